Background: an optimization exercise with open tools, aiming at small area. Do not read the settings as production practice.
In this exercise RTL edits were held to simulation tests only and were not proved equivalent to the original.
Runs are listed by start time; runs that overlapped did not see each other's results, and the first one shown may already differ from the original design.
Some runs may be left out. An edit can pass the tests and still lose a function that they never use.
Power is estimated from default activity; no workload was simulated. No driver is modelled on the clock port, so clocking that relies on it looks cheaper here than on a real chip.

$ cat flow/design.v
module vram_scanout #(
  parameter int          H_ACTIVE = 640,
  parameter int          H_FP     = 16,
  parameter int          H_SYNC   = 96,
  parameter int          H_BP     = 48,
  parameter int          V_ACTIVE = 480,
  parameter int          V_FP     = 10,
  parameter int          V_SYNC   = 2,
  parameter int          V_BP     = 33,
  parameter int          PIX_DIV  = 4,
  parameter logic [7:0]  FG_COLOR = 8'hFF,
  parameter logic [7:0]  BG_COLOR = 8'h00
) (
  input  logic                clk_i,
  input  logic                rst_ni,
  input  logic [H_ACTIVE-1:0] vram_rd_data_i,
  output logic [8:0]          vram_addr_o,
  output logic                vram_turn_o,
  output logic                pix_en_o,
  output logic                hsync_o,
  output logic                vsync_o,
  output logic [7:0]          rgb_o,
  output logic                frame_start_o
);
  localparam int H_TOTAL = H_ACTIVE + H_FP + H_SYNC + H_BP;
  localparam int V_TOTAL = V_ACTIVE + V_FP + V_SYNC + V_BP;
  localparam int HW = $clog2(H_TOTAL);
  localparam int VW = $clog2(V_TOTAL);
  localparam int XW = $clog2(H_ACTIVE);
  localparam int DW = (PIX_DIV > 1) ? $clog2(PIX_DIV) : 1;
  localparam logic [DW-1:0] DIV_LAST = DW'(PIX_DIV - 1);
  localparam logic [HW-1:0] H_LAST   = HW'(H_TOTAL - 1);
  localparam logic [HW-1:0] H_ACT    = HW'(H_ACTIVE);
  localparam logic [HW-1:0] HS_BEG   = HW'(H_ACTIVE + H_FP);
  localparam logic [HW-1:0] HS_END   = HW'(H_ACTIVE + H_FP + H_SYNC);
  localparam logic [VW-1:0] V_LAST   = VW'(V_TOTAL - 1);
  localparam logic [VW-1:0] V_ACT    = VW'(V_ACTIVE);
  localparam logic [VW-1:0] VS_BEG   = VW'(V_ACTIVE + V_FP);
  localparam logic [VW-1:0] VS_END   = VW'(V_ACTIVE + V_FP + V_SYNC);
  typedef enum logic [2:0] {
    S_IDLE,
    S_GRANT,
    S_ADDR,
    S_WAIT,
    S_LATCH
  } state_t;
  state_t              state_q, state_d;
  logic [DW-1:0]       div_q, div_d;
  logic [HW-1:0]       hcnt_q, hcnt_d;
  logic [VW-1:0]       vcnt_q, vcnt_d;
  logic [8:0]          tgt_q, tgt_d;
  logic [8:0]          addr_q, addr_d;
  logic                turn_q, turn_d;
  logic [H_ACTIVE-1:0] lbuf_q, lbuf_d;
  logic [7:0]          rgb_q, rgb_d;
  logic                hs_q, hs_d;
  logic                vs_q, vs_d;
  logic                fs_q, fs_d;
  logic                pix_en;
  logic                active;
  logic [XW-1:0]       px;
  logic [VW-1:0]       v_next;
  logic                trigger;
  logic [7:0]          pix_rgb;
  assign pix_en  = (div_q == DIV_LAST);
  assign active  = (hcnt_q < H_ACT) && (vcnt_q < V_ACT);
  assign px      = hcnt_q[XW-1:0];
  assign v_next  = (vcnt_q == V_LAST) ? '0 : vcnt_q + 1'b1;
  assign trigger = pix_en && (hcnt_q == H_ACT) && (v_next < V_ACT);
  always_comb begin
    div_d  = pix_en ? '0 : div_q + 1'b1;
    hcnt_d = hcnt_q;
    vcnt_d = vcnt_q;
    if (pix_en) begin
      if (hcnt_q == H_LAST) begin
        hcnt_d = '0;
        vcnt_d = v_next;
      end else begin
        hcnt_d = hcnt_q + 1'b1;
      end
    end
  end
  always_comb begin
    pix_rgb = 8'h00;
    rgb_d   = rgb_q;
    hs_d    = hs_q;
    vs_d    = vs_q;
    if (active) begin
      pix_rgb = lbuf_q[px] ? FG_COLOR : BG_COLOR;
    end
    if (pix_en) begin
      rgb_d = pix_rgb;
      hs_d  = !((hcnt_q >= HS_BEG) && (hcnt_q < HS_END));
      vs_d  = !((vcnt_q >= VS_BEG) && (vcnt_q < VS_END));
    end
    fs_d = pix_en && (hcnt_q == '0) && (vcnt_q == '0);
  end
  always_comb begin
    state_d = state_q;
    tgt_d   = tgt_q;
    addr_d  = addr_q;
    turn_d  = turn_q;
    lbuf_d  = lbuf_q;
    unique case (state_q)
      S_IDLE: begin
        if (trigger) begin
          state_d = S_GRANT;
          tgt_d   = 9'(v_next);
          turn_d  = 1'b0;
        end
      end
      S_GRANT: begin
        state_d = S_ADDR;
        addr_d  = tgt_q;
      end
      S_ADDR:  state_d = S_WAIT;
      S_WAIT:  state_d = S_LATCH;
      S_LATCH: begin
        state_d = S_IDLE;
        lbuf_d  = vram_rd_data_i;
        turn_d  = 1'b1;
      end
      default: state_d = S_IDLE;
    endcase
  end
  always_ff @(posedge clk_i) begin
    if (!rst_ni) begin
      state_q <= S_IDLE;
      div_q   <= '0;
      hcnt_q  <= '0;
      vcnt_q  <= '0;
      tgt_q   <= '0;
      addr_q  <= '0;
      turn_q  <= 1'b1;
      lbuf_q  <= '0;
      rgb_q   <= 8'h00;
      hs_q    <= 1'b1;
      vs_q    <= 1'b1;
      fs_q    <= 1'b0;
    end else begin
      state_q <= state_d;
      div_q   <= div_d;
      hcnt_q  <= hcnt_d;
      vcnt_q  <= vcnt_d;
      tgt_q   <= tgt_d;
      addr_q  <= addr_d;
      turn_q  <= turn_d;
      lbuf_q  <= lbuf_d;
      rgb_q   <= rgb_d;
      hs_q    <= hs_d;
      vs_q    <= vs_d;
      fs_q    <= fs_d;
    end
  end
  assign vram_addr_o   = addr_q;
  assign vram_turn_o   = turn_q;
  assign pix_en_o      = pix_en;
  assign hsync_o       = hs_q;
  assign vsync_o       = vs_q;
  assign rgb_o         = rgb_q;
  assign frame_start_o = fs_q;
endmodule
$ cat flow/run.sh
#!/bin/bash
# synth_recipe.tcl (not shown) runs the flow's synth.tcl, then flattens the netlist and writes it again
# the make line also repeats each setting of config.mk as NAME=value (left out here)
make -C /OpenROAD-flow-scripts/flow DESIGN_CONFIG=/design/flow/config.mk WORK_HOME=/design/flow/orfs CLKGATE_MAP_FILE= SYNTH_SCRIPT=/design/flow/synth_recipe.tcl finish
$ cat flow/config.mk
export PLATFORM = sky130hd
export DESIGN_NAME = vram_scanout
export DESIGN_NICKNAME = vram_scanout
export VERILOG_FILES = /design/flow/design.v
export SDC_FILE = /design/flow/constraint.sdc
export NUM_CORES = 4
export LEC_CHECK = 0
export CAP_MARGIN = 20
export CORE_MARGIN = 2
export CORE_UTILIZATION = 50
export SLEW_MARGIN = 20
$ cat flow/constraint.sdc
create_clock -name core_clock -period 10.0 [get_ports {clk_i}]
set_input_delay 2.0000 -clock core_clock [delete_from_list [all_inputs] [get_ports {clk_i}]]
set_output_delay 2.0000 -clock core_clock [all_outputs]
set_load 0.01 [all_outputs]
==> qor.txt, run 1 <==
========================================================================================
Result of the run                                       no timing/DRC/antenna violations
Stage delay of the slowest cell on the critical path                             0.98 ns
Crit Path Category                                                               reg2reg
Fraction of layout instances using a drive strength above 1                        8.26%
Nature of the critical path startpoint                                              flop
Post-detail-place hpwl                                                           69.4 mm
Count of synthesis-stage warnings from yosys                                           1
Number of search-and-repair iterations in the first detailed-routing pass              7
DRT iter0 DRCs                                                                      1955
# Post-CTS Setup Buffers                                                               0
Critical Path Fanout Max                                                              63
CTS sink cnt                                                                         688
Fmax                                                                             230 MHz
Number of distinct library cells after synthesis                                      60
EDFF count, synth                                                                      0
Dominant register cell in the synthesized netlist                                dfxtp_1
TNS Setup                                                                           0 ns
Hold Startpoint                                                             div_q[0]$_SDFF_PP0_
Final cell count without fillers                                                    4766
Residual antenna-violating net count after detailed routing                            0
Area added between synthesis and finish                                            29.8%
Source of the worst register-to-register timing path                        hcnt_q[1]$_SDFFE_PN0P_
Routed via count divided by cell count                                              5.51
Clk Latency, worst-skew pair                                                     0.62 ns
Level count of the clock H-tree                                                        3
CTS tree                                                                            done
Starting density of the core                                                       50.2%
Die Y                                                                             252 um
Detailed-route wire length per cell                                              20.9 um
Data arrival time at the worst-slack endpoint                                    4.84 ns
Nets@finish                                                                         4553
Final critical-path share of the clock period                                      43.5%
Synth top area cells                                                        dfxtp_1, nand2_1, a21boi_0
Number of failing setup endpoints in the final timing report                           0
Vias in the first global route                                                     26200
Synthesized net count                                                               4083
Width of the die                                                                  252 um
Clock tree root driver cell                                                    clkbuf_16
Syn Std Cell Area                                                             0.0308 mm2
Hold-fix buffers, CTS                                                                  0
Tightest slew margin relative to the limit                                         17.5%
Leakage power total                                                              12.8 nW
Placed cell count                                                                   4615
Reg clk slew, reported paths                                                     0.06 ns
Wire length of the first global-routing pass                                      150 mm
Crit path launch                                                            hcnt_q[1]$_SDFFE_PN0P_
Post-Syn Area per Cell                                                          8.97 um2
Total global routing track utilization                                             30.6%
Slowest stage cell on the critical path                                          dfxtp_4
Capturing element type of the critical path                                         flop
Final worst path period need                                                     4.35 ns
Total clock buffers created by CTS                                                    75
Number of slew-limit violations in the final report                                    0
Setup Skew                                                                     0.0187 ns
Area share of the largest cell type after synthesis                                44.7%
Number of standard cells after synthesis                                            3436
Die ar.                                                                       0.0636 mm2
Sequential element share of the synthesized area                                   44.7%
Cell-by-cell trace of the critical path                                     buf_4 -> mux4_2 -> mux4_2 -> a2111oi_0 -> buf_4 -> a31oi_1 -> a311oi_1 -> o31ai_1
Post-CTS resize count                                                                  0
Number of synthesized register bits                                                  688
Total power                                                                    0.00589 W
R2r worst-path depth                                                                   8
Port Buffer Count                                                                    663
Largest area contributor in the netlist                                          dfxtp_1
Max-cap check violation count                                                          0
Post-route DRC                                                                         0
Final Hold Vio Count                                                                   0
Core Region                                                                   0.0614 mm2
Final GP Congestion                                                                0.862
Fraction of synthesis flops using an asynchronous set or reset pin                    0%
Setup repair after global routing missed its margin                                false
Buffer levels on the longest clock path                                                3
Pin count of the biggest net entering global routing                                 298
Power density normalized to cell area                                         147 mW/mm2
Worst hold stages                                                                      1
Total overflow reported by the global router                                           0
Dominant delay contributor by cell family on the critical path              buffers and inverters
Detailed-route wire length                                                       99.6 mm
Combined buffer and inverter count along the critical path                             2
Number of core rows                                                                   91
Total number of vias                                                               26300
Type of the most critical hold path                                              reg2reg
Slew of the pin with the lowest slew margin                                      1.24 ns
Count of pins on the block boundary                                                  664
Antenna violations before repair                                                      26
Count of cell instances traversed by the critical path                                 8
Peak supply drop                                                                  119 uV
Required time of the critical path                                              10.48 ns
========================================================================================
==> metal layers <==
layer,vias up,part of all wire (%),global-route usage (%)
met3,201,6.6,5.60
met5,-,0.16,0
li1,12500,-,-
met1,12700,41,38.9
met2,844,48,50.9
met4,26,4.2,13.7
==> worst register-to-register path, delay by kind of cell (launching register included) <==
family	cells	cell delay (ns)
flip-flops	1	0.98
buffers and inverters	2	1.17
multiplexers	2	1.13
AO/OA/AOI/OAI	4	0.94
==> per-stage QoR <==
step	util [%]	hold slack, ns	area, um2	worst slack (ns)
floorplan	-	0.398	30800	7.01
global placement	61.0	0.412	37400	5.14
detailed placement	61.0	0.419	37400	5.11
CTS	64.9	0.427	39900	5.56
global route	65.2	0.452	40000	5.28
finish	65.2	0.425	40000	5.65
==> synthesized netlist by cell type (3+ instances only) <==
cell type and n:
a211oi_1 5, a22oi_1 10, a21oi_1 9, o32ai_1 3
o21bai_1 3, nand2_1 1336, or3_1 5, a21boi_0 648
nor4_1 6, xor2_1 7, nor2b_1 30, and2_1 11
or2_2 3, nand3b_1 3, buf_2 24, nand2b_1 6
and3_1 3, nand3_1 15, xnor2_1 15, inv_2 3
inv_1 5, nor3_1 10, o22ai_1 5, o21ai_0 10
ha_1 5, a311oi_1 3, mux2i_1 43, buf_1 15
clkbuf_1 231, dfxtp_1 688, nand4_1 6, a221o_1 4
a31oi_1 10, mux4_2 171, buf_4 21, nor2_1 33
==> state kept, by name (all words and copies together), names as in the netlist <==
register  cells
hcnt_q       10
vs_q          1
turn_q        1
div_q         2
fs_q          1
vcnt_q       10
hs_q          1
addr_q        9
state_q       3
lbuf_q      640
rgb_q         1
tgt_q         9
==> cell type report <==
| type | instances | area, um2 |
|---|---|---|
| clock inverter | 12 | 75.1 |
| inverter | 8 | 30.0 |
| tap | 790 | 988 |
| timing repair buffer | 687 | 6940 |
| multi-input combinational | 2446 | 15800 |
| antenna | 16 | 40.0 |
| clock buffer | 119 | 2350 |
| fill | 5110 | 21400 |
| sequential | 688 | 13800 |
==> kinds of logic (layout without fill, tap and decap cells) <==
| logic type | after synthesis | after routing | share of synthesized area, % |
|---|---|---|---|
| and+or+nand+nor | 1479 | 1479 | 18.9 |
| AOI/OAI and AO/OA | 726 | 726 | 17.6 |
| DFF | 688 | 688 | 44.7 |
| buffers and inverters | 302 | 826 | 4.09 |
| muxes | 214 | 214 | 13.9 |
| xor gates and xnor gates | 22 | 22 | 0.625 |
| adders and majority gates | 5 | 5 | 0.203 |
| other | 0 | 16 | 0 |
==> cell usage in the layout, fill, tap and decap left out, types with 14 or more instances in the layout <==
cell type        count
nand2_1           1335
clkdlybuf4s50_1    662
xnor2_1             15
nand3_1             15
nor2b_1             29
clkbuf_1            18
dfxtp_1            683
nor2_1              33
clkbuf_16           79
clkbuf_8            22
a21boi_0           648
mux2i_1             43
buf_4               14
mux4_2             171
diode_2             16
==> power by group <==
group | internal, W | leakage, nW | switching [W]
combinational | 0.000285 | 6.02 | 0.000144
sequential | 0.00274 | 5.54 | 0.00000256
clock | 0.00161 | 1.20 | 0.00111
total | 0.00463 | 12.8 | 0.00126
==> path summary, 6_finish.rpt <==
| kind | slack, ns | to |
|---|---|---|
| min reg2reg | 0.43 | div_q[0]$_SDFF_PP0_ |
| max reg2reg | 5.65 | rgb_q[6]$_SDFFE_PN0P_ |
| max | 5.65 | rgb_q[6]$_SDFFE_PN0P_ |
| min | 0.43 | div_q[0]$_SDFF_PP0_ |
==> run 2, diff against run 1 <==
==> flow/design.v (replaced) <==
module vram_scanout #(
  parameter int          H_ACTIVE = 640,
  parameter int          H_FP     = 16,
  parameter int          H_SYNC   = 96,
  parameter int          H_BP     = 48,
  parameter int          V_ACTIVE = 480,
  parameter int          V_FP     = 10,
  parameter int          V_SYNC   = 2,
  parameter int          V_BP     = 33,
  parameter int          PIX_DIV  = 4,
  parameter logic [7:0]  FG_COLOR = 8'hFF,
  parameter logic [7:0]  BG_COLOR = 8'h00
) (
  input  logic                clk_i,
  input  logic                rst_ni,
  input  logic [H_ACTIVE-1:0] vram_rd_data_i,
  output logic [8:0]          vram_addr_o,
  output logic                vram_turn_o,
  output logic                pix_en_o,
  output logic                hsync_o,
  output logic                vsync_o,
  output logic [7:0]          rgb_o,
  output logic                frame_start_o
);
  localparam int H_TOTAL = H_ACTIVE + H_FP + H_SYNC + H_BP;
  localparam int V_TOTAL = V_ACTIVE + V_FP + V_SYNC + V_BP;
  localparam int HW = $clog2(H_TOTAL);
  localparam int VW = $clog2(V_TOTAL);
  localparam int DW = (PIX_DIV > 1) ? $clog2(PIX_DIV) : 1;
  localparam logic [DW-1:0] DIV_LAST = DW'(PIX_DIV - 1);
  localparam logic [HW-1:0] H_LAST   = HW'(H_TOTAL - 1);
  localparam logic [HW-1:0] H_ACT    = HW'(H_ACTIVE);
  localparam logic [HW-1:0] H_FETCH  = HW'(H_ACTIVE + 1);
  localparam logic [HW-1:0] HS_BEG   = HW'(H_ACTIVE + H_FP);
  localparam logic [HW-1:0] HS_END   = HW'(H_ACTIVE + H_FP + H_SYNC);
  localparam logic [VW-1:0] V_LAST   = VW'(V_TOTAL - 1);
  localparam logic [VW-1:0] V_ACT    = VW'(V_ACTIVE);
  localparam logic [VW-1:0] VS_BEG   = VW'(V_ACTIVE + V_FP);
  localparam logic [VW-1:0] VS_END   = VW'(V_ACTIVE + V_FP + V_SYNC);
  localparam int RL    = H_ACTIVE + 1;
  localparam int ROT0  = PIX_DIV * (H_TOTAL - H_ACTIVE) - 5;   
  localparam int TAP   = RL - 1;
  localparam int DINV = RL - (RL - 1) / PIX_DIV;
  localparam bit TAP_INV = ((1 + ROT0) % 2) == 1;
  logic [DW-1:0]       div_q;
  logic [HW-1:0]       hcnt_q;
  logic [VW-1:0]       vcnt_q;
  logic [8:0]          addr_q;
  logic                turn_q;
  logic                ld_q, nld_q;
  logic                valid_q;
  logic                pix_q;
  logic                hs_q, vs_q, fs_q;
  logic [RL-1:0]       ring_q, ring_d;
  logic                pix_en;
  logic                active;
  logic [VW-1:0]       v_next;
  logic                fetch_line;
  logic                fetching;
  logic                tap;
  assign pix_en     = (div_q == DIV_LAST);
  assign active     = (hcnt_q < H_ACT) && (vcnt_q < V_ACT);
  assign v_next     = (vcnt_q == V_LAST) ? '0 : vcnt_q + 1'b1;
  assign fetch_line = (v_next < V_ACT);
  assign fetching   = (hcnt_q == H_FETCH) && fetch_line;
  assign tap        = ring_q[TAP] ^ TAP_INV;
  for (genvar p = 0; p < RL; p++) begin : g_ring
    localparam int H = ((((TAP - ROT0 - p) % RL + RL) % RL) * DINV) % RL;
    localparam int PREV = (p + RL - 1) % RL;
    if (H >= H_ACTIVE) begin : g_pass
      assign ring_d[p] = ~ring_q[PREV];
    end else begin : g_load
      assign ring_d[p] = ~((vram_rd_data_i[H] | nld_q) & (ring_q[PREV] | ld_q));
    end
  end
  always_ff @(posedge clk_i) begin
    ring_q <= ring_d;
  end
  always_ff @(posedge clk_i) begin
    if (!rst_ni) begin
      div_q   <= '0;
      hcnt_q  <= '0;
      vcnt_q  <= '0;
      addr_q  <= '0;
      turn_q  <= 1'b1;
      ld_q    <= 1'b0;
      nld_q   <= 1'b1;
      valid_q <= 1'b0;
      pix_q   <= 1'b0;
      hs_q    <= 1'b1;
      vs_q    <= 1'b1;
      fs_q    <= 1'b0;
    end else begin
      div_q <= pix_en ? '0 : div_q + 1'b1;
      if (pix_en) begin
        if (hcnt_q == H_LAST) begin
          hcnt_q <= '0;
          vcnt_q <= v_next;
        end else begin
          hcnt_q <= hcnt_q + 1'b1;
        end
        pix_q <= active && valid_q && tap;
        hs_q  <= !((hcnt_q >= HS_BEG) && (hcnt_q < HS_END));
        vs_q  <= !((vcnt_q >= VS_BEG) && (vcnt_q < VS_END));
      end
      fs_q <= pix_en && (hcnt_q == '0) && (vcnt_q == '0);
      if (fetching && div_q == DW'(0)) addr_q <= 9'(v_next);
      turn_q <= !(pix_en ? (hcnt_q == H_ACT) && fetch_line : fetching && !pix_en);
      ld_q   <= fetching && (div_q == DW'(2));
      nld_q  <= !(fetching && (div_q == DW'(2)));
      if (ld_q) valid_q <= 1'b1;
    end
  end
  assign vram_addr_o   = addr_q;
  assign vram_turn_o   = turn_q;
  assign pix_en_o      = pix_en;
  assign hsync_o       = hs_q;
  assign vsync_o       = vs_q;
  assign rgb_o         = pix_q ? FG_COLOR : BG_COLOR;
  assign frame_start_o = fs_q;
endmodule
==> run 2 against run 1 <==
Sequential power hardly changed. Largest cell class is now registers. Still clean. Flip-flop and latch count fell by 8. Critical endpoint is now vcnt_q[2]$_SDFFE_PN0P_. Largest power group unchanged. Design area down 29%. Sequential share of layout area is 13 points higher. Global-route usage increased by 0.76 points. Combinational power down 37%. Register-to-register slack improved by 1.1 ns.
==> qor.txt, run 2 <==
========================================================================================
Result of the run                                       no timing/DRC/antenna violations
Crit Reg-Reg Endpoint                                                       ring_q[168]$_DFF_P_
Most common library cell in the layout ignoring fill and taps                    dfxtp_1
Die Y                                                                             201 um   -20%
Slew of the pin with the lowest slew margin                                      1.21 ns   -0.0297 ns
Post-place setup slack                                                           5.30 ns   +0.190 ns
Post-detail-place hpwl                                                           47.0 mm   -32%
Final critical-path share of the clock period                                      41.5%   -2.0 points
Part of the power in the clock network                                             45.3%   -0.8 points
Level count of the clock H-tree                                                        3   unchanged
Starting density of the core                                                       50.5%   +0.25 points
Power density normalized to cell area                                         192 mW/mm2   +30%
Reg clk slew, reported paths                                                     0.06 ns   about the same
Sequential element share of the synthesized area                                   70.1%   +25 points
# Post-CTS Setup Buffers                                                               0   unchanged
Number of standard cells after synthesis                                            1659   -52%
Placed Area                                                                   0.0262 mm2   -30%
R2r worst-path depth                                                                   3   -5
TNS Setup                                                                           0 ns   unchanged
Register with the most flip-flops                                                 ring_q
Detailed-route wire length per cell                                              23.3 um   +12%
Port Buffer Count                                                                    663   unchanged
Peak supply drop                                                                  159 uV   +33%
Dominant register cell in the synthesized netlist                                dfxtp_1
Width of the die                                                                  201 um   -20%
Count of synthesis-stage warnings from yosys                                           1   unchanged
XOR/XNOR Fraction of Synth Area                                                   0.587%   -0.039 points
Syn Std Cell Area                                                             0.0194 mm2   -37%
Final std cell area, no fill                                                  0.0284 mm2   -29%
Required time of the critical path                                              10.51 ns   +0.03 ns
Critical Path Fanout Max                                                              23   -63%
Number of search-and-repair iterations in the first detailed-routing pass              5   -2
Buffer levels on the longest clock path                                                3   unchanged
EDFF count, synth                                                                      0   unchanged
Fraction of power spent switching nets                                             19.4%   -1.9 points
Largest registers                                                           ring_q: 641 flops, hcnt_q: 10 flops, vcnt_q: 10 flops
Area share of the largest cell type after synthesis                                70.1%   +25 points
Fraction of synthesis flops using an asynchronous set or reset pin                    0%   unchanged
Post-synthesis simple-gate area fraction                                           2.69%   -16 points
Commonest cells in the netlist                                              dfxtp_1, o22ai_1, clkbuf_1
Die ar.                                                                       0.0404 mm2   -36%
Critical Path End                                                           vcnt_q[2]$_SDFFE_PN0P_
Flop pwr share                                                                     49.7%   +3.1 points
Number of core rows                                                                   72   -21%
Combinational family with the most area after synthesis                     compound AO/OA/AOI/OAI gates
Compound-gate portion of the synthesized area                                      22.2%   +4.6 points
Capturing element type of the critical path                                         flop
Total number of vias                                                               15700   -40%
Max-cap check violation count                                                          0   unchanged
Wire length of the first global-routing pass                                     96.1 mm   -36%
Hold-fix buffers, CTS                                                                  0   unchanged
Vias in the first global route                                                     15500   -41%
Share of cell area taken by muxes after synthesis                                 0.413%   -13 points
Source of the worst register-to-register timing path                        nld_q$_SDFF_PN1_
Type of the most critical hold path                                              reg2reg
Leakage power total                                                              10.8 nW   -16%
Count of pins on the block boundary                                                  664   unchanged
Final GP Congestion                                                                0.927   +7.5%
Largest area contributor in the netlist                                          dfxtp_1
Nature of the critical path startpoint                                      primary input
Number of flip-flops under the largest register name                                 641   +0.16%
Internal Power                                                                 0.00439 W   -5.2%
Data arrival time at the worst-slack endpoint                                    4.66 ns   -0.18 ns
Setup repair after global routing missed its margin                                false
Number of slew-limit violations in the final report                                    0   unchanged
CTS tree                                                                            done
Number of synthesized register bits                                                  680   -1.2%
Worst-case setup margin in the final layout                                      5.85 ns   +0.199 ns
Placed cell count                                                                   2688   -42%
Nets@finish                                                                         2890   -37%
Detailed-route wire length                                                       66.0 mm   -34%
Adder-cell share of the synthesized area                                          0.516%   +0.31 points
Crit Path Category                                                                in2reg
Total overflow reported by the global router                                           0   unchanged
Slack of the worst reg-to-reg path                                               6.78 ns   +1.13 ns
Post-CTS resize count                                                                  0   unchanged
DRT iter0 DRCs                                                                       993   -49%
Number of distinct library cells after synthesis                                      47   -22%
Sw Pwr                                                                         0.00106 W   -16%
Area added between synthesis and finish                                            46.4%
Fraction of layout instances using a drive strength above 1                        5.08%   -3.2 points
Synth top area cells                                                        dfxtp_1, o22ai_1, clkbuf_1
Post-route DRC                                                                         0   unchanged
Final Hold Vio Count                                                                   0   unchanged
Post-Syn Area per Cell                                                          11.7 um2   +30%
CTS sink cnt                                                                         680   -1.2%
Routed via count divided by cell count                                              5.56   +0.83%
Top library cells by usage in the layout, fill and taps aside               dfxtp_1, clkdlybuf4s50_1, o22ai_1
Final cell count without fillers                                                    2826   -41%
Power share of the combinational group                                              5.0%   -2.3 points
Clk Latency, worst-skew pair                                                     0.57 ns   -0.05 ns
Synthesized net count                                                               2309   -43%
Number of failing setup endpoints in the final timing report                           0   unchanged
Fmax                                                                             241 MHz   +4.8%
Total clock buffers created by CTS                                                    67   -11%
Antenna violations before repair                                                      36   +38%
Setup Skew                                                                     0.0113 ns   -0.00735 ns
Clock tree root driver cell                                                    clkbuf_16
Total global routing track utilization                                             31.4%   +0.76 points
Residual antenna-violating net count after detailed routing                            0   unchanged
Crit path launch                                                                  rst_ni
Final-layout worst hold slack                                                   0.367 ns   -0.0581 ns
Most frequently used cell type in the post-synthesis netlist                     dfxtp_1
Tightest slew margin relative to the limit                                         19.5%   +2.0 points
Final worst path period need                                                     4.15 ns   -0.199 ns
Pin count of the biggest net entering global routing                                 268   -10%
Core Region                                                                   0.0385 mm2   -37%
========================================================================================
run 2: changes by cell type after synthesis, sizes merged, moves of 10 or more:
cell,delta
a21boi,-648
a22oi,-10
buf,-48
clkbuf,-87
mux2i,-35
mux4,-171
nand2,-1313
nor2,-12
nor2b,-28
o22ai,+635
xnor2,-11
run 2: routing by layer:
layer	vias to the layer above	wire length (um)	global-route usage, %
met1	7531	24600	34.5
li1	7484	-	-
met3	119	5970	11.7
met5	-	120	0
met2	559	33500	54.7
met4	20	1700	12.6
run 2: worst min-delay path by stage:
stage	start	to	cells past startpoint
2_1_floorplan	ring_q[8]$_DFF_P_	ring_q[9]$_DFF_P_	1
3_3_place_gp	ring_q[8]$_DFF_P_	ring_q[9]$_DFF_P_	1
3_5_place_dp	ring_q[8]$_DFF_P_	ring_q[9]$_DFF_P_	1
4_1_cts	ring_q[8]$_DFF_P_	ring_q[9]$_DFF_P_	1
5_1_grt	ring_q[8]$_DFF_P_	ring_q[9]$_DFF_P_	1
6_report	ring_q[8]$_DFF_P_	ring_q[9]$_DFF_P_	1
run 2: logic make-up (layout without fill, tap and decap cells):
| kind of cell | after synthesis | count (layout) |
|---|---|---|
| buffers and inverters | 171 | 796 |
| other | 0 | 24 |
| adder cells (fa/ha/maj) | 8 | 8 |
| multiplexers | 8 | 8 |
| flip-flops | 680 | 680 |
| XOR/XNOR | 13 | 13 |
| AND/OR/NAND/NOR | 99 | 99 |
| AO/OA/AOI/OAI | 680 | 680 |
run 2: cell type report:
class / instances / area [um2]
timing repair buffer: 671 / 6760
inverter: 12 / 45.0
fill: 2761 / 10100
clock buffer: 99 / 2000
tap: 518 / 648
clock inverter: 14 / 154
sequential: 680 / 13600
multi-input combinational: 808 / 5120
antenna: 24 / 60.1
run 2: metrics by stage:
stage,util (%),power [W]
after detailed placement,68.0,0.00304
after global placement,68.0,0.00304
after floorplan,-,0.00278
after global routing,73.8,0.00562
after CTS,73.6,0.00548
final,73.9,0.00545
run 2: worst max-delay path, stage by stage:
cell,delay (ns)
clkdlybuf4s50_1,0.97
clkinv_1,0.49
or4_1,0.65
a31o_2,0.24
o21ai_0,0.15
a22o_1,0.16
run 2: power groups by stage:
stage | sequential, W | clock (W) | combinational (W)
after floorplan | 0.00277 | 0 | 0.00000865
after global placement | 0.00277 | 0 | 0.000266
after detailed placement | 0.00277 | 0 | 0.000270
after CTS | 0.00271 | 0.00250 | 0.000273
after global routing | 0.00271 | 0.00262 | 0.000286
final | 0.00271 | 0.00247 | 0.000271
==> run 3, diff against run 2 <==
==> flow/flow/run.sh (new file) <==
#!/bin/bash
# Standard ORFS layout, with the smallest buffer on each port and no CTS dummy loads.
set -euo pipefail
export BUFFER_PORTS_ARGS="-buffer_cell sky130_fd_sc_hd__buf_1"
export CTS_ARGS="-sink_clustering_enable -repair_clock_nets -dont_use_dummy_load"
bash standard.sh > make_flow.log 2>&1
==> flow/standard.sh (new file) <==
#!/bin/bash
# synth_recipe.tcl (not shown) runs the flow's synth.tcl, then flattens the netlist and writes it again
# the make line also repeats each setting of config.mk as NAME=value (left out here)
make -C /OpenROAD-flow-scripts/flow DESIGN_CONFIG=/design/flow/config.mk WORK_HOME=/design/flow/orfs CLKGATE_MAP_FILE= SYNTH_SCRIPT=/design/flow/synth_recipe.tcl "${@:-finish}"
removed: flow/run.sh
==> run 3 against run 2 <==
Flip-flop and latch count is the same. Setup slack gained 0.22 ns. Die area did not move. Clock skew up 0.021 ns. Final cell count shrank 1.6%. Synthesized cell count stayed put. Hold slack gained 0.0038 ns. Sequential share of layout area is 9.3 points higher. Highest routed layer unchanged.
==> qor.txt, run 3 <==
========================================================================================
Fillcell total                                                                      3418   +24%
Level count of the clock H-tree                                                        3   unchanged
Die ar.                                                                       0.0404 mm2   unchanged
Final cell count without fillers                                                    2782   -1.6%
Data arrival time at the worst-slack endpoint                                    4.43 ns   -0.23 ns
CTS tree                                                                            done
Width of the die                                                                  201 um   unchanged
Worst hold stages                                                                      1   unchanged
# Post-CTS Setup Buffers                                                               0   unchanged
Number of distinct library cells after synthesis                                      47   unchanged
Residual antenna-violating net count after detailed routing                            0   unchanged
Largest area contributor in the netlist                                          dfxtp_1
Fraction of synthesis flops using an asynchronous set or reset pin                    0%   unchanged
Area share of the largest cell type after synthesis                                70.1%   unchanged
Commonest cells in the netlist                                              dfxtp_1, o22ai_1, clkbuf_1
Top library cells by usage in the layout, fill and taps aside               dfxtp_1, buf_1, o22ai_1
Final GP Congestion                                                                0.964   +4.1%
Starting density of the core                                                       50.5%   unchanged
Setup Skew                                                                     0.0324 ns   +0.0211 ns
Tightest slew margin relative to the limit                                         27.7%   +8.2 points
Most common library cell in the layout ignoring fill and taps                    dfxtp_1
Post-CTS resize count                                                                  0   unchanged
Final Hold Vio Count                                                                   0   unchanged
Syn Std Cell Area                                                             0.0194 mm2   unchanged
Final worst path period need                                                     3.93 ns   -0.218 ns
Post-synthesis simple-gate area fraction                                           2.69%   unchanged
Slew of the pin with the lowest slew margin                                      1.08 ns   -0.123 ns
Required time of the critical path                                              10.50 ns   about the same
Share of cell area taken by muxes after synthesis                                 0.413%   unchanged
Post-route DRC                                                                         0   unchanged
Synthesized net count                                                               2309   unchanged
Total clock buffers created by CTS                                                    67   unchanged
Slack of the worst reg-to-reg path                                               6.60 ns   -0.18 ns
Nature of the critical path startpoint                                      primary input
Count of pins on the block boundary                                                  664   unchanged
Wire length of the first global-routing pass                                     92.7 mm   -3.5%
Clock tree root driver cell                                                    clkbuf_16
Number of standard cells after synthesis                                            1659   unchanged
Combinational family with the most area after synthesis                     compound AO/OA/AOI/OAI gates
DRT iter0 DRCs                                                                       902   -9.2%
Post-detail-place hpwl                                                           46.0 mm   -2.1%
Adder-cell share of the synthesized area                                          0.516%   unchanged
Port Buffer Count                                                                    663   unchanged
Final std cell area, no fill                                                  0.0238 mm2   -16%
CTS sink cnt                                                                         680   unchanged
Compound-gate portion of the synthesized area                                      22.2%   unchanged
Synth top area cells                                                        dfxtp_1, o22ai_1, clkbuf_1
Max-cap check violation count                                                          0   unchanged
Register with the most flip-flops                                                 ring_q
Sequential element share of the synthesized area                                   70.1%   unchanged
Number of slew-limit violations in the final report                                    0   unchanged
Core Region                                                                   0.0385 mm2   unchanged
Clk Latency, worst-skew pair                                                     0.57 ns   about the same
Crit Reg-Reg Endpoint                                                       ring_q[133]$_DFF_P_
Fraction of layout instances using a drive strength above 1                        3.89%   -1.2 points
Number of synthesized register bits                                                  680   unchanged
Capturing element type of the critical path                                         flop
Vias in the first global route                                                     14900   -3.8%
Count of synthesis-stage warnings from yosys                                           1   unchanged
EDFF count, synth                                                                      0   unchanged
Peak supply drop                                                                  123 uV   -23%
Hold Startpoint                                                             ring_q[8]$_DFF_P_
Post-Syn Area per Cell                                                          11.7 um2   unchanged
Hold-fix buffers, CTS                                                                  0   unchanged
TNS Setup                                                                           0 ns   unchanged
Critical Path Fanout Max                                                              23   unchanged
Routed via count divided by cell count                                              5.55   -0.23%
Detailed-route wire length                                                       63.3 mm   -4.0%
Total overflow reported by the global router                                           0   unchanged
Number of failing setup endpoints in the final timing report                           0   unchanged
Result of the run                                       no timing/DRC/antenna violations
Final critical-path share of the clock period                                      39.3%   -2.2 points
Reg clk slew, reported paths                                                     0.06 ns   about the same
Placed cell count                                                                   2689   +0.037%
Power density normalized to cell area                                         207 mW/mm2   +7.9%
Number of search-and-repair iterations in the first detailed-routing pass              5   unchanged
Source of the worst register-to-register timing path                        nld_q$_SDFF_PN1_
Fmax                                                                             254 MHz   +5.5%
Total number of vias                                                               15400   -1.8%
Number of flip-flops under the largest register name                                 641   unchanged
Buffer levels on the longest clock path                                                3   unchanged
Setup repair after global routing missed its margin                                false
Placed Area                                                                   0.0220 mm2   -16%
Largest registers                                                           ring_q: 641 flops, hcnt_q: 10 flops, vcnt_q: 10 flops
Terminating pin of the worst hold path                                      ring_q[9]$_DFF_P_
Area added between synthesis and finish                                            22.5%
R2r worst-path depth                                                                   3   unchanged
Crit Path Category                                                                in2reg
Die Y                                                                             201 um   unchanged
Most frequently used cell type in the post-synthesis netlist                     dfxtp_1
Number of core rows                                                                   72   unchanged
Detailed-route wire length per cell                                              22.8 um   -2.5%
Total global routing track utilization                                             30.3%   -1.1 points
Antenna violations before repair                                                      42   +17%
Leakage power total                                                              8.74 nW   -19%
Nets@finish                                                                         2891   +0.035%
Type of the most critical hold path                                              reg2reg
Dominant register cell in the synthesized netlist                                dfxtp_1
XOR/XNOR Fraction of Synth Area                                                   0.587%   unchanged
Pin count of the biggest net entering global routing                                 272   +1.5%
========================================================================================
## run 3: cell counts after synthesis
Identical to the previous run, type by type.
## run 3: logic make-up after synthesis
kind of cell,after synthesis
AOI/OAI and AO/OA,680
xor gates and xnor gates,13
adders and majority gates,8
buffers and inverters,171
DFF,680
muxes,8
and+or+nand+nor,99
## run 3: metal layers
layer	part of all wire, %	track usage, %
met5	0.24	0
met4	2.8	11.3
met3	9.1	11.4
met2	50	52.1
met1	38	34.1
## run 3: cell type report
cell class              instances  area, um2  area share [%]
flip-flops and latches        680      13600            57.3
well taps                     518        648            2.73
inverters                      12       45.0           0.189
clock buffers                  67       1680            7.05
repair buffers                672       2610            11.0
multi-input cells             808       5120            21.5
diodes                         25       62.6           0.263
## run 3: worst max path at each step
| stage | from | endpoint | slack (ns) | depth (start not counted) |
|---|---|---|---|---|
| floorplan | rst_ni | vcnt_q[2]$_SDFFE_PN0P_ | 6.75 | 5 |
| global placement | rst_ni | vcnt_q[2]$_SDFFE_PN0P_ | 5.57 | 6 |
| detailed placement | rst_ni | vcnt_q[2]$_SDFFE_PN0P_ | 5.51 | 6 |
| finish | rst_ni | vcnt_q[2]$_SDFFE_PN0P_ | 6.07 | 6 |
| CTS | rst_ni | vcnt_q[2]$_SDFFE_PN0P_ | 6.10 | 6 |
| global route | rst_ni | vcnt_q[2]$_SDFFE_PN0P_ | 5.82 | 6 |
## run 3: stage by stage
stage	setup slack, ns	hold WS, ns	power (W)	util [%]
6_report	6.07	0.371	0.00492	61.8
5_1_grt	5.82	0.387	0.00510	61.8
4_1_cts	6.10	0.370	0.00496	61.6
3_5_place_dp	5.51	0.345	0.00288	57.2
3_3_place_gp	5.57	0.356	0.00288	57.2
2_1_floorplan	6.75	0.338	0.00278	-
## run 3: power by group
group          switching (W)  leakage, nW  internal [W]
sequential        0.00000123         6.20       0.00271
combinational      0.0000502         1.72     0.0000594
clock               0.000925        0.826       0.00118
## run 3: critical path, stage by stage
cell and delay, ns:
buf_1 0.71, clkinv_1 0.53, or4_1 0.65, a31o_2 0.24, o21ai_0 0.14, a22o_1 0.16
==> run 4, diff against run 3 <==
==> flow/run.sh (new file) <==
#!/bin/bash
# synth_recipe.tcl (not shown) runs the flow's synth.tcl, then flattens the netlist and writes it again
# the make line also repeats each setting of config.mk as NAME=value (left out here)
make -C /OpenROAD-flow-scripts/flow DESIGN_CONFIG=/design/flow/config.mk WORK_HOME=/design/flow/orfs CLKGATE_MAP_FILE= SYNTH_SCRIPT=/design/flow/synth_recipe.tcl finish
--- a/flow/config.mk
+++ b/flow/config.mk
@@ -8,4 +8,5 @@
 export CAP_MARGIN = 20
 export CORE_MARGIN = 2
 export CORE_UTILIZATION = 50
+export CTS_BUF_LIST = sky130_fd_sc_hd__clkbuf_4 sky130_fd_sc_hd__clkbuf_8
 export SLEW_MARGIN = 20
removed: flow/flow/run.sh
removed: flow/standard.sh
==> run 4 against run 3 <==
Design area is 20% higher. Largest power group unchanged. Global-route usage is 1.2 points higher. Setup slack lost 0.28 ns. Hold slack better by 0.00075 ns. Synthesized cell count unchanged. Clock power increased by 14%. Register-to-register slack better by 0.05 ns. Final cell count is 4.2% higher. First-iteration DRC count is 0.44% higher. Largest cell class unchanged. Routed wire length up 4.7%.
==> qor.txt, run 4 <==
========================================================================================
Clock tree root driver cell                                                     clkbuf_8
Data arrival time at the worst-slack endpoint                                    2.22 ns   -2.21 ns
Post-route DRC                                                                         0   unchanged
Adder-cell share of the synthesized area                                          0.516%   unchanged
Final Hold Vio Count                                                                   0   unchanged
TNS Setup                                                                           0 ns   unchanged
Capturing element type of the critical path                                   output pin
# Post-CTS Setup Buffers                                                               0   unchanged
Area share of the largest cell type after synthesis                                70.1%   unchanged
Share of cell area taken by muxes after synthesis                                 0.413%   unchanged
Total overflow reported by the global router                                           0   unchanged
Setup Skew                                                                     0.0234 ns   -0.00898 ns
CTS sink cnt                                                                         680   unchanged
Placed cell count                                                                   2688   -0.037%
Final-layout worst hold slack                                                   0.372 ns   +0.000754 ns
Fillcell total                                                                      2762   -19%
Buffer levels on the longest clock path                                                3   unchanged
Compound-gate portion of the synthesized area                                      22.2%   unchanged
Port Buffer Count                                                                    663   unchanged
Die ar.                                                                       0.0404 mm2   unchanged
Power density normalized to cell area                                         189 mW/mm2   -8.9%
Post-synthesis simple-gate area fraction                                           2.69%   unchanged
Combinational family with the most area after synthesis                     compound AO/OA/AOI/OAI gates
Post-Syn Area per Cell                                                          11.7 um2   unchanged
Leakage power total                                                              10.9 nW   +25%
Nets@finish                                                                         2929   +1.3%
Clk Latency, worst-skew pair                                                     0.66 ns   +0.09 ns
Die Y                                                                             201 um   unchanged
Final critical-path share of the clock period                                      42.2%   +2.8 points
Worst hold stages                                                                      1   unchanged
Number of standard cells after synthesis                                            1659   unchanged
Crit Path Category                                                               reg2out
EDFF count, synth                                                                      0   unchanged
Final cell count without fillers                                                    2898   +4.2%
Type of the most critical hold path                                              reg2reg
Peak supply drop                                                                  133 uV   +8.6%
Fmax                                                                             237 MHz   -6.7%
Critical Path Fanout Max                                                              16   -30%
Result of the run                                       no timing/DRC/antenna violations
Detailed-route wire length                                                       66.3 mm   +4.7%
Core Region                                                                   0.0385 mm2   unchanged
Final std cell area, no fill                                                  0.0285 mm2   +20%
Reg clk slew, reported paths                                                     0.06 ns   about the same
Number of flip-flops under the largest register name                                 641   unchanged
Placed Area                                                                   0.0262 mm2   +19%
Final GP Congestion                                                                0.927   -3.9%
Sequential element share of the synthesized area                                   70.1%   unchanged
Total global routing track utilization                                             31.5%   +1.2 points
XOR/XNOR Fraction of Synth Area                                                   0.587%   unchanged
Count of synthesis-stage warnings from yosys                                           1   unchanged
DRT iter0 DRCs                                                                       906   +0.44%
Number of failing setup endpoints in the final timing report                           0   unchanged
Total clock buffers created by CTS                                                   105   +57%
Wire length of the first global-routing pass                                     96.4 mm   +4.0%
Starting density of the core                                                       50.5%   unchanged
Utilization after layout                                                           74.1%   +12 points
Tightest slew margin relative to the limit                                         6.54%   -21 points
Number of synthesized register bits                                                  680   unchanged
Post-detail-place hpwl                                                           47.0 mm   +2.1%
Residual antenna-violating net count after detailed routing                            0   unchanged
Number of slew-limit violations in the final report                                    0   unchanged
CTS tree                                                                            done
Synth top area cells                                                        dfxtp_1, o22ai_1, clkbuf_1
Fraction of layout instances using a drive strength above 1                        8.66%   +4.8 points
Count of pins on the block boundary                                                  664   unchanged
Most frequently used cell type in the post-synthesis netlist                     dfxtp_1
Width of the die                                                                  201 um   unchanged
Dominant register cell in the synthesized netlist                                dfxtp_1
Largest registers                                                           ring_q: 641 flops, hcnt_q: 10 flops, vcnt_q: 10 flops
Hold-fix buffers, CTS                                                                  0   unchanged
Fraction of synthesis flops using an asynchronous set or reset pin                    0%   unchanged
Antenna violations before repair                                                      36   -14%
Number of core rows                                                                   72   unchanged
Syn Std Cell Area                                                             0.0194 mm2   unchanged
Synthesized net count                                                               2309   unchanged
Nature of the critical path startpoint                                              flop
Routed via count divided by cell count                                              5.51   -0.71%
R2r worst-path depth                                                                   3   unchanged
Number of distinct library cells after synthesis                                      47   unchanged
Largest area contributor in the netlist                                          dfxtp_1
Most common library cell in the layout ignoring fill and taps                    dfxtp_1
Detailed-route wire length per cell                                              22.9 um   +0.48%
Setup repair after global routing missed its margin                                false
Area added between synthesis and finish                                            46.8%
Total number of vias                                                               16000   +3.4%
Slew of the pin with the lowest slew margin                                      1.40 ns   +0.318 ns
Vias in the first global route                                                     15900   +6.6%
Register with the most flip-flops                                                 ring_q
Number of search-and-repair iterations in the first detailed-routing pass              5   unchanged
Level count of the clock H-tree                                                        3   unchanged
Pin count of the biggest net entering global routing                                 268   -1.5%
Required time of the critical path                                               8.00 ns   -2.50 ns
Post-CTS resize count                                                                  0   unchanged
Top library cells by usage in the layout, fill and taps aside               dfxtp_1, clkdlybuf4s50_1, o22ai_1
Max-cap check violation count                                                          0   unchanged
Final worst path period need                                                     4.22 ns   +0.283 ns
Commonest cells in the netlist                                              dfxtp_1, o22ai_1, clkbuf_1
========================================================================================
## run 4: area by class of cell
class | instances | area, um2 | area share, %
antenna | 24 | 60.1 | 0.211
clock buffer | 172 | 2150 | 7.56
clock inverter | 12 | 68.8 | 0.241
inverter | 12 | 45.0 | 0.158
multi-input combinational | 808 | 5120 | 18.0
sequential | 680 | 13600 | 47.8
tap | 518 | 648 | 2.27
timing repair buffer | 672 | 6780 | 23.8
## run 4: where the power goes
part	switching [W]	internal, W
Combinational	0.0000499	0.000221
Clock	0.00104	0.00135
Sequential	0.00000128	0.00271
Total	0.00109	0.00428
## run 4: logic make-up (layout without fill, tap and decap cells)
| group | Yosys count | after routing |
|---|---|---|
| multiplexers | 8 | 8 |
| AND/OR/NAND/NOR | 99 | 99 |
| XOR/XNOR | 13 | 13 |
| other | 0 | 24 |
| AO/OA/AOI/OAI | 680 | 680 |
| adder cells (fa/ha/maj) | 8 | 8 |
| buffers and inverters | 171 | 868 |
| flip-flops | 680 | 680 |
## run 4: final timing paths
check	slack, ns	to	from
setup reg to reg	6.65	ring_q[261]$_DFF_P_	nld_q$_SDFF_PN1_
hold / removal	0.37	ring_q[9]$_DFF_P_	ring_q[8]$_DFF_P_
setup / recovery	5.78	pix_en_o	div_q[1]$_SDFF_PP0_
hold reg to reg	0.37	ring_q[9]$_DFF_P_	ring_q[8]$_DFF_P_
## run 4: worst max-delay path, stage by stage (launching register included)
cell	delay, ns
dfxtp_1	0.36
ha_1	0.53
clkdlybuf4s50_1	0.67
## run 4: per-layer routing
layer / track usage (%) / share of wire, % / up-vias
met4: 13.8 / 3.0 / 20
met3: 12.4 / 9.1 / 124
met2: 54.6 / 50 / 594
met1: 33.9 / 37 / 7632
met5: 0 / 0.20 / -
li1: - / - / 7592
## run 4: through the flow
stage / setup WS [ns] / total power, W
after floorplan: 6.75 / 0.00278
after global placement: 5.32 / 0.00304
after CTS: 5.76 / 0.00541
after detailed placement: 5.30 / 0.00304
after global routing: 5.70 / 0.00554
final: 5.78 / 0.00537
==> run 5, diff against run 4 <==
==> flow/flow/run.sh (new file) <==
#!/bin/bash
set -euo pipefail
export BUFFER_PORTS_ARGS="-buffer_cell sky130_fd_sc_hd__buf_1"
export CTS_ARGS="-sink_clustering_enable -repair_clock_nets -dont_use_dummy_load -sink_clustering_size 30 -sink_clustering_max_diameter 150"
bash standard.sh > make_flow.log 2>&1
==> flow/standard.sh (new file) <==
#!/bin/bash
# synth_recipe.tcl (not shown) runs the flow's synth.tcl, then flattens the netlist and writes it again
# the make line also repeats each setting of config.mk as NAME=value (left out here)
make -C /OpenROAD-flow-scripts/flow DESIGN_CONFIG=/design/flow/config.mk WORK_HOME=/design/flow/orfs CLKGATE_MAP_FILE= SYNTH_SCRIPT=/design/flow/synth_recipe.tcl "${@:-finish}"
--- a/flow/config.mk
+++ b/flow/config.mk
@@ -8,5 +8,4 @@
 export CAP_MARGIN = 20
 export CORE_MARGIN = 2
 export CORE_UTILIZATION = 50
-export CTS_BUF_LIST = sky130_fd_sc_hd__clkbuf_4 sky130_fd_sc_hd__clkbuf_8
 export SLEW_MARGIN = 20
removed: flow/run.sh
==> run 5 against run 4 <==
Still clean. Hold slack worse by 0.0048 ns. Design area shrank 20%. Critical path depth rose by 4. Global-route usage decreased by 1.9 points. Critical endpoint is now vcnt_q[2]$_SDFFE_PN0P_.
==> qor.txt, run 5 <==
========================================================================================
Result of the run                                       no timing/DRC/antenna violations
Power density normalized to cell area                                         179 mW/mm2   -5.2%
Core Region                                                                   0.0385 mm2   unchanged
Count of synthesis-stage warnings from yosys                                           1   unchanged
Buffer levels on the longest clock path                                                3   unchanged
Vias in the first global route                                                     14400   -9.3%
Register with the most flip-flops                                                 ring_q
# Post-CTS Setup Buffers                                                               0   unchanged
Commonest cells in the netlist                                              dfxtp_1, o22ai_1, clkbuf_1
Largest registers                                                           ring_q: 641 flops, hcnt_q: 10 flops, vcnt_q: 10 flops
Fraction of synthesis flops using an asynchronous set or reset pin                    0%   unchanged
Fraction of layout instances using a drive strength above 1                        2.09%   -6.6 points
Largest area contributor in the netlist                                          dfxtp_1
Wire length of the first global-routing pass                                     90.9 mm   -5.7%
Critical Path Fanout Max                                                              23   +7
Source of the worst register-to-register timing path                        nld_q$_SDFF_PN1_
Routed via count divided by cell count                                              5.54   +0.61%
Slack of the worst reg-to-reg path                                               6.57 ns   -0.08 ns
Die ar.                                                                       0.0404 mm2   unchanged
Total number of vias                                                               15200   -5.0%
Antenna violations before repair                                                      40   +11%
Leakage power total                                                              8.23 nW   -25%
Port Buffer Count                                                                    663   unchanged
Number of slew-limit violations in the final report                                    0   unchanged
CTS sink cnt                                                                         680   unchanged
Crit Path Category                                                                in2reg
EDFF count, synth                                                                      0   unchanged
Most common library cell in the layout ignoring fill and taps                    dfxtp_1
Nature of the critical path startpoint                                      primary input
Post-CTS resize count                                                                  0   unchanged
Synth top area cells                                                        dfxtp_1, o22ai_1, clkbuf_1
Peak supply drop                                                                  141 uV   +5.4%
Fmax                                                                             256 MHz   +7.9%
Total overflow reported by the global router                                           0   unchanged
Final worst path period need                                                     3.91 ns   -0.308 ns
Number of search-and-repair iterations in the first detailed-routing pass              5   unchanged
Clock tree root driver cell                                                    clkbuf_16
Pin count of the biggest net entering global routing                                 272   +1.5%
Width of the die                                                                  201 um   unchanged
Max-cap check violation count                                                          0   unchanged
Hold Startpoint                                                             ring_q[8]$_DFF_P_
Number of core rows                                                                   72   unchanged
Dominant register cell in the synthesized netlist                                dfxtp_1
Final GP Congestion                                                                0.964   +4.1%
Synthesized net count                                                               2309   unchanged
Detailed-route wire length per cell                                              22.8 um   -0.44%
DRT iter0 DRCs                                                                       908   +0.22%
Level count of the clock H-tree                                                        1   -2
Post-detail-place hpwl                                                           46.0 mm   -2.1%
Required time of the critical path                                              10.53 ns   +2.53 ns
Most frequently used cell type in the post-synthesis netlist                     dfxtp_1
Crit path launch                                                                  rst_ni
Setup repair after global routing missed its margin                                false
Total clock buffers created by CTS                                                    26   -75%
Final critical-path share of the clock period                                      39.1%   -3.1 points
Syn Std Cell Area                                                             0.0194 mm2   unchanged
Sequential element share of the synthesized area                                   70.1%   unchanged
Slew of the pin with the lowest slew margin                                      1.07 ns   -0.329 ns
Area share of the largest cell type after synthesis                                70.1%   unchanged
Total global routing track utilization                                             29.5%   -1.9 points
Area added between synthesis and finish                                            17.2%
Die Y                                                                             201 um   unchanged
CTS tree                                                                            done
Number of synthesized register bits                                                  680   unchanged
Clk Latency, worst-skew pair                                                     0.59 ns   -0.07 ns
Starting density of the core                                                       50.5%   unchanged
Post-route DRC                                                                         0   unchanged
Top library cells by usage in the layout, fill and taps aside               dfxtp_1, buf_1, o22ai_1
Number of standard cells after synthesis                                            1659   unchanged
Number of distinct library cells after synthesis                                      47   unchanged
Type of the most critical hold path                                              reg2reg
Hold-fix buffers, CTS                                                                  0   unchanged
Reg clk slew, reported paths                                                     0.12 ns   +0.06 ns
Number of failing setup endpoints in the final timing report                           0   unchanged
Nets@finish                                                                         2850   -2.7%
Setup Skew                                                                     0.0317 ns   +0.00827 ns
Detailed-route wire length                                                       62.3 mm   -6.0%
Capturing element type of the critical path                                         flop
Final Hold Vio Count                                                                   0   unchanged
Data arrival time at the worst-slack endpoint                                    4.43 ns   +2.21 ns
Residual antenna-violating net count after detailed routing                            0   unchanged
Post-Syn Area per Cell                                                          11.7 um2   unchanged
Utilization after layout                                                           59.1%   -15 points
Count of pins on the block boundary                                                  664   unchanged
TNS Setup                                                                           0 ns   unchanged
Tightest slew margin relative to the limit                                         28.5%   +22 points
Number of flip-flops under the largest register name                                 641   unchanged
========================================================================================
-- run 5: cell counts after synthesis --
No cell type changed its count.
-- run 5: layout make-up --
cell class | instances | area (um2)
Timing Repair Buffer | 672 | 2610
Clock buffer | 26 | 651
Sequential cell | 680 | 13600
Multi-Input combinational cell | 808 | 5120
Fill cell | 3536 | 15700
Inverter | 12 | 45.0
Tap cell | 518 | 648
Antenna cell | 21 | 52.6
-- run 5: final timing paths --
kind,cells after the start,endpoint
max,6,vcnt_q[2]$_SDFFE_PN0P_
min reg2reg,1,ring_q[9]$_DFF_P_
min,1,ring_q[9]$_DFF_P_
max reg2reg,3,ring_q[77]$_DFF_P_
-- run 5: critical path, cell delays in order --
cell	delay, ns
buf_1	0.71
clkinv_1	0.53
or4_1	0.65
a31o_2	0.24
o21ai_0	0.14
a22o_1	0.16
-- run 5: kinds of logic after synthesis --
kind of cell | Yosys count | share of synthesized area (%)
and+or+nand+nor | 99 | 2.69
adders and majority gates | 8 | 0.516
muxes | 8 | 0.413
buffers and inverters | 171 | 3.47
AOI/OAI and AO/OA | 680 | 22.2
xor gates and xnor gates | 13 | 0.587
DFF | 680 | 70.1
-- run 5: layer usage --
metal  share of wire (%)  global-route usage (%)  up-vias
met1                  38                    34.2     7209
li1                    -                       -     7363
met3                 8.4                    10.1       91
met5                0.28                       0        -
met2                  51                    52.1      478
met4                 2.2                    7.80       26
-- run 5: stage by stage --
stage	hold WS, ns	instance area [um2]	worst slack [ns]	total power (W)	instances
after floorplan	0.338	19400	6.75	0.00278	1659
after global placement	0.356	22000	5.57	0.00288	2689
after detailed placement	0.345	22000	5.51	0.00288	2689
after CTS	0.364	22700	6.13	0.00410	2715
after global routing	0.389	22700	5.86	0.00421	2729
final	0.367	22700	6.09	0.00407	2737
-- run 5: power breakdown --
group | switching (W) | leakage (nW) | total [W] | internal, W
Sequential | 0.00000122 | 6.20 | 0.00271 | 0.00271
Combinational | 0.0000501 | 1.72 | 0.000109 | 0.0000594
Clock | 0.000778 | 0.321 | 0.00125 | 0.000470
==> run 6, diff against run 5 <==
--- a/flow/design.v
+++ b/flow/design.v
@@ -45,23 +45,22 @@
   logic [DW-1:0]       div_q;
   logic [HW-1:0]       hcnt_q;
   logic [VW-1:0]       vcnt_q;
-  logic [8:0]          addr_q;
-  logic                turn_q;
   logic                ld_q, nld_q;
   logic                valid_q;
   logic                pix_q;
-  logic                hs_q, vs_q, fs_q;
   logic [RL-1:0]       ring_q, ring_d;
   logic                pix_en;
+  logic                line_end;
   logic                active;
   logic [VW-1:0]       v_next;
   logic                fetch_line;
   logic                fetching;
   logic                tap;
   assign pix_en     = (div_q == DIV_LAST);
+  assign line_end   = pix_en && (hcnt_q == H_LAST);
   assign active     = (hcnt_q < H_ACT) && (vcnt_q < V_ACT);
   assign v_next     = (vcnt_q == V_LAST) ? '0 : vcnt_q + 1'b1;
-  assign fetch_line = (v_next < V_ACT);
+  assign fetch_line = (vcnt_q < V_ACT - 1) || (vcnt_q == V_LAST);
   assign fetching   = (hcnt_q == H_FETCH) && fetch_line;
   assign tap        = ring_q[TAP] ^ TAP_INV;
   for (genvar p = 0; p < RL; p++) begin : g_ring
@@ -81,41 +80,32 @@
       div_q   <= '0;
       hcnt_q  <= '0;
       vcnt_q  <= '0;
-      addr_q  <= '0;
-      turn_q  <= 1'b1;
       ld_q    <= 1'b0;
       nld_q   <= 1'b1;
       valid_q <= 1'b0;
       pix_q   <= 1'b0;
-      hs_q    <= 1'b1;
-      vs_q    <= 1'b1;
-      fs_q    <= 1'b0;
     end else begin
-      div_q <= pix_en ? '0 : div_q + 1'b1;
-      if (pix_en) begin
-        if (hcnt_q == H_LAST) begin
-          hcnt_q <= '0;
-          vcnt_q <= v_next;
-        end else begin
-          hcnt_q <= hcnt_q + 1'b1;
-        end
-        pix_q <= active && valid_q && tap;
-        hs_q  <= !((hcnt_q >= HS_BEG) && (hcnt_q < HS_END));
-        vs_q  <= !((vcnt_q >= VS_BEG) && (vcnt_q < VS_END));
-      end
-      fs_q <= pix_en && (hcnt_q == '0) && (vcnt_q == '0);
-      if (fetching && div_q == DW'(0)) addr_q <= 9'(v_next);
-      turn_q <= !(pix_en ? (hcnt_q == H_ACT) && fetch_line : fetching && !pix_en);
-      ld_q   <= fetching && (div_q == DW'(2));
-      nld_q  <= !(fetching && (div_q == DW'(2)));
+      if (line_end) {hcnt_q, div_q} <= '0;
+      else          {hcnt_q, div_q} <= {hcnt_q, div_q} + 1'b1;
+      if (line_end) vcnt_q <= v_next;
+      if (pix_en) pix_q <= active && valid_q && tap;
+      ld_q    <= (hcnt_q == H_FETCH) && (div_q == DW'(2));
+      nld_q   <= !((hcnt_q == H_FETCH) && (div_q == DW'(2)));
       if (ld_q) valid_q <= 1'b1;
     end
   end
-  assign vram_addr_o   = addr_q;
-  assign vram_turn_o   = turn_q;
+  logic hs_n, vs_n;
+  assign hs_n = (hcnt_q > HS_BEG) && (hcnt_q <= HS_END);
+  assign vs_n = (hcnt_q == '0) ? (vcnt_q > VS_BEG) && (vcnt_q <= VS_END)
+                               : (vcnt_q >= VS_BEG) && (vcnt_q < VS_END);
+  logic past_fetch;
+  assign past_fetch  = (hcnt_q > H_FETCH) || ((hcnt_q == H_FETCH) && (div_q != '0));
+  assign vram_addr_o = (vcnt_q >= V_ACT - 1) ? ((past_fetch && vcnt_q == V_LAST) ? '0 : 9'(V_ACTIVE - 1))
+                                             : 9'(past_fetch ? v_next : vcnt_q);
+  assign vram_turn_o   = !fetching;
   assign pix_en_o      = pix_en;
-  assign hsync_o       = hs_q;
-  assign vsync_o       = vs_q;
+  assign hsync_o       = !hs_n;
+  assign vsync_o       = !vs_n;
   assign rgb_o         = pix_q ? FG_COLOR : BG_COLOR;
-  assign frame_start_o = fs_q;
+  assign frame_start_o = (div_q == '0) && (hcnt_q == HW'(1)) && (vcnt_q == '0);
 endmodule
==> flow/flow/run.sh (replaced) <==
#!/bin/bash
set -euo pipefail
export BUFFER_PORTS_ARGS="-buffer_cell sky130_fd_sc_hd__buf_1"
export CTS_ARGS="-sink_clustering_enable -repair_clock_nets -dont_use_dummy_load -sink_clustering_size 18 -sink_clustering_max_diameter 80 -buf_list sky130_fd_sc_hd__clkbuf_8 -root_buf sky130_fd_sc_hd__clkbuf_16"
bash standard.sh > make_flow.log 2>&1
==> run 6 against run 5 <==
Still clean on timing, DRC and antenna. Count of clock-buffer cells in the layout rose by 17. Setup slack got worse by 0.77 ns. Final cell count rose by 0.11%. Sequential share of layout area fell by 0.23 points. Via count fell by 1.5%. First-iteration DRC count rose by 8.0%. Critical path type is now reg2out.
==> qor.txt, run 6 <==
========================================================================================
Nets@finish                                                                         2840   -0.35%
Crit Path Category                                                               reg2out
Data arrival time at the worst-slack endpoint                                    2.68 ns   -1.75 ns
Number of synthesized register bits                                                  667   -1.9%
Power density normalized to cell area                                         178 mW/mm2   -0.48%
Final worst path period need                                                     4.68 ns   +0.767 ns
Final critical-path share of the clock period                                      46.8%   +7.7 points
Port Buffer Count                                                                    663   unchanged
Post-CTS resize count                                                                  0   unchanged
Die ar.                                                                       0.0398 mm2   -1.6%
Fraction of synthesis flops using an asynchronous set or reset pin                    0%   unchanged
Core Region                                                                   0.0377 mm2   -2.1%
Syn Std Cell Area                                                             0.0191 mm2   -1.6%
Largest registers                                                           ring_q: 641 flops, hcnt_q: 10 flops, vcnt_q: 10 flops
Detailed-route wire length per cell                                              22.0 um   -3.5%
Required time of the critical path                                               8.00 ns   -2.53 ns
Multi-input logic area                                                       0.00504 mm2   -1.6%
Total global routing track utilization                                             28.1%   -1.5 points
Number of core rows                                                                   71   -1.4%
Most frequently used cell type in the post-synthesis netlist                     dfxtp_1
Clk Latency, worst-skew pair                                                     0.56 ns   -0.03 ns
Total overflow reported by the global router                                           0   unchanged
Type of the most critical hold path                                              reg2reg
Post-route DRC                                                                         0   unchanged
Sequential element share of the synthesized area                                   69.9%   -0.22 points
Setup repair after global routing missed its margin                                false
Share of cell area taken by muxes after synthesis                                0.0524%   -0.36 points
Routed via count divided by cell count                                              5.46   -1.6%
DRT iter0 DRCs                                                                       981   +8.0%
Buffer levels on the longest clock path                                                3   unchanged
Count of synthesis-stage warnings from yosys                                           1   unchanged
Slack of the worst reg-to-reg path                                               7.06 ns   +0.49 ns
Most common library cell in the layout ignoring fill and taps                    dfxtp_1
Detailed-route wire length                                                       60.2 mm   -3.4%
Peak supply drop                                                                  144 uV   +2.0%
Number of slew-limit violations in the final report                                    0   unchanged
Wire length of the first global-routing pass                                     82.9 mm   -8.9%
Slew of the pin with the lowest slew margin                                      1.00 ns   -0.0722 ns
Crit path launch                                                            vcnt_q[0]$_SDFFE_PN0P_
Residual antenna-violating net count after detailed routing                            0   unchanged
Total power                                                                    0.00398 W   -2.0%
Compound-gate portion of the synthesized area                                      22.0%   -0.20 points
Fraction of layout instances using a drive strength above 1                        3.24%   +1.1 points
Dominant register cell in the synthesized netlist                                dfxtp_1
Combinational family with the most area after synthesis                     compound AO/OA/AOI/OAI gates
Number of flip-flops under the largest register name                                 641   unchanged
Count of pins on the block boundary                                                  664   unchanged
Area added between synthesis and finish                                            17.3%   about the same
Top library cells by usage in the layout, fill and taps aside               dfxtp_1, buf_1, o22ai_1
Fmax                                                                             214 MHz   -16%
Critical Path Fanout Max                                                               9   -61%
Starting density of the core                                                       50.7%   +0.25 points
Number of search-and-repair iterations in the first detailed-routing pass              4   -1
Antenna violations before repair                                                      49   +23%
XOR/XNOR Fraction of Synth Area                                                   0.825%   +0.24 points
Total clock buffers created by CTS                                                    43   +65%
Area share of the largest cell type after synthesis                                69.9%   -0.22 points
Tightest slew margin relative to the limit                                         33.3%   +4.8 points
CTS sink cnt                                                                         667   -1.9%
Hold Startpoint                                                             ring_q[540]$_DFF_P_
Synthesized net count                                                               2286   -1.0%
Commonest cells in the netlist                                              dfxtp_1, o22ai_1, clkbuf_1
Terminating pin of the worst hold path                                      ring_q[541]$_DFF_P_
CTS tree                                                                            done
Synth top area cells                                                        dfxtp_1, o22ai_1, clkbuf_1
Largest area contributor in the netlist                                          dfxtp_1
Result of the run                                       no timing/DRC/antenna violations
# Post-CTS Setup Buffers                                                               0   unchanged
Final GP Congestion                                                                0.871   -9.6%
TNS Setup                                                                           0 ns   unchanged
Die Y                                                                             199 um   -0.79%
Capturing element type of the critical path                                   output pin
Final Hold Vio Count                                                                   0   unchanged
Width of the die                                                                  199 um   -0.79%
Clock tree root driver cell                                                    clkbuf_16
Worst hold stages                                                                      1   unchanged
FF/Latch Area                                                                 0.0134 mm2   -1.9%
Total number of vias                                                               14900   -1.5%
R2r worst-path depth                                                                   3   unchanged
Fillcell total                                                                      3437   -2.8%
Pin count of the biggest net entering global routing                                 211   -22%
Source of the worst register-to-register timing path                        nld_q$_SDFF_PN1_
Nature of the critical path startpoint                                              flop
Leakage power total                                                              8.11 nW   -1.5%
Post-synthesis simple-gate area fraction                                           3.20%   +0.51 points
Number of distinct library cells after synthesis                                      53   +13%
Number of failing setup endpoints in the final timing report                           0   unchanged
Hold-fix buffers, CTS                                                                  0   unchanged
Setup Skew                                                                     0.0566 ns   +0.0249 ns
Reg clk slew, reported paths                                                     0.11 ns   about the same
Vias in the first global route                                                     13800   -4.6%
Post-detail-place hpwl                                                           43.4 mm   -5.7%
Crit Reg-Reg Endpoint                                                       ring_q[537]$_DFF_P_
Max-cap check violation count                                                          0   unchanged
EDFF count, synth                                                                      0   unchanged
Adder-cell share of the synthesized area                                          0.328%   -0.19 points
Register with the most flip-flops                                                 ring_q
Level count of the clock H-tree                                                        2   +1
Number of standard cells after synthesis                                            1639   -1.2%
Post-Syn Area per Cell                                                          11.7 um2   -0.40%
========================================================================================
## run 6: how the worst max path moves through the flow
stage,endpoint,cells past startpoint
floorplan,vram_addr_o[6],6
global placement,vram_addr_o[8],7
detailed placement,vram_addr_o[0],7
CTS,vram_addr_o[0],7
global route,vram_addr_o[8],7
finish,vram_addr_o[0],7
## run 6: cell families after synthesis
logic type	Yosys count
adders and majority gates	5
DFF	667
AOI/OAI and AO/OA	670
buffers and inverters	170
xor gates and xnor gates	18
and+or+nand+nor	108
muxes	1
## run 6: per-stage QoR
stage | setup slack (ns) | instance area (um2) | cells | hold WS [ns] | utilization, %
after floorplan | 6.26 | 19100 | 1639 | 0.338 | -
after CTS | 5.28 | 22300 | 2702 | 0.387 | 59.2
after global routing | 5.15 | 22400 | 2731 | 0.405 | 59.4
after detailed placement | 5.91 | 21700 | 2659 | 0.350 | 57.5
after global placement | 5.92 | 21700 | 2659 | 0.345 | 57.5
final | 5.32 | 22400 | 2740 | 0.384 | 59.5
## run 6: area by class of cell
class | instances | area share (%)
antenna | 38 | 0.425
clock buffer | 43 | 2.89
inverter | 6 | 0.101
multi-input combinational | 802 | 22.5
sequential | 667 | 59.7
tap | 511 | 2.85
timing repair buffer | 673 | 11.6
## run 6: where the power goes
part           switching, W  internal (W)  leakage, nW  total (W)
registers        0.00000172       0.00265         6.09    0.00266
logic             0.0000454     0.0000586         1.68   0.000104
clock network      0.000787      0.000437        0.335    0.00122
total              0.000834       0.00315         8.11    0.00398
## run 6: critical path, stage by stage (launching register included)
cell and delay, ns:
dfxtp_1 0.42, inv_1 0.11, ha_1 0.16, and2b_2 0.15, nand4_1 0.31, nor3_1 0.68, nor3_2 0.11, buf_1 0.17
## run 6: layer usage
layer  GRT usage, %  wire, um  vias to the layer above  part of all wire [%]
met1           31.6     23000                     6972                    38
met2           45.1     29000                      501                    48
met3           10.9      5650                      129                   9.4
li1               -         -                     7321                     -
met4           16.8      2430                       24                   4.0
met5           1.02       159                        -                  0.26
==> run 7, diff against run 6 <==
==> flow/flow/run.sh (replaced) <==
#!/bin/bash
set -euo pipefail
export BUFFER_PORTS_ARGS="-buffer_cell sky130_fd_sc_hd__buf_1"
export CTS_ARGS="-sink_clustering_enable -repair_clock_nets -dont_use_dummy_load -sink_clustering_size 30 -sink_clustering_max_diameter 80"
bash standard.sh > make_flow.log 2>&1
==> run 7 against run 6 <==
Combinational power barely moved. Area after synthesis did not move. Routed wire length fell by 0.69%. Design area rose by 0.40%. Power rose by 2.8%. Final cell count fell by 0.99%. Count of clock-buffer cells in the layout fell by 12. Still clean. Non-clock buffer count did not move. Hold slack got worse by 0.042 ns. Synthesized cell count did not move. Register-to-register slack got worse by 0.04 ns.
==> qor.txt, run 7 <==
========================================================================================
Total global routing track utilization                                             27.7%   -0.36 points
Hold-fix buffers, CTS                                                                  0   unchanged
Setup repair after global routing missed its margin                                false
Number of core rows                                                                   71   unchanged
Final cell count without fillers                                                    2713   -0.99%
Most common library cell in the layout ignoring fill and taps                    dfxtp_1
# Post-CTS Setup Buffers                                                               0   unchanged
Register with the most flip-flops                                                 ring_q
Number of failing setup endpoints in the final timing report                           0   unchanged
Terminating pin of the worst hold path                                      ring_q[15]$_DFF_P_
Clk Latency, worst-skew pair                                                     0.60 ns   +0.04 ns
Combined buffer and inverter count along the critical path                             2   unchanged
Synth top area cells                                                        dfxtp_1, o22ai_1, clkbuf_1
R2r worst-path depth                                                                   3   unchanged
Fraction of layout instances using a drive strength above 1                        2.71%   -0.53 points
Utilization after layout                                                           59.7%   +0.24 points
Detailed-route wire length                                                       59.8 mm   -0.69%
Final GP Congestion                                                                0.871   unchanged
Total number of vias                                                               15000   +0.074%
Starting density of the core                                                       50.7%   unchanged
Final Hold Vio Count                                                                   0   unchanged
Worst hold stages                                                                      1   unchanged
Top library cells by usage in the layout, fill and taps aside               dfxtp_1, buf_1, o22ai_1
Final-layout worst hold slack                                                   0.342 ns   -0.0422 ns
CTS tree                                                                            done
Clock tree root driver cell                                                    clkbuf_16
Wire length of the first global-routing pass                                     83.2 mm   +0.46%
Die ar.                                                                       0.0398 mm2   unchanged
Peak supply drop                                                                  144 uV   +0.14%
Width of the die                                                                  199 um   unchanged
Post-Syn Area per Cell                                                          11.7 um2   unchanged
Worst-case setup margin in the final layout                                      5.30 ns   -0.0209 ns
Post-route DRC                                                                         0   unchanged
Number of flip-flops under the largest register name                                 641   unchanged
Source of the worst register-to-register timing path                        nld_q$_SDFF_PN1_
Leakage power total                                                              8.15 nW   +0.58%
Area share of the largest cell type after synthesis                                69.9%   unchanged
Capturing element type of the critical path                                   output pin
Post-detail-place hpwl                                                           43.4 mm   unchanged
Vias in the first global route                                                     13700   -0.82%
Sequential element share of the synthesized area                                   69.9%   unchanged
Total clock buffers created by CTS                                                    31   -28%
Largest area contributor in the netlist                                          dfxtp_1
Slack of the worst reg-to-reg path                                               7.02 ns   -0.04 ns
Post-place setup slack                                                           5.91 ns   unchanged
Largest registers                                                           ring_q: 641 flops, hcnt_q: 10 flops, vcnt_q: 10 flops
Crit Reg-Reg Endpoint                                                       ring_q[537]$_DFF_P_
Slew of the pin with the lowest slew margin                                      1.01 ns   +0.00941 ns
Nets@finish                                                                         2828   -0.42%
Type of the most critical hold path                                              reg2reg
Critical Path Fanout Max                                                               9   unchanged
Pin count of the biggest net entering global routing                                 211   unchanged
Core Region                                                                   0.0377 mm2   unchanged
Final worst path period need                                                     4.70 ns   +0.0209 ns
Number of search-and-repair iterations in the first detailed-routing pass              5   +1
Total overflow reported by the global router                                           0   unchanged
Max-cap check violation count                                                          0   unchanged
Nature of the critical path startpoint                                              flop
Placed cell count                                                                   2659   unchanged
Cell-by-cell trace of the critical path                                     inv_1 -> ha_1 -> and2b_2 -> nand4_1 -> nor3_1 -> nor3_2 -> buf_1
Routed via count divided by cell count                                              5.51   +1.1%
Required time of the critical path                                               8.00 ns   about the same
Reg clk slew, reported paths                                                     0.10 ns   about the same
Fmax                                                                             213 MHz   -0.44%
Tightest slew margin relative to the limit                                         32.7%   -0.63 points
Dominant delay contributor by cell family on the critical path              simple AND/OR/NAND/NOR gates
DRT iter0 DRCs                                                                       887   -9.6%
Detailed-route wire length per cell                                              22.0 um   +0.30%
Crit Path Category                                                               reg2out
Syn Std Cell Area                                                             0.0191 mm2   unchanged
Port Buffer Count                                                                    663   unchanged
Commonest cells in the netlist                                              dfxtp_1, o22ai_1, clkbuf_1
Setup Skew                                                                     0.0659 ns   +0.00930 ns
Stage delay of the slowest cell on the critical path                             0.69 ns   about the same
Number of distinct library cells after synthesis                                      53   unchanged
Result of the run                                       no timing/DRC/antenna violations
Number of slew-limit violations in the final report                                    0   unchanged
Data arrival time at the worst-slack endpoint                                    2.70 ns   +0.02 ns
Level count of the clock H-tree                                                        1   -1
Post-CTS resize count                                                                  0   unchanged
Most frequently used cell type in the post-synthesis netlist                     dfxtp_1
Slowest stage cell on the critical path                                           nor3_1
Synthesized net count                                                               2286   unchanged
Count of pins on the block boundary                                                  664   unchanged
Number of standard cells after synthesis                                            1639   unchanged
Residual antenna-violating net count after detailed routing                            0   unchanged
Antenna violations before repair                                                      33   -33%
Number of synthesized register bits                                                  667   unchanged
TNS Setup                                                                           0 ns   unchanged
Die Y                                                                             199 um   unchanged
Dominant register cell in the synthesized netlist                                dfxtp_1
Area added between synthesis and finish                                            17.7%
Fraction of synthesis flops using an asynchronous set or reset pin                    0%   unchanged
EDFF count, synth                                                                      0   unchanged
Buffer levels on the longest clock path                                                3   unchanged
CTS sink cnt                                                                         667   unchanged
Hold Startpoint                                                             ring_q[14]$_DFF_P_
Final critical-path share of the clock period                                      47.0%   +0.21 points
Power density normalized to cell area                                         182 mW/mm2   +2.4%
Count of synthesis-stage warnings from yosys                                           1   unchanged
========================================================================================
-- run 7: cell counts after synthesis --
Identical to the previous run, type by type.
-- run 7: area by class of cell --
| cell class | instances | area, um2 |
|---|---|---|
| fillers | 3410 | 15200 |
| clock buffers | 31 | 776 |
| well taps | 511 | 639 |
| diodes | 23 | 57.6 |
| inverters | 6 | 22.5 |
| multi-input cells | 802 | 5040 |
| flip-flops and latches | 667 | 13400 |
| repair buffers | 673 | 2590 |
-- run 7: power by group --
part	switching (W)	total (W)	internal [W]
combinational	0.0000455	0.000104	0.0000586
sequential	0.00000171	0.00266	0.00266
clock	0.000782	0.00133	0.000552
total	0.000830	0.00409	0.00327
-- run 7: metrics by stage --
stage          instance area, um2  total power [W]
2_1_floorplan               19100          0.00272
3_3_place_gp                21700          0.00282
3_5_place_dp                21700          0.00282
4_1_cts                     22400          0.00413
5_1_grt                     22500          0.00423
6_report                    22500          0.00409
-- run 7: kinds of logic after synthesis --
kind of cell	after synthesis	share of synthesized area, %
buf+inv	170	3.69
compound gates	670	22.0
flops	667	69.9
fa+ha+maj	5	0.328
mux	1	0.0524
xor+xnor	18	0.825
simple gates	108	3.20
-- run 7: layer usage --
metal | vias up | global-route usage [%] | part of all wire [%]
li1 | 7283 | - | -
met1 | 7071 | 32.8 | 39
met2 | 485 | 48.0 | 50
met3 | 99 | 8.93 | 8.4
met4 | 20 | 8.42 | 2.3
met5 | - | 0 | 0.21
-- run 7: how the worst max path moves through the flow --
stage	startpoint	endpoint	slack, ns	depth (start not counted)
2_1_floorplan	hcnt_q[5]$_SDFF_PP0_	vram_addr_o[6]	6.26	6
3_3_place_gp	vcnt_q[0]$_SDFFE_PN0P_	vram_addr_o[8]	5.92	7
3_5_place_dp	vcnt_q[0]$_SDFFE_PN0P_	vram_addr_o[0]	5.91	7
4_1_cts	vcnt_q[0]$_SDFFE_PN0P_	vram_addr_o[0]	5.28	7
5_1_grt	vcnt_q[0]$_SDFFE_PN0P_	vram_addr_o[8]	5.14	7
6_report	vcnt_q[0]$_SDFFE_PN0P_	vram_addr_o[0]	5.30	7
-- run 7: worst register-to-register path, cell delays in order (launching register included) --
cell	delay [ns]
dfxtp_4	0.99
buf_12	0.66
buf_4	0.91
o22ai_1	0.23
==> run 8, diff against run 7 <==
==> flow/flow/run.sh (replaced) <==
#!/bin/bash
# The standard ORFS layout (standard.sh), with two changes:
#  - each port gets the smallest buffer (buf_1) instead of the default one;
#  - CTS clusters up to 18 flip-flops per clkbuf_8 and inserts no dummy loads.
set -euo pipefail
export BUFFER_PORTS_ARGS="-buffer_cell sky130_fd_sc_hd__buf_1"
export CTS_ARGS="-sink_clustering_enable -repair_clock_nets -dont_use_dummy_load -sink_clustering_size 18 -sink_clustering_max_diameter 80 -buf_list sky130_fd_sc_hd__clkbuf_8 -root_buf sky130_fd_sc_hd__clkbuf_16"
bash standard.sh > make_flow.log 2>&1
==> run 8 against run 7 <==
Synthesized cell count unchanged. Flip-flop and latch count unchanged. Final cell count increased by 1.0%. Critical path depth unchanged. Design area decreased by 0.40%. Routed wire length increased by 0.69%. Clock skew decreased by 0.0093 ns.
==> qor.txt, run 8 <==
========================================================================================
Final Hold Vio Count                                                                   0   unchanged
Sw Pwr                                                                        0.000834 W   +0.56%
Top library cells by usage in the layout, fill and taps aside               dfxtp_1, buf_1, o22ai_1
Count of pins on the block boundary                                                  664   unchanged
Area added between synthesis and finish                                            17.3%
Slew of the pin with the lowest slew margin                                      1.00 ns   -0.00941 ns
Final-layout worst hold slack                                                   0.384 ns   +0.0422 ns
Reg clk slew, reported paths                                                     0.11 ns   about the same
Power share of the combinational group                                              2.6%   about the same
Starting density of the core                                                       50.7%   unchanged
Nets@finish                                                                         2840   +0.42%
Data arrival time at the worst-slack endpoint                                    2.68 ns   -0.02 ns
Pin count of the biggest net entering global routing                                 211   unchanged
Number of synthesized register bits                                                  667   unchanged
CTS tree                                                                            done
Final GP Congestion                                                                0.871   unchanged
Crit Path Category                                                               reg2out
Total global routing track utilization                                             28.1%   +0.36 points
Number of failing setup endpoints in the final timing report                           0   unchanged
Most frequently used cell type in the post-synthesis netlist                     dfxtp_1
Total number of vias                                                               14900   -0.074%
Antenna violations before repair                                                      49   +48%
Detailed-route wire length per cell                                              22.0 um   -0.30%
Synthesized net count                                                               2286   unchanged
Largest area contributor in the netlist                                          dfxtp_1
Commonest cells in the netlist                                              dfxtp_1, o22ai_1, clkbuf_1
Leakage power total                                                              8.11 nW   -0.58%
CTS sink cnt                                                                         667   unchanged
Clock tree root driver cell                                                    clkbuf_16
Post-detail-place hpwl                                                           43.4 mm   unchanged
Post-CTS resize count                                                                  0   unchanged
Post-route DRC                                                                         0   unchanged
Final cell count without fillers                                                    2740   +1.0%
Total clock buffers created by CTS                                                    43   +39%
DRT iter0 DRCs                                                                       981   +11%
Power density normalized to cell area                                         178 mW/mm2   -2.3%
Placed cell count                                                                   2659   unchanged
Final worst path period need                                                     4.68 ns   -0.0209 ns
Cell-by-cell trace of the critical path                                     inv_1 -> ha_1 -> and2b_2 -> nand4_1 -> nor3_1 -> nor3_2 -> buf_1
Final critical-path share of the clock period                                      46.8%   -0.21 points
Critical Path Fanout Max                                                               9   unchanged
EDFF count, synth                                                                      0   unchanged
Routed via count divided by cell count                                              5.46   -1.1%
Fraction of synthesis flops using an asynchronous set or reset pin                    0%   unchanged
Sequential element share of the synthesized area                                   69.9%   unchanged
Most common library cell in the layout ignoring fill and taps                    dfxtp_1
Number of standard cells after synthesis                                            1639   unchanged
Core Region                                                                   0.0377 mm2   unchanged
Count of synthesis-stage warnings from yosys                                           1   unchanged
Number of core rows                                                                   71   unchanged
Fmax                                                                             214 MHz   +0.45%
Nature of the critical path startpoint                                              flop
Buffer levels on the longest clock path                                                3   unchanged
Total overflow reported by the global router                                           0   unchanged
Syn Std Cell Area                                                             0.0191 mm2   unchanged
Die ar.                                                                       0.0398 mm2   unchanged
Tightest slew margin relative to the limit                                         33.3%   +0.63 points
Number of search-and-repair iterations in the first detailed-routing pass              4   -1
Synth top area cells                                                        dfxtp_1, o22ai_1, clkbuf_1
Total power                                                                    0.00398 W   -2.7%
Hold Startpoint                                                             ring_q[540]$_DFF_P_
Slowest stage cell on the critical path                                           nor3_1
Fraction of power spent switching nets                                             20.9%   +0.68 points
Setup repair after global routing missed its margin                                false
Source of the worst register-to-register timing path                        nld_q$_SDFF_PN1_
Result of the run                                       no timing/DRC/antenna violations
Type of the most critical hold path                                              reg2reg
Level count of the clock H-tree                                                        2   +1
Part of the power in the clock network                                             30.7%   -1.9 points
Register with the most flip-flops                                                 ring_q
Required time of the critical path                                               8.00 ns   about the same
# Post-CTS Setup Buffers                                                               0   unchanged
Capturing element type of the critical path                                   output pin
Wire length of the first global-routing pass                                     82.9 mm   -0.46%
Die Y                                                                             199 um   unchanged
Hold-fix buffers, CTS                                                                  0   unchanged
Stage delay of the slowest cell on the critical path                             0.68 ns   about the same
Setup Skew                                                                     0.0566 ns   -0.00930 ns
Flop pwr share                                                                     66.7%   +1.8 points
Internal Power                                                                 0.00315 W   -3.5%
Width of the die                                                                  199 um   unchanged
Vias in the first global route                                                     13800   +0.83%
Largest registers                                                           ring_q: 641 flops, hcnt_q: 10 flops, vcnt_q: 10 flops
Peak supply drop                                                                  144 uV   -0.14%
Max-cap check violation count                                                          0   unchanged
Area share of the largest cell type after synthesis                                69.9%   unchanged
Post-Syn Area per Cell                                                          11.7 um2   unchanged
Dominant register cell in the synthesized netlist                                dfxtp_1
Number of flip-flops under the largest register name                                 641   unchanged
Residual antenna-violating net count after detailed routing                            0   unchanged
Number of slew-limit violations in the final report                                    0   unchanged
TNS Setup                                                                           0 ns   unchanged
Detailed-route wire length                                                       60.2 mm   +0.69%
Port Buffer Count                                                                    663   unchanged
Crit path launch                                                            vcnt_q[0]$_SDFFE_PN0P_
Clk Latency, worst-skew pair                                                     0.56 ns   -0.04 ns
Fraction of layout instances using a drive strength above 1                        3.24%   +0.53 points
Number of distinct library cells after synthesis                                      53   unchanged
========================================================================================
## run 8: routing by layer
metal / track usage (%) / up-vias / part of all wire (%)
li1: - / 7321 / -
met1: 31.6 / 6972 / 38
met2: 45.1 / 501 / 48
met3: 10.9 / 129 / 9.4
met4: 16.8 / 24 / 4.0
met5: 1.02 / - / 0.26
## run 8: power groups by stage
stage | combinational [W] | sequential, W | clock (W)
2_1_floorplan | 0.00000719 | 0.00272 | 0
3_3_place_gp | 0.000102 | 0.00272 | 0
3_5_place_dp | 0.000104 | 0.00272 | 0
4_1_cts | 0.000105 | 0.00266 | 0.00126
5_1_grt | 0.000117 | 0.00266 | 0.00135
6_report | 0.000104 | 0.00266 | 0.00122
## run 8: area by class of cell
| type | count | area (um2) |
|---|---|---|
| Fill cell | 3437 | 15300 |
| Sequential cell | 667 | 13400 |
| Multi-Input combinational cell | 802 | 5040 |
| Timing Repair Buffer | 673 | 2590 |
| Clock buffer | 43 | 648 |
| Tap cell | 511 | 639 |
| Antenna cell | 38 | 95.1 |
| Inverter | 6 | 22.5 |
## run 8: cells by family after synthesis
family | share of synthesized area, %
flops | 69.9
fa+ha+maj | 0.328
mux | 0.0524
xor+xnor | 0.825
compound gates | 22.0
simple gates | 3.20
buf+inv | 3.69
## run 8: per-stage QoR
stage	util, %	instance area [um2]	worst slack, ns
4_1_cts	59.2	22300	5.28
6_report	59.5	22400	5.32
3_5_place_dp	57.5	21700	5.91
5_1_grt	59.4	22400	5.15
3_3_place_gp	57.5	21700	5.92
2_1_floorplan	-	19100	6.26
## run 8: worst max-delay path: cells and delay by family (launching register included)
kind	cells	cell delay, ns
buffers and inverters	2	0.28
DFF	1	0.42
and+or+nand+nor	4	1.25
adders and majority gates	1	0.16
## run 8: final timing paths
check                           slack (ns)                  end  cells after the start
worst max-delay path                  5.32       vram_addr_o[0]                      7
worst min-delay path                  0.38  ring_q[541]$_DFF_P_                      1
worst max register to register        7.06  ring_q[537]$_DFF_P_                      3
worst min register to register        0.38  ring_q[541]$_DFF_P_                      1
==> run 9, diff against run 8 <==
==> flow/flow/run.sh (replaced) <==
#!/bin/bash
set -euo pipefail
export BUFFER_PORTS_ARGS="-buffer_cell sky130_fd_sc_hd__buf_1"
export CTS_ARGS="-sink_clustering_enable -repair_clock_nets -dont_use_dummy_load -sink_clustering_size 10 -sink_clustering_max_diameter 50 -buf_list sky130_fd_sc_hd__clkbuf_4 -root_buf sky130_fd_sc_hd__clkbuf_8"
bash standard.sh > make_flow.log 2>&1
==> run 9 against run 8 <==
Non-clock buffer count unchanged. Via count rose by 1.6%. Hold slack worse by 0.011 ns. Highest routed layer unchanged.
==> qor.txt, run 9 <==
========================================================================================
Pin count of the biggest net entering global routing                                 211   unchanged
Met1 Use GR                                                                        31.4%   -0.23 points
Port Buffer Count                                                                    663   unchanged
Dominant register cell in the synthesized netlist                                dfxtp_1
Largest registers                                                           ring_q: 641 flops, hcnt_q: 10 flops, vcnt_q: 10 flops
Result of the run                                       no timing/DRC/antenna violations
Max-cap check violation count                                                          0   unchanged
Final critical-path share of the clock period                                      47.7%   +0.96 points
Final worst path period need                                                     4.77 ns   +0.0961 ns
Nets@finish                                                                         2874   +1.2%
Count of synthesis-stage warnings from yosys                                           1   unchanged
Number of slew-limit violations in the final report                                    0   unchanged
Tightest slew margin relative to the limit                                         32.9%   -0.38 points
Routed via count divided by cell count                                              5.47   +0.33%
Commonest cells in the netlist                                              dfxtp_1, o22ai_1, clkbuf_1
CTS sink cnt                                                                         667   unchanged
Most frequently used cell type in the post-synthesis netlist                     dfxtp_1
Die Y                                                                             199 um   unchanged
Placed cell count                                                                   2659   unchanged
Clk Latency, worst-skew pair                                                     0.62 ns   +0.06 ns
Total global routing track utilization                                             28.4%   +0.36 points
Most Crowded Layer GR                                                               met2
Dominant delay contributor by cell family on the critical path              simple AND/OR/NAND/NOR gates
Nature of the critical path startpoint                                              flop
Top library cells by usage in the layout, fill and taps aside               dfxtp_1, buf_1, o22ai_1
Fillcell total                                                                      3474   +1.1%
Residual antenna-violating net count after detailed routing                            0   unchanged
Post-route DRC                                                                         0   unchanged
Post-detail-place hpwl                                                           43.4 mm   unchanged
Hold-fix buffers, CTS                                                                  0   unchanged
Crit Path Category                                                               reg2out
Crit path launch                                                            vcnt_q[0]$_SDFFE_PN0P_
Clock tree root driver cell                                                     clkbuf_8
Reg clk slew, reported paths                                                     0.10 ns   about the same
Post-Syn Area per Cell                                                          11.7 um2   unchanged
Largest area contributor in the netlist                                          dfxtp_1
Total clock buffers created by CTS                                                    77   +79%
Combined buffer and inverter count along the critical path                             2   unchanged
Number of flip-flops under the largest register name                                 641   unchanged
Fmax                                                                             210 MHz   -2.0%
Die ar.                                                                       0.0398 mm2   unchanged
Final GP Congestion                                                                0.871   unchanged
Register with the most flip-flops                                                 ring_q
Number of search-and-repair iterations in the first detailed-routing pass              4   unchanged
Starting density of the core                                                       50.7%   unchanged
# Post-CTS Setup Buffers                                                               0   unchanged
Final cell count without fillers                                                    2774   +1.2%
Vias in the first global route                                                     14100   +2.1%
Fraction of layout instances using a drive strength above 1                        4.72%   +1.5 points
CTS tree                                                                            done
Crit Reg-Reg Endpoint                                                       ring_q[559]$_DFF_P_
Source of the worst register-to-register timing path                        nld_q$_SDFF_PN1_
Hold Startpoint                                                             ring_q[8]$_DFF_P_
Total number of vias                                                               15200   +1.6%
Post-CTS resize count                                                                  0   unchanged
Sequential element share of the synthesized area                                   69.9%   unchanged
Peak supply drop                                                                  124 uV   -14%
Number of core rows                                                                   71   unchanged
R2r worst-path depth                                                                   3   unchanged
Detailed-route wire length per cell                                              21.8 um   -0.74%
Capturing element type of the critical path                                   output pin
Wire length of the first global-routing pass                                     83.7 mm   +1.1%
Data arrival time at the worst-slack endpoint                                    2.77 ns   +0.09 ns
Met3 Resource Use GR                                                               12.2%   +1.4 points
Number of standard cells after synthesis                                            1639   unchanged
Level count of the clock H-tree                                                        3   +1
Area share of the largest cell type after synthesis                                69.9%   unchanged
Final Hold Vio Count                                                                   0   unchanged
Total overflow reported by the global router                                           0   unchanged
Slew of the pin with the lowest slew margin                                      1.01 ns   +0.00564 ns
Core Region                                                                   0.0377 mm2   unchanged
Terminating pin of the worst hold path                                      ring_q[9]$_DFF_P_
Antenna violations before repair                                                      46   -6.1%
Worst hold stages                                                                      1   unchanged
Fraction of synthesis flops using an asynchronous set or reset pin                    0%   unchanged
Synthesized net count                                                               2286   unchanged
Syn Std Cell Area                                                             0.0191 mm2   unchanged
Setup repair after global routing missed its margin                                false
Stage delay of the slowest cell on the critical path                             0.69 ns   about the same
Power density normalized to cell area                                         177 mW/mm2   -0.43%
Buffer levels on the longest clock path                                                3   unchanged
DRT iter0 DRCs                                                                       902   -8.1%
EDFF count, synth                                                                      0   unchanged
Width of the die                                                                  199 um   unchanged
Critical Path Fanout Max                                                               9   unchanged
Number of synthesized register bits                                                  667   unchanged
Most common library cell in the layout ignoring fill and taps                    dfxtp_1
Utilization after layout                                                           59.4%   about the same
TNS Setup                                                                           0 ns   unchanged
Setup Skew                                                                     0.0632 ns   +0.00658 ns
Area added between synthesis and finish                                            17.2%   about the same
Detailed-route wire length                                                       60.5 mm   +0.50%
Slack of the worst reg-to-reg path                                               7.02 ns   -0.04 ns
Number of failing setup endpoints in the final timing report                           0   unchanged
Count of pins on the block boundary                                                  664   unchanged
Met2 Resource Use GR                                                               45.7%   +0.54 points
Type of the most critical hold path                                              reg2reg
Required time of the critical path                                               8.00 ns   about the same
Cell-by-cell trace of the critical path                                     inv_1 -> ha_1 -> and2b_2 -> nand4_1 -> nor3_1 -> nor3_2 -> buf_1
Leakage power total                                                              8.15 nW   +0.53%
Synth top area cells                                                        dfxtp_1, o22ai_1, clkbuf_1
Slowest stage cell on the critical path                                           nor3_1
Number of distinct library cells after synthesis                                      53   unchanged
========================================================================================
run 9: cell counts after synthesis:
Identical to the previous run, type by type.
run 9: area by class of cell:
cell class	count	area, um2	area share [%]
well taps	511	639	2.86
repair buffers	673	2590	11.6
multi-input cells	802	5040	22.5
inverters	6	22.5	0.101
diodes	38	95.1	0.425
flip-flops and latches	667	13400	59.7
clock buffers	77	634	2.83
run 9: per-stage QoR:
stage / total power (W) / hold slack [ns] / cell area (um2) / setup WS [ns]
after detailed placement: 0.00282 / 0.350 / 21700 / 5.91
after global routing: 0.00413 / 0.381 / 22400 / 5.05
after CTS: 0.00401 / 0.376 / 22300 / 5.19
final: 0.00397 / 0.373 / 22400 / 5.23
after floorplan: 0.00272 / 0.338 / 19100 / 6.26
after global placement: 0.00282 / 0.345 / 21700 / 5.92
run 9: kinds of logic (layout without fill, tap and decap cells):
group                    Yosys count  in the layout  synth area share, %
AO/OA/AOI/OAI                    670            670                 22.0
XOR/XNOR                          18             18                0.825
adder cells (fa/ha/maj)            5              5                0.328
buffers and inverters            170            756                 3.69
flip-flops                       667            667                 69.9
multiplexers                       1              1               0.0524
other                              0             38                    0
AND/OR/NAND/NOR                  108            108                 3.20
run 9: where the power goes:
part,switching (W),internal (W),leakage (nW)
sequential,0.00000171,0.00265,6.09
combinational,0.0000455,0.0000586,1.68
clock,0.000806,0.000399,0.378
run 9: how the worst max path moves through the flow:
stage	endpoint	slack, ns	cells past startpoint
5_1_grt	vram_addr_o[8]	5.05	7
4_1_cts	vram_addr_o[0]	5.19	7
3_5_place_dp	vram_addr_o[0]	5.91	7
6_report	vram_addr_o[0]	5.23	7
3_3_place_gp	vram_addr_o[8]	5.92	7
2_1_floorplan	vram_addr_o[6]	6.26	6
run 9: routing by layer:
| metal | vias up | part of all wire (%) |
|---|---|---|
| met5 | - | 0.31 |
| met3 | 130 | 9.7 |
| met1 | 7095 | 38 |
| met2 | 517 | 48 |
| li1 | 7417 | - |
| met4 | 24 | 3.9 |
==> run 10, diff against run 9 <==
--- a/flow/design.v
+++ b/flow/design.v
@@ -44,30 +44,30 @@
   localparam bit TAP_INV = ((1 + ROT0) % 2) == 1;
   logic [DW-1:0]       div_q;
   logic [HW-1:0]       hcnt_q;
-  logic [VW-1:0]       vcnt_q;
+  logic [VW-1:0]       lcnt_q;
   logic                ld_q, nld_q;
-  logic                valid_q;
   logic                pix_q;
   logic [RL-1:0]       ring_q, ring_d;
   logic                pix_en;
   logic                line_end;
   logic                active;
-  logic [VW-1:0]       v_next;
-  logic                fetch_line;
+  logic                guard;
+  logic                past_fetch;
   logic                fetching;
   logic                tap;
   assign pix_en     = (div_q == DIV_LAST);
   assign line_end   = pix_en && (hcnt_q == H_LAST);
-  assign active     = (hcnt_q < H_ACT) && (vcnt_q < V_ACT);
-  assign v_next     = (vcnt_q == V_LAST) ? '0 : vcnt_q + 1'b1;
-  assign fetch_line = (vcnt_q < V_ACT - 1) || (vcnt_q == V_LAST);
-  assign fetching   = (hcnt_q == H_FETCH) && fetch_line;
+  assign guard      = (hcnt_q == H_FETCH) && (div_q == '0);
+  assign past_fetch = (hcnt_q > H_FETCH) || ((hcnt_q == H_FETCH) && (div_q != '0));
+  assign active     = (hcnt_q < H_ACT) && (lcnt_q < V_ACT);
+  assign fetching   = (hcnt_q == H_FETCH) &&
+                      (guard ? (lcnt_q < V_ACT - 1) || (lcnt_q == V_LAST) : (lcnt_q < V_ACT));
   assign tap        = ring_q[TAP] ^ TAP_INV;
   for (genvar p = 0; p < RL; p++) begin : g_ring
     localparam int H = ((((TAP - ROT0 - p) % RL + RL) % RL) * DINV) % RL;
     localparam int PREV = (p + RL - 1) % RL;
     if (H >= H_ACTIVE) begin : g_pass
-      assign ring_d[p] = ~ring_q[PREV];
+      assign ring_d[p] = ~(ring_q[PREV] | ld_q);
     end else begin : g_load
       assign ring_d[p] = ~((vram_rd_data_i[H] | nld_q) & (ring_q[PREV] | ld_q));
     end
@@ -79,33 +79,28 @@
     if (!rst_ni) begin
       div_q   <= '0;
       hcnt_q  <= '0;
-      vcnt_q  <= '0;
-      ld_q    <= 1'b0;
+      lcnt_q  <= '0;
+      ld_q    <= 1'b1;
       nld_q   <= 1'b1;
-      valid_q <= 1'b0;
       pix_q   <= 1'b0;
     end else begin
       if (line_end) {hcnt_q, div_q} <= '0;
       else          {hcnt_q, div_q} <= {hcnt_q, div_q} + 1'b1;
-      if (line_end) vcnt_q <= v_next;
-      if (pix_en) pix_q <= active && valid_q && tap;
+      if (guard) lcnt_q <= (lcnt_q == V_LAST) ? '0 : lcnt_q + 1'b1;
+      if (pix_en) pix_q <= active && tap;
       ld_q    <= (hcnt_q == H_FETCH) && (div_q == DW'(2));
       nld_q   <= !((hcnt_q == H_FETCH) && (div_q == DW'(2)));
-      if (ld_q) valid_q <= 1'b1;
     end
   end
   logic hs_n, vs_n;
   assign hs_n = (hcnt_q > HS_BEG) && (hcnt_q <= HS_END);
-  assign vs_n = (hcnt_q == '0) ? (vcnt_q > VS_BEG) && (vcnt_q <= VS_END)
-                               : (vcnt_q >= VS_BEG) && (vcnt_q < VS_END);
-  logic past_fetch;
-  assign past_fetch  = (hcnt_q > H_FETCH) || ((hcnt_q == H_FETCH) && (div_q != '0));
-  assign vram_addr_o = (vcnt_q >= V_ACT - 1) ? ((past_fetch && vcnt_q == V_LAST) ? '0 : 9'(V_ACTIVE - 1))
-                                             : 9'(past_fetch ? v_next : vcnt_q);
+  assign vs_n = ((hcnt_q == '0) || past_fetch) ? (lcnt_q > VS_BEG) && (lcnt_q <= VS_END)
+                                               : (lcnt_q >= VS_BEG) && (lcnt_q < VS_END);
+  assign vram_addr_o = (lcnt_q < V_ACT) ? 9'(lcnt_q) : 9'(V_ACTIVE - 1);
   assign vram_turn_o   = !fetching;
   assign pix_en_o      = pix_en;
   assign hsync_o       = !hs_n;
   assign vsync_o       = !vs_n;
   assign rgb_o         = pix_q ? FG_COLOR : BG_COLOR;
-  assign frame_start_o = (div_q == '0) && (hcnt_q == HW'(1)) && (vcnt_q == '0);
+  assign frame_start_o = (div_q == '0) && (hcnt_q == HW'(1)) && (lcnt_q == '0);
 endmodule
==> flow/flow/run.sh (replaced) <==
#!/bin/bash
# The standard ORFS layout (standard.sh), with two changes:
#  - each port gets the smallest buffer (buf_1) instead of the default one;
#  - CTS clusters up to 18 flip-flops per clkbuf_8 and inserts no dummy loads.
set -euo pipefail
export BUFFER_PORTS_ARGS="-buffer_cell sky130_fd_sc_hd__buf_1"
export CTS_ARGS="-sink_clustering_enable -repair_clock_nets -dont_use_dummy_load -sink_clustering_size 18 -sink_clustering_max_diameter 80 -buf_list sky130_fd_sc_hd__clkbuf_8 -root_buf sky130_fd_sc_hd__clkbuf_16"
bash standard.sh > make_flow.log 2>&1
==> run 10 against run 9 <==
Area after synthesis down 0.64%. Design area down 0.18%. Routed wire length is 2.0% lower. Combinational power is 140% higher. Clock power is essentially flat. Flip-flop and latch count shrank 1. Clock skew decreased by 0.036 ns. Highest routed layer unchanged.
==> qor.txt, run 10 <==
========================================================================================
Detailed-route wire length                                                       59.3 mm   -2.0%
Level count of the clock H-tree                                                        2   -1
TNS Setup                                                                           0 ns   unchanged
Reg clk slew, reported paths                                                     0.11 ns   about the same
Buffer levels on the longest clock path                                                3   unchanged
Count of synthesis-stage warnings from yosys                                           1   unchanged
Antenna violations before repair                                                      53   +15%
Top library cells by usage in the layout, fill and taps aside               dfxtp_1, buf_1, o22ai_1
Crit path launch                                                            hcnt_q[3]$_SDFF_PP0_
Clk Latency, worst-skew pair                                                     0.56 ns   -0.06 ns
Multi-input logic area                                                       0.00495 mm2   -1.8%
Final Hold Vio Count                                                                   0   unchanged
Number of synthesized register bits                                                  666   -0.15%
Vias in the first global route                                                     13800   -2.1%
Residual antenna-violating net count after detailed routing                            0   unchanged
Number of search-and-repair iterations in the first detailed-routing pass              5   +1
Area share of the largest cell type after synthesis                                70.3%   +0.35 points
Fraction of synthesis flops using an asynchronous set or reset pin                    0%   unchanged
Routed via count divided by cell count                                              5.39   -1.5%
Post-Syn Area per Cell                                                          11.7 um2   +0.34%
Dominant delay contributor by cell family on the critical path              simple AND/OR/NAND/NOR gates
Slew of the pin with the lowest slew margin                                      1.09 ns   +0.0854 ns
Dominant register cell in the synthesized netlist                                dfxtp_1
Number of standard cells after synthesis                                            1623   -0.98%
Post-CTS resize count                                                                  0   unchanged
Area added between synthesis and finish                                            17.7%
Crit Path Category                                                               reg2out
Most common library cell in the layout ignoring fill and taps                    dfxtp_1
Worst-case setup margin in the final layout                                      5.48 ns   +0.251 ns
Final critical-path share of the clock period                                      45.2%   -2.5 points
Number of failing setup endpoints in the final timing report                           0   unchanged
Number of slew-limit violations in the final report                                    0   unchanged
Die Y                                                                             199 um   -0.31%
Post-route DRC                                                                         0   unchanged
Total clock buffers created by CTS                                                    42   -45%
Commonest cells in the netlist                                              dfxtp_1, o22ai_1, clkbuf_1
Source of the worst register-to-register timing path                        nld_q$_SDFF_PN1_
Width of the die                                                                  199 um   -0.31%
Max-cap check violation count                                                          0   unchanged
Die ar.                                                                       0.0395 mm2   -0.63%
Combined buffer and inverter count along the critical path                             1   -1
Required time of the critical path                                               8.00 ns   about the same
Fmax                                                                             221 MHz   +5.6%
Count of pins on the block boundary                                                  664   unchanged
Post-detail-place hpwl                                                           42.6 mm   -2.0%
Most frequently used cell type in the post-synthesis netlist                     dfxtp_1
Number of core rows                                                                   71   unchanged
FF/Latch Area                                                                 0.0133 mm2   -0.15%
Number of distinct library cells after synthesis                                      52   -1.9%
Hold-fix buffers, CTS                                                                  0   unchanged
Core Region                                                                   0.0375 mm2   -0.47%
Capturing element type of the critical path                                   output pin
Cell-by-cell trace of the critical path                                     nor4b_4 -> nand4_1 -> o21a_1 -> o21ai_0 -> buf_1
CTS sink cnt                                                                         666   -0.15%
Starting density of the core                                                       50.6%   -0.087 points
Sequential element share of the synthesized area                                   70.3%   +0.35 points
Type of the most critical hold path                                              reg2reg
Syn Std Cell Area                                                             0.0190 mm2   -0.64%
Largest registers                                                           ring_q: 641 flops, hcnt_q: 10 flops, lcnt_q: 10 flops
Tightest slew margin relative to the limit                                         27.2%   -5.7 points
Stage delay of the slowest cell on the critical path                             0.43 ns   -0.26 ns
Peak supply drop                                                                  169 uV   +37%
Register with the most flip-flops                                                 ring_q
Wire length of the first global-routing pass                                     82.7 mm   -1.2%
Final GP Congestion                                                                0.865   -0.70%
Detailed-route wire length per cell                                              21.7 um   -0.36%
Port Buffer Count                                                                    663   unchanged
Synth top area cells                                                        dfxtp_1, o22ai_1, clkbuf_1
Clock tree root driver cell                                                    clkbuf_16
Largest area contributor in the netlist                                          dfxtp_1
Nature of the critical path startpoint                                              flop
Number of flip-flops under the largest register name                                 641   unchanged
Post-place setup slack                                                           6.09 ns   +0.186 ns
Fraction of layout instances using a drive strength above 1                        3.08%   -1.6 points
Hold Startpoint                                                             ring_q[8]$_DFF_P_
Final worst path period need                                                     4.52 ns   -0.251 ns
Total overflow reported by the global router                                           0   unchanged
Data arrival time at the worst-slack endpoint                                    2.52 ns   -0.25 ns
CTS tree                                                                            done
Setup repair after global routing missed its margin                                false
Critical Path Fanout Max                                                              11   +2
Slowest stage cell on the critical path                                          nand4_1
# Post-CTS Setup Buffers                                                               0   unchanged
Leakage power total                                                              8.04 nW   -1.3%
Total number of vias                                                               14700   -3.1%
Total global routing track utilization                                             28.2%   -0.26 points
Synthesized net count                                                               2271   -0.66%
Setup Skew                                                                     0.0270 ns   -0.0362 ns
Pin count of the biggest net entering global routing                                 273   +29%
Power density normalized to cell area                                         195 mW/mm2   +10%
DRT iter0 DRCs                                                                       725   -20%
Fillcell total                                                                      3360   -3.3%
Result of the run                                       no timing/DRC/antenna violations
EDFF count, synth                                                                      0   unchanged
Nets@finish                                                                         2825   -1.7%
========================================================================================
run 10: changes by cell type after synthesis, moves of 6 or more:
cell	change
nand3_1	-6
xnor2_1	-6
clkbuf_1	+6
nand2_1	-9
nand4_1	+7
nor3_1	-8
run 10: final timing paths:
check	end	slack, ns	cells after the start
setup reg to reg	ring_q[43]$_DFF_P_	6.82	4
hold reg to reg	ring_q[9]$_DFF_P_	0.39	1
hold / removal	ring_q[9]$_DFF_P_	0.39	1
setup / recovery	vram_turn_o	5.48	5
run 10: layout make-up:
class	instances	share of cell area [%]
diodes	43	0.482
clock buffers	42	2.84
inverters	10	0.168
multi-input cells	784	22.2
flip-flops and latches	666	59.7
well taps	511	2.86
repair buffers	673	11.8
run 10: worst reg2reg max path, delay by kind of cell, from the launching register on:
family	cells	cell delay [ns]
buf+inv	3	1.87
compound gates	1	0.33
flops	1	0.83
run 10: routing by layer:
| layer | routed length [um] | track usage [%] | part of all wire (%) | up-vias |
|---|---|---|---|---|
| met3 | 5560 | 12.4 | 9.4 | 115 |
| met4 | 1910 | 15.5 | 3.2 | 28 |
| met2 | 28800 | 44.7 | 49 | 448 |
| met5 | 176 | 0 | 0.30 | - |
| li1 | - | - | - | 7266 |
| met1 | 22900 | 31.8 | 39 | 6858 |
run 10: cells by family after synthesis:
logic type      Yosys count  synth area share, %
mux                       2                0.112
fa+ha+maj                 6                0.396
flops                   666                 70.3
buf+inv                 173                 3.64
compound gates          675                 22.3
xor+xnor                 10                0.462
simple gates             91                 2.79
run 10: where the power goes:
part           switching [W]  internal (W)
Combinational       0.000120      0.000133
Clock               0.000787      0.000428
Sequential         0.0000615       0.00284
Total               0.000968       0.00340
run 10: per-stage QoR:
step                      total power (W)  std cells  util (%)  hold WS [ns]  instance area [um2]
after floorplan                   0.00307       1623         -         0.363                19000
after global placement            0.00320       2642      57.5         0.367                21500
after detailed placement          0.00320       2642      57.5         0.377                21500
after CTS                         0.00440       2684      59.2         0.394                22200
after global routing              0.00454       2718      59.5         0.402                22300
final                             0.00437       2729      59.6         0.388                22300
==> run 11, diff against run 10 <==
==> flow/flow/run.sh (replaced) <==
#!/bin/bash
# The standard ORFS layout (standard.sh), with two changes:
#  - each port gets the smallest buffer (buf_1) instead of the default one;
#  - CTS clusters up to 18 flip-flops per clkbuf_8 and inserts no dummy loads.
set -euo pipefail
export BUFFER_PORTS_ARGS="-buffer_cell sky130_fd_sc_hd__buf_1"
export CTS_ARGS="-sink_clustering_enable -repair_clock_nets -dont_use_dummy_load -sink_clustering_size 10 -sink_clustering_max_diameter 50 -buf_list sky130_fd_sc_hd__clkbuf_4 -root_buf sky130_fd_sc_hd__clkbuf_8"
bash standard.sh > make_flow.log 2>&1
==> run 11 against run 10 <==
Setup slack got worse by 0.057 ns. Core utilization shrank 0.11 points. Via count rose by 2.7%. Largest cell class unchanged. Sequential share of layout area increased by 0.11 points. Die area unchanged. Still clean.
==> qor.txt, run 11 <==
========================================================================================
Result of the run                                       no timing/DRC/antenna violations
Placed Area                                                                   0.0215 mm2   unchanged
Hold-fix buffers, CTS                                                                  0   unchanged
Detailed-route wire length per cell                                              21.7 um   -0.11%
Sequential element share of the synthesized area                                   70.3%   unchanged
Data arrival time at the worst-slack endpoint                                    2.58 ns   +0.06 ns
Most common library cell in the layout ignoring fill and taps                    dfxtp_1
Commonest cells in the netlist                                              dfxtp_1, o22ai_1, clkbuf_1
Final cell count without fillers                                                    2759   +1.1%
Register with the most flip-flops                                                 ring_q
Largest registers                                                           ring_q: 641 flops, hcnt_q: 10 flops, lcnt_q: 10 flops
Clk Latency, worst-skew pair                                                     0.62 ns   +0.06 ns
Critical Path Fanout Max                                                              11   unchanged
Required time of the critical path                                               8.00 ns   about the same
Compound-gate portion of the synthesized area                                      22.3%   unchanged
Crit Path Category                                                               reg2out
Port Buffer Count                                                                    663   unchanged
Die Y                                                                             199 um   unchanged
Core Region                                                                   0.0375 mm2   unchanged
Multi-input logic area                                                       0.00495 mm2   unchanged
Post-CTS resize count                                                                  0   unchanged
CTS tree                                                                            done
Vias in the first global route                                                     14100   +2.0%
Count of synthesis-stage warnings from yosys                                           1   unchanged
# Post-CTS Setup Buffers                                                               0   unchanged
Number of synthesized register bits                                                  666   unchanged
Routed via count divided by cell count                                              5.48   +1.6%
Final critical-path share of the clock period                                      45.8%   +0.57 points
Antenna violations before repair                                                      55   +3.8%
XOR/XNOR Fraction of Synth Area                                                   0.461%   unchanged
Level count of the clock H-tree                                                        3   +1
TNS Setup                                                                           0 ns   unchanged
Setup repair after global routing missed its margin                                false
Die ar.                                                                       0.0395 mm2   unchanged
Starting density of the core                                                       50.6%   unchanged
Total global routing track utilization                                             28.6%   +0.37 points
Dominant register cell in the synthesized netlist                                dfxtp_1
Tightest slew margin relative to the limit                                         21.2%   -6.0 points
Largest area contributor in the netlist                                          dfxtp_1
Capturing element type of the critical path                                   output pin
Max-cap check violation count                                                          0   unchanged
Slew of the pin with the lowest slew margin                                      1.18 ns   +0.0901 ns
Utilization after layout                                                           59.5%   -0.11 points
Wire length of the first global-routing pass                                     83.7 mm   +1.2%
Combinational family with the most area after synthesis                     compound AO/OA/AOI/OAI gates
Total overflow reported by the global router                                           0   unchanged
Type of the most critical hold path                                              reg2reg
Placed cell count                                                                   2642   unchanged
Nets@finish                                                                         2858   +1.2%
Number of distinct library cells after synthesis                                      52   unchanged
Residual antenna-violating net count after detailed routing                            0   unchanged
Final GP Congestion                                                                0.865   unchanged
Number of slew-limit violations in the final report                                    0   unchanged
FF/Latch Area                                                                 0.0133 mm2   unchanged
Post-route DRC                                                                         0   unchanged
Count of pins on the block boundary                                                  664   unchanged
Most frequently used cell type in the post-synthesis netlist                     dfxtp_1
Width of the die                                                                  199 um   unchanged
Post-detail-place hpwl                                                           42.6 mm   unchanged
Final std cell area, no fill                                                  0.0223 mm2   -0.19%
Leakage power total                                                              8.07 nW   +0.39%
Fillcell total                                                                      3394   +1.0%
Number of standard cells after synthesis                                            1623   unchanged
Share of cell area taken by muxes after synthesis                                 0.112%   unchanged
Final worst path period need                                                     4.58 ns   +0.0571 ns
DRT iter0 DRCs                                                                       661   -8.8%
Clock tree root driver cell                                                     clkbuf_8
Number of search-and-repair iterations in the first detailed-routing pass              7   +2
Fmax                                                                             218 MHz   -1.2%
Synthesized net count                                                               2271   unchanged
Fraction of layout instances using a drive strength above 1                        4.53%   +1.4 points
Area share of the largest cell type after synthesis                                70.3%   unchanged
CTS sink cnt                                                                         666   unchanged
Number of flip-flops under the largest register name                                 641   unchanged
Post-synthesis simple-gate area fraction                                           2.79%   unchanged
Setup Skew                                                                     0.0342 ns   +0.00721 ns
Total clock buffers created by CTS                                                    76   +81%
Area added between synthesis and finish                                            17.5%
Pin count of the biggest net entering global routing                                 273   unchanged
Adder-cell share of the synthesized area                                          0.396%   unchanged
Detailed-route wire length                                                       59.9 mm   +0.99%
Syn Std Cell Area                                                             0.0190 mm2   unchanged
EDFF count, synth                                                                      0   unchanged
Peak supply drop                                                                  122 uV   -28%
Number of failing setup endpoints in the final timing report                           0   unchanged
Nature of the critical path startpoint                                              flop
Number of core rows                                                                   71   unchanged
Reg clk slew, reported paths                                                     0.10 ns   about the same
Total number of vias                                                               15100   +2.7%
Final Hold Vio Count                                                                   0   unchanged
Power density normalized to cell area                                         195 mW/mm2   about the same
Synth top area cells                                                        dfxtp_1, o22ai_1, clkbuf_1
Buffer levels on the longest clock path                                                3   unchanged
Final-layout worst hold slack                                                   0.387 ns   -0.000813 ns
Post-Syn Area per Cell                                                          11.7 um2   unchanged
Top library cells by usage in the layout, fill and taps aside               dfxtp_1, buf_1, o22ai_1
Fraction of synthesis flops using an asynchronous set or reset pin                    0%   unchanged
========================================================================================
==> run 11: cell counts after synthesis <==
Identical to the previous run, type by type.
==> run 11: path summary, 6_finish.rpt <==
path,endpoint,slack [ns],from,cells after the start
max reg2reg,ring_q[79]$_DFF_P_,6.76,nld_q$_SDFF_PN1_,3
min reg2reg,ring_q[9]$_DFF_P_,0.39,ring_q[8]$_DFF_P_,1
min,ring_q[9]$_DFF_P_,0.39,ring_q[8]$_DFF_P_,1
max,vram_turn_o,5.42,hcnt_q[3]$_SDFF_PP0_,5
==> run 11: kinds of logic (layout without fill, tap and decap cells) <==
group,count (synthesis),after routing
AND/OR/NAND/NOR,91,91
flip-flops,666,666
AO/OA/AOI/OAI,675,675
adder cells (fa/ha/maj),6,6
buffers and inverters,173,758
other,0,40
XOR/XNOR,10,10
multiplexers,2,2
==> run 11: through the flow <==
stage,setup slack (ns),power (W)
after floorplan,6.49,0.00307
after global placement,6.14,0.00320
after detailed placement,6.09,0.00320
after CTS,5.38,0.00440
after global routing,5.27,0.00455
final,5.42,0.00435
==> run 11: final cells by class <==
class | count | share of cell area, %
well taps | 511 | 2.87
multi-input cells | 784 | 22.2
clock buffers | 76 | 2.81
flip-flops and latches | 666 | 59.8
repair buffers | 672 | 11.7
inverters | 10 | 0.168
diodes | 40 | 0.449
==> run 11: per-layer routing <==
metal / track usage, % / up-vias / share of wire [%]
li1: - / 7357 / -
met1: 31.4 / 7049 / 38
met2: 45.2 / 528 / 49
met3: 13.6 / 141 / 9.8
met4: 16.2 / 34 / 3.5
met5: 0 / - / 0.38
==> run 11: critical path: stages (launching register included) <==
cell and delay (ns):
dfxtp_1 0.41, nor4b_4 0.42, nand4_1 0.42, o21a_1 0.30, o21ai_0 0.17, buf_1 0.22
==> run 11: report_power, final <==
part | internal, W | switching (W) | leakage (nW)
sequential | 0.00284 | 0.0000617 | 5.58
combinational | 0.000133 | 0.000120 | 2.12
clock | 0.000394 | 0.000810 | 0.373
total | 0.00336 | 0.000991 | 8.07
==> run 12, diff against run 11 <==
--- a/flow/config.mk
+++ b/flow/config.mk
@@ -7,5 +7,5 @@
 export LEC_CHECK = 0
 export CAP_MARGIN = 20
 export CORE_MARGIN = 2
-export CORE_UTILIZATION = 50
+export CORE_UTILIZATION = 70
 export SLEW_MARGIN = 20
==> run 12 against run 11 <==
The run now fails in I/O pin placement (3_2_place_iop). Synthesized cell count stayed put. Area after synthesis is the same.
==> qor.txt, run 12 <==
=================================================================================
Number of standard cells after synthesis                                     1623   unchanged
Synthesized net count                                                        2271   unchanged
Die Y                                                                      169 um   -15%
Dominant register cell in the synthesized netlist                         dfxtp_1
Count of synthesis-stage warnings from yosys                                    1   unchanged
Area share of the largest cell type after synthesis                         70.3%   unchanged
Synth top area cells                                                 dfxtp_1, o22ai_1, clkbuf_1
Number of core rows                                                            60   -15%
Fraction of synthesis flops using an asynchronous set or reset pin             0%   unchanged
Post-Syn Area per Cell                                                   11.7 um2   unchanged
Stage at which the flow ended                                        I/O pin placement (3_2_place_iop)
Result of the run                                                    did not finish
First error in the log                                               [ERROR PPL-0024] Number of IO pins (664) exceeds maximum number of available positions (602). Increase the die perimeter from 674.62um to 903.04um.
Starting density of the core                                                70.8%   +20 points
Number of distinct library cells after synthesis                               52   unchanged
EDFF count, synth                                                               0   unchanged
Commonest cells in the netlist                                       dfxtp_1, o22ai_1, clkbuf_1
Most frequently used cell type in the post-synthesis netlist              dfxtp_1
Number of synthesized register bits                                           666   unchanged
Syn Std Cell Area                                                      0.0190 mm2   unchanged
Width of the die                                                           169 um   -15%
Largest area contributor in the netlist                                   dfxtp_1
Sequential element share of the synthesized area                            70.3%   unchanged
=================================================================================
-- run 12: kinds of logic after synthesis --
kind of cell	share of synthesized area [%]
and+or+nand+nor	2.79
muxes	0.112
xor gates and xnor gates	0.462
adders and majority gates	0.396
AOI/OAI and AO/OA	22.3
DFF	70.3
buffers and inverters	3.64
==> run 13, diff against run 12 <==
==> flow/config.mk (replaced) <==
export PLATFORM = sky130hd
export DESIGN_NAME = vram_scanout
export DESIGN_NICKNAME = vram_scanout
export VERILOG_FILES = /design/flow/design.v
export SDC_FILE = /design/flow/constraint.sdc
export NUM_CORES = 4
export LEC_CHECK = 0
export CAP_MARGIN = 0
export CORE_MARGIN = 2
export CORE_UTILIZATION = 50
export SLEW_MARGIN = 0
==> run 13 against run 12 <==
Area after synthesis did not move. Synthesized cell count did not move. Now clean on timing, DRC and antenna.
==> qor.txt, run 13 <==
========================================================================================
Result of the run                                       no timing/DRC/antenna violations
Final GP Congestion                                                                0.865
Placed cell count                                                                   2642
Critical Path Fanout Max                                                              11
Final cell count without fillers                                                    2763
Nature of the critical path startpoint                                              flop
Final critical-path share of the clock period                                      45.7%
Area added between synthesis and finish                                            17.4%
Fraction of layout instances using a drive strength above 1                        4.49%
Level count of the clock H-tree                                                        3
Starting density of the core                                                       50.6%   -20 points
Crit Path Category                                                               reg2out
Number of slew-limit violations in the final report                                    0
Area share of the largest cell type after synthesis                                70.3%   unchanged
Nets@finish                                                                         2857
Fillcell total                                                                      3394
Dominant register cell in the synthesized netlist                                dfxtp_1
Source of the worst register-to-register timing path                        ld_q$_SDFF_PN1_
Fraction of synthesis flops using an asynchronous set or reset pin                    0%   unchanged
Detailed-route wire length                                                       59.9 mm
Final worst path period need                                                     4.57 ns
Number of failing setup endpoints in the final timing report                           0
Routed via count divided by cell count                                              5.44
Port Buffer Count                                                                    663
Largest registers                                                           ring_q: 641 flops, hcnt_q: 10 flops, lcnt_q: 10 flops
Top library cells by usage in the layout, fill and taps aside               dfxtp_1, buf_1, o22ai_1
Cell-by-cell trace of the critical path                                     nor4b_4 -> nand4_1 -> o21a_1 -> o21ai_0 -> buf_1
Number of flip-flops under the largest register name                                 641
Count of synthesis-stage warnings from yosys                                           1   unchanged
Pin count of the biggest net entering global routing                                 273
Setup Skew                                                                     0.0342 ns
Commonest cells in the netlist                                              dfxtp_1, o22ai_1, clkbuf_1
Total number of vias                                                               15000
Peak supply drop                                                                  122 uV
Data arrival time at the worst-slack endpoint                                    2.57 ns
Slew of the pin with the lowest slew margin                                      1.17 ns
Hold-fix buffers, CTS                                                                  0
Hold Startpoint                                                             ring_q[8]$_DFF_P_
Residual antenna-violating net count after detailed routing                            0
Clock tree root driver cell                                                     clkbuf_8
EDFF count, synth                                                                      0   unchanged
Register with the most flip-flops                                                 ring_q
CTS tree                                                                            done
Wire length of the first global-routing pass                                     83.7 mm
Total overflow reported by the global router                                           0
Post-CTS resize count                                                                  0
Type of the most critical hold path                                              reg2reg
Syn Std Cell Area                                                             0.0190 mm2   unchanged
Buffer levels on the longest clock path                                                3
Tightest slew margin relative to the limit                                         21.8%
Clk Latency, worst-skew pair                                                     0.62 ns
Post-detail-place hpwl                                                           42.6 mm
Stage delay of the slowest cell on the critical path                             0.42 ns
Capturing element type of the critical path                                   output pin
Post-Syn Area per Cell                                                          11.7 um2   unchanged
Width of the die                                                                  199 um   +18%
Number of standard cells after synthesis                                            1623   unchanged
R2r worst-path depth                                                                   3
Power density normalized to cell area                                         195 mW/mm2
Detailed-route wire length per cell                                              21.7 um
Terminating pin of the worst hold path                                      ring_q[9]$_DFF_P_
Most common library cell in the layout ignoring fill and taps                    dfxtp_1
TNS Setup                                                                           0 ns
Die Y                                                                             199 um   +18%
Antenna violations before repair                                                      55
Fmax                                                                             219 MHz
Number of distinct library cells after synthesis                                      52   unchanged
Most frequently used cell type in the post-synthesis netlist                     dfxtp_1
Die ar.                                                                       0.0395 mm2
Synth top area cells                                                        dfxtp_1, o22ai_1, clkbuf_1
CTS sink cnt                                                                         666
Slack of the worst reg-to-reg path                                               6.64 ns
Max-cap check violation count                                                          0
Synthesized net count                                                               2271   unchanged
DRT iter0 DRCs                                                                       701
Vias in the first global route                                                     14100
Crit path launch                                                            hcnt_q[3]$_SDFF_PP0_
Count of pins on the block boundary                                                  664
Sequential element share of the synthesized area                                   70.3%   unchanged
Total clock buffers created by CTS                                                    76
Slowest stage cell on the critical path                                          nor4b_4
Core Region                                                                   0.0375 mm2
Post-route DRC                                                                         0
Leakage power total                                                              8.06 nW
Final Hold Vio Count                                                                   0
Largest area contributor in the netlist                                          dfxtp_1
Reg clk slew, reported paths                                                     0.10 ns
Crit Reg-Reg Endpoint                                                       ring_q[442]$_DFF_P_
# Post-CTS Setup Buffers                                                               0
Worst hold stages                                                                      1
Number of core rows                                                                   71   +18%
Total global routing track utilization                                             28.6%
Total power                                                                    0.00436 W
Number of synthesized register bits                                                  666   unchanged
Required time of the critical path                                               8.00 ns
Number of search-and-repair iterations in the first detailed-routing pass              6
Setup repair after global routing missed its margin                                false
========================================================================================
==> run 13: cell counts after synthesis <==
No cell type changed its count.
==> run 13: metal layers <==
metal	GRT usage (%)	share of wire [%]
met5	0	0.36
met3	13.6	9.7
met2	45.2	49
met4	16.2	3.4
met1	31.4	38
==> run 13: power breakdown <==
group          switching, W  internal [W]  total [W]
clock              0.000811      0.000394    0.00121
combinational      0.000120      0.000133   0.000253
sequential        0.0000618       0.00284    0.00290
==> run 13: cell type report <==
class	count	area [um2]	share of cell area [%]
Timing Repair Buffer	671	2570	11.5
Inverter	10	37.5	0.168
Antenna cell	45	113	0.505
Clock buffer	76	627	2.81
Tap cell	511	639	2.87
Sequential cell	666	13300	59.9
Multi-Input combinational cell	784	4950	22.2
==> run 13: worst max path at each step <==
stage	to	depth (start not counted)
3_5_place_dp	vram_turn_o	5
3_3_place_gp	vram_turn_o	5
4_1_cts	vram_turn_o	5
5_1_grt	vram_turn_o	5
6_report	vram_turn_o	5
2_1_floorplan	vram_turn_o	7
==> run 13: critical path: cells and delay by family (launching register included) <==
family                 cells  cell delay [ns]
flip-flops                 1             0.41
AND/OR/NAND/NOR            2             0.84
buffers and inverters      1             0.22
AO/OA/AOI/OAI              2             0.47
==> run 13: through the flow <==
step / cell area, um2 / utilization, % / hold WS (ns) / setup slack, ns
after floorplan: 19000 / - / 0.363 / 6.49
after global placement: 21500 / 57.5 / 0.367 / 6.14
after detailed placement: 21500 / 57.5 / 0.377 / 6.09
after CTS: 22200 / 59.1 / 0.394 / 5.38
after global routing: 22300 / 59.4 / 0.402 / 5.27
final: 22300 / 59.4 / 0.387 / 5.43
==> run 13: kinds of logic after synthesis <==
kind of cell    count (synthesis)  synth area share, %
compound gates                675                 22.3
xor+xnor                       10                0.462
fa+ha+maj                       6                0.396
buf+inv                       173                 3.64
flops                         666                 70.3
mux                             2                0.112
simple gates                   91                 2.79
==> run 14, diff against run 13 <==
==> flow/flow/run.sh (replaced) <==
#!/bin/bash
# The standard ORFS layout (standard.sh), with two changes:
#  - each port gets the smallest buffer (buf_1) instead of the default one;
#  - CTS clusters up to 18 flip-flops per clkbuf_8 and inserts no dummy loads.
set -euo pipefail
export BUFFER_PORTS_ARGS="-buffer_cell sky130_fd_sc_hd__buf_1"
export CTS_ARGS="-sink_clustering_enable -repair_clock_nets -dont_use_dummy_load -sink_clustering_size 11 -sink_clustering_max_diameter 50 -buf_list sky130_fd_sc_hd__clkbuf_4 -root_buf sky130_fd_sc_hd__clkbuf_4"
bash standard.sh > make_flow.log 2>&1
==> run 14 against run 13 <==
Maximum frequency down 3.3%. Via count decreased by 0.35%. Area after synthesis stayed put. Critical path depth stayed put. Hold slack worse by 0.022 ns. Non-clock buffer count stayed put. Flip-flop and latch count unchanged. Core utilization fell by 0.26 points. Global-route usage decreased by 0.11 points. Clock power down 7%. Combinational power about the same.
==> qor.txt, run 14 <==
========================================================================================
Final Hold Vio Count                                                                   0   unchanged
Post-route DRC                                                                         0   unchanged
Port Buffer Count                                                                    663   unchanged
Detailed-route wire length                                                       59.7 mm   -0.42%
Multi-input logic area                                                       0.00495 mm2   unchanged
Final critical-path share of the clock period                                      47.3%   +1.6 points
Commonest cells in the netlist                                              dfxtp_1, o22ai_1, clkbuf_1
Largest registers                                                           ring_q: 641 flops, hcnt_q: 10 flops, lcnt_q: 10 flops
Fraction of synthesis flops using an asynchronous set or reset pin                    0%   unchanged
Number of distinct library cells after synthesis                                      52   unchanged
Area added between synthesis and finish                                            16.9%
Detailed-route wire length per cell                                              21.6 um   -0.24%
Final std cell area, no fill                                                  0.0222 mm2   -0.44%
Data arrival time at the worst-slack endpoint                                    2.73 ns   +0.16 ns
Fillcell total                                                                      3393   -0.029%
Wire length of the first global-routing pass                                     83.4 mm   -0.39%
Max-cap check violation count                                                          0   unchanged
Width of the die                                                                  199 um   unchanged
Result of the run                                       no timing/DRC/antenna violations
Tightest slew margin relative to the limit                                         13.7%   -8.1 points
Setup repair after global routing missed its margin                                false
Hold-fix buffers, CTS                                                                  0   unchanged
Clk Latency, worst-skew pair                                                     0.78 ns   +0.16 ns
Count of pins on the block boundary                                                  664   unchanged
Starting density of the core                                                       50.6%   unchanged
Reg clk slew, reported paths                                                     0.11 ns   about the same
Largest area contributor in the netlist                                          dfxtp_1
Total number of vias                                                               15000   -0.35%
Register with the most flip-flops                                                 ring_q
CTS sink cnt                                                                         666   unchanged
Placed Area                                                                   0.0215 mm2   unchanged
Routed via count divided by cell count                                              5.43   -0.17%
DRT iter0 DRCs                                                                       718   +2.4%
Die Y                                                                             199 um   unchanged
Capturing element type of the critical path                                   output pin
Most frequently used cell type in the post-synthesis netlist                     dfxtp_1
Number of core rows                                                                   71   unchanged
Core Region                                                                   0.0375 mm2   unchanged
Number of search-and-repair iterations in the first detailed-routing pass              5   -1
Total overflow reported by the global router                                           0   unchanged
Number of flip-flops under the largest register name                                 641   unchanged
Post-CTS resize count                                                                  0   unchanged
Clock tree root driver cell                                                     clkbuf_4
Peak supply drop                                                                  107 uV   -13%
Post-place setup slack                                                           6.09 ns   unchanged
FF/Latch Area                                                                 0.0133 mm2   unchanged
Setup Skew                                                                     0.0680 ns   +0.0337 ns
Number of failing setup endpoints in the final timing report                           0   unchanged
Worst-case setup margin in the final layout                                      5.27 ns   -0.156 ns
EDFF count, synth                                                                      0   unchanged
Final GP Congestion                                                                0.865   unchanged
Dominant register cell in the synthesized netlist                                dfxtp_1
Total clock buffers created by CTS                                                    70   -7.9%
Utilization after layout                                                           59.2%   -0.26 points
Area share of the largest cell type after synthesis                                70.3%   unchanged
Top library cells by usage in the layout, fill and taps aside               dfxtp_1, buf_1, o22ai_1
CTS tree                                                                            done
Synth top area cells                                                        dfxtp_1, o22ai_1, clkbuf_1
Type of the most critical hold path                                              reg2reg
Crit Path Category                                                               reg2out
TNS Setup                                                                           0 ns   unchanged
Synthesized net count                                                               2271   unchanged
Leakage power total                                                              8.01 nW   -0.63%
Required time of the critical path                                               8.00 ns   about the same
Number of synthesized register bits                                                  666   unchanged
Post-detail-place hpwl                                                           42.6 mm   unchanged
Sequential element share of the synthesized area                                   70.3%   unchanged
Most common library cell in the layout ignoring fill and taps                    dfxtp_1
Antenna violations before repair                                                      58   +5.5%
Final worst path period need                                                     4.73 ns   +0.156 ns
Residual antenna-violating net count after detailed routing                            0   unchanged
Nets@finish                                                                         2851   -0.21%
Slew of the pin with the lowest slew margin                                      1.30 ns   +0.122 ns
Syn Std Cell Area                                                             0.0190 mm2   unchanged
Buffer levels on the longest clock path                                                3   unchanged
Total global routing track utilization                                             28.4%   -0.11 points
Fmax                                                                             212 MHz   -3.3%
Nature of the critical path startpoint                                              flop
Fraction of layout instances using a drive strength above 1                        4.23%   -0.26 points
Critical Path Fanout Max                                                              11   unchanged
Number of slew-limit violations in the final report                                    0   unchanged
Vias in the first global route                                                     14000   -0.41%
# Post-CTS Setup Buffers                                                               0   unchanged
Level count of the clock H-tree                                                        3   unchanged
Post-Syn Area per Cell                                                          11.7 um2   unchanged
Pin count of the biggest net entering global routing                                 273   unchanged
Die ar.                                                                       0.0395 mm2   unchanged
Power density normalized to cell area                                         192 mW/mm2   -1.6%
Number of standard cells after synthesis                                            1623   unchanged
Count of synthesis-stage warnings from yosys                                           1   unchanged
========================================================================================
==> run 14: cell counts after synthesis <==
Identical to the previous run, type by type.
==> run 14: worst max-delay path, stage by stage, from the launching register on <==
cell     delay (ns)
dfxtp_1        0.42
nor4b_4        0.42
nand4_1        0.43
o21a_1         0.31
o21ai_0        0.18
buf_1          0.22
==> run 14: layer usage <==
| metal | share of wire [%] | global-route usage (%) |
|---|---|---|
| met1 | 38 | 31.4 |
| met2 | 48 | 44.5 |
| met3 | 9.7 | 13.6 |
| met4 | 3.3 | 17.1 |
| met5 | 0.37 | 0 |
==> run 14: final cells by class <==
type | count | area share, %
Timing Repair Buffer | 671 | 11.6
Tap cell | 511 | 2.88
Antenna cell | 46 | 0.519
Clock buffer | 70 | 2.37
Sequential cell | 666 | 60.1
Inverter | 10 | 0.169
Multi-Input combinational cell | 784 | 22.3
==> run 14: final timing paths <==
check / start / cells after the start / to / slack (ns)
worst max-delay path: hcnt_q[3]$_SDFF_PP0_ / 5 / vram_turn_o / 5.27
worst min-delay path: ring_q[399]$_DFF_P_ / 1 / ring_q[400]$_DFF_P_ / 0.37
worst max register to register: ld_q$_SDFF_PN1_ / 3 / ring_q[605]$_DFF_P_ / 6.69
worst min register to register: ring_q[399]$_DFF_P_ / 1 / ring_q[400]$_DFF_P_ / 0.37
==> run 14: cells by family (layout without fill, tap and decap cells) <==
kind of cell               Yosys count  count (layout)  share of synthesized area [%]
AOI/OAI and AO/OA                  675             675                           22.3
DFF                                666             666                           70.3
buffers and inverters              173             751                           3.64
and+or+nand+nor                     91              91                           2.79
xor gates and xnor gates            10              10                          0.462
adders and majority gates            6               6                          0.396
muxes                                2               2                          0.112
other                                0              46                              0
==> run 14: metrics by stage <==
| stage | hold WS [ns] | total power, W | instances |
|---|---|---|---|
| final | 0.366 | 0.00427 | 2758 |
| after global routing | 0.395 | 0.00446 | 2747 |
| after CTS | 0.375 | 0.00431 | 2712 |
| after detailed placement | 0.377 | 0.00320 | 2642 |
| after global placement | 0.367 | 0.00320 | 2642 |
| after floorplan | 0.363 | 0.00307 | 1623 |
==> run 14: power by group <==
part	internal, W	total [W]	switching (W)
clock	0.000325	0.00112	0.000794
combinational	0.000133	0.000252	0.000120
sequential	0.00284	0.00290	0.0000616
==> run 15, diff against run 14 <==
==> flow/flow/run.sh (replaced) <==
#!/bin/bash
# The standard ORFS layout (standard.sh), with two changes:
#  - each port gets the smallest buffer (buf_1) instead of the default one;
#  - CTS builds the tree from clkbuf_4 only, clusters up to 11 flip-flops per
#    leaf buffer and inserts no dummy loads.
set -euo pipefail
export BUFFER_PORTS_ARGS="-buffer_cell sky130_fd_sc_hd__buf_1"
export CTS_ARGS="-sink_clustering_enable -repair_clock_nets -dont_use_dummy_load -sink_clustering_size 11 -sink_clustering_max_diameter 50 -buf_list sky130_fd_sc_hd__clkbuf_4 -root_buf sky130_fd_sc_hd__clkbuf_4"
bash standard.sh > make_flow.log 2>&1
==> run 15 against run 14 <==
Still clean on timing, DRC and antenna. Core utilization did not move. Critical path type unchanged. Global-route usage unchanged. Critical endpoint unchanged. Design area is the same.
==> qor.txt, run 15 <==
========================================================================================
Result of the run                                       no timing/DRC/antenna violations
Nets@finish                                                                         2851   unchanged
Number of standard cells after synthesis                                            1623   unchanged
Post-detail-place hpwl                                                           42.6 mm   unchanged
Post-CTS resize count                                                                  0   unchanged
Buffer levels on the longest clock path                                                3   unchanged
Total number of vias                                                               15000   unchanged
Count of synthesis-stage warnings from yosys                                           1   unchanged
Fraction of layout instances using a drive strength above 1                        4.23%   unchanged
Required time of the critical path                                               8.00 ns   about the same
Type of the most critical hold path                                              reg2reg
Count of pins on the block boundary                                                  664   unchanged
Met2 Routed Length                                                               28.9 mm   unchanged
Hold Startpoint                                                             ring_q[399]$_DFF_P_
Synth top area cells                                                        dfxtp_1, o22ai_1, clkbuf_1
Clock tree root driver cell                                                     clkbuf_4
Detailed-routed wire length on met3                                              5.79 mm   unchanged
Detailed-route wire length                                                       59.7 mm   unchanged
Synthesized net count                                                               2271   unchanged
Total global routing track utilization                                             28.4%   unchanged
Slew of the pin with the lowest slew margin                                      1.30 ns   unchanged
Length of routed wiring on met1                                                  22.8 mm   unchanged
Clk Latency, worst-skew pair                                                     0.78 ns   about the same
Number of flip-flops under the largest register name                                 641   unchanged
Width of the die                                                                  199 um   unchanged
Post-route DRC                                                                         0   unchanged
Final GP Congestion                                                                0.865   unchanged
Power density normalized to cell area                                         192 mW/mm2   unchanged
Setup Skew                                                                     0.0680 ns   unchanged
Crit Reg-Reg Endpoint                                                       ring_q[605]$_DFF_P_
Placed Area                                                                   0.0215 mm2   unchanged
TNS Setup                                                                           0 ns   unchanged
Leakage power total                                                              8.01 nW   unchanged
Starting density of the core                                                       50.6%   unchanged
Number of distinct library cells after synthesis                                      52   unchanged
Area added between synthesis and finish                                            16.9%   unchanged
Die Y                                                                             199 um   unchanged
Total overflow reported by the global router                                           0   unchanged
Final Hold Vio Count                                                                   0   unchanged
# Post-CTS Setup Buffers                                                               0   unchanged
Vias in the first global route                                                     14000   unchanged
Number of slew-limit violations in the final report                                    0   unchanged
Routed via count divided by cell count                                              5.43   unchanged
Crit Path Category                                                               reg2out
Final worst path period need                                                     4.73 ns   unchanged
Commonest cells in the netlist                                              dfxtp_1, o22ai_1, clkbuf_1
Highest layer used for signal routing                                               met5
Setup repair after global routing missed its margin                                false
Top library cells by usage in the layout, fill and taps aside               dfxtp_1, buf_1, o22ai_1
DRT iter0 DRCs                                                                       718   unchanged
Level count of the clock H-tree                                                        3   unchanged
Detailed-route wire length per cell                                              21.6 um   unchanged
Worst hold stages                                                                      1   unchanged
Final critical-path share of the clock period                                      47.3%   unchanged
Terminating pin of the worst hold path                                      ring_q[400]$_DFF_P_
Reg clk slew, reported paths                                                     0.11 ns   about the same
Area share of the largest cell type after synthesis                                70.3%   unchanged
Final std cell area, no fill                                                  0.0222 mm2   unchanged
Number of failing setup endpoints in the final timing report                           0   unchanged
Number of search-and-repair iterations in the first detailed-routing pass              5   unchanged
Pin count of the biggest net entering global routing                                 273   unchanged
Sequential element share of the synthesized area                                   70.3%   unchanged
Nature of the critical path startpoint                                              flop
CTS sink cnt                                                                         666   unchanged
Peak supply drop                                                                  107 uV   unchanged
Hold-fix buffers, CTS                                                                  0   unchanged
Dominant register cell in the synthesized netlist                                dfxtp_1
Critical Path Fanout Max                                                              11   unchanged
Data arrival time at the worst-slack endpoint                                    2.73 ns   about the same
Most frequently used cell type in the post-synthesis netlist                     dfxtp_1
Residual antenna-violating net count after detailed routing                            0   unchanged
Antenna violations before repair                                                      58   unchanged
R2r worst-path depth                                                                   3   unchanged
Capturing element type of the critical path                                   output pin
Register with the most flip-flops                                                 ring_q
Syn Std Cell Area                                                             0.0190 mm2   unchanged
Fmax                                                                             212 MHz   unchanged
Die ar.                                                                       0.0395 mm2   unchanged
Number of core rows                                                                   71   unchanged
Source of the worst register-to-register timing path                        ld_q$_SDFF_PN1_
Wire length of the first global-routing pass                                     83.4 mm   unchanged
Post-Syn Area per Cell                                                          11.7 um2   unchanged
Most common library cell in the layout ignoring fill and taps                    dfxtp_1
Fraction of synthesis flops using an asynchronous set or reset pin                    0%   unchanged
Number of synthesized register bits                                                  666   unchanged
Largest registers                                                           ring_q: 641 flops, hcnt_q: 10 flops, lcnt_q: 10 flops
Total clock buffers created by CTS                                                    70   unchanged
Port Buffer Count                                                                    663   unchanged
EDFF count, synth                                                                      0   unchanged
Core Region                                                                   0.0375 mm2   unchanged
Slack of the worst reg-to-reg path                                               6.69 ns   about the same
Tightest slew margin relative to the limit                                         13.7%   unchanged
Max-cap check violation count                                                          0   unchanged
CTS tree                                                                            done
Largest area contributor in the netlist                                          dfxtp_1
========================================================================================
==> run 15: cell counts after synthesis <==
Identical to the previous run, type by type.
==> run 15: cells by family after synthesis <==
kind of cell	after synthesis	share of synthesized area (%)
flip-flops	666	70.3
adder cells (fa/ha/maj)	6	0.396
AND/OR/NAND/NOR	91	2.79
multiplexers	2	0.112
AO/OA/AOI/OAI	675	22.3
XOR/XNOR	10	0.462
buffers and inverters	173	3.64
==> run 15: metrics by stage <==
stage / std cells / hold slack [ns] / setup slack, ns / utilization, % / power [W]
CTS: 2712 / 0.375 / 5.21 / 58.9 / 0.00431
floorplan: 1623 / 0.363 / 6.49 / - / 0.00307
detailed placement: 2642 / 0.377 / 6.09 / 57.5 / 0.00320
global route: 2747 / 0.395 / 5.09 / 59.1 / 0.00446
finish: 2758 / 0.366 / 5.27 / 59.2 / 0.00427
global placement: 2642 / 0.367 / 6.14 / 57.5 / 0.00320
==> run 15: report_power, final <==
group | switching (W) | internal (W)
clock | 0.000794 | 0.000325
sequential | 0.0000616 | 0.00284
combinational | 0.000120 | 0.000133
total | 0.000976 | 0.00329
==> run 15: critical path, stage by stage (launching register included) <==
cell	delay, ns
dfxtp_1	0.42
nor4b_4	0.42
nand4_1	0.43
o21a_1	0.31
o21ai_0	0.18
buf_1	0.22
==> run 15: final cells by class <==
cell class | count | area [um2]
diodes | 46 | 115
clock buffers | 70 | 526
flip-flops and latches | 666 | 13300
fillers | 3393 | 15300
well taps | 511 | 639
inverters | 10 | 37.5
multi-input cells | 784 | 4950
repair buffers | 671 | 2570
==> run 15: routing by layer <==
| metal | vias up | track usage, % |
|---|---|---|
| met5 | - | 0 |
| met4 | 34 | 17.1 |
| met2 | 516 | 44.5 |
| met1 | 6936 | 31.4 |
| li1 | 7351 | - |
| met3 | 140 | 13.6 |
==> run 15: how the worst max path moves through the flow <==
stage | start | end | cells after the start
3_3_place_gp | hcnt_q[0]$_SDFF_PP0_ | vram_turn_o | 5
4_1_cts | hcnt_q[3]$_SDFF_PP0_ | vram_turn_o | 5
5_1_grt | hcnt_q[3]$_SDFF_PP0_ | vram_turn_o | 5
3_5_place_dp | hcnt_q[1]$_SDFF_PP0_ | vram_turn_o | 5
2_1_floorplan | div_q[0]$_SDFF_PP0_ | vram_turn_o | 7
6_report | hcnt_q[3]$_SDFF_PP0_ | vram_turn_o | 5
==> run 16, diff against run 15 <==
--- a/flow/design.v
+++ b/flow/design.v
@@ -88,8 +88,8 @@
       else          {hcnt_q, div_q} <= {hcnt_q, div_q} + 1'b1;
       if (guard) lcnt_q <= (lcnt_q == V_LAST) ? '0 : lcnt_q + 1'b1;
       if (pix_en) pix_q <= active && tap;
-      ld_q    <= (hcnt_q == H_FETCH) && (div_q == DW'(2));
-      nld_q   <= !((hcnt_q == H_FETCH) && (div_q == DW'(2)));
+      ld_q    <= fetching && (div_q == DW'(2));
+      nld_q   <= !(fetching && (div_q == DW'(2)));
     end
   end
   logic hs_n, vs_n;
==> run 16 against run 15 <==
Still clean on timing, DRC and antenna. Sequential power is essentially flat. Combinational power increased by 2%. Setup slack better by 0.021 ns. Synthesized cell count did not move. Maximum frequency up 0.45%. Register-to-register slack improved by 0.09 ns. First-iteration DRC count fell by 3.3%. Global-route usage up 0.53 points. Final cell count fell by 0.25%. Design area fell by 0.15%. Die area shrank 0.13%. Highest routed layer unchanged.
==> qor.txt, run 16 <==
========================================================================================
Result of the run                                       no timing/DRC/antenna violations
Placed Area                                                                   0.0215 mm2   about the same
Worst hold stages                                                                      1   unchanged
Most frequently used cell type in the post-synthesis netlist                     dfxtp_1
Capturing element type of the critical path                                   output pin
Data arrival time at the worst-slack endpoint                                    2.70 ns   -0.03 ns
Total global routing track utilization                                             29.0%   +0.53 points
Residual antenna-violating net count after detailed routing                            0   unchanged
Setup repair after global routing missed its margin                                false
Total number of vias                                                               15100   +1.0%
Number of flip-flops under the largest register name                                 641   unchanged
Hold Startpoint                                                             ring_q[52]$_DFF_P_
# Post-CTS Setup Buffers                                                               0   unchanged
Hold-fix buffers, CTS                                                                  0   unchanged
Leakage power total                                                              8.03 nW   +0.27%
Terminating pin of the worst hold path                                      ring_q[53]$_DFF_P_
Clock tree root driver cell                                                     clkbuf_4
Slack of the worst reg-to-reg path                                               6.78 ns   +0.09 ns
Post-route DRC                                                                         0   unchanged
Synthesized net count                                                               2271   unchanged
Level count of the clock H-tree                                                        3   unchanged
DRT iter0 DRCs                                                                       694   -3.3%
Number of synthesized register bits                                                  666   unchanged
Final critical-path share of the clock period                                      47.0%   -0.21 points
Sequential element share of the synthesized area                                   70.3%   +0.093 points
Max-cap check violation count                                                          0   unchanged
Fraction of synthesis flops using an asynchronous set or reset pin                    0%   unchanged
Final worst path period need                                                     4.70 ns   -0.0211 ns
Vias in the first global route                                                     14200   +1.7%
Fmax                                                                             213 MHz   +0.45%
Width of the die                                                                  199 um   about the same
Most common library cell in the layout ignoring fill and taps                    dfxtp_1
Reg clk slew, reported paths                                                     0.12 ns   about the same
Commonest cells in the netlist                                              dfxtp_1, o22ai_1, clkbuf_1
Dominant register cell in the synthesized netlist                                dfxtp_1
Area added between synthesis and finish                                            16.9%   about the same
Routed via count divided by cell count                                              5.50   +1.3%
Number of standard cells after synthesis                                            1623   unchanged
Final-layout worst hold slack                                                   0.351 ns   -0.0144 ns
Total overflow reported by the global router                                           0   unchanged
Cell-by-cell trace of the critical path                                     nor4_1 -> nand4_1 -> and3_1 -> o211ai_1 -> buf_1
R2r worst-path depth                                                                   3   unchanged
Synth top area cells                                                        dfxtp_1, o22ai_1, clkbuf_1
Slew of the pin with the lowest slew margin                                      1.19 ns   -0.106 ns
Nets@finish                                                                         2859   +0.28%
Total clock buffers created by CTS                                                    71   +1.4%
Die Y                                                                             199 um   about the same
Final GP Congestion                                                                0.854   -1.2%
Source of the worst register-to-register timing path                        nld_q$_SDFF_PN1_
Count of synthesis-stage warnings from yosys                                           1   unchanged
Number of slew-limit violations in the final report                                    0   unchanged
Setup Skew                                                                      0.101 ns   +0.0333 ns
TNS Setup                                                                           0 ns   unchanged
Wire length of the first global-routing pass                                     85.1 mm   +2.0%
Nature of the critical path startpoint                                              flop
Final Hold Vio Count                                                                   0   unchanged
Post-place setup slack                                                           6.11 ns   +0.0171 ns
Slowest stage cell on the critical path                                           nor4_1
Fraction of layout instances using a drive strength above 1                        4.07%   -0.15 points
CTS tree                                                                            done
Detailed-route wire length                                                       60.5 mm   +1.4%
EDFF count, synth                                                                      0   unchanged
Largest registers                                                           ring_q: 641 flops, hcnt_q: 10 flops, lcnt_q: 10 flops
Critical Path Fanout Max                                                               5   -6
Register with the most flip-flops                                                 ring_q
Post-CTS resize count                                                                  0   unchanged
Buffer levels on the longest clock path                                                3   unchanged
Peak supply drop                                                                  132 uV   +24%
Number of core rows                                                                   71   unchanged
Area share of the largest cell type after synthesis                                70.3%   +0.093 points
Crit Path Category                                                               reg2out
Count of pins on the block boundary                                                  664   unchanged
Die ar.                                                                       0.0395 mm2   -0.13%
Syn Std Cell Area                                                             0.0190 mm2   -0.13%
Tightest slew margin relative to the limit                                         20.7%   +7.1 points
Worst-case setup margin in the final layout                                      5.30 ns   +0.0211 ns
Fillcell total                                                                      3437   +1.3%
Post-Syn Area per Cell                                                          11.7 um2   -0.13%
Utilization after layout                                                           59.1%   -0.090 points
Required time of the critical path                                               8.00 ns   about the same
Starting density of the core                                                       50.6%   -0.067 points
Type of the most critical hold path                                              reg2reg
Top library cells by usage in the layout, fill and taps aside               dfxtp_1, buf_1, o22ai_1
Final std cell area, no fill                                                  0.0222 mm2   -0.15%
Power density normalized to cell area                                         193 mW/mm2   +0.34%
Largest area contributor in the netlist                                          dfxtp_1
Clk Latency, worst-skew pair                                                     0.79 ns   about the same
Antenna violations before repair                                                      40   -31%
Core Region                                                                   0.0375 mm2   unchanged
Pin count of the biggest net entering global routing                                 262   -4.0%
Number of distinct library cells after synthesis                                      47   -9.6%
Crit Reg-Reg Endpoint                                                       ring_q[504]$_DFF_P_
Port Buffer Count                                                                    663   unchanged
Stage delay of the slowest cell on the critical path                             0.66 ns   +0.23 ns
CTS sink cnt                                                                         666   unchanged
Post-detail-place hpwl                                                           43.7 mm   +2.8%
Detailed-route wire length per cell                                              22.0 um   +1.6%
Number of failing setup endpoints in the final timing report                           0   unchanged
Number of search-and-repair iterations in the first detailed-routing pass              6   +1
========================================================================================
## run 16: changes by cell type after synthesis, moves of 3 or more
cell	delta
clkbuf_1	-7
or4_1	+3
xnor2_1	-3
nand3_1	+4
xor2_1	+3
nor2_1	+3
## run 16: how the worst max path moves through the flow
stage	slack, ns	to	cells after the start	start
after CTS	5.20	vsync_o	5	hcnt_q[1]$_SDFF_PP0_
after floorplan	6.59	vsync_o	5	hcnt_q[4]$_SDFF_PP0_
after detailed placement	6.11	vsync_o	5	hcnt_q[1]$_SDFF_PP0_
final	5.30	vsync_o	5	hcnt_q[1]$_SDFF_PP0_
after global routing	5.05	vsync_o	5	hcnt_q[2]$_SDFF_PP0_
after global placement	6.13	vsync_o	5	hcnt_q[1]$_SDFF_PP0_
## run 16: kinds of logic after synthesis
logic type,share of synthesized area [%]
AO/OA/AOI/OAI,22.4
flip-flops,70.3
buffers and inverters,3.55
AND/OR/NAND/NOR,2.90
XOR/XNOR,0.462
adder cells (fa/ha/maj),0.396
## run 16: routing by layer
metal | vias to the layer above | share of wire [%] | wire, um | track usage [%]
li1 | 7370 | - | - | -
met1 | 7134 | 39 | 23400 | 33.6
met2 | 502 | 49 | 29800 | 47.6
met3 | 101 | 9.6 | 5830 | 11.7
met4 | 26 | 2.1 | 1280 | 12.0
met5 | - | 0.28 | 171 | 0
## run 16: per-stage QoR
| step | total power, W | instances |
|---|---|---|
| CTS | 0.00432 | 2720 |
| finish | 0.00428 | 2751 |
| floorplan | 0.00307 | 1623 |
| detailed placement | 0.00321 | 2649 |
| global route | 0.00447 | 2741 |
| global placement | 0.00320 | 2649 |
## run 16: critical path: cells and delay by family, from the launching register on
| kind | cells | cell delay [ns] |
|---|---|---|
| compound gates | 1 | 0.28 |
| buf+inv | 1 | 0.19 |
| flops | 1 | 0.38 |
| simple gates | 3 | 1.10 |
## run 16: final cells by class
cell class	count	area [um2]	area share (%)
diodes	31	77.6	0.350
multi-input cells	789	4950	22.3
flip-flops and latches	666	13300	60.2
well taps	511	639	2.89
inverters	10	37.5	0.169
clock buffers	71	533	2.41
repair buffers	673	2580	11.6
## run 16: power breakdown
part,total [W],switching [W],internal (W)
registers,0.00290,0.0000598,0.00284
logic,0.000257,0.000125,0.000132
clock network,0.00112,0.000795,0.000329
==> run 17, diff against run 16 <==
--- a/flow/flow/run.sh
+++ b/flow/flow/run.sh
@@ -5,5 +5,6 @@
 #    leaf buffer and inserts no dummy loads.
 set -euo pipefail
 export BUFFER_PORTS_ARGS="-buffer_cell sky130_fd_sc_hd__buf_1"
+export RECOVER_POWER=100
 export CTS_ARGS="-sink_clustering_enable -repair_clock_nets -dont_use_dummy_load -sink_clustering_size 11 -sink_clustering_max_diameter 50 -buf_list sky130_fd_sc_hd__clkbuf_4 -root_buf sky130_fd_sc_hd__clkbuf_4"
 bash standard.sh > make_flow.log 2>&1
==> run 17 against run 16 <==
Sequential share of layout area is 0.099 points higher. Die area is the same. Core utilization shrank 0.11 points. Flip-flop and latch count did not move. Largest cell class unchanged. Combinational power about the same. Global-route usage did not move. Critical path depth decreased by 3. First-iteration DRC count down 2.6%. The layout now fails its checks (capacitance limit, slew limit).
==> qor.txt, run 17 <==
========================================================================================
Result of the run                                                           complete, but fails checks
Violated layout checks                                                      capacitance limit, slew limit
Setup Skew                                                                     0.0816 ns   -0.0196 ns
Tightest slew margin relative to the limit                                         -214%   -230 points
Residual antenna-violating net count after detailed routing                            0   unchanged
Post-route DRC                                                                         0   unchanged
Post-CTS resize count                                                                  0   unchanged
Number of standard cells after synthesis                                            1623   unchanged
Area share of the largest cell type after synthesis                                70.3%   unchanged
Fmax                                                                             161 MHz   -24%
Data arrival time at the worst-slack endpoint                                    6.50 ns   +3.80 ns
Vias in the first global route                                                     14200   unchanged
Clk Latency, worst-skew pair                                                     0.78 ns   about the same
Number of flip-flops under the largest register name                                 641   unchanged
Total number of vias                                                               15100   -0.28%
Final-layout worst hold slack                                                   0.361 ns   +0.00965 ns
Critical Path Fanout Max                                                             111   +106
Routed via count divided by cell count                                              5.49   -0.24%
Clock tree root driver cell                                                     clkbuf_4
Slew of the pin with the lowest slew margin                                      4.71 ns   +3.52 ns
Slowest stage cell on the critical path                                         clkbuf_1
Combined buffer and inverter count along the critical path                             1   unchanged
Length of routed wiring on met1                                                  23.6 mm   +0.81%
Setup repair after global routing missed its margin                                false
Nets@finish                                                                         2859   unchanged
Detailed-routed wire length on met3                                              5.69 mm   -2.4%
Die ar.                                                                       0.0395 mm2   unchanged
Power density normalized to cell area                                         194 mW/mm2   +0.25%
Post-detail-place hpwl                                                           43.7 mm   unchanged
Reg clk slew, reported paths                                                     0.11 ns   about the same
Antenna violations before repair                                                      40   unchanged
Placed Area                                                                   0.0215 mm2   unchanged
Number of synthesized register bits                                                  666   unchanged
Fraction of synthesis flops using an asynchronous set or reset pin                    0%   unchanged
Total overflow reported by the global router                                           0   unchanged
Area added between synthesis and finish                                            16.7%
Port Buffer Count                                                                    663   unchanged
Number of slew-limit violations in the final report                                  358   +358
Final critical-path share of the clock period                                      62.0%   +15 points
Number of failing setup endpoints in the final timing report                           0   unchanged
Number of search-and-repair iterations in the first detailed-routing pass              5   -1
Number of distinct library cells after synthesis                                      47   unchanged
Post-Syn Area per Cell                                                          11.7 um2   unchanged
Crit Path Category                                                               reg2reg
Count of pins on the block boundary                                                  664   unchanged
CTS sink cnt                                                                         666   unchanged
Total global routing track utilization                                             29.0%   unchanged
Utilization after layout                                                           59.0%   -0.11 points
Final GP Congestion                                                                0.854   unchanged
Dominant register cell in the synthesized netlist                                dfxtp_1
Final worst path period need                                                     6.20 ns   +1.49 ns
Largest area contributor in the netlist                                          dfxtp_1
Hold-fix buffers, CTS                                                                  0   unchanged
Syn Std Cell Area                                                             0.0190 mm2   unchanged
Number of core rows                                                                   71   unchanged
Buffer levels on the longest clock path                                                3   unchanged
Max-cap check violation count                                                          4   +4
TNS Setup                                                                           0 ns   unchanged
Final std cell area, no fill                                                  0.0221 mm2   -0.19%
Final Hold Vio Count                                                                   0   unchanged
CTS tree                                                                            done
Met2 Routed Length                                                               29.6 mm   -0.69%
Most frequently used cell type in the post-synthesis netlist                     dfxtp_1
Most common library cell in the layout ignoring fill and taps                    dfxtp_1
Fraction of layout instances using a drive strength above 1                        3.76%   -0.32 points
Width of the die                                                                  199 um   unchanged
Capturing element type of the critical path                                         flop
Peak supply drop                                                                  132 uV   -0.54%
Sequential element share of the synthesized area                                   70.3%   unchanged
# Post-CTS Setup Buffers                                                               0   unchanged
Detailed-route wire length                                                       60.4 mm   -0.13%
Worst-case setup margin in the final layout                                      3.80 ns   -1.49 ns
Leakage power total                                                              8.00 nW   -0.44%
Pin count of the biggest net entering global routing                                 262   unchanged
Die Y                                                                             199 um   unchanged
DRT iter0 DRCs                                                                       676   -2.6%
Wire length of the first global-routing pass                                     85.1 mm   unchanged
Commonest cells in the netlist                                              dfxtp_1, o22ai_1, clkbuf_1
Largest registers                                                           ring_q: 641 flops, hcnt_q: 10 flops, lcnt_q: 10 flops
Starting density of the core                                                       50.6%   unchanged
Level count of the clock H-tree                                                        3   unchanged
Detailed-route wire length per cell                                              22.0 um   about the same
Post-place setup slack                                                           6.11 ns   unchanged
Type of the most critical hold path                                              reg2reg
Stage delay of the slowest cell on the critical path                             3.29 ns   +2.63 ns
Cell-by-cell trace of the critical path                                     clkbuf_1 -> o22ai_1
Fillcell total                                                                      3442   +0.15%
Dominant delay contributor by cell family on the critical path              buffers and inverters
Highest layer used for signal routing                                               met5
Register with the most flip-flops                                                 ring_q
Synth top area cells                                                        dfxtp_1, o22ai_1, clkbuf_1
Required time of the critical path                                              10.30 ns   +2.30 ns
EDFF count, synth                                                                      0   unchanged
Synthesized net count                                                               2271   unchanged
Count of synthesis-stage warnings from yosys                                           1   unchanged
Total clock buffers created by CTS                                                    71   unchanged
Nature of the critical path startpoint                                              flop
Core Region                                                                   0.0375 mm2   unchanged
Top library cells by usage in the layout, fill and taps aside               dfxtp_1, buf_1, o22ai_1
========================================================================================
==> run 17: path summary, 6_finish.rpt <==
path | startpoint | to | slack [ns] | depth (start not counted)
setup / recovery | ld_q$_SDFF_PN1_ | ring_q[404]$_DFF_P_ | 3.80 | 2
hold reg to reg | ring_q[52]$_DFF_P_ | ring_q[53]$_DFF_P_ | 0.36 | 1
setup reg to reg | ld_q$_SDFF_PN1_ | ring_q[404]$_DFF_P_ | 3.80 | 2
hold / removal | ring_q[52]$_DFF_P_ | ring_q[53]$_DFF_P_ | 0.36 | 1
==> run 17: through the flow <==
step,std cells,total power (W)
after CTS,2720,0.00432
after global placement,2649,0.00320
after detailed placement,2649,0.00321
after global routing,2741,0.00447
final,2750,0.00428
after floorplan,1623,0.00307
==> run 17: per-layer routing <==
metal | track usage (%) | vias up
met4 | 12.0 | 26
li1 | - | 7370
met5 | 0 | -
met3 | 11.7 | 105
met2 | 47.6 | 481
met1 | 33.6 | 7109
==> run 17: area by class of cell <==
class	count	area (um2)	share of cell area (%)
Antenna cell	30	75.1	0.340
Inverter	10	37.5	0.170
Sequential cell	666	13300	60.3
Clock buffer	71	533	2.41
Multi-Input combinational cell	789	4920	22.3
Timing Repair Buffer	673	2560	11.6
Tap cell	511	639	2.89
==> run 17: logic make-up after synthesis <==
group                      count (synthesis)  share of synthesized area [%]
AOI/OAI and AO/OA                        677                           22.4
xor gates and xnor gates                  10                          0.462
adders and majority gates                  6                          0.396
buffers and inverters                    168                           3.55
DFF                                      666                           70.3
and+or+nand+nor                           96                           2.90
==> run 17: where the power goes <==
part	internal [W]	leakage [nW]	switching (W)
sequential	0.00284	5.58	0.0000597
clock	0.000329	0.327	0.000794
combinational	0.000136	2.09	0.000125
total	0.00330	8.00	0.000978
==> run 18, diff against run 17 <==
==> flow/flow/run.sh (replaced) <==
#!/bin/bash
# The standard ORFS layout (standard.sh), with two changes:
#  - each port gets the smallest buffer (buf_1) instead of the default one;
#  - CTS builds the tree from clkbuf_4 only, clusters up to 11 flip-flops per
#    leaf buffer and inserts no dummy loads.
set -euo pipefail
export BUFFER_PORTS_ARGS="-buffer_cell sky130_fd_sc_hd__buf_1"
export CTS_ARGS="-sink_clustering_enable -repair_clock_nets -dont_use_dummy_load -sink_clustering_size 11 -sink_clustering_max_diameter 40 -buf_list sky130_fd_sc_hd__clkbuf_4 -root_buf sky130_fd_sc_hd__clkbuf_4"
bash standard.sh > make_flow.log 2>&1
==> run 18 against run 17 <==
Now clean on timing, DRC and antenna. Die area unchanged. Sequential power barely moved. Register-to-register slack better by 3.0 ns. First-iteration DRC count rose by 1.6%. Combinational power about the same. Sequential share of layout area decreased by 0.23 points. Count of clock-buffer cells in the layout is 6 higher. Maximum frequency grew 34%.
==> qor.txt, run 18 <==
========================================================================================
Dominant delay contributor by cell family on the critical path              simple AND/OR/NAND/NOR gates
Hold Startpoint                                                             ring_q[54]$_DFF_P_
Number of failing setup endpoints in the final timing report                           0   unchanged
Total power                                                                    0.00430 W   +0.53%
Total clock buffers created by CTS                                                    77   +8.5%
Cell-by-cell trace of the critical path                                     nor4_1 -> nand4_1 -> and3_1 -> o211ai_1 -> buf_1
Crit path launch                                                            hcnt_q[1]$_SDFF_PP0_
Commonest cells in the netlist                                              dfxtp_1, o22ai_1, clkbuf_1
Critical Path End                                                                vsync_o
# Post-CTS Setup Buffers                                                               0   unchanged
Type of the most critical hold path                                              reg2reg
Slew of the pin with the lowest slew margin                                      1.18 ns   -3.54 ns
Area share of the largest cell type after synthesis                                70.3%   unchanged
Die Y                                                                             199 um   unchanged
Post-detail-place hpwl                                                           43.7 mm   unchanged
EDFF count, synth                                                                      0   unchanged
Number of core rows                                                                   71   unchanged
Fraction of layout instances using a drive strength above 1                        4.33%   +0.58 points
Number of synthesized register bits                                                  666   unchanged
Leakage power total                                                              8.06 nW   +0.79%
Slowest stage cell on the critical path                                           nor4_1
Final Hold Vio Count                                                                   0   unchanged
CTS tree                                                                            done
Most frequently used cell type in the post-synthesis netlist                     dfxtp_1
Post-route DRC                                                                         0   unchanged
CTS sink cnt                                                                         666   unchanged
Post-place setup slack                                                           6.11 ns   unchanged
Final critical-path share of the clock period                                      46.1%   -16 points
Count of pins on the block boundary                                                  664   unchanged
Crit Path Category                                                               reg2out
Wire length of the first global-routing pass                                     84.7 mm   -0.39%
Number of flip-flops under the largest register name                                 641   unchanged
Count of cell instances traversed by the critical path                                 5   +3
Setup Skew                                                                     0.0767 ns   -0.00497 ns
Dominant register cell in the synthesized netlist                                dfxtp_1
Post-CTS resize count                                                                  0   unchanged
Number of standard cells after synthesis                                            1623   unchanged
Starting density of the core                                                       50.6%   unchanged
Combined buffer and inverter count along the critical path                             1   unchanged
Synthesized net count                                                               2271   unchanged
Source of the worst register-to-register timing path                        nld_q$_SDFF_PN1_
Result of the run                                       no timing/DRC/antenna violations
Hold-fix buffers, CTS                                                                  0   unchanged
Routed via count divided by cell count                                              5.50   +0.16%
Required time of the critical path                                               8.00 ns   -2.30 ns
Reg clk slew, reported paths                                                     0.11 ns   about the same
Slack of the worst reg-to-reg path                                               6.84 ns   +3.04 ns
Register with the most flip-flops                                                 ring_q
Detailed-route wire length                                                       60.4 mm   about the same
Top library cells by usage in the layout, fill and taps aside               dfxtp_1, buf_1, o22ai_1
Number of distinct library cells after synthesis                                      47   unchanged
Crit Reg-Reg Endpoint                                                       ring_q[524]$_DFF_P_
Total global routing track utilization                                             28.9%   -0.092 points
Sequential element share of the synthesized area                                   70.3%   unchanged
Peak supply drop                                                                  125 uV   -5.4%
Vias in the first global route                                                     14200   -0.45%
Count of synthesis-stage warnings from yosys                                           1   unchanged
Clock tree root driver cell                                                     clkbuf_4
Syn Std Cell Area                                                             0.0190 mm2   unchanged
Port Buffer Count                                                                    663   unchanged
Critical Path Fanout Max                                                               5   -95%
Area added between synthesis and finish                                            17.1%
Final worst path period need                                                     4.61 ns   -1.58 ns
DRT iter0 DRCs                                                                       687   +1.6%
Post-Syn Area per Cell                                                          11.7 um2   unchanged
Die ar.                                                                       0.0395 mm2   unchanged
Largest area contributor in the netlist                                          dfxtp_1
Fmax                                                                             217 MHz   +34%
Number of slew-limit violations in the final report                                    0   -100%
Fillcell total                                                                      3427   -0.44%
Antenna violations before repair                                                      42   +5.0%
Number of search-and-repair iterations in the first detailed-routing pass              5   unchanged
Largest registers                                                           ring_q: 641 flops, hcnt_q: 10 flops, lcnt_q: 10 flops
Final GP Congestion                                                                0.854   unchanged
Stage delay of the slowest cell on the critical path                             0.64 ns   -2.65 ns
Width of the die                                                                  199 um   unchanged
Fraction of synthesis flops using an asynchronous set or reset pin                    0%   unchanged
Setup repair after global routing missed its margin                                false
Worst-case setup margin in the final layout                                      5.39 ns   +1.58 ns
Core Region                                                                   0.0375 mm2   unchanged
Buffer levels on the longest clock path                                                3   unchanged
Power density normalized to cell area                                         194 mW/mm2   +0.11%
Level count of the clock H-tree                                                        3   unchanged
Detailed-route wire length per cell                                              21.9 um   -0.40%
TNS Setup                                                                           0 ns   unchanged
Nature of the critical path startpoint                                              flop
R2r worst-path depth                                                                   3   +1
Synth top area cells                                                        dfxtp_1, o22ai_1, clkbuf_1
Max-cap check violation count                                                          0   -4
Nets@finish                                                                         2865   +0.21%
Clk Latency, worst-skew pair                                                     0.79 ns   about the same
Pin count of the biggest net entering global routing                                 262   unchanged
Total number of vias                                                               15200   +0.49%
Total overflow reported by the global router                                           0   unchanged
Most common library cell in the layout ignoring fill and taps                    dfxtp_1
Tightest slew margin relative to the limit                                         21.6%   +240 points
Data arrival time at the worst-slack endpoint                                    2.61 ns   -3.89 ns
Residual antenna-violating net count after detailed routing                            0   unchanged
Capturing element type of the critical path                                   output pin
========================================================================================
-- run 18: cell types whose count changed in the layout (fill, tap and decap cells not counted), moves of 2 or more --
cell / before / now
clkbuf_4: 71 / 77
clkbuf_1: 4 / 0
buf_4: 6 / 9
diode_2: 30 / 33
o21ai_0: 12 / 10
-- run 18: kinds of logic after synthesis --
group,Yosys count,synth area share (%)
simple gates,96,2.90
flops,666,70.3
compound gates,677,22.4
xor+xnor,10,0.462
buf+inv,168,3.55
fa+ha+maj,6,0.396
-- run 18: per-stage QoR --
stage | area, um2 | cells | utilization [%] | hold WS [ns]
global route | 22200 | 2748 | 59.2 | 0.392
global placement | 21500 | 2649 | 57.5 | 0.372
detailed placement | 21500 | 2649 | 57.5 | 0.369
finish | 22200 | 2759 | 59.2 | 0.379
floorplan | 19000 | 1623 | - | 0.363
CTS | 22100 | 2726 | 59.0 | 0.372
-- run 18: worst min-delay path by stage --
| stage | slack, ns | end | cells past startpoint |
|---|---|---|---|
| 2_1_floorplan | 0.36 | ring_q[9]$_DFF_P_ | 1 |
| 3_3_place_gp | 0.37 | ring_q[9]$_DFF_P_ | 1 |
| 3_5_place_dp | 0.37 | ring_q[9]$_DFF_P_ | 1 |
| 4_1_cts | 0.37 | ring_q[387]$_DFF_P_ | 1 |
| 5_1_grt | 0.39 | ring_q[594]$_DFF_P_ | 1 |
| 6_report | 0.38 | ring_q[55]$_DFF_P_ | 1 |
-- run 18: power by group --
part	leakage, nW	internal [W]	switching, W
combinational	2.13	0.000132	0.000125
sequential	5.58	0.00284	0.0000598
clock	0.354	0.000356	0.000793
-- run 18: per-layer routing --
layer | share of wire, % | routed length [um] | vias up | track usage, %
met4 | 2.7 | 1630 | 26 | 11.8
met2 | 49 | 29300 | 510 | 47.3
li1 | - | - | 7379 | -
met1 | 39 | 23500 | 7137 | 33.4
met3 | 9.5 | 5760 | 113 | 12.1
met5 | 0.30 | 179 | - | 0
-- run 18: worst register-to-register path: cells and delay by family, from the launching register on --
kind | cells | cell delay, ns
buffers and inverters | 2 | 1.85
flip-flops | 1 | 0.93
AO/OA/AOI/OAI | 1 | 0.27
-- run 18: area by class of cell --
type	count	area, um2	area share, %
timing repair buffer	673	2580	11.6
multi-input combinational	789	4950	22.3
clock buffer	77	578	2.60
sequential	666	13300	60.1
inverter	10	37.5	0.169
tap	511	639	2.88
antenna	33	82.6	0.372
==> run 19, diff against run 18 <==
==> flow/flow/run.sh (replaced) <==
#!/bin/bash
# The standard ORFS layout (standard.sh), with two changes:
#  - each port gets the smallest buffer (buf_1) instead of the default one;
#  - CTS builds the tree from clkbuf_4 only, clusters up to 11 flip-flops per
#    leaf buffer and inserts no dummy loads.
set -euo pipefail
export BUFFER_PORTS_ARGS="-buffer_cell sky130_fd_sc_hd__buf_1"
export CTS_ARGS="-sink_clustering_enable -repair_clock_nets -dont_use_dummy_load -sink_clustering_size 11 -sink_clustering_max_diameter 50 -buf_list sky130_fd_sc_hd__clkbuf_4 -root_buf sky130_fd_sc_hd__clkbuf_4"
bash standard.sh > make_flow.log 2>&1
--- a/flow/config.mk
+++ b/flow/config.mk
@@ -8,4 +8,5 @@
 export CAP_MARGIN = 0
 export CORE_MARGIN = 2
 export CORE_UTILIZATION = 50
+export PLACE_DENSITY = 0.85
 export SLEW_MARGIN = 0
==> run 19 against run 18 <==
Core utilization fell by 0.11 points. Sequential power barely moved. Setup slack improved by 0.0049 ns. Non-clock buffer count fell by 2. Sequential share of layout area rose by 0.11 points. Critical endpoint unchanged.
==> qor.txt, run 19 <==
========================================================================================
Post-route DRC                                                                         0   unchanged
Power density normalized to cell area                                         193 mW/mm2   -0.39%
Clk Latency, worst-skew pair                                                     0.78 ns   about the same
Final Hold Vio Count                                                                   0   unchanged
Final critical-path share of the clock period                                      46.1%   -0.049 points
Placed cell count                                                                   2647   -0.076%
Port Buffer Count                                                                    663   unchanged
Level count of the clock H-tree                                                        3   unchanged
Setup Skew                                                                     0.0698 ns   -0.00683 ns
Setup repair after global routing missed its margin                                false
Number of flip-flops under the largest register name                                 641   unchanged
Tightest slew margin relative to the limit                                         26.3%   +4.7 points
Count of synthesis-stage warnings from yosys                                           1   unchanged
Synthesized net count                                                               2271   unchanged
Starting density of the core                                                       50.6%   unchanged
Final cell count without fillers                                                    2752   -0.25%
Most frequently used cell type in the post-synthesis netlist                     dfxtp_1
Final worst path period need                                                     4.61 ns   -0.00492 ns
Combined buffer and inverter count along the critical path                             1   unchanged
Number of failing setup endpoints in the final timing report                           0   unchanged
EDFF count, synth                                                                      0   unchanged
Result of the run                                       no timing/DRC/antenna violations
Sequential element share of the synthesized area                                   70.3%   unchanged
Number of slew-limit violations in the final report                                    0   unchanged
Peak supply drop                                                                  142 uV   +14%
Total number of vias                                                               15400   +1.3%
Capturing element type of the critical path                                   output pin
Total power                                                                    0.00428 W   -0.57%
Buffer levels on the longest clock path                                                3   unchanged
Number of synthesized register bits                                                  666   unchanged
DRT iter0 DRCs                                                                       733   +6.7%
Leakage power total                                                              8.03 nW   -0.35%
Cell-by-cell trace of the critical path                                     nor4_1 -> nand4_1 -> and3_1 -> o211ai_1 -> buf_1
Detailed-route wire length                                                       55.5 mm   -8.1%
Fraction of layout instances using a drive strength above 1                        4.03%   -0.30 points
Count of pins on the block boundary                                                  664   unchanged
Flop pwr share                                                                     67.9%   +0.6 points
Largest registers                                                           ring_q: 641 flops, hcnt_q: 10 flops, lcnt_q: 10 flops
TNS Setup                                                                           0 ns   unchanged
Total overflow reported by the global router                                           0   unchanged
CTS sink cnt                                                                         666   unchanged
Number of distinct library cells after synthesis                                      47   unchanged
Number of standard cells after synthesis                                            1623   unchanged
# Post-CTS Setup Buffers                                                               0   unchanged
Syn Std Cell Area                                                             0.0190 mm2   unchanged
Nature of the critical path startpoint                                              flop
Antenna violations before repair                                                      40   -4.8%
Critical Path Fanout Max                                                               8   +3
Slowest stage cell on the critical path                                           nor4_1
Clock tree root driver cell                                                     clkbuf_4
Core Region                                                                   0.0375 mm2   unchanged
Internal Power                                                                 0.00330 W   -0.63%
Dominant delay contributor by cell family on the critical path              simple AND/OR/NAND/NOR gates
Sw Pwr                                                                        0.000975 W   -0.34%
Area added between synthesis and finish                                            16.9%
Detailed-route wire length per cell                                              20.2 um   -7.9%
CTS tree                                                                            done
Nets@finish                                                                         2858   -0.24%
Post-Syn Area per Cell                                                          11.7 um2   unchanged
Reg clk slew, reported paths                                                     0.12 ns   about the same
Fraction of power spent switching nets                                             22.8%   +0.053 points
Residual antenna-violating net count after detailed routing                            0   unchanged
Crit Path Category                                                               reg2out
Post-CTS resize count                                                                  0   unchanged
Number of search-and-repair iterations in the first detailed-routing pass              5   unchanged
Vias in the first global route                                                     14200   +0.15%
Die Y                                                                             199 um   unchanged
Wire length of the first global-routing pass                                     78.6 mm   -7.2%
Top library cells by usage in the layout, fill and taps aside               dfxtp_1, buf_1, o22ai_1
Number of core rows                                                                   71   unchanged
Width of the die                                                                  199 um   unchanged
Data arrival time at the worst-slack endpoint                                    2.61 ns   about the same
Type of the most critical hold path                                              reg2reg
Most common library cell in the layout ignoring fill and taps                    dfxtp_1
Largest area contributor in the netlist                                          dfxtp_1
Hold-fix buffers, CTS                                                                  0   unchanged
Required time of the critical path                                               8.00 ns   about the same
Max-cap check violation count                                                          0   unchanged
Total global routing track utilization                                             26.2%   -2.7 points
Fmax                                                                             217 MHz   +0.11%
Die ar.                                                                       0.0395 mm2   unchanged
Pin count of the biggest net entering global routing                                 256   -2.3%
Part of the power in the clock network                                             26.0%   -0.7 points
Fraction of synthesis flops using an asynchronous set or reset pin                    0%   unchanged
Synth top area cells                                                        dfxtp_1, o22ai_1, clkbuf_1
Total clock buffers created by CTS                                                    72   -6.5%
Power share of the combinational group                                              6.2%   +0.2 points
Routed via count divided by cell count                                              5.58   +1.6%
Post-detail-place hpwl                                                           39.7 mm   -9.2%
Stage delay of the slowest cell on the critical path                             0.71 ns   +0.07 ns
Final GP Congestion                                                                0.887   +3.8%
Area share of the largest cell type after synthesis                                70.3%   unchanged
Commonest cells in the netlist                                              dfxtp_1, o22ai_1, clkbuf_1
Dominant register cell in the synthesized netlist                                dfxtp_1
Register with the most flip-flops                                                 ring_q
Slew of the pin with the lowest slew margin                                      1.11 ns   -0.0707 ns
========================================================================================
==> run 19: cell types whose count changed in the layout (fill, tap and decap cells not counted), sizes merged <==
cell and change:
buf -2, clkbuf -5
==> run 19: metrics by stage <==
step	hold slack [ns]	setup WS, ns	util, %	cell area, um2
after global placement	0.399	6.31	57.5	21500
after detailed placement	0.404	6.23	57.5	21500
after CTS	0.366	5.34	58.9	22100
after global routing	0.388	5.22	59.1	22200
final	0.378	5.39	59.1	22200
after floorplan	0.363	6.59	-	19000
==> run 19: power by group through the flow <==
| stage | Sequential [W] | Clock (W) | Combinational, W |
|---|---|---|---|
| detailed placement | 0.00296 | 0 | 0.000259 |
| finish | 0.00290 | 0.00111 | 0.000263 |
| global route | 0.00292 | 0.00124 | 0.000292 |
| CTS | 0.00290 | 0.00114 | 0.000261 |
| global placement | 0.00296 | 0 | 0.000245 |
| floorplan | 0.00293 | 0 | 0.000135 |
==> run 19: cells by family after synthesis <==
family | synth area share (%)
compound gates | 22.4
xor+xnor | 0.462
buf+inv | 3.55
flops | 70.3
fa+ha+maj | 0.396
simple gates | 2.90
==> run 19: worst paths after layout <==
path / start / to / slack (ns) / cells after the start
min reg2reg: ring_q[270]$_DFF_P_ / ring_q[271]$_DFF_P_ / 0.38 / 1
max reg2reg: ld_q$_SDFF_PN1_ / ring_q[1]$_DFF_P_ / 6.79 / 3
min: ring_q[270]$_DFF_P_ / ring_q[271]$_DFF_P_ / 0.38 / 1
max: hcnt_q[2]$_SDFF_PP0_ / vsync_o / 5.39 / 5
==> run 19: routing by layer <==
layer	up-vias	wire length [um]	track usage (%)
met5	-	79	0
met4	10	2940	18.6
met3	150	4810	9.14
met2	659	27000	41.7
met1	7184	20700	29.4
li1	7364	-	-
==> run 19: area by class of cell <==
| class | instances | area [um2] |
|---|---|---|
| Tap cell | 511 | 639 |
| Antenna cell | 33 | 82.6 |
| Inverter | 10 | 37.5 |
| Timing Repair Buffer | 671 | 2570 |
| Fill cell | 3051 | 15300 |
| Sequential cell | 666 | 13300 |
| Multi-Input combinational cell | 789 | 4950 |
| Clock buffer | 72 | 541 |
==> run 19: worst reg2reg max path: stages, from the launching register on <==
cell	delay, ns
dfxtp_4	0.86
buf_4	0.95
buf_4	1.03
o22ai_1	0.24
==> run 20, diff against run 19 <==
--- a/flow/design.v
+++ b/flow/design.v
@@ -47,18 +47,17 @@
   logic [VW-1:0]       lcnt_q;
   logic                ld_q, nld_q;
   logic                pix_q;
+  logic                vs_q;
   logic [RL-1:0]       ring_q, ring_d;
   logic                pix_en;
   logic                line_end;
   logic                active;
   logic                guard;
-  logic                past_fetch;
   logic                fetching;
   logic                tap;
   assign pix_en     = (div_q == DIV_LAST);
   assign line_end   = pix_en && (hcnt_q == H_LAST);
   assign guard      = (hcnt_q == H_FETCH) && (div_q == '0);
-  assign past_fetch = (hcnt_q > H_FETCH) || ((hcnt_q == H_FETCH) && (div_q != '0));
   assign active     = (hcnt_q < H_ACT) && (lcnt_q < V_ACT);
   assign fetching   = (hcnt_q == H_FETCH) &&
                       (guard ? (lcnt_q < V_ACT - 1) || (lcnt_q == V_LAST) : (lcnt_q < V_ACT));
@@ -83,24 +82,24 @@
       ld_q    <= 1'b1;
       nld_q   <= 1'b1;
       pix_q   <= 1'b0;
+      vs_q    <= 1'b1;
     end else begin
       if (line_end) {hcnt_q, div_q} <= '0;
       else          {hcnt_q, div_q} <= {hcnt_q, div_q} + 1'b1;
       if (guard) lcnt_q <= (lcnt_q == V_LAST) ? '0 : lcnt_q + 1'b1;
       if (pix_en) pix_q <= active && tap;
+      if (pix_en && hcnt_q == '0) vs_q <= !((lcnt_q >= VS_BEG) && (lcnt_q < VS_END));
       ld_q    <= fetching && (div_q == DW'(2));
       nld_q   <= !(fetching && (div_q == DW'(2)));
     end
   end
-  logic hs_n, vs_n;
+  logic hs_n;
   assign hs_n = (hcnt_q > HS_BEG) && (hcnt_q <= HS_END);
-  assign vs_n = ((hcnt_q == '0) || past_fetch) ? (lcnt_q > VS_BEG) && (lcnt_q <= VS_END)
-                                               : (lcnt_q >= VS_BEG) && (lcnt_q < VS_END);
   assign vram_addr_o = (lcnt_q < V_ACT) ? 9'(lcnt_q) : 9'(V_ACTIVE - 1);
   assign vram_turn_o   = !fetching;
   assign pix_en_o      = pix_en;
   assign hsync_o       = !hs_n;
-  assign vsync_o       = !vs_n;
+  assign vsync_o       = vs_q;
   assign rgb_o         = pix_q ? FG_COLOR : BG_COLOR;
   assign frame_start_o = (div_q == '0) && (hcnt_q == HW'(1)) && (lcnt_q == '0);
 endmodule
--- a/flow/config.mk
+++ b/flow/config.mk
@@ -8,5 +8,4 @@
 export CAP_MARGIN = 0
 export CORE_MARGIN = 2
 export CORE_UTILIZATION = 50
-export PLACE_DENSITY = 0.85
 export SLEW_MARGIN = 0
==> run 20 against run 19 <==
Global-route usage is 2.3 points higher. Power is 0.15% lower. Hold slack worse by 0.0093 ns. Highest routed layer unchanged. Critical path type unchanged. Core utilization is 0.18 points lower. Flip-flop and latch count is 1 higher. Die area hardly changed. Non-clock buffer count is 2 lower. Design area is 0.30% lower. Sequential power hardly changed. Combinational power hardly changed.
==> qor.txt, run 20 <==
========================================================================================
Critical Path Fanout Max                                                              11   +3
Slew of the pin with the lowest slew margin                                      1.31 ns   +0.203 ns
Stage delay of the slowest cell on the critical path                             0.61 ns   -0.10 ns
Max-cap check violation count                                                          0   unchanged
DRT iter0 DRCs                                                                       687   -6.3%
Number of synthesized register bits                                                  667   +0.15%
Required time of the critical path                                               8.00 ns   about the same
Sequential element share of the synthesized area                                   70.5%   +0.18 points
Level count of the clock H-tree                                                        3   unchanged
Most common library cell in the layout ignoring fill and taps                    dfxtp_1
CTS sink cnt                                                                         667   +0.15%
Type of the most critical hold path                                              reg2reg
Combinational family with the most area after synthesis                     compound AO/OA/AOI/OAI gates
Dominant register cell in the synthesized netlist                                dfxtp_1
Count of synthesis-stage warnings from yosys                                           1   unchanged
Sw Pwr                                                                        0.000974 W   -0.13%
Number of search-and-repair iterations in the first detailed-routing pass              5   unchanged
Buffer levels on the longest clock path                                                3   unchanged
Synth top area cells                                                        dfxtp_1, o22ai_1, clkbuf_1
Width of the die                                                                  199 um   about the same
Total overflow reported by the global router                                           0   unchanged
Post-CTS resize count                                                                  0   unchanged
Crit Path Category                                                               reg2out
Reg clk slew, reported paths                                                     0.11 ns   about the same
Fraction of synthesis flops using an asynchronous set or reset pin                    0%   unchanged
Compound-gate portion of the synthesized area                                      21.8%   -0.56 points
Die ar.                                                                       0.0394 mm2   about the same
Routed via count divided by cell count                                              5.49   -1.7%
Fraction of layout instances using a drive strength above 1                        3.88%   -0.15 points
Cell-by-cell trace of the critical path                                     inv_1 -> ha_1 -> nand4bb_1 -> or4_4 -> a2bb2oi_1 -> buf_1
Power density normalized to cell area                                         193 mW/mm2   +0.15%
Final critical-path share of the clock period                                      46.0%   -0.052 points
Number of standard cells after synthesis                                            1614   -0.55%
Commonest cells in the netlist                                              dfxtp_1, o22ai_1, clkbuf_1
Largest area contributor in the netlist                                          dfxtp_1
Post-route DRC                                                                         0   unchanged
TNS Setup                                                                           0 ns   unchanged
Final GP Congestion                                                                0.846   -4.5%
Leakage power total                                                              8.00 nW   -0.36%
Tightest slew margin relative to the limit                                         12.7%   -14 points
Vias in the first global route                                                     14100   -0.87%
Number of core rows                                                                   71   unchanged
Fillcell total                                                                      3404   +12%
Area share of the largest cell type after synthesis                                70.5%   +0.18 points
Clk Latency, worst-skew pair                                                     0.75 ns   -0.03 ns
Part of the power in the clock network                                             26.1%   about the same
Count of pins on the block boundary                                                  664   unchanged
Largest registers                                                           ring_q: 641 flops, hcnt_q: 10 flops, lcnt_q: 10 flops
Total number of vias                                                               15000   -2.7%
Antenna violations before repair                                                      25   -38%
Top library cells by usage in the layout, fill and taps aside               dfxtp_1, buf_1, o22ai_1
Number of slew-limit violations in the final report                                    0   unchanged
Clock tree root driver cell                                                     clkbuf_4
Wire length of the first global-routing pass                                     84.0 mm   +6.9%
Number of failing setup endpoints in the final timing report                           0   unchanged
Detailed-route wire length                                                       59.2 mm   +6.7%
Data arrival time at the worst-slack endpoint                                    2.60 ns   about the same
# Post-CTS Setup Buffers                                                               0   unchanged
Pin count of the biggest net entering global routing                                 275   +7.4%
Post-Syn Area per Cell                                                          11.7 um2   +0.46%
Setup repair after global routing missed its margin                                false
Port Buffer Count                                                                    663   unchanged
Detailed-route wire length per cell                                              21.7 um   +7.7%
Most frequently used cell type in the post-synthesis netlist                     dfxtp_1
Share of cell area taken by muxes after synthesis                                 0.211%   +0.21 points
Starting density of the core                                                       50.5%   about the same
Adder-cell share of the synthesized area                                          0.396%   about the same
EDFF count, synth                                                                      0   unchanged
CTS tree                                                                            done
Total global routing track utilization                                             28.5%   +2.3 points
Residual antenna-violating net count after detailed routing                            0   unchanged
Flop pwr share                                                                     67.8%   about the same
XOR/XNOR Fraction of Synth Area                                                   0.601%   +0.14 points
Syn Std Cell Area                                                             0.0189 mm2   about the same
Nets@finish                                                                         2843   -0.52%
Internal Power                                                                 0.00330 W   -0.15%
Result of the run                                       no timing/DRC/antenna violations
Total power                                                                    0.00427 W   -0.15%
Synthesized net count                                                               2262   -0.40%
Post-synthesis simple-gate area fraction                                           2.84%   -0.057 points
Number of distinct library cells after synthesis                                      42   -11%
Fraction of power spent switching nets                                             22.8%   about the same
Die Y                                                                             199 um   about the same
Fmax                                                                             217 MHz   +0.11%
Total clock buffers created by CTS                                                    70   -2.8%
Final Hold Vio Count                                                                   0   unchanged
Slowest stage cell on the critical path                                            or4_4
Post-detail-place hpwl                                                           42.3 mm   +6.5%
Final worst path period need                                                     4.60 ns   -0.00516 ns
Peak supply drop                                                                  125 uV   -12%
Core Region                                                                   0.0375 mm2   unchanged
Number of flip-flops under the largest register name                                 641   unchanged
Area added between synthesis and finish                                            16.7%
Power share of the combinational group                                              6.1%   about the same
Hold-fix buffers, CTS                                                                  0   unchanged
Setup Skew                                                                     0.0500 ns   -0.0199 ns
Capturing element type of the critical path                                   output pin
Register with the most flip-flops                                                 ring_q
Nature of the critical path startpoint                                              flop
========================================================================================
[run 20: cell types whose count changed after synthesis, moves of 4 or more]
cell and delta:
nor4_1 +5, xnor2_1 +7, mux2i_1 +4, nand2_1 -5, xor2_1 -4, nand3_1 -4
[run 20: logic make-up after synthesis]
group | count (synthesis)
flip-flops | 667
AO/OA/AOI/OAI | 662
buffers and inverters | 171
AND/OR/NAND/NOR | 91
XOR/XNOR | 13
adder cells (fa/ha/maj) | 6
multiplexers | 4
[run 20: stage by stage]
| stage | utilization (%) | cells | hold WS (ns) | worst slack, ns | instance area [um2] |
|---|---|---|---|---|---|
| 2_1_floorplan | - | 1614 | 0.363 | 6.28 | 18900 |
| 3_3_place_gp | 57.4 | 2634 | 0.376 | 6.18 | 21500 |
| 3_5_place_dp | 57.4 | 2634 | 0.392 | 6.17 | 21500 |
| 4_1_cts | 58.8 | 2704 | 0.389 | 5.29 | 22000 |
| 5_1_grt | 58.9 | 2716 | 0.396 | 5.16 | 22100 |
| 6_report | 58.9 | 2725 | 0.368 | 5.40 | 22100 |
[run 20: power groups by stage]
stage	Clock, W	Sequential [W]	Combinational (W)
6_report	0.00112	0.00290	0.000260
5_1_grt	0.00127	0.00291	0.000289
4_1_cts	0.00116	0.00290	0.000259
3_5_place_dp	0	0.00295	0.000257
3_3_place_gp	0	0.00295	0.000249
2_1_floorplan	0	0.00294	0.000135
[run 20: area by class of cell]
class | count | area [um2] | area share (%)
repair buffers | 669 | 2580 | 11.7
clock buffers | 70 | 526 | 2.38
diodes | 21 | 52.6 | 0.238
flip-flops and latches | 667 | 13400 | 60.5
inverters | 11 | 41.3 | 0.187
well taps | 511 | 639 | 2.89
multi-input cells | 776 | 4890 | 22.1
[run 20: final timing paths]
| path | from | slack, ns | end | cells after the start |
|---|---|---|---|---|
| min reg2reg | ring_q[8]$_DFF_P_ | 0.37 | ring_q[9]$_DFF_P_ | 1 |
| min | ring_q[8]$_DFF_P_ | 0.37 | ring_q[9]$_DFF_P_ | 1 |
| max | div_q[0]$_SDFF_PP0_ | 5.40 | vram_turn_o | 6 |
| max reg2reg | ld_q$_SDFF_PN1_ | 7.15 | ring_q[244]$_DFF_P_ | 3 |
[run 20: worst max-delay path, delay by kind of cell, from the launching register on]
family | cells | cell delay (ns)
buf+inv | 2 | 0.25
flops | 1 | 0.36
compound gates | 1 | 0.20
simple gates | 2 | 0.77
fa+ha+maj | 1 | 0.27
[run 20: layer usage]
layer	track usage (%)	vias to the layer above	part of all wire, %
met4	11.7	16	2.9
li1	-	7296	-
met5	0	-	0.17
met1	33.4	7012	39
met3	10.4	118	9.2
met2	47.2	509	49
==> run 21, diff against run 20 <==
--- a/flow/config.mk
+++ b/flow/config.mk
@@ -8,4 +8,5 @@
 export CAP_MARGIN = 0
 export CORE_MARGIN = 2
 export CORE_UTILIZATION = 50
+export PLACE_DENSITY = 0.85
 export SLEW_MARGIN = 0
==> run 21 against run 20 <==
Final cell count about the same. Sequential power about the same. Count of clock-buffer cells in the layout is 2 higher. Core utilization hardly changed. Clock skew up 0.033 ns. Non-clock buffer count did not move. Power grew 0.28%. Routed wire length decreased by 6.2%. Die area unchanged. Critical endpoint is now frame_start_o. Highest routed layer unchanged.
==> qor.txt, run 21 <==
========================================================================================
Result of the run                                       no timing/DRC/antenna violations
Number of standard cells after synthesis                                            1614   unchanged
Starting density of the core                                                       50.5%   unchanged
Total clock buffers created by CTS                                                    72   +2.9%
Post-detail-place hpwl                                                           39.2 mm   -7.3%
Port Buffer Count                                                                    663   unchanged
Stage delay of the slowest cell on the critical path                             0.58 ns   -0.03 ns
Clock tree root driver cell                                                     clkbuf_4
Fillcell total                                                                      3035   -11%
Reg clk slew, reported paths                                                     0.10 ns   about the same
Most used cell, CP                                                                 or4_1
Synthesized net count                                                               2262   unchanged
R2r worst-path depth                                                                   3   unchanged
Final worst path period need                                                     4.68 ns   +0.0779 ns
Detailed-route wire length                                                       55.5 mm   -6.2%
Power density normalized to cell area                                         194 mW/mm2   +0.21%
Utilization after layout                                                           59.0%   about the same
Cell-by-cell trace of the critical path                                     or4_1 -> or4_1 -> nor4_1 -> buf_1
Largest area contributor in the netlist                                          dfxtp_1
Slack of the worst reg-to-reg path                                               7.13 ns   -0.02 ns
# Post-CTS Setup Buffers                                                               0   unchanged
Source of the worst register-to-register timing path                        ld_q$_SDFF_PN1_
Hold Startpoint                                                             ring_q[368]$_DFF_P_
Wire length of the first global-routing pass                                     78.8 mm   -6.3%
Synth top area cells                                                        dfxtp_1, o22ai_1, clkbuf_1
Most common library cell in the layout ignoring fill and taps                    dfxtp_1
Core Region                                                                   0.0375 mm2   unchanged
Hold-fix buffers, CTS                                                                  0   unchanged
Detailed-route wire length per cell                                              20.4 um   -6.3%
Area share of the largest cell type after synthesis                                70.5%   unchanged
Post-Syn Area per Cell                                                          11.7 um2   unchanged
Final Hold Vio Count                                                                   0   unchanged
CTS tree                                                                            done
Critical Path Fanout Max                                                               8   -3
Data arrival time at the worst-slack endpoint                                    2.68 ns   +0.08 ns
Total number of vias                                                               15300   +2.4%
Multi-input logic area                                                       0.00489 mm2   unchanged
Type of the most critical hold path                                              reg2reg
Fraction of layout instances using a drive strength above 1                        3.96%   +0.088 points
Area added between synthesis and finish                                            16.8%   about the same
FF/Latch Area                                                                 0.0134 mm2   unchanged
Vias in the first global route                                                     14500   +2.8%
Slew of the pin with the lowest slew margin                                      1.14 ns   -0.166 ns
Commonest cells in the netlist                                              dfxtp_1, o22ai_1, clkbuf_1
Buffer levels on the longest clock path                                                3   unchanged
Number of search-and-repair iterations in the first detailed-routing pass              5   unchanged
Die ar.                                                                       0.0394 mm2   unchanged
Clk Latency, worst-skew pair                                                     0.80 ns   +0.05 ns
Total global routing track utilization                                             26.2%   -2.3 points
Tightest slew margin relative to the limit                                         23.8%   +11 points
Pin count of the biggest net entering global routing                                 268   -2.5%
Most frequently used cell type in the post-synthesis netlist                     dfxtp_1
Level count of the clock H-tree                                                        3   unchanged
Residual antenna-violating net count after detailed routing                            0   unchanged
Total overflow reported by the global router                                           0   unchanged
Slowest stage cell on the critical path                                            or4_1
Die Y                                                                             199 um   unchanged
Register with the most flip-flops                                                 ring_q
Crit Path Category                                                               reg2out
Count of pins on the block boundary                                                  664   unchanged
Top library cells by usage in the layout, fill and taps aside               dfxtp_1, buf_1, o22ai_1
Crit Reg-Reg Endpoint                                                       ring_q[259]$_DFF_P_
Leakage power total                                                              8.01 nW   +0.11%
Terminating pin of the worst hold path                                      ring_q[369]$_DFF_P_
Fraction of synthesis flops using an asynchronous set or reset pin                    0%   unchanged
TNS Setup                                                                           0 ns   unchanged
Required time of the critical path                                               8.00 ns   about the same
Nets@finish                                                                         2845   +0.070%
Number of core rows                                                                   71   unchanged
Dominant register cell in the synthesized netlist                                dfxtp_1
DRT iter0 DRCs                                                                       887   +29%
Nature of the critical path startpoint                                              flop
Number of slew-limit violations in the final report                                    0   unchanged
EDFF count, synth                                                                      0   unchanged
Width of the die                                                                  199 um   unchanged
Peak supply drop                                                                  143 uV   +15%
Sequential element share of the synthesized area                                   70.5%   unchanged
Setup Skew                                                                     0.0828 ns   +0.0328 ns
Post-CTS resize count                                                                  0   unchanged
Largest registers                                                           ring_q: 641 flops, hcnt_q: 10 flops, lcnt_q: 10 flops
Max-cap check violation count                                                          0   unchanged
Antenna violations before repair                                                      23   -8.0%
Number of flip-flops under the largest register name                                 641   unchanged
Setup repair after global routing missed its margin                                false
Number of failing setup endpoints in the final timing report                           0   unchanged
Routed via count divided by cell count                                              5.62   +2.4%
Number of synthesized register bits                                                  667   unchanged
CTS sink cnt                                                                         667   unchanged
Post-route DRC                                                                         0   unchanged
Capturing element type of the critical path                                   output pin
Final GP Congestion                                                                0.882   +4.2%
Count of synthesis-stage warnings from yosys                                           1   unchanged
Final critical-path share of the clock period                                      46.8%   +0.78 points
Number of distinct library cells after synthesis                                      42   unchanged
Fmax                                                                             214 MHz   -1.7%
Syn Std Cell Area                                                             0.0189 mm2   unchanged
Worst hold stages                                                                      1   unchanged
========================================================================================
run 21: cell count changes in the layout (fill, tap and decap cells not counted):
cell,before,now
clkbuf_4,70,72
run 21: per-layer routing:
layer  vias to the layer above  part of all wire [%]  track usage, %
li1                       7299                     -               -
met1                      7102                    37            30.0
met4                         4                   5.9            16.0
met2                       712                    48            42.4
met5                         -                 0.047               0
met3                       197                   8.7            8.75
run 21: critical path, delay by kind of cell, from the launching register on:
kind	cells	cell delay (ns)
and+or+nand+nor	3	1.35
DFF	1	0.39
buffers and inverters	1	0.21
run 21: worst max path at each step:
stage	cells after the start	startpoint	end	slack [ns]
2_1_floorplan	4	hcnt_q[6]$_SDFF_PP0_	frame_start_o	6.28
3_3_place_gp	4	hcnt_q[6]$_SDFF_PP0_	frame_start_o	6.08
3_5_place_dp	4	hcnt_q[6]$_SDFF_PP0_	frame_start_o	6.07
4_1_cts	4	hcnt_q[6]$_SDFF_PP0_	frame_start_o	5.21
5_1_grt	4	lcnt_q[4]$_SDFFE_PN0P_	frame_start_o	5.07
6_report	4	hcnt_q[6]$_SDFF_PP0_	frame_start_o	5.32
run 21: logic make-up (layout without fill, tap and decap cells):
group	after synthesis	in the layout	synth area share, %
simple gates	91	91	2.84
xor+xnor	13	13	0.601
compound gates	662	662	21.8
mux	4	4	0.211
other cells	0	21	0
flops	667	667	70.5
fa+ha+maj	6	6	0.396
buf+inv	171	752	3.63
run 21: metrics by stage:
stage	power [W]	hold slack [ns]	cell area (um2)	instances	setup WS (ns)
6_report	0.00428	0.346	22100	2727	5.32
2_1_floorplan	0.00307	0.363	18900	1614	6.28
5_1_grt	0.00445	0.377	22100	2722	5.07
3_5_place_dp	0.00322	0.391	21500	2634	6.07
3_3_place_gp	0.00320	0.380	21500	2634	6.08
4_1_cts	0.00430	0.348	22100	2706	5.21
run 21: layout make-up:
class,count,area share [%]
diodes,21,0.238
clock buffers,72,2.44
inverters,11,0.187
multi-input cells,776,22.1
flip-flops and latches,667,60.4
well taps,511,2.89
repair buffers,669,11.7
run 21: where the power goes:
group / switching, W / leakage [nW] / total [W] / internal (W)
registers: 0.0000657 / 5.59 / 0.00291 / 0.00284
logic: 0.000132 / 2.09 / 0.000264 / 0.000133
clock network: 0.000780 / 0.331 / 0.00111 / 0.000334
total: 0.000977 / 8.01 / 0.00428 / 0.00331
==> run 22, diff against run 21 <==
==> flow/flow/run.sh (replaced) <==
#!/bin/bash
# The standard ORFS layout (standard.sh), with two changes:
#  - each port gets the smallest buffer (buf_1) instead of the default one;
#  - CTS builds the tree from clkbuf_4 only, clusters up to 11 flip-flops per
#    leaf buffer and inserts no dummy loads.
set -euo pipefail
export BUFFER_PORTS_ARGS="-buffer_cell sky130_fd_sc_hd__buf_1"
export CTS_ARGS="-sink_clustering_enable -repair_clock_nets -dont_use_dummy_load -sink_clustering_size 11 -sink_clustering_max_diameter 70 -buf_list sky130_fd_sc_hd__clkbuf_4 -root_buf sky130_fd_sc_hd__clkbuf_4"
bash standard.sh > make_flow.log 2>&1
--- a/flow/config.mk
+++ b/flow/config.mk
@@ -8,5 +8,4 @@
 export CAP_MARGIN = 0
 export CORE_MARGIN = 2
 export CORE_UTILIZATION = 50
-export PLACE_DENSITY = 0.85
 export SLEW_MARGIN = 0
==> run 22 against run 21 <==
Highest routed layer unchanged. Die area is the same. Critical path type unchanged. Core utilization shrank 0.053 points. Power shrank 0.36%. Setup slack gained 0.056 ns. Area after synthesis is the same. Count of clock-buffer cells in the layout shrank 2. Via count shrank 2.7%. Combinational power shrank 2%. Routed wire length grew 6.4%. Still clean on timing, DRC and antenna. Sequential power is essentially flat. Design area is essentially flat.
==> qor.txt, run 22 <==
========================================================================================
Result of the run                                       no timing/DRC/antenna violations
Post-detail-place hpwl                                                           42.3 mm   +7.9%
Reg clk slew, reported paths                                                     0.12 ns   +0.02 ns
Starting density of the core                                                       50.5%   unchanged
Post-route DRC                                                                         0   unchanged
Total clock buffers created by CTS                                                    70   -2.8%
CTS tree                                                                            done
Crit Path Category                                                               reg2out
Detailed-route wire length per cell                                              21.7 um   +6.5%
CTS sink cnt                                                                         667   unchanged
Critical Path Fanout Max                                                              11   +3
Cell-by-cell trace of the critical path                                     or3_1 -> or4_4 -> a2bb2oi_1 -> buf_1
Clock tree root driver cell                                                     clkbuf_4
Routed via count divided by cell count                                              5.47   -2.5%
Register with the most flip-flops                                                 ring_q
Hold-fix buffers, CTS                                                                  0   unchanged
Core Region                                                                   0.0375 mm2   unchanged
Leakage power total                                                              8.00 nW   -0.12%
Clk Latency, worst-skew pair                                                     0.77 ns   -0.03 ns
Number of standard cells after synthesis                                            1614   unchanged
Area added between synthesis and finish                                            16.7%   about the same
Setup repair after global routing missed its margin                                false
Dominant delay contributor by cell family on the critical path              simple AND/OR/NAND/NOR gates
Residual antenna-violating net count after detailed routing                            0   unchanged
Required time of the critical path                                               8.00 ns   about the same
Slowest stage cell on the critical path                                            or4_4
Number of search-and-repair iterations in the first detailed-routing pass              5   unchanged
Number of flip-flops under the largest register name                                 641   unchanged
Buffer levels on the longest clock path                                                3   unchanged
Nets@finish                                                                         2843   -0.070%
Port Buffer Count                                                                    663   unchanged
Most frequently used cell type in the post-synthesis netlist                     dfxtp_1
Die ar.                                                                       0.0394 mm2   unchanged
Final critical-path share of the clock period                                      46.2%   -0.56 points
Level count of the clock H-tree                                                        3   unchanged
Number of distinct library cells after synthesis                                      42   unchanged
Final GP Congestion                                                                0.846   -4.0%
Stage delay of the slowest cell on the critical path                             0.65 ns   +0.07 ns
Max-cap check violation count                                                          0   unchanged
Power density normalized to cell area                                         193 mW/mm2   -0.27%
Count of synthesis-stage warnings from yosys                                           1   unchanged
Fraction of synthesis flops using an asynchronous set or reset pin                    0%   unchanged
Count of cell instances traversed by the critical path                                 4   unchanged
TNS Setup                                                                           0 ns   unchanged
Number of core rows                                                                   71   unchanged
Fraction of layout instances using a drive strength above 1                        3.88%   -0.088 points
Final std cell area, no fill                                                  0.0221 mm2   about the same
Antenna violations before repair                                                      22   -4.3%
Count of pins on the block boundary                                                  664   unchanged
Total overflow reported by the global router                                           0   unchanged
Largest registers                                                           ring_q: 641 flops, hcnt_q: 10 flops, lcnt_q: 10 flops
EDFF count, synth                                                                      0   unchanged
Fmax                                                                             216 MHz   +1.2%
Wire length of the first global-routing pass                                     83.9 mm   +6.5%
Largest area contributor in the netlist                                          dfxtp_1
Total number of vias                                                               14900   -2.7%
Most common library cell in the layout ignoring fill and taps                    dfxtp_1
Top library cells by usage in the layout, fill and taps aside               dfxtp_1, buf_1, o22ai_1
Type of the most critical hold path                                              reg2reg
R2r worst-path depth                                                                   3   unchanged
Number of slew-limit violations in the final report                                    0   unchanged
Data arrival time at the worst-slack endpoint                                    2.62 ns   -0.06 ns
Area share of the largest cell type after synthesis                                70.5%   unchanged
Width of the die                                                                  199 um   unchanged
Dominant register cell in the synthesized netlist                                dfxtp_1
Peak supply drop                                                                  116 uV   -19%
DRT iter0 DRCs                                                                       664   -25%
Pin count of the biggest net entering global routing                                 275   +2.6%
Final worst path period need                                                     4.62 ns   -0.0563 ns
Commonest cells in the netlist                                              dfxtp_1, o22ai_1, clkbuf_1
Detailed-route wire length                                                       59.1 mm   +6.4%
Post-place setup slack                                                           6.17 ns   +0.0987 ns
Vias in the first global route                                                     14100   -2.5%
Placed Area                                                                   0.0215 mm2   unchanged
Die Y                                                                             199 um   unchanged
Tightest slew margin relative to the limit                                         11.1%   -13 points
Synth top area cells                                                        dfxtp_1, o22ai_1, clkbuf_1
Total global routing track utilization                                             28.4%   +2.3 points
Fillcell total                                                                      3364   +11%
Post-Syn Area per Cell                                                          11.7 um2   unchanged
Sequential element share of the synthesized area                                   70.5%   unchanged
Worst hold stages                                                                      1   unchanged
Setup Skew                                                                     0.0640 ns   -0.0188 ns
Slew of the pin with the lowest slew margin                                      1.33 ns   +0.190 ns
Final Hold Vio Count                                                                   0   unchanged
Syn Std Cell Area                                                             0.0189 mm2   unchanged
# Post-CTS Setup Buffers                                                               0   unchanged
Capturing element type of the critical path                                   output pin
Nature of the critical path startpoint                                              flop
Worst-case setup margin in the final layout                                      5.38 ns   +0.0563 ns
Number of synthesized register bits                                                  667   unchanged
Post-CTS resize count                                                                  0   unchanged
Synthesized net count                                                               2262   unchanged
Number of failing setup endpoints in the final timing report                           0   unchanged
Combined buffer and inverter count along the critical path                             1   unchanged
========================================================================================
## run 22: cell counts after synthesis
No cell type changed its count.
## run 22: per-layer routing
layer  track usage, %  vias to the layer above  part of all wire, %
met5                0                        -                 0.15
met4             10.9                       12                  2.8
met3             10.0                      113                  8.4
met2             47.9                      490                   49
met1             33.2                     6999                   40
li1                 -                     7289                    -
## run 22: metrics by stage
step	cells	util, %	power (W)	hold slack [ns]
2_1_floorplan	1614	-	0.00307	0.363
3_3_place_gp	2634	57.4	0.00320	0.376
3_5_place_dp	2634	57.4	0.00321	0.392
4_1_cts	2704	58.8	0.00431	0.377
5_1_grt	2714	58.9	0.00447	0.387
6_report	2723	58.9	0.00427	0.374
## run 22: final cells by class
type	instances	area, um2	share of cell area (%)
inverters	11	41.3	0.187
well taps	511	639	2.89
flip-flops and latches	667	13400	60.5
diodes	19	47.5	0.215
clock buffers	70	526	2.38
repair buffers	669	2580	11.7
multi-input cells	776	4890	22.2
## run 22: cell families (layout without fill, tap and decap cells)
kind of cell               after synthesis  after routing  synth area share, %
DFF                                    667            667                 70.5
AOI/OAI and AO/OA                      662            662                 21.8
buffers and inverters                  171            750                 3.63
and+or+nand+nor                         91             91                 2.84
xor gates and xnor gates                13             13                0.601
adders and majority gates                6              6                0.396
muxes                                    4              4                0.211
other                                    0             19                    0
## run 22: final timing paths
kind	start	slack, ns	to
setup reg to reg	nld_q$_SDFF_PN1_	7.17	ring_q[335]$_DFF_P_
hold / removal	ring_q[492]$_DFF_P_	0.37	ring_q[493]$_DFF_P_
setup / recovery	hcnt_q[3]$_SDFF_PP0_	5.38	vram_turn_o
hold reg to reg	ring_q[492]$_DFF_P_	0.37	ring_q[493]$_DFF_P_
## run 22: power by group
| part | leakage [nW] | switching, W | internal (W) |
|---|---|---|---|
| clock | 0.322 | 0.000788 | 0.000325 |
| sequential | 5.59 | 0.0000562 | 0.00284 |
| combinational | 2.09 | 0.000126 | 0.000133 |

what the ideal ports hide:
How much do the figures lean on ideal ports? The routed layouts below were timed once more, with nothing changed but the port constraints.
Step 1 assumes that a clkbuf_16 drives the clock port and a buf_2 every other input.
Step 2 adds t to the input delays and takes it off the output delays; t is the mean of the earliest and latest rising clock arrival at the registers after step 1. Input paths then give back, and output paths get back, about the clock's delay inside the block.
a / b / c = no drivers / after step 1 / after step 2; a / b = the first two.
run	shift t [ns]	setup WS [ns]	clock arrival spread, ns	worst register clock-pin slew, ns	worst data-port slew with drivers (ns)
run 1	0.669	5.649 / 5.649 / 5.451	0.032 / 0.033	0.06 / 0.06	0.12
run 2	0.617	5.848 / 5.818 / 5.243	0.016 / 0.016	0.06 / 0.06	0.16
run 3	0.609	6.066 / 6.081 / 5.472	0.036 / 0.036	0.06 / 0.06	0.14
run 4	0.700	5.783 / 5.730 / 5.229	0.024 / 0.024	0.07 / 0.07	0.16
run 5	0.637	6.091 / 6.109 / 5.472	0.034 / 0.034	0.12 / 0.12	0.15
run 6	0.591	5.324 / 5.268 / 5.859	0.061 / 0.061	0.11 / 0.11	0.15
run 7	0.629	5.303 / 5.247 / 5.877	0.071 / 0.071	0.11 / 0.11	0.15
run 8	0.591	5.324 / 5.268 / 5.859	0.061 / 0.061	0.11 / 0.11	0.15
run 9	0.656	5.228 / 5.174 / 5.830	0.085 / 0.086	0.11 / 0.11	0.15
run 10	0.603	5.479 / 5.423 / 6.025	0.030 / 0.029	0.11 / 0.11	0.16
run 11	0.662	5.422 / 5.370 / 6.032	0.048 / 0.048	0.11 / 0.11	0.15
run 13	0.661	5.430 / 5.378 / 6.039	0.048 / 0.048	0.12 / 0.12	0.16
run 14	0.796	5.274 / 5.221 / 6.017	0.074 / 0.075	0.12 / 0.12	0.14
run 15	0.796	5.274 / 5.221 / 6.017	0.074 / 0.075	0.12 / 0.12	0.14
run 16	0.793	5.295 / 5.243 / 6.036	0.101 / 0.102	0.12 / 0.12	0.14
run 17	0.793	3.804 / 3.804 / 3.804	0.082 / 0.082	0.12 / 0.12	0.14
run 18	0.793	5.388 / 5.336 / 6.129	0.102 / 0.102	0.12 / 0.12	0.15
run 19	0.790	5.393 / 5.343 / 6.133	0.085 / 0.085	0.12 / 0.12	0.16
run 20	0.791	5.399 / 5.345 / 6.136	0.070 / 0.069	0.12 / 0.12	0.14
run 21	0.807	5.321 / 5.271 / 6.078	0.096 / 0.096	0.12 / 0.12	0.16
run 22	0.789	5.377 / 5.325 / 6.114	0.065 / 0.065	0.12 / 0.12	0.16
The setup slack of run 5, which loses most, moves by +0.018 ns with the drivers and by -0.619 ns with both steps.
